This design comes from an exercise in tuning for small area, a short achievable clock period and few clock cycles on the open sky130 flow, not from production work. RTL that was checked went through simulation tests only; none was proved equivalent to the original. Runs are listed by start time; runs that overlapped did not see each other's results, and the first one shown may already differ from the original design. The series may have gaps, and a smaller design here may also do less where the tests do not look. No functional check of the RTL was part of runs 2, 3, 6 to 9, 14, 20, 21 and 23. Power is estimated from default activity; no workload was simulated.

[design/flow/config.mk]
export PLATFORM = sky130hd
export DESIGN_NAME = md_unit
export DESIGN_NICKNAME = md_unit
export VERILOG_FILES = /design/flow/design.v
export SDC_FILE = /design/flow/constraint.sdc
export NUM_CORES = 4
export LEC_CHECK = 0
export CAP_MARGIN = 20
export CORE_MARGIN = 2
export CORE_UTILIZATION = 40
export SLEW_MARGIN = 20
[design/flow/constraint.sdc]
create_clock -name core_clock -period 5.5 [get_ports {CLK}]
set_input_delay 1.1000 -clock core_clock [delete_from_list [all_inputs] [get_ports {CLK}]]
set_output_delay 1.1000 -clock core_clock [all_outputs]
set_load 0.01 [all_outputs]
[design/flow/design.v]
`default_nettype none
package md_pkg;
    localparam int XLEN  = 32;    
    localparam int STEPS = 32;    
    localparam int CNT_W = 6;     
    typedef enum logic [2:0] {
        OP_NONE  = 3'd0,
        OP_MULT  = 3'd1,
        OP_MULTU = 3'd2,
        OP_DIV   = 3'd3,
        OP_DIVU  = 3'd4,
        OP_MTHI  = 3'd5,
        OP_MTLO  = 3'd6
    } md_op_t;
    typedef struct packed {
        logic [XLEN-1:0] mag_a;    
        logic [XLEN-1:0] mag_b;    
    } md_operands_t;
    typedef struct packed {
        logic [XLEN-1:0] hi;       
        logic [XLEN-1:0] lo;       
    } md_result_t;
endpackage
`default_nettype wire
`timescale 1ns/100ps
`default_nettype none
import md_pkg::*;
module md_mul_core (
    input  logic         CLK,
    input  logic         RST_X,
    input  logic         start,
    input  md_pkg::md_operands_t operands,
    output md_pkg::md_result_t   product,
    output logic         busy
);
    logic [XLEN-1:0]   multiplicand;
    logic [2*XLEN-1:0] acc;           
    logic [CNT_W-1:0]  count;
    logic [XLEN:0]     sum;
    assign busy    = (count < CNT_W'(STEPS));
    assign sum     = {1'b0, acc[2*XLEN-1:XLEN]} + {1'b0, multiplicand};
    assign product = md_pkg::md_result_t'(acc);
    always_ff @(posedge CLK or negedge RST_X) begin
        if (!RST_X) begin
            count <= CNT_W'(STEPS);
        end else if (start) begin
            count <= '0;
        end else if (busy) begin
            count <= count + 1'b1;
        end
    end
    always_ff @(posedge CLK) begin
        if (start) begin
            multiplicand <= operands.mag_a;
            acc          <= {{XLEN{1'b0}}, operands.mag_b};
        end else if (busy) begin
            if (acc[0]) begin
                acc <= {sum, acc[XLEN-1:1]};      
            end else begin
                acc <= {1'b0, acc[2*XLEN-1:1]};
            end
        end
    end
endmodule
`default_nettype wire
`timescale 1ns/100ps
`default_nettype none
import md_pkg::*;
module md_div_core (
    input  logic         CLK,
    input  logic         RST_X,
    input  logic         start,
    input  md_pkg::md_operands_t operands,
    output md_pkg::md_result_t   quot_rem,
    output logic         busy
);
    logic [XLEN-1:0]   divisor;
    logic [2*XLEN-1:0] rq;            
    logic [CNT_W-1:0]  count;
    logic [XLEN:0]     upper;         
    logic [XLEN:0]     diff;
    logic              fits;
    assign busy     = (count < CNT_W'(STEPS));
    assign upper    = rq[2*XLEN-1:XLEN-1];
    assign diff     = upper - {1'b0, divisor};
    assign fits     = (upper >= {1'b0, divisor});
    assign quot_rem = md_pkg::md_result_t'(rq);
    always_ff @(posedge CLK or negedge RST_X) begin
        if (!RST_X) begin
            count <= CNT_W'(STEPS);
        end else if (start) begin
            count <= '0;
        end else if (busy) begin
            count <= count + 1'b1;
        end
    end
    always_ff @(posedge CLK) begin
        if (start) begin
            divisor <= operands.mag_b;
            rq      <= {{XLEN{1'b0}}, operands.mag_a};
        end else if (busy) begin
            if (fits) begin
                rq <= {diff[XLEN-1:0], rq[XLEN-2:0], 1'b1};    
            end else begin
                rq <= {rq[2*XLEN-2:0], 1'b0};                   
            end
        end
    end
endmodule
`default_nettype wire
`timescale 1ns/100ps
`default_nettype none
import md_pkg::*;
module md_sign_fix (
    input  logic            CLK,
    input  logic            RST_X,
    input  logic            start,
    input  md_pkg::md_op_t          op,
    input  logic [XLEN-1:0] a,
    input  logic [XLEN-1:0] b,
    output logic            core_start,
    output md_pkg::md_operands_t    operands,
    input  md_pkg::md_result_t      mul_raw,
    input  md_pkg::md_result_t      div_raw,
    input  logic            mul_busy,
    input  logic            div_busy,
    output logic            busy,
    output md_pkg::md_result_t      result,
    output logic            finish
);
    logic              is_arith;
    logic              is_signed;
    logic              is_div_q;
    logic              signed_q;
    logic              sign_a_q;
    logic              sign_b_q;
    logic              zero_div_q;
    logic              busy_q;
    logic              neg_diff;      
    logic              neg_rem;
    logic [2*XLEN-1:0] prod;
    assign is_arith   = (op == OP_MULT) || (op == OP_MULTU) ||
                        (op == OP_DIV) || (op == OP_DIVU);
    assign is_signed  = (op == OP_MULT) || (op == OP_DIV);
    assign core_start = start && is_arith;
    assign operands.mag_a = (is_signed && a[XLEN-1]) ? -a : a;
    assign operands.mag_b = (is_signed && b[XLEN-1]) ? -b : b;
    always_ff @(posedge CLK or negedge RST_X) begin
        if (!RST_X) begin
            is_div_q   <= 1'b0;
            signed_q   <= 1'b0;
            sign_a_q   <= 1'b0;
            sign_b_q   <= 1'b0;
            zero_div_q <= 1'b0;
        end else if (core_start) begin
            is_div_q   <= (op == OP_DIV) || (op == OP_DIVU);
            signed_q   <= is_signed;
            sign_a_q   <= a[XLEN-1];
            sign_b_q   <= b[XLEN-1];
            zero_div_q <= (b == '0);
        end
    end
    assign busy = is_div_q ? div_busy : mul_busy;
    always_ff @(posedge CLK or negedge RST_X) begin
        if (!RST_X) begin
            busy_q <= 1'b0;
            finish <= 1'b0;
        end else begin
            busy_q <= busy;
            finish <= busy_q && !busy;
        end
    end
    assign neg_diff = signed_q && (sign_a_q ^ sign_b_q);
    assign neg_rem  = signed_q && sign_a_q;     
    assign prod     = {mul_raw.hi, mul_raw.lo};
    always_comb begin
        if (!is_div_q) begin
            result = neg_diff ? md_pkg::md_result_t'(-prod) : mul_raw;
        end else if (zero_div_q) begin
            result = '0;
        end else begin
            result.hi = neg_rem ? -div_raw.hi : div_raw.hi;
            result.lo = neg_diff ? -div_raw.lo : div_raw.lo;
        end
    end
endmodule
`default_nettype wire
`timescale 1ns/100ps
`default_nettype none
import md_pkg::*;
module md_hilo (
    input  logic            CLK,
    input  logic            RST_X,
    input  logic            start,
    input  md_pkg::md_op_t          op,
    input  logic [XLEN-1:0] a,
    input  md_pkg::md_result_t      result,
    input  logic            finish,
    output logic [XLEN-1:0] hi,
    output logic [XLEN-1:0] lo
);
    logic [XLEN-1:0] hi_q;
    logic [XLEN-1:0] lo_q;
    logic            mthi;
    logic            mtlo;
    assign mthi = start && (op == OP_MTHI);
    assign mtlo = start && (op == OP_MTLO);
    always_ff @(posedge CLK or negedge RST_X) begin
        if (!RST_X) begin
            hi_q <= '0;
            lo_q <= '0;
        end else if (finish) begin
            hi_q <= result.hi;
            lo_q <= result.lo;
        end else begin
            if (mthi) hi_q <= a;
            if (mtlo) lo_q <= a;
        end
    end
    assign hi = finish ? result.hi : hi_q;
    assign lo = finish ? result.lo : lo_q;
endmodule
`default_nettype wire
`timescale 1ns/100ps
`default_nettype none
import md_pkg::*;
module md_unit (
    input  logic            CLK,
    input  logic            RST_X,
    input  logic            start,
    input  md_pkg::md_op_t          op,
    input  logic [XLEN-1:0] a,
    input  logic [XLEN-1:0] b,
    output logic            busy,
    output logic            done,
    output logic [XLEN-1:0] hi,
    output logic [XLEN-1:0] lo
);
    logic         core_start;
    md_pkg::md_operands_t operands;
    md_pkg::md_result_t   mul_raw;
    md_pkg::md_result_t   div_raw;
    logic         mul_busy;
    logic         div_busy;
    md_pkg::md_result_t   result;
    md_sign_fix u_sign_fix (
        .CLK        (CLK),
        .RST_X      (RST_X),
        .start      (start),
        .op         (op),
        .a          (a),
        .b          (b),
        .core_start (core_start),
        .operands   (operands),
        .mul_raw    (mul_raw),
        .div_raw    (div_raw),
        .mul_busy   (mul_busy),
        .div_busy   (div_busy),
        .busy       (busy),
        .result     (result),
        .finish     (done)           
    );
    md_mul_core u_mul (
        .CLK      (CLK),
        .RST_X    (RST_X),
        .start    (core_start),
        .operands (operands),
        .product  (mul_raw),
        .busy     (mul_busy)
    );
    md_div_core u_div (
        .CLK      (CLK),
        .RST_X    (RST_X),
        .start    (core_start),
        .operands (operands),
        .quot_rem (div_raw),
        .busy     (div_busy)
    );
    md_hilo u_hilo (
        .CLK    (CLK),
        .RST_X  (RST_X),
        .start  (start),
        .op     (op),
        .a      (a),
        .result (result),
        .finish (done),
        .hi     (hi),
        .lo     (lo)
    );
endmodule
`default_nettype wire
[design/flow/run.sh]
#!/bin/bash
# synth_recipe.tcl (not shown) runs the flow's synth.tcl, then flattens the netlist and writes it again
# the make line also repeats each setting of config.mk as NAME=value (left out here)
make -C /OpenROAD-flow-scripts/flow DESIGN_CONFIG=/design/flow/config.mk WORK_HOME=/design/flow/orfs CLKGATE_MAP_FILE= SYNTH_SCRIPT=/design/flow/synth_recipe.tcl finish
==> impl_metrics.ini, run 1 <==
[route]
drc = 0
wl_per_cell_um = 22.1
dr.first_iter.drc_count = 1851
drt_pre_antenna_iters = 8
drt-vias-per-instance = 5.86
vias = 18279
routed_wl_um = 68900
ant_nets = 0

[layout]
fin_util_pct = 47.4
mostFrequentLayoutCells = nand2_1 (266), nor2_1 (215), a21oi_1 (205), o21ai_0 (174), clkdlybuf4s50_1 (133)
synthToLayoutAreaGrowth_pct = 17.3
multi_input_area_mm2 = 0.0117
fillCellCount = 4737
nNetsFinal = 2568
seqCellArea_mm2 = 0.00721
layout_commonest_cell = nand2_1
drive_gt1_share_pct = 6.36

[worst_hold_path]
hold_start = u_sign_fix.sign_b_q
whs_path_depth = 2
hold_class = flip-flop to flip-flop
worst_hold_path.endpoint = u_sign_fix.sign_b_q

[worst_setup_path]
critPathKind = flip-flop to primary output
worstPathRequired_ps = 4400
crit_path_end_kind = primary output
cp.arrival_ps = 4280
ff2ff_setup_slack_ps = 1260
worstSetupStartpointType = flip-flop
critPathMaxFanout = 6
worstReg2RegEnd = u_div.rq[58]
reg2regPathDepth = 13
rr_startpoint = u_div.rq[31]

[timing]
finalClockSkew_ps = 17.2
period_share_pct = 97.8
period_needed_ps = 5380
drv_slew = 0
final_hold_viol_count = 0
clock.fmax_mhz = 186
max-slew-margin-rel_pct = 27.6
worst_pin_slew_ps = 1080
setup_viol = 0

[clocking]
htree_levels = 2
numCtsBuffers = 36
cts.sinks = 275
cts_tree = done
clockRootBuffer = clkbuf_16
path_clk_slew_ps = 60
worstSkewPairLatency_ps = 570
clock_path_buffers = 3

[die]
dieArea_mm2 = 0.0511
start_util_pct = 40.4
dieWidth_um = 226
io_pins = 136
core_mm2 = 0.0488
die_h_um = 226
std_cell_rows = 81

[placed_design]
io_buffers = 135
finalWeightedCongestion = 0.934
dpl.hpwl_um = 51800

[power_and_ir_drop]
totalPowerFinal_w = 0.0112
ir_drop_mv = 0.248
powerDensity_mw_per_mm2 = 486
p_leak_nw = 9.58

[synthesis]
syn_avg_cell_area_um2 = 8.47
netlist_instances = 2329
synth_ff_type = edfxtp_1
ys_ff_latch = 275
synth_fp_nets = 2472
yosysUniqueCellTypes = 84
syn-cell-area_mm2 = 0.0197
ys_seq_area_share_pct = 36.5
yosysWarnings = 4
async_flop_share_pct = 30.2
synth_edf_count = 128

[grt]
grt_util_all_layers_pct = 26.6
grt_max_degree = 94
grt_pass1_wl_um = 104000
grt_pass1_vias = 16942
overflow = 0
grt_antenna_before_repair = 1

[flow_run]
drv_cap = 0

[outcome]
status = timing/DRC/antenna clean
-- area by class of cell --
type	count	share of cell area [%]
multi-input cells	1816	50.6
clock buffers	49	4.32
well taps	664	3.59
flip-flops and latches	275	31.1
diodes	1	0.0108
clock inverters	17	0.984
repair buffers	187	7.58
inverters	109	1.79
-- state kept, by name (all words and copies together) (netlist names), 6 cells and up --
signal,count
u_hilo.hi_q,32
u_hilo.lo_q,32
u_div.rq,64
u_div.divisor,32
u_mul.count,6
u_mul.multiplicand,32
u_div.count,6
u_mul.acc,64
-- timing repair --
action,4_1_cts,5_1_grt
resized for setup,4,8
cloned,0,0
hold buffers,0,0
setup buffers,3,2
setup endpoints to repair,12,20
pin swaps,2,3
-- report_power, final --
part / switching (W) / leakage [nW] / internal (W)
sequential: 0.000759 / 2.84 / 0.00283
clock: 0.000985 / 0.589 / 0.00148
combinational: 0.00289 / 6.15 / 0.00230
-- metrics by stage --
stage / area (um2) / worst slack [ps] / setup TNS, ps / cells / hold slack [ps]
floorplan: 19700 / 770 / 0 / 2329 / 439
global placement: 21800 / 163 / 0 / 3046 / 450
detailed placement: 21800 / 63.4 / 0 / 3046 / 474
CTS: 23100 / 0.620 / 0 / 3115 / 506
global route: 23100 / -5.08 / -6.20 / 3117 / 520
finish: 23100 / 120 / 0 / 3118 / 500
-- metal layers --
| layer | wire length, um | vias up | GRT usage [%] |
|---|---|---|---|
| li1 | - | 8586 | - |
| met1 | 30800 | 8862 | 38.3 |
| met2 | 30500 | 721 | 41.0 |
| met3 | 5450 | 108 | 3.77 |
| met4 | 2120 | 2 | 8.74 |
| met5 | 13 | - | 0 |
-- cells by family after synthesis --
| logic type | after synthesis | synth area share, % |
|---|---|---|
| multiplexers | 96 | 4.92 |
| adder cells (fa/ha/maj) | 73 | 4.71 |
| XOR/XNOR | 230 | 10.2 |
| AND/OR/NAND/NOR | 737 | 17.6 |
| AO/OA/AOI/OAI | 680 | 21.5 |
| buffers and inverters | 238 | 4.55 |
| flip-flops | 275 | 36.5 |
-- critical path, cell delays in order, from the launching register on --
cell and delay [ps]:
edfxtp_1 450, or4_1 670, nor4_4 290, nand4_1 160, buf_4 200, or2_0 420
o21ai_0 290, xor2_1 100, o221a_2 290, nor2_1 250, clkdlybuf4s50_1 600
-- worst max path at each step --
stage,from,end
after floorplan,u_mul.acc[0],hi[18]
after global placement,u_mul.acc[1],hi[18]
after detailed placement,u_mul.acc[1],hi[18]
after CTS,u_mul.acc[1],hi[18]
after global routing,u_mul.acc[18],hi[18]
final,u_mul.acc[12],hi[11]
-- cells in the mapped netlist, drive strengths merged, types with 20 or more instances --
master | instances | area share, %
ha | 71 | 4.5
clkbuf | 113 | 2.2
xor2 | 113 | 5.0
nor2 | 217 | 4.1
o31ai | 29 | 1.2
nor2b | 20 | 0.63
a21o | 42 | 1.6
nor4 | 30 | 1.1
a21oi | 205 | 5.2
mux2i | 89 | 4.5
nor3 | 33 | 0.84
dfrtp | 81 | 10
edfxtp | 128 | 19
o221ai | 20 | 0.89
or3 | 23 | 0.73
nand2 | 268 | 5.1
a31oi | 34 | 1.1
o21ai | 176 | 4.5
inv | 107 | 2.0
dfxtp | 64 | 6.5
or4 | 21 | 0.82
a22oi | 20 | 0.76
nand3 | 36 | 0.91
xnor2 | 117 | 5.2
Testbench counts, summed over its fixed seeds: cycles 43,528.
==> run 2, diff against run 1 <==
==> design/flow/design.v (replaced) <==
`default_nettype none
package md_pkg;
    localparam int XLEN = 32;    
    typedef enum logic [2:0] {
        OP_NONE  = 3'd0,
        OP_MULT  = 3'd1,
        OP_MULTU = 3'd2,
        OP_DIV   = 3'd3,
        OP_DIVU  = 3'd4,
        OP_MTHI  = 3'd5,
        OP_MTLO  = 3'd6
    } md_op_t;
endpackage
`default_nettype wire
`timescale 1ns/100ps
`default_nettype none
module md_unit (
    input  logic        CLK,
    input  logic        RST_X,
    input  logic        start,
    input  md_pkg::md_op_t op,
    input  logic [31:0] a,
    input  logic [31:0] b,
    output logic        busy,
    output logic        done,
    output logic [31:0] hi,
    output logic [31:0] lo
);
    localparam logic [2:0] S_IDLE = 3'd0;
    localparam logic [2:0] S_MUL  = 3'd1;    
    localparam logic [2:0] S_MFIX = 3'd2;    
    localparam logic [2:0] S_DNEG = 3'd3;    
    localparam logic [2:0] S_DIV  = 3'd4;    
    localparam logic [2:0] S_QNEG = 3'd5;    
    localparam logic [2:0] S_RNEG = 3'd6;    
    logic [2:0]  state, state_n;
    logic [31:0] hi_n, lo_n;
    logic        hx, hx_n;           
    logic [31:0] m;                  
    logic        ms;                 
    logic        p, p_n;             
    logic [5:0]  cnt, cnt_n;         
    logic        sgn, na, nb, zb;    
    logic        done_n;
    logic [1:0]  asel;               
    logic        ainv;
    logic [1:0]  bsel;               
    logic        binv;
    logic [34:0] opa, opb, s;
    logic [34:0] m35;
    assign m35 = {{2{ms}}, ms, m};
    always_comb begin
        case (asel)
            2'd0:    opa = {{2{hx}}, hx, hi};
            2'd1:    opa = {2'b00, hi, lo[31]};
            default: opa = {3'b000, lo};
        endcase
        opa = opa ^ {35{ainv}};
        case (bsel)
            2'd1:    opb = m35;
            2'd2:    opb = {m35[33:0], 1'b0};
            default: opb = '0;
        endcase
        opb = opb ^ {35{binv}};
    end
    assign s = opa + opb + {34'b0, ainv | binv};
    logic b_nz, b_two, b_neg;
    assign b_nz  = !(lo[1] == lo[0] && lo[0] == p);
    assign b_two = (lo[1] != lo[0]) && (lo[0] == p);
    assign b_neg = lo[1];
    logic mk16, mk4;
    assign mk16 = (lo[15:0] == {16{p}}) && (cnt <= 6'd16);
    assign mk4  = (lo[3:0]  == {4{p}})  && (cnt <= 6'd28);
    logic [31:0] dv;                 
    logic [31:0] gmask;              
    logic        fits;
    logic        dk16, dk4;
    assign dv = m ^ {32{ms}};
    always_comb begin
        gmask[31] = 1'b1;
        for (int j = 30; j >= 0; j--) gmask[j] = gmask[j+1] & !dv[j+1];
    end
    assign dk16 = (hi[31:16] == '0) && ((({hi[15:0], lo[31:16]}) & gmask) == '0)
                  && (cnt <= 6'd16);
    assign dk4  = (hi[31:28] == '0) && ((({hi[27:0], lo[31:28]}) & gmask) == '0)
                  && (cnt <= 6'd28);
    assign fits = !s[34];
    logic is_mul, is_div, is_sgn;
    assign is_mul = (op == md_pkg::OP_MULT) || (op == md_pkg::OP_MULTU);
    assign is_div = (op == md_pkg::OP_DIV)  || (op == md_pkg::OP_DIVU);
    assign is_sgn = (op == md_pkg::OP_MULT) || (op == md_pkg::OP_DIV);
    always_comb begin
        state_n = state;
        hi_n    = hi;
        lo_n    = lo;
        hx_n    = hx;
        p_n     = p;
        cnt_n   = cnt;
        done_n  = 1'b0;
        asel    = 2'd0;
        ainv    = 1'b0;
        bsel    = 2'd0;
        binv    = 1'b0;
        case (state)
            S_MUL: begin
                asel = 2'd0;
                if (mk16) begin
                    {hx_n, hi_n, lo_n} = {{16{hx}}, hx, hi, lo[31:16]};
                    cnt_n = cnt + 6'd16;
                end else if (mk4) begin
                    {hx_n, hi_n, lo_n} = {{4{hx}}, hx, hi, lo[31:4]};
                    cnt_n = cnt + 6'd4;
                end else begin
                    bsel = b_nz ? (b_two ? 2'd2 : 2'd1) : 2'd0;
                    binv = b_nz & b_neg;
                    {hx_n, hi_n, lo_n} = {s[34:0], lo[31:2]};
                    p_n   = lo[1];
                    cnt_n = cnt + 6'd2;
                end
                if (cnt_n[5]) begin
                    if (!sgn && p_n) state_n = S_MFIX;
                    else begin
                        state_n = S_IDLE;
                        done_n  = 1'b1;
                    end
                end
            end
            S_MFIX: begin
                asel    = 2'd0;
                bsel    = 2'd1;
                hi_n    = s[31:0];
                state_n = S_IDLE;
                done_n  = 1'b1;
            end
            S_DNEG: begin
                asel    = 2'd2;
                ainv    = 1'b1;
                lo_n    = s[31:0];
                state_n = S_DIV;
            end
            S_DIV: begin
                asel = 2'd1;
                bsel = 2'd1;
                binv = !ms;
                if (zb) begin
                    hi_n  = '0;
                    lo_n  = '0;
                    cnt_n = 6'd32;
                end else if (dk16) begin
                    {hi_n, lo_n} = {hi[15:0], lo, 16'b0};
                    cnt_n = cnt + 6'd16;
                end else if (dk4) begin
                    {hi_n, lo_n} = {hi[27:0], lo, 4'b0};
                    cnt_n = cnt + 6'd4;
                end else begin
                    hi_n  = fits ? s[31:0] : {hi[30:0], lo[31]};
                    lo_n  = {lo[30:0], fits};
                    cnt_n = cnt + 6'd1;
                end
                if (cnt_n[5]) begin
                    if (!zb && (na ^ nb)) state_n = S_QNEG;
                    else if (!zb && na)   state_n = S_RNEG;
                    else begin
                        state_n = S_IDLE;
                        done_n  = 1'b1;
                    end
                end
            end
            S_QNEG: begin
                asel = 2'd2;
                ainv = 1'b1;
                lo_n = s[31:0];
                if (na) state_n = S_RNEG;
                else begin
                    state_n = S_IDLE;
                    done_n  = 1'b1;
                end
            end
            S_RNEG: begin
                asel    = 2'd0;
                ainv    = 1'b1;
                hi_n    = s[31:0];
                state_n = S_IDLE;
                done_n  = 1'b1;
            end
            default: ;
        endcase
        if (start) begin
            if (is_mul || is_div) begin
                hi_n    = '0;
                hx_n    = 1'b0;
                lo_n    = a;
                p_n     = 1'b0;
                cnt_n   = '0;
                state_n = is_mul ? S_MUL : ((is_sgn && a[31]) ? S_DNEG : S_DIV);
            end else if (op == md_pkg::OP_MTHI) begin
                hi_n = a;
            end else if (op == md_pkg::OP_MTLO) begin
                lo_n = a;
            end
        end
    end
    always_ff @(posedge CLK or negedge RST_X) begin
        if (!RST_X) begin
            state <= S_IDLE;
            done  <= 1'b0;
            hi    <= '0;
            lo    <= '0;
        end else begin
            state <= state_n;
            done  <= done_n;
            hi    <= hi_n;
            lo    <= lo_n;
        end
    end
    always_ff @(posedge CLK) begin
        hx  <= hx_n;
        p   <= p_n;
        cnt <= cnt_n;
        if (start && (is_mul || is_div)) begin
            m   <= b;
            ms  <= is_sgn && b[31];
            sgn <= is_sgn;
            na  <= is_sgn && a[31];
            nb  <= is_sgn && b[31];
            zb  <= (b == '0);
        end
    end
    assign busy = (state != S_IDLE);
endmodule
`default_nettype wire
==> run 2 against run 1 <==
Effect of this change:
- still clean on timing, DRC and antenna
- final area shrank 20%
- via count grew 1.2%
- total power grew 25%
- maximum frequency grew 0.48%
- area after synthesis shrank 27%
- sequential share of layout area shrank 15 points
- non-clock buffer count grew 234
- wire length grew 22%
- die area shrank 26%
- hold slack gained 130 ps
- critical endpoint is now hi[2]
==> impl_metrics.ini, run 2 <==
[die]
die_h_um = 194
io_pins = 136
dieArea_mm2 = 0.0376
dieWidth_um = 194
start_util_pct = 40.6
core_mm2 = 0.0356
std_cell_rows = 69

[grt]
grt_use_met3_pct = 15.0
grt_pass1_wl_um = 120000
top_usage_layer = met2
grt_max_degree = 142
grt_pass1_vias = 17419
grt.met2_usage_pct = 64.4
overflow = 0
grt_use_met1_pct = 52.3
grt_util_all_layers_pct = 43.1
grt_antenna_before_repair = 4

[flow_run]
drv_cap = 0

[clocking]
clock_path_buffers = 2
worstSkewPairLatency_ps = 420
htree_levels = 3
cts.sinks = 112
clockRootBuffer = clkbuf_16
cts_tree = done
holdBufCountCts = 0
numCtsBuffers = 9
path_clk_slew_ps = 80

[worst_setup_path]
worstPathRequired_ps = 5790
endpoint = hi[2]
reg2regPathDepth = 27
cp.arrival_ps = 5640
crit_path_end_kind = flip-flop
critPathMaxFanout = 14
worstReg2RegEnd = hi[2]
rr_startpoint = lo[4]
worstSetupStartpointType = flip-flop
ff2ff_setup_slack_ps = 150
crit_path_start = lo[4]
critPathKind = flip-flop to flip-flop

[route]
drt_pre_antenna_iters = 9
routed_wl_um = 84300
wl_per_cell_um = 31.5
ant_nets = 0
drt-vias-per-instance = 6.90
drc = 0
vias = 18496
dr.first_iter.drc_count = 2795

[outcome]
status = timing/DRC/antenna clean

[worst_hold_path]
hold_class = flip-flop to flip-flop

[timing]
drv_slew = 0
setup_viol = 0
final_hold_viol_count = 0
period_needed_ps = 5350
clock.fmax_mhz = 187
max-slew-margin-rel_pct = 18.5
whs_ps = 625
finalClockSkew_ps = 23.7
period_share_pct = 97.3
worst_pin_slew_ps = 1210
rsz0062_at_grt = yes
tns_ps = 0

[placed_design]
io_buffers = 135
finalWeightedCongestion = 1.05
dpl.hpwl_um = 60500

[synthesis]
ys_ff_latch = 112
syn-cell-area_mm2 = 0.0144
yosysWarnings = 1
netlist_instances = 1993
ys_seq_area_share_pct = 20.4
synthTopCellsByArea = dfrtp_1 (12%), a21oi_1 (8.1%), edfxtp_1 (7.5%), nand2_1 (6.2%), mux4_2 (4.8%)
synth_top_area_share_pct = 11.8
yosysTopAreaCell = dfrtp_1
synth_edf_count = 36
yosys-top-cells-count = nand2_1 (238), a21oi_1 (233), nor2_1 (178)
syn_avg_cell_area_um2 = 7.25
synth_fp_nets = 2106
synth_ff_type = dfrtp_1
async_flop_share_pct = 60.7
yosysUniqueCellTypes = 87
yosysMostFrequentCell = nand2_1

[layout]
layout_commonest_cell = buf_4
top_regs = hi (32), lo (32), m (32)
synthToLayoutAreaGrowth_pct = 28.1
nNetsFinal = 2321
drive_gt1_share_pct = 19.7
mostFrequentLayoutCells = buf_4 (273), nand2_1 (235), a21oi_1 (223), nor2_1 (172), clkdlybuf4s50_1 (134)

[power_and_ir_drop]
powerDensity_mw_per_mm2 = 761
ir_drop_mv = 0.358
p_leak_nw = 7.17
totalPowerFinal_w = 0.0141
run 2: cell count changes after synthesis, sizes merged, moves of 29 or more:
cell    change
clkbuf     +60
dfxtp      -56
edfxtp     -92
ha         -30
inv        -47
mux4       +31
nand2      -29
nor2       -37
o211ai     +30
o21ai      -34
xnor2      -58
xor2      -101
run 2: timing repair:
item | in CTS | in global routing
setup buffers | 1 | 5
gates cloned | 0 | 2
endpoints found under the setup margin | 34 | 43
endpoints found under the hold margin | 0 | 0
gates resized for setup | 11 | 74
pin swaps | 4 | 36
run 2: cell families after synthesis:
logic type	share of synthesized area (%)
and+or+nand+nor	19.6
DFF	20.4
AOI/OAI and AO/OA	34.4
adders and majority gates	3.83
xor gates and xnor gates	4.31
buffers and inverters	7.64
muxes	9.84
run 2: layout make-up:
| cell class | count | area, um2 |
|---|---|---|
| diodes | 6 | 15.0 |
| clock buffers | 13 | 262 |
| clock inverters | 3 | 21.3 |
| fillers | 3566 | 17100 |
| inverters | 60 | 225 |
| multi-input cells | 1604 | 10800 |
| flip-flops and latches | 112 | 2950 |
| well taps | 461 | 577 |
| repair buffers | 421 | 3640 |
run 2: worst min-delay path by stage:
stage	end	slack (ps)	cells past startpoint	from
2_1_floorplan	cnt[0]	520	2	cnt[0]
3_3_place_gp	p	610	3	p
3_5_place_dp	p	620	3	p
4_1_cts	p	630	3	p
5_1_grt	p	650	3	p
6_report	p	620	3	p
run 2: report_power, final:
part	internal, W	total, W	switching [W]
combinational	0.00481	0.0116	0.00680
clock	0.000340	0.000735	0.000395
sequential	0.00111	0.00173	0.000616
total	0.00626	0.0141	0.00782
run 2: through the flow:
stage | utilization [%] | worst slack (ps) | area (um2) | std cells
after floorplan | - | 11.3 | 14500 | 1993
after global placement | 49.8 | -255 | 17700 | 2650
after detailed placement | 49.8 | -178 | 17700 | 2650
after CTS | 50.8 | 28.9 | 18100 | 2667
after global routing | 52.0 | -93.9 | 18500 | 2674
final | 52.0 | 146 | 18500 | 2680
run 2: worst max-delay path: stages, from the launching register on:
cell and delay (ps):
dfrtp_1 380, or4_1 520, o21ai_2 140, buf_4 120
and4_2 250, nor2_2 50, nand2_2 90, o22ai_4 90
inv_1 80, ha_1 200, nor2b_4 210, buf_12 140
buf_12 150, a22oi_2 70, xnor2_1 130, ha_1 310
a211oi_2 320, o31ai_4 110, a21oi_2 210, o31a_1 250
a21oi_4 80, o31ai_1 230, buf_4 170, nand2_1 80
buf_4 210, a211oi_1 230, nor3_1 110, a221o_1 280
run 2: routing by layer:
metal | part of all wire [%] | wire length (um)
met1 | 37 | 30900
met2 | 42 | 35300
met3 | 13 | 10900
met4 | 8.5 | 7160
met5 | 0.034 | 29
==> run 3, diff against run 2 <==
--- a/design/flow/design.v
+++ b/design/flow/design.v
@@ -44,28 +44,12 @@
     logic        done_n;
-    logic [1:0]  asel;               
-    logic        ainv;
-    logic [1:0]  bsel;               
-    logic        binv;
-    logic [34:0] opa, opb, s;
-    logic [34:0] m35;
+    logic        c_aen, c_amul, c_bm1, c_bm2, c_blo, c_bhi, c_inv;
+    logic        c_aen_n, c_amul_n, c_bm1_n, c_bm2_n, c_blo_n, c_bhi_n, c_inv_n;
+    logic [34:0] opa, opb, s, m35;
+    logic [35:0] sum_c;
     assign m35 = {{2{ms}}, ms, m};
-    always_comb begin
-        case (asel)
-            2'd0:    opa = {{2{hx}}, hx, hi};
-            2'd1:    opa = {2'b00, hi, lo[31]};
-            default: opa = {3'b000, lo};
-        endcase
-        opa = opa ^ {35{ainv}};
-        case (bsel)
-            2'd1:    opb = m35;
-            2'd2:    opb = {m35[33:0], 1'b0};
-            default: opb = '0;
-        endcase
-        opb = opb ^ {35{binv}};
-    end
-    assign s = opa + opb + {34'b0, ainv | binv};
-    logic b_nz, b_two, b_neg;
-    assign b_nz  = !(lo[1] == lo[0] && lo[0] == p);
-    assign b_two = (lo[1] != lo[0]) && (lo[0] == p);
-    assign b_neg = lo[1];
+    assign opa = {{2{hx & c_amul}}, hx, hi} & {35{c_aen}};
+    assign opb = ((m35 & {35{c_bm1}}) | ({m35[33:0], 1'b0} & {35{c_bm2}}) |
+                  ({3'b0, lo} & {35{c_blo}}) | ({3'b0, hi} & {35{c_bhi}})) ^ {35{c_inv}};
+    assign sum_c = {opa, 1'b1} + {opb, c_inv};
+    assign s     = sum_c[35:1];
     logic mk16, mk4;
@@ -75,15 +59,15 @@
     logic [31:0] gmask;              
-    logic        fits;
-    logic        dk16, dk4;
+    logic        dk16, dk4, dlast, fits;
     assign dv = m ^ {32{ms}};
     always_comb begin
+        for (int j = 0; j < 31; j++) gmask[j] = ((dv >> (j + 1)) == '0);
         gmask[31] = 1'b1;
-        for (int j = 30; j >= 0; j--) gmask[j] = gmask[j+1] & !dv[j+1];
-    end
-    assign dk16 = (hi[31:16] == '0) && ((({hi[15:0], lo[31:16]}) & gmask) == '0)
+    end
+    assign dk16 = ({hx, hi[31:17]} == '0) && (({hi[16:0], lo[31:17]} & gmask) == '0)
                   && (cnt <= 6'd16);
-    assign dk4  = (hi[31:28] == '0) && ((({hi[27:0], lo[31:28]}) & gmask) == '0)
+    assign dk4  = ({hx, hi[31:29]} == '0) && (({hi[28:0], lo[31:29]} & gmask) == '0)
                   && (cnt <= 6'd28);
-    assign fits = !s[34];
-    logic is_mul, is_div, is_sgn;
+    assign dlast = cnt[5];           
+    assign fits  = !s[34];
+    logic is_mul, is_div, is_sgn, arith;
     assign is_mul = (op == md_pkg::OP_MULT) || (op == md_pkg::OP_MULTU);
@@ -91,2 +75,4 @@
     assign is_sgn = (op == md_pkg::OP_MULT) || (op == md_pkg::OP_DIV);
+    assign arith  = start && (is_mul || is_div);
+    logic [1:0] lom_n;               
     always_comb begin
@@ -99,9 +85,5 @@
         done_n  = 1'b0;
-        asel    = 2'd0;
-        ainv    = 1'b0;
-        bsel    = 2'd0;
-        binv    = 1'b0;
+        lom_n   = lo[3:2];
         case (state)
             S_MUL: begin
-                asel = 2'd0;
                 if (mk16) begin
@@ -109,2 +91,3 @@
                     cnt_n = cnt + 6'd16;
+                    lom_n = lo[17:16];
                 end else if (mk4) begin
@@ -112,5 +95,4 @@
                     cnt_n = cnt + 6'd4;
+                    lom_n = lo[5:4];
                 end else begin
-                    bsel = b_nz ? (b_two ? 2'd2 : 2'd1) : 2'd0;
-                    binv = b_nz & b_neg;
                     {hx_n, hi_n, lo_n} = {s[34:0], lo[31:2]};
@@ -118,2 +100,3 @@
                     cnt_n = cnt + 6'd2;
+                    lom_n = lo[3:2];
                 end
@@ -128,4 +111,2 @@
             S_MFIX: begin
-                asel    = 2'd0;
-                bsel    = 2'd1;
                 hi_n    = s[31:0];
@@ -135,4 +116,2 @@
             S_DNEG: begin
-                asel    = 2'd2;
-                ainv    = 1'b1;
                 lo_n    = s[31:0];
@@ -141,26 +120,26 @@
             S_DIV: begin
-                asel = 2'd1;
-                bsel = 2'd1;
-                binv = !ms;
                 if (zb) begin
-                    hi_n  = '0;
-                    lo_n  = '0;
-                    cnt_n = 6'd32;
+                    hi_n    = '0;
+                    lo_n    = '0;
+                    state_n = S_IDLE;
+                    done_n  = 1'b1;
                 end else if (dk16) begin
-                    {hi_n, lo_n} = {hi[15:0], lo, 16'b0};
+                    {hx_n, hi_n, lo_n} = {hi[16:0], lo, 16'b0};
                     cnt_n = cnt + 6'd16;
                 end else if (dk4) begin
-                    {hi_n, lo_n} = {hi[27:0], lo, 4'b0};
+                    {hx_n, hi_n, lo_n} = {hi[28:0], lo, 4'b0};
                     cnt_n = cnt + 6'd4;
                 end else begin
-                    hi_n  = fits ? s[31:0] : {hi[30:0], lo[31]};
                     lo_n  = {lo[30:0], fits};
                     cnt_n = cnt + 6'd1;
-                end
-                if (cnt_n[5]) begin
-                    if (!zb && (na ^ nb)) state_n = S_QNEG;
-                    else if (!zb && na)   state_n = S_RNEG;
-                    else begin
-                        state_n = S_IDLE;
-                        done_n  = 1'b1;
+                    if (dlast) begin
+                        hi_n = fits ? s[31:0] : hi;
+                        if (na ^ nb)  state_n = S_QNEG;
+                        else if (na)  state_n = S_RNEG;
+                        else begin
+                            state_n = S_IDLE;
+                            done_n  = 1'b1;
+                        end
+                    end else begin
+                        {hx_n, hi_n} = fits ? {s[31:0], lo[31]} : {hi, lo[31]};
                     end
@@ -169,4 +148,2 @@
             S_QNEG: begin
-                asel = 2'd2;
-                ainv = 1'b1;
                 lo_n = s[31:0];
@@ -179,4 +156,2 @@
             S_RNEG: begin
-                asel    = 2'd0;
-                ainv    = 1'b1;
                 hi_n    = s[31:0];
@@ -194,3 +169,4 @@
                 cnt_n   = '0;
-                state_n = is_mul ? S_MUL : ((is_sgn && a[31]) ? S_DNEG : S_DIV);
+                lom_n   = a[1:0];
+                state_n = is_mul ? S_MUL : ((is_sgn && a[31] && b != '0) ? S_DNEG : S_DIV);
             end else if (op == md_pkg::OP_MTHI) begin
@@ -201,2 +177,40 @@
         end
+    end
+    logic ms_n;
+    assign ms_n = arith ? (is_sgn && b[31]) : ms;
+    always_comb begin
+        c_aen_n  = 1'b1;
+        c_amul_n = 1'b0;
+        c_bm1_n  = 1'b0;
+        c_bm2_n  = 1'b0;
+        c_blo_n  = 1'b0;
+        c_bhi_n  = 1'b0;
+        c_inv_n  = 1'b0;
+        case (state_n)
+            S_MUL: begin
+                c_amul_n = 1'b1;
+                c_bm1_n  = (lom_n[0] ^ p_n);
+                c_bm2_n  = (lom_n[1] != lom_n[0]) && (lom_n[0] == p_n);
+                c_inv_n  = lom_n[1] && !(lom_n[0] && p_n);
+            end
+            S_MFIX: begin
+                c_amul_n = 1'b1;
+                c_bm1_n  = 1'b1;
+            end
+            S_DIV: begin
+                c_bm1_n  = 1'b1;
+                c_inv_n  = !ms_n;
+            end
+            S_DNEG, S_QNEG: begin
+                c_aen_n  = 1'b0;
+                c_blo_n  = 1'b1;
+                c_inv_n  = 1'b1;
+            end
+            S_RNEG: begin
+                c_aen_n  = 1'b0;
+                c_bhi_n  = 1'b1;
+                c_inv_n  = 1'b1;
+            end
+            default: ;
+        endcase
     end
@@ -216,6 +230,13 @@
     always_ff @(posedge CLK) begin
-        hx  <= hx_n;
-        p   <= p_n;
-        cnt <= cnt_n;
-        if (start && (is_mul || is_div)) begin
+        hx     <= hx_n;
+        p      <= p_n;
+        cnt    <= cnt_n;
+        c_aen  <= c_aen_n;
+        c_amul <= c_amul_n;
+        c_bm1  <= c_bm1_n;
+        c_bm2  <= c_bm2_n;
+        c_blo  <= c_blo_n;
+        c_bhi  <= c_bhi_n;
+        c_inv  <= c_inv_n;
+        if (arith) begin
             m   <= b;
==> run 3 against run 2 <==
Effect of this change:
- global-route usage fell by 1.0 points
- largest cell class unchanged
- utilization fell by 3.9 points
- sequential power fell by 8%
- still clean
==> impl_metrics.ini, run 3 <==
[grt]
grt.met2_usage_pct = 61.1
top_usage_layer = met2
grt_pass1_wl_um = 112000
grt_pass1_vias = 16460
grt_max_degree = 76
grt_util_all_layers_pct = 42.1
grt_use_met3_pct = 17.7
grt_use_met1_pct = 51.1
overflow = 0
grt_antenna_before_repair = 4

[synthesis]
synth_edf_count = 36
syn_avg_cell_area_um2 = 7.54
synthTopCellsByArea = dfrtp_1 (12%), edfxtp_1 (7.7%), nand2_1 (6.4%), clkbuf_1 (4.6%), o21ai_0 (4.4%)
synth_fp_nets = 1972
netlist_instances = 1858
yosysWarnings = 1
yosysTopAreaCell = dfrtp_1
ys_ff_latch = 120
synth_top_area_share_pct = 12.1
yosys-top-cells-count = nand2_1 (238), clkbuf_1 (170), nor2_1 (140)
synth_ff_type = dfrtp_1
syn-cell-area_mm2 = 0.0140
ys_seq_area_share_pct = 22.2
async_flop_share_pct = 56.7
yosysMostFrequentCell = nand2_1
yosysUniqueCellTypes = 89

[clocking]
cts_tree = done
numCtsBuffers = 17
clockRootBuffer = clkbuf_16
cts.sinks = 120
clock_path_buffers = 2
post_cts_buffers = 0
htree_levels = 4
path_clk_slew_ps = 60
worstSkewPairLatency_ps = 470

[layout]
fillCellCount = 3458
drive_gt1_share_pct = 11.8
multi_input_area_mm2 = 0.0100
mostFrequentLayoutCells = nand2_1 (237), nor2_1 (137), clkdlybuf4s50_1 (134), o21ai_0 (122), buf_4 (117)
top_regs = hi (32), lo (32), m (32)
nNetsFinal = 2031
synthToLayoutAreaGrowth_pct = 18.7
seqCellArea_mm2 = 0.00311
layout_commonest_cell = nand2_1

[worst_setup_path]
reg2regPathDepth = 12
worstPathRequired_ps = 5820
critPathMaxFanout = 44
ff2ff_setup_slack_ps = 250
crit_path_end_kind = flip-flop
worstReg2RegEnd = lo[3]
crit_path_start = ms
rr_startpoint = ms
worstSetupStartpointType = flip-flop
critPathKind = flip-flop to flip-flop
cp.arrival_ps = 5570

[route]
vias = 17471
wl_per_cell_um = 32.6
routed_wl_um = 77800
dr.first_iter.drc_count = 3371
drt_pre_antenna_iters = 13
drc = 0
drt-vias-per-instance = 7.32
ant_nets = 0

[timing]
max-slew-margin-rel_pct = 25.9
fin_ws_ps = 250
final_hold_viol_count = 0
period_share_pct = 95.5
clock.fmax_mhz = 190
finalClockSkew_ps = 12.1
setup_viol = 0
whs_ps = 589
tns_ps = 0
worst_pin_slew_ps = 1110
period_needed_ps = 5250
drv_slew = 0
rsz0062_at_grt = no

[placed_design]
io_buffers = 135
finalWeightedCongestion = 1.04
dpl_worst_slack_ps = 401
dpl.hpwl_um = 54500

[power_and_ir_drop]
p_leak_nw = 6.47
ir_drop_mv = 0.516
powerDensity_mw_per_mm2 = 666

[die]
die_h_um = 191
std_cell_rows = 68
start_util_pct = 40.5
dieWidth_um = 191
dieArea_mm2 = 0.0365
core_mm2 = 0.0345
io_pins = 136

[worst_hold_path]
hold_start = cnt[4]
hold_class = flip-flop to flip-flop
worst_hold_path.endpoint = cnt[4]
whs_path_depth = 2

[flow_run]
drv_cap = 0

[outcome]
status = timing/DRC/antenna clean
-- run 3: changes by cell type after synthesis, moves of 18 or more --
cell,before,now
a221oi_1,18,60
a22oi_1,43,11
inv_1,60,34
o221ai_1,32,11
a31oi_1,29,58
a21boi_0,33,4
a21oi_1,233,107
nor2_1,178,140
and2_1,13,43
mux2i_1,61,43
a22o_1,4,34
-- run 3: worst max-delay path by stage --
stage / endpoint / slack [ps] / cells after the start
after detailed placement: lo[3] / 400 / 12
final: lo[3] / 250 / 12
after CTS: lo[3] / 380 / 12
after global placement: lo[3] / 460 / 12
after global routing: hi[31] / 160 / 15
after floorplan: hi[8] / 1140 / 20
-- run 3: cells by family after synthesis --
logic type      after synthesis  synth area share, %
fa+ha+maj                    44                 3.93
mux                          75                 7.44
simple gates                625                 20.9
flops                       120                 22.2
xor+xnor                     72                 4.50
compound gates              673                 34.3
buf+inv                     249                 6.85
-- run 3: area by class of cell --
cell class                 count  area share, %
clock buffer                  18           2.71
antenna                        2         0.0301
inverter                      37          0.835
multi-input combinational   1489           60.2
clock inverter                14          0.730
tap                          455           3.42
timing repair buffer         252           13.4
sequential                   120           18.7
-- run 3: report_power, final --
part           switching (W)  total [W]  internal [W]
clock network       0.000501    0.00115      0.000648
logic                0.00521    0.00834       0.00313
registers           0.000435    0.00159       0.00116
-- run 3: what timing repair did --
item | in CTS | in global routing
endpoints found under the hold margin | 0 | 0
setup endpoints to repair | 0 | 1
resized for setup | 0 | 1
hold buffers | 0 | 0
-- run 3: worst max-delay path: stages (launching register included) --
cell,delay [ps]
dfxtp_1,540
buf_4,370
or3_1,440
o32ai_1,580
nand4_1,480
a211oi_1,340
or4b_1,160
or4_2,130
buf_4,620
nand2_1,180
nor2_2,630
a221oi_1,210
nor2_1,360
-- run 3: metrics by stage --
| stage | util (%) | instances | total power [W] | area [um2] |
|---|---|---|---|---|
| finish | 48.1 | 2387 | 0.0111 | 16600 |
| detailed placement | 46.5 | 2353 | 0.00944 | 16100 |
| CTS | 48.1 | 2385 | 0.0106 | 16600 |
| global route | 48.1 | 2385 | 0.0114 | 16600 |
| global placement | 46.4 | 2352 | 0.00945 | 16000 |
| floorplan | - | 1858 | 0.00635 | 14000 |
-- run 3: routing by layer --
metal	wire length (um)	vias up
met5	104	-
met2	32200	1519
li1	-	7229
met1	28300	8279
met3	11100	436
met4	6130	8
==> run 4, diff against run 3 <==
--- a/design/flow/design.v
+++ b/design/flow/design.v
@@ -35,2 +35,3 @@
     localparam logic [2:0] S_RNEG = 3'd6;    
+    localparam logic [2:0] S_RCOR = 3'd7;    
     logic [2:0]  state, state_n;
@@ -38,2 +39,3 @@
     logic        hx, hx_n;           
+    logic        hs, hs_n;           
     logic [31:0] m;                  
@@ -44,4 +46,4 @@
     logic        done_n;
-    logic        c_aen, c_amul, c_bm1, c_bm2, c_blo, c_bhi, c_inv;
-    logic        c_aen_n, c_amul_n, c_bm1_n, c_bm2_n, c_blo_n, c_bhi_n, c_inv_n;
+    logic        c_alo, c_ainv, c_bm1, c_bm2, c_binv;
+    logic        c_alo_n, c_ainv_n, c_bm1_n, c_bm2_n, c_binv_n;
     logic [34:0] opa, opb, s, m35;
@@ -49,6 +51,5 @@
     assign m35 = {{2{ms}}, ms, m};
-    assign opa = {{2{hx & c_amul}}, hx, hi} & {35{c_aen}};
-    assign opb = ((m35 & {35{c_bm1}}) | ({m35[33:0], 1'b0} & {35{c_bm2}}) |
-                  ({3'b0, lo} & {35{c_blo}}) | ({3'b0, hi} & {35{c_bhi}})) ^ {35{c_inv}};
-    assign sum_c = {opa, 1'b1} + {opb, c_inv};
+    assign opa = (c_alo ? {3'b000, lo} : {hs, hs, hx, hi}) ^ {35{c_ainv}};
+    assign opb = ((m35 & {35{c_bm1}}) | ({m35[33:0], 1'b0} & {35{c_bm2}})) ^ {35{c_binv}};
+    assign sum_c = {opa, 1'b1} + {opb, c_ainv | c_binv};
     assign s     = sum_c[35:1];
@@ -59,3 +60,3 @@
     logic [31:0] gmask;              
-    logic        dk16, dk4, dlast, fits;
+    logic        dk16, dk4, dlast, rneg;
     assign dv = m ^ {32{ms}};
@@ -65,8 +66,8 @@
     end
-    assign dk16 = ({hx, hi[31:17]} == '0) && (({hi[16:0], lo[31:17]} & gmask) == '0)
+    assign dk16 = ({hs, hx, hi[31:17]} == '0) && (({hi[16:0], lo[31:17]} & gmask) == '0)
                   && (cnt <= 6'd16);
-    assign dk4  = ({hx, hi[31:29]} == '0) && (({hi[28:0], lo[31:29]} & gmask) == '0)
+    assign dk4  = ({hs, hx, hi[31:29]} == '0) && (({hi[28:0], lo[31:29]} & gmask) == '0)
                   && (cnt <= 6'd28);
     assign dlast = cnt[5];           
-    assign fits  = !s[34];
+    assign rneg  = s[34];             
     logic is_mul, is_div, is_sgn, arith;
@@ -76,2 +77,16 @@
     assign arith  = start && (is_mul || is_div);
+    logic [3:0] sa, sb, tb;
+    logic       swap;
+    always_comb begin
+        for (int i = 0; i < 4; i++) begin
+            sa[i] = (a[8*i +: 8] != {8{a[31]}});
+            sb[i] = (b[8*i +: 8] != {8{b[31]}});
+        end
+        tb[3] = sb[3];
+        for (int i = 2; i >= 0; i--) tb[i] = tb[i+1] | sb[i];
+    end
+    assign swap = is_mul && ((sa & ~tb) != '0);
+    logic [31:0] mpl, mcd;           
+    assign mpl = swap ? b : a;
+    assign mcd = swap ? a : b;
     logic [1:0] lom_n;               
@@ -82,2 +97,3 @@
         hx_n    = hx;
+        hs_n    = hs;
         p_n     = p;
@@ -98,2 +114,3 @@
                     {hx_n, hi_n, lo_n} = {s[34:0], lo[31:2]};
+                    hs_n  = s[34];
                     p_n   = lo[1];
@@ -127,2 +144,3 @@
                     {hx_n, hi_n, lo_n} = {hi[16:0], lo, 16'b0};
+                    hs_n  = 1'b0;
                     cnt_n = cnt + 6'd16;
@@ -130,10 +148,13 @@
                     {hx_n, hi_n, lo_n} = {hi[28:0], lo, 4'b0};
+                    hs_n  = 1'b0;
                     cnt_n = cnt + 6'd4;
                 end else begin
-                    lo_n  = {lo[30:0], fits};
+                    lo_n  = {lo[30:0], !rneg};
                     cnt_n = cnt + 6'd1;
+                    hs_n  = rneg;
                     if (dlast) begin
-                        hi_n = fits ? s[31:0] : hi;
-                        if (na ^ nb)  state_n = S_QNEG;
-                        else if (na)  state_n = S_RNEG;
+                        {hx_n, hi_n} = {rneg, s[31:0]};
+                        if (rneg)           state_n = S_RCOR;
+                        else if (na ^ nb)   state_n = S_QNEG;
+                        else if (na)        state_n = S_RNEG;
                         else begin
@@ -143,4 +164,13 @@
                     end else begin
-                        {hx_n, hi_n} = fits ? {s[31:0], lo[31]} : {hi, lo[31]};
+                        {hx_n, hi_n} = {s[31:0], lo[31]};
                     end
+                end
+            end
+            S_RCOR: begin
+                hi_n = s[31:0];
+                if (na ^ nb)  state_n = S_QNEG;
+                else if (na)  state_n = S_RNEG;
+                else begin
+                    state_n = S_IDLE;
+                    done_n  = 1'b1;
                 end
@@ -166,6 +196,7 @@
                 hx_n    = 1'b0;
-                lo_n    = a;
+                hs_n    = 1'b0;
+                lo_n    = mpl;
                 p_n     = 1'b0;
                 cnt_n   = '0;
-                lom_n   = a[1:0];
+                lom_n   = mpl[1:0];
                 state_n = is_mul ? S_MUL : ((is_sgn && a[31] && b != '0) ? S_DNEG : S_DIV);
@@ -179,20 +210,16 @@
     logic ms_n;
-    assign ms_n = arith ? (is_sgn && b[31]) : ms;
-    always_comb begin
-        c_aen_n  = 1'b1;
-        c_amul_n = 1'b0;
+    assign ms_n = arith ? (is_sgn && mcd[31]) : ms;
+    always_comb begin
+        c_alo_n  = 1'b0;
+        c_ainv_n = 1'b0;
         c_bm1_n  = 1'b0;
         c_bm2_n  = 1'b0;
-        c_blo_n  = 1'b0;
-        c_bhi_n  = 1'b0;
-        c_inv_n  = 1'b0;
+        c_binv_n = 1'b0;
         case (state_n)
             S_MUL: begin
-                c_amul_n = 1'b1;
                 c_bm1_n  = (lom_n[0] ^ p_n);
                 c_bm2_n  = (lom_n[1] != lom_n[0]) && (lom_n[0] == p_n);
-                c_inv_n  = lom_n[1] && !(lom_n[0] && p_n);
+                c_binv_n = lom_n[1] && !(lom_n[0] && p_n);
             end
             S_MFIX: begin
-                c_amul_n = 1'b1;
                 c_bm1_n  = 1'b1;
@@ -201,13 +228,14 @@
                 c_bm1_n  = 1'b1;
-                c_inv_n  = !ms_n;
+                c_binv_n = !hs_n ^ ms_n;
+            end
+            S_RCOR: begin
+                c_bm1_n  = 1'b1;
+                c_binv_n = ms_n;
             end
             S_DNEG, S_QNEG: begin
-                c_aen_n  = 1'b0;
-                c_blo_n  = 1'b1;
-                c_inv_n  = 1'b1;
+                c_alo_n  = 1'b1;
+                c_ainv_n = 1'b1;
             end
             S_RNEG: begin
-                c_aen_n  = 1'b0;
-                c_bhi_n  = 1'b1;
-                c_inv_n  = 1'b1;
+                c_ainv_n = 1'b1;
             end
@@ -231,14 +259,13 @@
         hx     <= hx_n;
+        hs     <= hs_n;
         p      <= p_n;
         cnt    <= cnt_n;
-        c_aen  <= c_aen_n;
-        c_amul <= c_amul_n;
+        c_alo  <= c_alo_n;
+        c_ainv <= c_ainv_n;
         c_bm1  <= c_bm1_n;
         c_bm2  <= c_bm2_n;
-        c_blo  <= c_blo_n;
-        c_bhi  <= c_bhi_n;
-        c_inv  <= c_inv_n;
+        c_binv <= c_binv_n;
         if (arith) begin
-            m   <= b;
-            ms  <= is_sgn && b[31];
+            m   <= mcd;
+            ms  <= ms_n;
             sgn <= is_sgn;
--- a/design/flow/config.mk
+++ b/design/flow/config.mk
@@ -8,4 +8,8 @@
 export CAP_MARGIN = 20
+export CELL_PAD_IN_SITES_DETAIL_PLACEMENT = 1
+export CELL_PAD_IN_SITES_GLOBAL_PLACEMENT = 1
 export CORE_MARGIN = 2
-export CORE_UTILIZATION = 40
+export CORE_UTILIZATION = 30
+export PLACE_DENSITY = 0.45
+export SETUP_SLACK_MARGIN = 1.0
 export SLEW_MARGIN = 20
==> run 4 against run 3 <==
Effect of this change:
- register-to-register slack improved by 780 ps
- flip-flop and latch count fell by 1
- final cell count rose by 22%
- combinational power rose by 59%
- clock-buffer cell count fell by 1
- global-route usage fell by 0.17 points
- non-clock buffer count rose by 96
- first-iteration DRC count fell by 20%
- setup slack improved by 760 ps
- utilization fell by 9.2 points
- synthesized cell count rose by 11%
- final area rose by 18%
- critical path type is now primary input to flip-flop
- critical endpoint is now c_bm2
- largest power group unchanged
==> impl_metrics.ini, run 4 <==
[clocking]
worstSkewPairLatency_ps = 500
htree_levels = 4
clockRootBuffer = clkbuf_16
clock_path_buffers = 2
cts_tree = done
path_clk_slew_ps = 70
numCtsBuffers = 17
cts.sinks = 119
holdBufCountCts = 0

[layout]
final_cells = 2909
layout_commonest_cell = nand2_1
mostFrequentLayoutCells = nand2_1 (262), buf_4 (199), o21ai_0 (153), clkdlybuf4s50_1 (133), a21oi_1 (132)
final_area_mm2 = 0.0195
nNetsFinal = 2333
top_regs = hi (32), lo (32), m (32)
fillCellCount = 5982
synthToLayoutAreaGrowth_pct = 28.0
drive_gt1_share_pct = 19.2

[worst_setup_path]
endpoint = c_bm2
worstSetupStartpointType = primary input
crit_path_end_kind = flip-flop
crit_slowest_cell = nor4_2
critPathKind = primary input to flip-flop
rr_startpoint = c_alo
crit_path_start = a[31]
reg2regPathDepth = 17
crit_chain = clkdlybuf4s50_1 -> buf_4 -> nor4_2 -> a211oi_1 -> or3_2 -> mux2_2 -> nor2_1 -> a31oi_1 -> ha_1 -> nor4_4
worstReg2RegEnd = c_bm2
ff2ff_setup_slack_ps = 1030
max_stage_delay_ps = 710
worstPathRequired_ps = 5840
cp.arrival_ps = 4820
critPathMaxFanout = 11

[power_and_ir_drop]
powerDensity_mw_per_mm2 = 826
totalPowerFinal_w = 0.0161
ir_drop_mv = 0.366
p_leak_nw = 7.22

[synthesis]
synthAdderAreaFrac_pct = 3.74
synth_top_area_share_pct = 11.1
yosysMostFrequentCell = nand2_1
synth_comb_area_leader = compound AO/OA/AOI/OAI gates
synthTopCellsByArea = dfrtp_1 (11%), edfxtp_1 (7.3%), nand2_1 (6.5%), o21ai_0 (5.3%), xnor2_1 (5.2%)
synthMuxAreaShare_pct = 8.53
yosys-top-cells-count = nand2_1 (265), o21ai_0 (161), clkbuf_1 (154)
synth_compound_area_share_pct = 35.1
synth_edf_count = 37
netlist_instances = 2056
async_flop_share_pct = 57.1
yosysWarnings = 1
synth_xor_area_share_pct = 5.91
yosysUniqueCellTypes = 96
syn-cell-area_mm2 = 0.0153
ys_seq_area_share_pct = 20.3
yosysTopAreaCell = dfrtp_1
synth_fp_nets = 2171
ys_ff_latch = 119
syn_avg_cell_area_um2 = 7.42
synth_ff_type = dfrtp_1
synth-simple-area-share_pct = 20.0

[route]
vias = 19891
dr.first_iter.drc_count = 2693
drt_pre_antenna_iters = 6
routed_wl_um = 113000
drc = 0
wl_per_cell_um = 38.7
drt-vias-per-instance = 6.84
ant_nets = 0

[grt]
grt_pass1_wl_um = 156000
overflow = 0
grt_max_degree = 65
grt_antenna_before_repair = 4
grt_util_all_layers_pct = 41.9
grt_pass1_vias = 19392

[die]
die_h_um = 230
io_pins = 136
dieWidth_um = 230
dieArea_mm2 = 0.0527
start_util_pct = 30.4
std_cell_rows = 82
core_mm2 = 0.0502

[timing]
period_needed_ps = 4490
period_share_pct = 81.6
clock.fmax_mhz = 223
setup_viol = 0
drv_slew = 0
final_hold_viol_count = 0
rsz0062_at_grt = yes
max-slew-margin-rel_pct = 26.1
finalClockSkew_ps = 15.3
worst_pin_slew_ps = 1110
fin_ws_ps = 1010
whs_ps = 601

[worst_hold_path]
whs_path_depth = 2
hold_class = flip-flop to flip-flop

[placed_design]
placed_cell_area_mm2 = 0.0180
io_buffers = 135
finalWeightedCongestion = 0.953
dp_cells = 2836
dpl_worst_slack_ps = 157
dpl.hpwl_um = 82700

[flow_run]
drv_cap = 0

[outcome]
status = timing/DRC/antenna clean
==> run 4: changes by cell type after synthesis, moves of 28 or more <==
| cell | before | now |
|---|---|---|
| xnor2_1 | 59 | 90 |
| o21ai_0 | 122 | 161 |
| a211oi_1 | 7 | 35 |
| a22oi_1 | 11 | 73 |
| a221oi_1 | 60 | 19 |
| a21oi_1 | 107 | 139 |
| and2_1 | 43 | 14 |
| mux2i_1 | 43 | 75 |
| mux2_2 | 8 | 47 |
==> run 4: how the worst min path moves through the flow <==
stage            from     end
3_5_place_dp   cnt[0]  cnt[0]
6_report       cnt[0]  cnt[0]
4_1_cts        cnt[0]  cnt[0]
2_1_floorplan      hs      hs
5_1_grt         RST_X  hi[28]
3_3_place_gp   cnt[0]  cnt[0]
==> run 4: layout make-up <==
| class | count | area, um2 | area share [%] |
|---|---|---|---|
| antenna | 6 | 15.0 | 0.0768 |
| clock buffer | 17 | 425 | 2.18 |
| clock inverter | 15 | 136 | 0.698 |
| inverter | 37 | 139 | 0.711 |
| multi-input combinational | 1695 | 11800 | 60.2 |
| sequential | 119 | 3110 | 15.9 |
| tap | 672 | 841 | 4.30 |
| timing repair buffer | 348 | 3120 | 16.0 |
==> run 4: per-layer routing <==
metal	up-vias	track usage [%]	wire length [um]
li1	8153	-	-
met1	9990	55.2	46100
met2	1403	60.5	46300
met3	343	11.0	12000
met4	2	26.7	8270
met5	-	0	15
==> run 4: timing repair <==
action	CTS	global route
endpoints found under the setup margin	35	32
resized for setup	62	59
gates cloned	2	0
setup buffers	20	13
pin swaps	9	17
==> run 4: critical path, delay by kind of cell <==
kind / cells / cell delay, ps
muxes: 1 / 320
and+or+nand+nor: 4 / 1790
adders and majority gates: 1 / 330
buffers and inverters: 2 / 770
AOI/OAI and AO/OA: 2 / 480
==> run 4: cell families after synthesis <==
| kind of cell | Yosys count |
|---|---|
| compound gates | 776 |
| simple gates | 648 |
| buf+inv | 242 |
| mux | 123 |
| flops | 119 |
| xor+xnor | 103 |
| fa+ha+maj | 45 |
==> run 4: power by group <==
group          internal (W)  leakage (nW)  switching, W  total, W
Combinational       0.00465          5.63       0.00867    0.0133
Sequential          0.00120          1.32      0.000459   0.00166
Clock              0.000593         0.270      0.000566   0.00116
==> run 4: metrics by stage <==
step | utilization (%) | setup TNS (ps)
global route | 38.9 | 0
floorplan | - | 0
global placement | 35.9 | -144
CTS | 38.2 | 0
detailed placement | 36.0 | 0
finish | 39.0 | 0
Testbench counts for the RTL of run 4, summed over its fixed seeds: cycles 13,466.
==> run 5, diff against run 4 <==
--- a/design/flow/config.mk
+++ b/design/flow/config.mk
@@ -8,4 +8,2 @@
 export CAP_MARGIN = 20
-export CELL_PAD_IN_SITES_DETAIL_PLACEMENT = 1
-export CELL_PAD_IN_SITES_GLOBAL_PLACEMENT = 1
 export CORE_MARGIN = 2
@@ -13,3 +11,4 @@
 export PLACE_DENSITY = 0.45
-export SETUP_SLACK_MARGIN = 1.0
+export SETUP_SLACK_MARGIN = 2.0
 export SLEW_MARGIN = 20
+export TNS_END_PERCENT = 5
==> run 5 against run 4 <==
Effect of this change:
- first-iteration DRC count is 15% higher
- largest cell class unchanged
- total power is essentially flat
- combinational power about the same
==> impl_metrics.ini, run 5 <==
[timing]
final_hold_viol_count = 0
rsz0062_at_grt = yes
period_needed_ps = 4010
period_share_pct = 72.9
tns_ps = 0
clock.fmax_mhz = 249
finalClockSkew_ps = 14.9
setup_viol = 0
max-slew-margin-rel_pct = 23.6
drv_slew = 0
worst_pin_slew_ps = 1140

[synthesis]
async_flop_share_pct = 57.1
yosysWarnings = 1
synth_edf_count = 37
ys_ff_latch = 119
synth_top_area_share_pct = 11.1
yosysTopAreaCell = dfrtp_1
yosysUniqueCellTypes = 96
netlist_instances = 2056
syn-cell-area_mm2 = 0.0153
synth_fp_nets = 2171
synthTopCellsByArea = dfrtp_1 (11%), edfxtp_1 (7.3%), nand2_1 (6.5%), o21ai_0 (5.3%), xnor2_1 (5.2%)
yosysMostFrequentCell = nand2_1
synth_ff_type = dfrtp_1
syn_avg_cell_area_um2 = 7.42
ys_seq_area_share_pct = 20.3
yosys-top-cells-count = nand2_1 (265), o21ai_0 (161), clkbuf_1 (154)

[worst_setup_path]
max_stage_delay_ps = 390
rr_startpoint = c_alo
crit_slowest_cell = dfxtp_4
cp.arrival_ps = 4320
crit_top_cell = buf_4
crit_path_end_kind = flip-flop
worstPathRequired_ps = 5800
crit_chain = buf_12 -> buf_16 -> buf_12 -> buf_4 -> mux2i_4 -> xnor2_2 -> ha_4 -> a21oi_2 -> o21ai_1 -> a31oi_2 -> o21ai_4 -> buf_4 -> xnor2_1 -> buf_4 -> a22oi_1 -> nor2_1 -> a221oi_1 -> o31a_1 -> o22ai_1
ff2ff_setup_slack_ps = 1490
reg2regPathDepth = 19
worstReg2RegEnd = lo[17]
critPathMaxFanout = 8
critPathKind = flip-flop to flip-flop
worstSetupStartpointType = flip-flop
crit_path_start = c_alo

[grt]
grt_pass1_vias = 18398
grt_util_all_layers_pct = 38.7
grt_use_met3_pct = 11.3
grt_max_degree = 60
overflow = 0
top_usage_layer = met2
grt_use_met1_pct = 49.9
grt_antenna_before_repair = 4
grt.met2_usage_pct = 55.1
grt_pass1_wl_um = 145000

[placed_design]
io_buffers = 135
dpl.hpwl_um = 75000
finalWeightedCongestion = 1.02

[clocking]
cts.sinks = 119
clockRootBuffer = clkbuf_16
holdBufCountCts = 0
htree_levels = 4
cts_tree = done
path_clk_slew_ps = 60
clock_path_buffers = 2
numCtsBuffers = 17
worstSkewPairLatency_ps = 470

[power_and_ir_drop]
totalPowerFinal_w = 0.0161
powerDensity_mw_per_mm2 = 765
ir_drop_mv = 0.309
p_leak_nw = 7.94

[die]
std_cell_rows = 82
io_pins = 136
dieArea_mm2 = 0.0527
core_mm2 = 0.0502
die_h_um = 230
dieWidth_um = 230
start_util_pct = 30.4

[route]
routed_wl_um = 106000
vias = 20129
dr.first_iter.drc_count = 3101
ant_nets = 0
drc = 0
drt_pre_antenna_iters = 9
wl_per_cell_um = 35.6
drt-vias-per-instance = 6.78

[flow_run]
drv_cap = 0

[worst_hold_path]
hold_class = flip-flop to flip-flop
worst_hold_path.endpoint = cnt[0]
hold_start = cnt[0]
whs_path_depth = 2

[layout]
nNetsFinal = 2397
drive_gt1_share_pct = 26.1
top_regs = hi (32), lo (32), m (32)
synthToLayoutAreaGrowth_pct = 38.3
mostFrequentLayoutCells = nand2_1 (258), buf_4 (238), o21ai_0 (148), nor2_1 (126), a21oi_1 (125)
layout_commonest_cell = nand2_1

[outcome]
status = timing/DRC/antenna clean
## run 5: cell counts after synthesis
No cell type changed its count.
## run 5: cell families after synthesis
family	share of synthesized area [%]
fa+ha+maj	3.74
mux	8.53
compound gates	35.1
flops	20.3
xor+xnor	5.91
buf+inv	6.54
simple gates	20.0
## run 5: layout make-up
class                           count  area, um2
Clock inverter                     14        123
Antenna cell                        4       10.0
Sequential cell                   119       3130
Clock buffer                       18        429
Tap cell                          672        841
Fill cell                        5088      29100
Multi-Input combinational cell   1698      12600
Timing Repair Buffer              409       3800
Inverter                           37        145
## run 5: worst max-delay path by stage
stage | end | slack (ps) | depth (start not counted)
6_report | lo[17] | 1490 | 19
3_5_place_dp | hi[27] | 460 | 14
2_1_floorplan | c_binv | 1770 | 13
5_1_grt | lo[17] | 1420 | 19
3_3_place_gp | hi[27] | 500 | 14
4_1_cts | c_binv | 1570 | 13
## run 5: layer usage
layer  vias to the layer above  routed length (um)
met5                         -                   0
met4                         0                8590
met3                       392               12000
met2                      1579               43400
met1                      9863               41900
li1                       8295                   -
## run 5: repair_timing
item,in CTS,in global routing
pin swaps,52,79
resized for setup,166,166
endpoints found under the setup margin,115,146
gates cloned,4,2
setup buffers,65,59
## run 5: through the flow
stage	hold WS, ps	util (%)	area, um2	setup slack, ps	std cells
floorplan	533	-	15400	1770	2056
global placement	571	35.6	17900	501	2805
detailed placement	581	35.6	17900	456	2805
CTS	595	39.5	19800	1570	2906
global route	622	42.0	21100	1420	2967
finish	593	42.1	21100	1490	2971
## run 5: worst max-delay path: cells and delay by family (launching register included)
| family | cells | cell delay (ps) |
|---|---|---|
| mux | 1 | 260 |
| flops | 1 | 390 |
| compound gates | 8 | 1580 |
| xor+xnor | 2 | 300 |
| simple gates | 1 | 60 |
| buf+inv | 6 | 990 |
| fa+ha+maj | 1 | 260 |
## run 5: where the power goes
group	switching [W]	internal, W	leakage [nW]
Combinational	0.00800	0.00517	6.37
Sequential	0.000645	0.00121	1.31
Clock	0.000503	0.000623	0.272
Total	0.00914	0.00700	7.94
==> run 6, diff against run 5 <==
==> design/flow/design.v (replaced) <==
`default_nettype none
package md_pkg;
    localparam int XLEN = 32;    
    typedef enum logic [2:0] {
        OP_NONE  = 3'd0,
        OP_MULT  = 3'd1,
        OP_MULTU = 3'd2,
        OP_DIV   = 3'd3,
        OP_DIVU  = 3'd4,
        OP_MTHI  = 3'd5,
        OP_MTLO  = 3'd6
    } md_op_t;
endpackage
`default_nettype wire
`timescale 1ns/100ps
`default_nettype none
module md_unit (
    input  logic        CLK,
    input  logic        RST_X,
    input  logic        start,
    input  md_pkg::md_op_t op,
    input  logic [31:0] a,
    input  logic [31:0] b,
    output logic        busy,
    output logic        done,
    output logic [31:0] hi,
    output logic [31:0] lo
);
    localparam logic [3:0] S_IDLE  = 4'd0;
    localparam logic [3:0] S_MUL   = 4'd1;    
    localparam logic [3:0] S_MFIX  = 4'd2;    
    localparam logic [3:0] S_DNEG  = 4'd3;    
    localparam logic [3:0] S_DPRE  = 4'd4;    
    localparam logic [3:0] S_DIV   = 4'd5;    
    localparam logic [3:0] S_RCOR  = 4'd6;    
    localparam logic [3:0] S_RPREP = 4'd7;    
    localparam logic [3:0] S_RNEG  = 4'd8;    
    localparam logic [3:0] S_DSEL  = 4'd9;    
    logic [3:0]  state, state_n;
    logic [31:0] hi_n, lo_n;
    logic        hx, hx_n;           
    logic        hs, hs_n;           
    logic [31:0] m;                  
    logic        ms;                 
    logic        p, p_n;             
    logic [5:0]  cnt, cnt_n;         
    logic        sgn, na, qn, zb;    
    logic        sp, sp_n;           
    logic        done_n;
    logic [34:0] breg, breg_n, s;
    logic        bcin, bcin_n;
    logic [35:0] sum_c;
    assign sum_c = {hs, hs, hx, hi, 1'b1} + {breg, bcin};
    assign s     = sum_c[35:1];
    logic mk16, mk4;
    logic c16, c4;                   
    assign c16  = cnt[5] | cnt[4];
    assign c4   = |cnt[5:2];
    assign mk16 = (lo[15:0] == {16{p}}) && c16;
    assign mk4  = (lo[3:0]  == {4{p}})  && c4;
    logic [31:0] dv;                 
    logic [31:0] gmask;              
    logic        dk16, dk4, dlast, rneg;
    assign dv = m ^ {32{ms}};
    always_comb begin
        for (int j = 0; j < 31; j++) gmask[j] = ((dv >> (j + 1)) == '0);
        gmask[31] = 1'b1;
    end
    assign dk16 = ({hs, hx, hi[31:17]} == '0) && (({hi[16:0], lo[31:17]} & gmask) == '0)
                  && c16;
    assign dk4  = ({hs, hx, hi[31:29]} == '0) && (({hi[28:0], lo[31:29]} & gmask) == '0)
                  && c4;
    assign dlast = (cnt == '0);      
    assign rneg  = s[34];            
    logic is_mul, is_div, is_sgn, arith;
    assign is_mul = (op == md_pkg::OP_MULT) || (op == md_pkg::OP_MULTU);
    assign is_div = (op == md_pkg::OP_DIV)  || (op == md_pkg::OP_DIVU);
    assign is_sgn = (op == md_pkg::OP_MULT) || (op == md_pkg::OP_DIV);
    assign arith  = start && (is_mul || is_div);
    logic a_neg, b_neg, b_zero;
    assign a_neg  = is_sgn && a[31];
    assign b_neg  = is_sgn && b[31];
    assign b_zero = (b == '0);
    logic [2:0] sa, sb;
    logic       swap;
    always_comb begin
        for (int i = 0; i < 3; i++) begin
            sa[i] = ((a >> (8 * i + 8)) != ({32{a[31]}} >> (8 * i + 8)));
            sb[i] = ((b >> (8 * i + 8)) != ({32{b[31]}} >> (8 * i + 8)));
        end
    end
    assign swap = is_mul && ((sa & ~sb) != '0);
    logic [31:0] mpl, mcd;           
    assign mpl = swap ? b : a;
    assign mcd = swap ? a : b;
    function automatic logic [2:0] booth(input logic x1, input logic x0, input logic p0);
        booth[2] = x0 ^ p0;
        booth[1] = (x1 != x0) && (x0 == p0);
        booth[0] = x1 && !(x0 && p0);
    endfunction
    function automatic logic [35:0] dmul(input logic [2:0] d, input logic [34:0] x);
        logic [34:0] v;
        v = ((x & {35{d[2]}}) | ({x[33:0], 1'b0} & {35{d[1]}})) ^ {35{d[0]}};
        dmul = {v, d[0]};
    endfunction
    logic [1:0]  lom_n;              
    logic [1:0]  xsel;               
    logic [2:0]  dig;                
    logic [34:0] xop;
    logic        mend;               
    logic [34:0] m35, a35, b35, h35;
    assign m35 = {{2{ms}}, ms, m};
    assign a35 = {{3{is_sgn & a[31]}}, a};
    assign b35 = {{3{is_sgn & b[31]}}, b};
    assign h35 = {3'b000, hi};
    logic h_hold, h_a, h_mst, h_ms4, h_ms16, h_s, h_dst, h_ds4, h_ds16;
    logic l_hold, l_mpl, l_mst, l_ms4, l_ms16, l_s, l_dst, l_ds4, l_ds16;
    logic x_dlast;                   
    always_comb begin
        state_n = state;
        p_n     = p;
        cnt_n   = cnt;
        done_n  = 1'b0;
        lom_n   = lo[3:2];
        xsel    = 2'd0;
        dig     = 3'b000;
        mend    = 1'b0;
        sp_n    = sp;
        {h_hold, h_a, h_mst, h_ms4, h_ms16, h_s, h_dst, h_ds4, h_ds16} = '0;
        {l_hold, l_mpl, l_mst, l_ms4, l_ms16, l_s, l_dst, l_ds4, l_ds16} = '0;
        x_dlast = 1'b0;
        if (start) begin
            if (is_mul) begin
                cnt_n   = 6'd32;
                l_mpl   = 1'b1;
                p_n     = 1'b0;
                state_n = S_MUL;
                xsel    = swap ? 2'd1 : 2'd2;
                dig     = booth(mpl[1], mpl[0], 1'b0);
            end else if (is_div) begin
                cnt_n   = 6'd32;
                l_mpl   = 1'b1;
                if (b_zero || (!a_neg && !b_neg)) begin
                    state_n = S_DIV;
                    xsel    = 2'd2;
                    dig     = 3'b101;                       
                end else if (a_neg) begin
                    h_a     = 1'b1;
                    state_n = b_neg ? S_DPRE : S_DNEG;
                    xsel    = 2'd1;
                    dig     = 3'b011;                       
                end else begin
                    h_a     = 1'b1;
                    state_n = S_DPRE;
                    xsel    = 2'd2;
                    dig     = 3'b100;                       
                end
            end else if (op == md_pkg::OP_MTHI) begin
                h_a    = 1'b1;
                l_hold = 1'b1;
            end else if (op == md_pkg::OP_MTLO) begin
                h_hold = 1'b1;
                l_mpl  = 1'b1;
            end else begin
                h_hold = 1'b1;
                l_hold = 1'b1;
            end
        end else begin
            case (state)
                S_MUL: begin
                    if (mk16) begin
                        h_ms16 = 1'b1;
                        l_ms16 = 1'b1;
                        cnt_n  = cnt - 6'd16;
                        lom_n  = lo[17:16];
                        mend   = (cnt == 6'd16);
                    end else if (mk4) begin
                        h_ms4  = 1'b1;
                        l_ms4  = 1'b1;
                        cnt_n  = cnt - 6'd4;
                        lom_n  = lo[5:4];
                        mend   = (cnt == 6'd4);
                    end else begin
                        h_mst  = 1'b1;
                        l_mst  = 1'b1;
                        p_n    = lo[1];
                        cnt_n  = cnt - 6'd2;
                        lom_n  = lo[3:2];
                        mend   = (cnt == 6'd2);
                    end
                    dig = booth(lom_n[1], lom_n[0], p_n);
                    if (mend) begin
                        if (!sgn && p_n) begin
                            state_n = S_MFIX;
                            dig     = 3'b100;                   
                        end else begin
                            state_n = S_IDLE;
                            done_n  = 1'b1;
                        end
                    end
                end
                S_MFIX: begin
                    h_s     = 1'b1;
                    l_hold  = 1'b1;
                    state_n = S_IDLE;
                    done_n  = 1'b1;
                end
                S_DNEG: begin
                    h_s     = 1'b1;
                    l_hold  = 1'b1;
                    state_n = S_DPRE;
                    dig     = 3'b101;                           
                end
                S_DPRE: begin
                    l_s     = 1'b1;
                    sp_n    = rneg;
                    dig     = {2'b10, !ms};                     
                    if (qn) begin
                        h_hold  = 1'b1;
                        state_n = S_DSEL;
                    end else begin
                        state_n = S_DIV;
                    end
                end
                S_DSEL: begin
                    dig = {2'b10, !ms};                         
                    if (sp) begin
                        h_hold = 1'b1;
                        if (na) state_n = S_RPREP;
                        else begin
                            state_n = S_IDLE;
                            done_n  = 1'b1;
                        end
                    end else begin
                        l_hold  = 1'b1;
                        state_n = S_DIV;
                    end
                end
                S_DIV: begin
                    if (zb) begin
                        state_n = S_IDLE;
                        done_n  = 1'b1;
                    end else if (dk16) begin
                        h_ds16 = 1'b1;
                        l_ds16 = 1'b1;
                        cnt_n  = cnt - 6'd16;
                    end else if (dk4) begin
                        h_ds4  = 1'b1;
                        l_ds4  = 1'b1;
                        cnt_n  = cnt - 6'd4;
                    end else begin
                        l_dst  = 1'b1;
                        cnt_n  = cnt - 6'd1;
                        if (dlast) begin
                            h_s     = 1'b1;
                            x_dlast = 1'b1;
                            if (rneg)     state_n = S_RCOR;
                            else if (na)  state_n = S_RPREP;
                            else begin
                                state_n = S_IDLE;
                                done_n  = 1'b1;
                            end
                        end else begin
                            h_dst = 1'b1;
                        end
                    end
                    dig = {2'b10, !hs_n ^ ms};
                end
                S_RCOR: begin
                    h_s    = 1'b1;
                    l_hold = 1'b1;
                    if (na) state_n = S_RPREP;
                    else begin
                        state_n = S_IDLE;
                        done_n  = 1'b1;
                    end
                end
                S_RPREP: begin
                    h_hold  = 1'b1;
                    l_hold  = 1'b1;
                    state_n = S_RNEG;
                    xsel    = 2'd3;
                    dig     = 3'b011;                           
                end
                S_RNEG: begin
                    h_s     = 1'b1;
                    l_hold  = 1'b1;
                    state_n = S_IDLE;
                    done_n  = 1'b1;
                end
                default: begin
                    h_hold = 1'b1;
                    l_hold = 1'b1;
                end
            endcase
        end
    end
    always_comb begin
        hi_n = ({32{h_hold}} & hi)
             | ({32{h_a}}    & a)
             | ({32{h_mst}}  & s[33:2])
             | ({32{h_ms4}}  & {{4{hx}}, hi[31:4]})
             | ({32{h_ms16}} & {{16{hx}}, hi[31:16]})
             | ({32{h_s}}    & s[31:0])
             | ({32{h_dst}}  & {s[30:0], lo[31]})
             | ({32{h_ds4}}  & {hi[27:0], lo[31:28]})
             | ({32{h_ds16}} & {hi[15:0], lo[31:16]});
        lo_n = ({32{l_hold}} & lo)
             | ({32{l_mpl}}  & mpl)
             | ({32{l_mst}}  & {s[1:0], lo[31:2]})
             | ({32{l_ms4}}  & {hi[3:0], lo[31:4]})
             | ({32{l_ms16}} & {hi[15:0], lo[31:16]})
             | ({32{l_s}}    & s[31:0])
             | ({32{l_dst}}  & {lo[30:0], rneg ^ !qn})
             | ({32{l_ds4}}  & {lo[27:0], {4{qn}}})
             | ({32{l_ds16}} & {lo[15:0], {16{qn}}});
        hx_n = (h_hold & hx) | h_ms4 & hx | h_ms16 & hx | (h_mst & s[34])
             | (h_dst & s[31]) | (h_ds4 & hi[28]) | (h_ds16 & hi[16])
             | (x_dlast & rneg) | (h_s & !x_dlast & hx);
        hs_n = (h_hold & hs) | h_ms4 & hs | h_ms16 & hs | (h_mst & s[34])
             | ((h_dst | x_dlast) & rneg) | (h_s & !x_dlast & hs);
    end
    always_comb begin
        case (xsel)
            2'd0:    xop = m35;
            2'd1:    xop = a35;
            2'd2:    xop = b35;
            default: xop = h35;
        endcase
    end
    assign {breg_n, bcin_n} = dmul(dig, xop);
    always_ff @(posedge CLK or negedge RST_X) begin
        if (!RST_X) begin
            state <= S_IDLE;
            done  <= 1'b0;
            hi    <= '0;
            lo    <= '0;
        end else begin
            state <= state_n;
            done  <= done_n;
            hi    <= hi_n;
            lo    <= lo_n;
        end
    end
    always_ff @(posedge CLK) begin
        hx   <= hx_n;
        hs   <= hs_n;
        p    <= p_n;
        cnt  <= cnt_n;
        breg <= breg_n;
        bcin <= bcin_n;
        sp   <= sp_n;
        if (arith) begin
            m   <= mcd;
            ms  <= is_sgn && mcd[31];
            sgn <= is_sgn;
            na  <= a_neg;
            qn  <= a_neg ^ b_neg;
            zb  <= b_zero;
        end
    end
    assign busy = (state != S_IDLE);
endmodule
`default_nettype wire
--- a/design/flow/config.mk
+++ b/design/flow/config.mk
@@ -8,2 +8,4 @@
 export CAP_MARGIN = 20
+export CELL_PAD_IN_SITES_DETAIL_PLACEMENT = 1
+export CELL_PAD_IN_SITES_GLOBAL_PLACEMENT = 1
 export CORE_MARGIN = 2
==> run 6 against run 5 <==
Effect of this change:
- final cell count is 17% lower
- flip-flop and latch count up 32
- final area fell by 9.3%
- sequential power increased by 32%
- synthesized cell count fell by 19%
- maximum frequency increased by 6.1%
- global-route usage down 2.9 points
- critical endpoint is now lo[1]
- highest routed layer is now met5
==> impl_metrics.ini, run 6 <==
[die]
start_util_pct = 30.4
dieWidth_um = 221
dieArea_mm2 = 0.0488
io_pins = 136
die_h_um = 221
core_mm2 = 0.0465
std_cell_rows = 79

[worst_setup_path]
cp.arrival_ps = 4100
worstPathRequired_ps = 5820
max_stage_delay_ps = 530
worstSetupStartpointType = primary input
critPathMaxFanout = 21
crit_top_cell = buf_4
crit_slowest_cell = dlygate4sd2_1
crit_chain = dlygate4sd2_1 -> buf_4 -> nor2_1 -> nand2_1 -> buf_4 -> inv_1 -> buf_4 -> a222oi_1 -> nand2_1 -> a21oi_1 -> o221ai_1
critPathKind = primary input to flip-flop
crit_path_end_kind = flip-flop

[synthesis]
ys_seq_area_share_pct = 27.1
yosys-top-cells-count = nand2_1 (176), a21oi_1 (104), clkbuf_1 (102)
synth_ff_type = dfrtp_1
netlist_instances = 1675
syn_avg_cell_area_um2 = 8.43
async_flop_share_pct = 45.7
yosysWarnings = 1
synth_edf_count = 45
synth_top_area_share_pct = 12.2
yosysMostFrequentCell = nand2_1
synthTopCellsByArea = dfrtp_1 (12%), edfxtp_1 (9.6%), dfxtp_1 (5.2%), nand2_1 (4.7%), ha_1 (4.2%)
synth_fp_nets = 1793
ys_ff_latch = 151
yosysUniqueCellTypes = 95
syn-cell-area_mm2 = 0.0141
yosysTopAreaCell = dfrtp_1

[route]
dr.first_iter.drc_count = 2206
ant_nets = 0
drt_pre_antenna_iters = 9
routed_wl_um = 89600
drc = 0
vias = 16677
wl_per_cell_um = 36.1
drt-vias-per-instance = 6.73

[layout]
largest_register_ffs = 34
fillCellCount = 5325
synthToLayoutAreaGrowth_pct = 35.5
top_register = breg
layout_commonest_cell = nand2_1
mostFrequentLayoutCells = nand2_1 (171), buf_4 (143), a21oi_1 (100), clkdlybuf4s50_1 (94), nor2_1 (88)
nNetsFinal = 1975
drive_gt1_share_pct = 25.0
final_area_mm2 = 0.0191

[placed_design]
finalWeightedCongestion = 0.956
io_buffers = 135
dpl.hpwl_um = 63000
placed_cell_area_mm2 = 0.0163

[clocking]
cts_tree = done
clockRootBuffer = clkbuf_16
worstSkewPairLatency_ps = 520
cts.sinks = 151
htree_levels = 4
clock_path_buffers = 2
numCtsBuffers = 17
path_clk_slew_ps = 80

[grt]
grt_pass1_wl_um = 127000
grt_util_all_layers_pct = 35.8
grt_pass1_vias = 16329
grt_antenna_before_repair = 1
overflow = 0
grt_max_degree = 63

[timing]
period_needed_ps = 3780
finalClockSkew_ps = 18.4
setup_viol = 0
period_share_pct = 68.8
max-slew-margin-rel_pct = 32.9
worst_pin_slew_ps = 1000
drv_slew = 0
rsz0062_at_grt = yes
final_hold_viol_count = 0
clock.fmax_mhz = 264
tns_ps = 0

[outcome]
status = timing/DRC/antenna clean

[worst_hold_path]
hold_class = primary input to async pin

[power_and_ir_drop]
ir_drop_mv = 0.276
powerDensity_mw_per_mm2 = 566
p_leak_nw = 7.26

[flow_run]
drv_cap = 0
run 6: changes by cell type after synthesis, sizes merged, moves of 34 or more:
cell	before	now
a21oi	139	105
a221o	8	56
a221oi	20	76
a22oi	73	34
clkbuf	156	103
mux2i	76	31
nand2	266	178
nor2	138	94
o21ai	165	59
xnor2	90	22
xor2	13	53
run 6: final cells by class:
| class | count | area, um2 | area share (%) |
|---|---|---|---|
| multi-input cells | 1318 | 10400 | 54.4 |
| flip-flops and latches | 151 | 3830 | 20.0 |
| repair buffers | 331 | 3410 | 17.8 |
| well taps | 607 | 759 | 3.97 |
| clock buffers | 22 | 495 | 2.59 |
| inverters | 38 | 145 | 0.759 |
| clock inverters | 10 | 80.1 | 0.419 |
| diodes | 2 | 5.00 | 0.0262 |
run 6: repair_timing:
action	in CTS	in global routing
setup buffers	57	16
hold buffers	0	0
pin swaps	42	39
endpoints found under the hold margin	0	0
setup endpoints to repair	164	134
gates cloned	14	2
gates resized for setup	228	80
run 6: critical path, delay by kind of cell:
family                 cells  cell delay [ps]
AOI/OAI and AO/OA          3              960
and+or+nand+nor            3              390
buffers and inverters      5             1630
run 6: through the flow:
stage | std cells | power (W) | hold WS [ps] | util (%) | setup WS, ps
after floorplan | 1675 | 0.00574 | 457 | - | 1660
after global placement | 2356 | 0.00864 | 682 | 35.2 | 426
after detailed placement | 2356 | 0.00865 | 684 | 35.2 | 474
after CTS | 2459 | 0.0105 | 391 | 40.0 | 1790
after global routing | 2477 | 0.0112 | 405 | 41.2 | 1670
final | 2479 | 0.0108 | 412 | 41.2 | 1720
run 6: logic make-up after synthesis:
group / count (synthesis) / share of synthesized area, %
AOI/OAI and AO/OA: 613 / 33.9
and+or+nand+nor: 515 / 18.4
buffers and inverters: 208 / 6.67
DFF: 151 / 27.1
xor gates and xnor gates: 75 / 4.65
muxes: 65 / 4.94
adders and majority gates: 48 / 4.31
run 6: routing by layer:
metal | global-route usage (%) | vias up | part of all wire (%)
li1 | - | 7003 | -
met1 | 50.7 | 8530 | 44
met2 | 52.1 | 942 | 42
met3 | 8.63 | 200 | 9.4
met4 | 13.8 | 2 | 4.1
met5 | 0 | - | 0.017
run 6: where the power goes:
group | internal [W] | switching [W] | leakage (nW)
sequential | 0.00159 | 0.000858 | 1.59
combinational | 0.00268 | 0.00446 | 5.38
clock | 0.000647 | 0.000596 | 0.290
total | 0.00492 | 0.00591 | 7.26
run 6: path summary, 6_finish.rpt:
check	startpoint	cells past startpoint	end	slack [ps]
max	start	11	lo[1]	1720
max reg2reg	ms	13	hi[22]	1770
max in group asynchronous	RST_X	2	hi[24]	3840
min in group core_clock	lo[2]	2	lo[6]	700
min	RST_X	1	lo[0]	410
min reg2reg	lo[2]	2	lo[6]	700
==> run 7, diff against run 6 <==
--- a/design/flow/config.mk
+++ b/design/flow/config.mk
@@ -7,2 +7,3 @@
 export LEC_CHECK = 0
+export ABC_AREA = 1
 export CAP_MARGIN = 20
==> run 7 against run 6 <==
Effect of this change:
- final area grew 7.1%
- flip-flop and latch count stayed put
- sequential power hardly changed
- die area is 11% higher
- maximum frequency grew 3.3%
- clock skew increased by 1.0 ps
- still clean
- synthesized cell count up 58%
- register-to-register slack improved by 70 ps
- setup slack gained 120 ps
- first-iteration DRC count is 13% higher
- clock-buffer cell count down 5
- wire length rose by 26%
==> impl_metrics.ini, run 7 <==
[layout]
largest_register_ffs = 34
drive_gt1_share_pct = 15.5
fin_util_pct = 39.7
nNetsFinal = 2965
fillCellCount = 6721
synthToLayoutAreaGrowth_pct = 30.1
mostFrequentLayoutCells = nand2_1 (758), inv_1 (268), nor2_1 (251), a21oi_1 (186), nand3_1 (184)
layout_commonest_cell = nand2_1
final_cells = 3541
top_register = breg

[worst_setup_path]
worstSetupStartpointType = flip-flop
critPathMaxFanout = 6
crit_top_cell = a21oi_1
cp.arrival_ps = 3970
max_stage_delay_ps = 890
crit_chain = ha_1 -> a21oi_1 -> nand2_1 -> a21boi_2 -> xor2_1 -> o22ai_1 -> a21oi_1 -> o2111ai_1 -> a21oi_2 -> o221ai_1
path_buf_inv = 0
crit_path_end_kind = flip-flop
cp_top_family = compound AO/OA/AOI/OAI gates
crit_slowest_cell = xor2_1
worstPathRequired_ps = 5810
critPathKind = flip-flop to flip-flop

[power_and_ir_drop]
ir_drop_mv = 0.320
swShare_pct = 60.9
power_frac_seq_pct = 20.4
p_clk_share_pct = 10.9
p_leak_nw = 9.46
totalPowerFinal_w = 0.0119
internal-power_w = 0.00465
powerDensity_mw_per_mm2 = 579
switchingPower_w = 0.00722
pwr-share-comb_pct = 68.6

[grt]
grt_max_degree = 65
overflow = 0
grt_pass1_wl_um = 154000
grt_util_all_layers_pct = 40.0
grt_pass1_vias = 20586
grt_antenna_before_repair = 2

[synthesis]
synth_comb_area_leader = simple AND/OR/NAND/NOR gates
synth_ff_type = dfrtp_1
ys_seq_area_share_pct = 24.2
netlist_instances = 2648
syn-cell-area_mm2 = 0.0158
synthMuxAreaShare_pct = 0
synth_top_area_share_pct = 19.1
synthAdderAreaFrac_pct = 3.86
syn_avg_cell_area_um2 = 5.95
synth_compound_area_share_pct = 21.0
synth_edf_count = 45
yosysMostFrequentCell = nand2_1
synthTopCellsByArea = nand2_1 (19%), dfrtp_1 (11%), edfxtp_1 (8.6%), inv_1 (7.1%), nor2_1 (6.9%)
synth_fp_nets = 2766
yosysUniqueCellTypes = 56
yosys-top-cells-count = nand2_1 (802), inv_1 (298), nor2_1 (290)
yosysWarnings = 1
async_flop_share_pct = 45.7
synth_xor_area_share_pct = 1.67
synth-simple-area-share_pct = 38.3
yosysTopAreaCell = nand2_1
ys_ff_latch = 151

[clocking]
clockRootBuffer = clkbuf_16
cts.sinks = 151
cts_tree = done
holdBufCountCts = 0
htree_levels = 4
numCtsBuffers = 17
path_clk_slew_ps = 80
clock_path_buffers = 2
worstSkewPairLatency_ps = 520

[route]
drt_pre_antenna_iters = 6
drc = 0
drt-vias-per-instance = 6.07
routed_wl_um = 113000
vias = 21501
wl_per_cell_um = 32.0
dr.first_iter.drc_count = 2483
ant_nets = 0

[timing]
period_needed_ps = 3660
drv_slew = 0
clock.fmax_mhz = 273
setup_viol = 0
period_share_pct = 66.5
worst_pin_slew_ps = 1100
whs_ps = 407
final_hold_viol_count = 0
rsz0062_at_grt = yes
tns_ps = 0
max-slew-margin-rel_pct = 26.1
finalClockSkew_ps = 19.4

[placed_design]
finalWeightedCongestion = 1.02
dp_cells = 3431
io_buffers = 135
dpl.hpwl_um = 86100

[worst_hold_path]
hold_class = primary input to async pin

[outcome]
status = timing/DRC/antenna clean

[die]
dieArea_mm2 = 0.0544
dieWidth_um = 233
die_h_um = 233
std_cell_rows = 83
start_util_pct = 30.5
io_pins = 136
core_mm2 = 0.0516

[flow_run]
drv_cap = 0
-- run 7: changes by cell type after synthesis, sizes merged, moves of 56 or more --
cell / before / now
nor2: 94 / 307
nand3: 70 / 201
a21oi: 105 / 199
nand2: 178 / 816
a221o: 56 / 0
o21ai: 59 / 166
inv: 36 / 313
-- run 7: through the flow --
| stage | setup WS, ps | instance area, um2 |
|---|---|---|
| 2_1_floorplan | 1980 | 15800 |
| 3_3_place_gp | 323 | 18100 |
| 3_5_place_dp | 375 | 18100 |
| 4_1_cts | 1860 | 19200 |
| 5_1_grt | 1900 | 20500 |
| 6_report | 1840 | 20500 |
-- run 7: final timing paths --
check / end / cells past startpoint / startpoint / slack, ps
setup reg to reg: hi[4] / 10 / hi[1] / 1840
hold / removal: state[3] / 1 / RST_X / 410
min in group core_clock: state[1] / 2 / state[1] / 620
hold reg to reg: state[1] / 2 / state[1] / 620
max in group asynchronous: hi[13] / 2 / RST_X / 3780
setup / recovery: hi[4] / 10 / hi[1] / 1840
-- run 7: kinds of logic after synthesis --
logic type / Yosys count
xor+xnor: 30
buf+inv: 428
fa+ha+maj: 48
simple gates: 1437
flops: 151
compound gates: 554
-- run 7: area by class of cell --
class | count | area (um2) | share of cell area (%)
multi-input combinational | 2072 | 11000 | 53.8
sequential | 151 | 3830 | 18.7
timing repair buffer | 283 | 2840 | 13.8
inverter | 315 | 1280 | 6.26
tap | 680 | 851 | 4.15
clock buffer | 17 | 425 | 2.08
clock inverter | 15 | 181 | 0.885
timing repair inverter | 7 | 58.8 | 0.287
antenna | 1 | 2.50 | 0.0122
-- run 7: power by group through the flow --
stage / clock, W / sequential, W / combinational (W)
2_1_floorplan: 0 / 0.00205 / 0.00390
3_3_place_gp: 0 / 0.00240 / 0.00721
3_5_place_dp: 0 / 0.00239 / 0.00728
4_1_cts: 0.00130 / 0.00238 / 0.00745
5_1_grt: 0.00134 / 0.00241 / 0.00853
6_report: 0.00130 / 0.00243 / 0.00815
-- run 7: per-layer routing --
layer	track usage [%]	share of wire, %
met2	59.8	42
met5	0	0.0097
met4	25.3	7.5
met3	9.22	9.7
met1	51.7	41
-- run 7: what timing repair did --
action	in CTS	in global routing
setup buffers	15	46
resized for setup	98	231
pin swaps	4	25
cloned	3	13
setup endpoints to repair	168	169
-- run 7: worst reg2reg max path, stage by stage (launching register included) --
cell	delay, ps
dfrtp_1	450
ha_1	420
a21oi_1	270
nand2_1	210
a21boi_2	290
xor2_1	890
o22ai_1	170
a21oi_1	170
o2111ai_1	130
a21oi_2	190
o221ai_1	270
==> run 8, diff against run 7 <==
--- a/design/flow/design.v
+++ b/design/flow/design.v
@@ -60,9 +60,9 @@
     assign mk4  = (lo[3:0]  == {4{p}})  && c4;
-    logic [31:0] dv;                 
+    logic [4:0]  dmsb;               
+    logic [4:0]  dmsb_n;
+    logic [31:0] dv_in;
     logic [31:0] gmask;              
     logic        dk16, dk4, dlast, rneg;
-    assign dv = m ^ {32{ms}};
     always_comb begin
-        for (int j = 0; j < 31; j++) gmask[j] = ((dv >> (j + 1)) == '0);
-        gmask[31] = 1'b1;
+        for (int j = 0; j < 32; j++) gmask[j] = (5'(j) >= dmsb);
     end
@@ -83,2 +83,7 @@
     assign b_zero = (b == '0);
+    assign dv_in  = b ^ {32{b_neg}};
+    always_comb begin
+        dmsb_n = '0;
+        for (int j = 1; j < 32; j++) if (dv_in[j]) dmsb_n = 5'(j);
+    end
     logic [2:0] sa, sb;
@@ -142,3 +147,3 @@
                 l_mpl   = 1'b1;
-                if (b_zero || (!a_neg && !b_neg)) begin
+                if (!a_neg && !b_neg) begin
                     state_n = S_DIV;
@@ -359,2 +364,3 @@
             zb  <= b_zero;
+            dmsb <= dmsb_n;
         end
--- a/design/flow/config.mk
+++ b/design/flow/config.mk
@@ -7,3 +7,2 @@
 export LEC_CHECK = 0
-export ABC_AREA = 1
 export CAP_MARGIN = 20
==> run 8 against run 7 <==
Effect of this change:
- via count is 19% lower
- area after synthesis down 7.6%
- still clean
- critical path type is now primary input to flip-flop
- highest routed layer unchanged
- die area fell by 7.5%
- utilization up 1.0 points
==> impl_metrics.ini, run 8 <==
[synthesis]
yosysMostFrequentCell = nand2_1
yosysWarnings = 1
synth_edf_count = 50
syn_avg_cell_area_um2 = 7.82
ys_seq_area_share_pct = 27.3
syn-cell-area_mm2 = 0.0146
synth_top_area_share_pct = 11.9
yosysUniqueCellTypes = 83
synth_ff_type = dfrtp_1
async_flop_share_pct = 44.2
yosysTopAreaCell = dfrtp_1
yosys-top-cells-count = nand2_1 (235), clkbuf_1 (149), a21oi_1 (141)
ys_ff_latch = 156
synth_fp_nets = 1980
netlist_instances = 1861
synthTopCellsByArea = dfrtp_1 (12%), edfxtp_1 (10%), nand2_1 (6.1%), dfxtp_1 (5.1%), a21oi_1 (4.8%)

[route]
drc = 0
routed_wl_um = 90200
drt_pre_antenna_iters = 8
dr.first_iter.drc_count = 2137
wl_per_cell_um = 34.0
drt-vias-per-instance = 6.60
vias = 17494
ant_nets = 0

[clocking]
cts_tree = done
holdBufCountCts = 0
worstSkewPairLatency_ps = 510
cts.sinks = 156
numCtsBuffers = 17
clock_path_buffers = 2
clockRootBuffer = clkbuf_16
path_clk_slew_ps = 70
htree_levels = 4

[flow_run]
drv_cap = 0

[worst_setup_path]
worstSetupStartpointType = primary input
reg2regPathDepth = 15
rr_startpoint = hi[24]
critPathKind = primary input to flip-flop
worstReg2RegEnd = breg[24]
ff2ff_setup_slack_ps = 1810
critPathMaxFanout = 8
cp.arrival_ps = 4130
crit_path_end_kind = flip-flop
worstPathRequired_ps = 5930

[layout]
layout_commonest_cell = nand2_1
fin_util_pct = 40.7
largest_register_ffs = 34
mostFrequentLayoutCells = nand2_1 (230), buf_4 (155), nor2_1 (129), a21oi_1 (126), clkdlybuf4s50_1 (85)
nNetsFinal = 2141
top_register = breg
synthToLayoutAreaGrowth_pct = 33.9
drive_gt1_share_pct = 24.8

[placed_design]
dpl.hpwl_um = 63500
io_buffers = 135
finalWeightedCongestion = 0.926

[timing]
period_share_pct = 67.3
drv_slew = 0
worst_pin_slew_ps = 946
clock.fmax_mhz = 270
whs_ps = 549
final_hold_viol_count = 0
setup_viol = 0
rsz0062_at_grt = yes
tns_ps = 0
max-slew-margin-rel_pct = 36.3
finalClockSkew_ps = 18.1
period_needed_ps = 3700

[die]
std_cell_rows = 80
core_mm2 = 0.0478
dieWidth_um = 224
io_pins = 136
dieArea_mm2 = 0.0503
die_h_um = 224
start_util_pct = 30.4

[power_and_ir_drop]
powerDensity_mw_per_mm2 = 587
ir_drop_mv = 0.285
p_leak_nw = 7.61

[grt]
grt_max_degree = 61
overflow = 0
grt_antenna_before_repair = 4
grt_util_all_layers_pct = 35.4
grt_pass1_vias = 17287
grt_pass1_wl_um = 129000

[outcome]
status = timing/DRC/antenna clean

[worst_hold_path]
hold_class = primary input to async pin
==> run 8: cell types whose count changed in the layout (fill, tap and decap cells not counted), moves of 45 or more <==
cell     change
nand2_1    -528
nand3_1    -116
o21ai_0     -67
inv_1      -229
xnor2_1     +45
a221o_1     +49
a21oi_1     -60
nor2_1     -122
==> run 8: worst max-delay path by stage <==
stage	end	slack [ps]	cells past startpoint	startpoint
finish	breg[32]	1800	14	a[28]
floorplan	breg[2]	1770	11	op[0]
CTS	breg[25]	1840	15	b[18]
detailed placement	breg[33]	470	11	b[23]
global placement	breg[33]	510	11	b[23]
global route	breg[32]	1740	14	b[23]
==> run 8: final cells by class <==
| cell class | instances | area [um2] |
|---|---|---|
| diodes | 2 | 5.00 |
| clock buffers | 24 | 567 |
| clock inverters | 8 | 60.1 |
| fillers | 5567 | 28400 |
| inverters | 44 | 176 |
| multi-input cells | 1475 | 10800 |
| flip-flops and latches | 156 | 3990 |
| well taps | 615 | 769 |
| repair buffers | 328 | 3140 |
==> run 8: what timing repair did <==
item	4_1_cts	5_1_grt
endpoints found under the setup margin	140	99
pin swaps	46	23
gates resized for setup	274	59
gates cloned	11	2
setup buffers	63	16
==> run 8: stage by stage <==
stage          setup WS (ps)  total power, W  cells  area, um2
2_1_floorplan           1770         0.00612   1861      15000
3_3_place_gp             506         0.00912   2526      17200
3_5_place_dp             467         0.00916   2526      17200
4_1_cts                 1840          0.0111   2632      19100
5_1_grt                 1740          0.0119   2650      19500
6_report                1800          0.0114   2652      19500
==> run 8: kinds of logic after synthesis <==
logic type	count (synthesis)	synth area share [%]
adder cells (fa/ha/maj)	50	4.33
AND/OR/NAND/NOR	630	20.2
flip-flops	156	27.3
buffers and inverters	233	6.49
XOR/XNOR	69	4.15
multiplexers	57	4.20
AO/OA/AOI/OAI	666	33.4
==> run 8: metal layers <==
layer	vias up	routed length [um]	global-route usage (%)
met5	-	27	0
met3	185	6950	6.35
met2	824	39200	53.4
met1	8977	40300	49.8
met4	4	3660	14.2
li1	7504	-	-
==> run 8: worst max-delay path, cell delays in order <==
cell and delay, ps:
dlygate4sd2_1 240, or4_4 550, nor2_4 160, o22ai_4 100, o211ai_4 290, buf_6 140
mux2i_1 180, buf_4 150, nand2_4 40, a311o_2 490, buf_12 170, buf_16 140
a22oi_2 200, xnor2_1 150
==> run 8: power breakdown <==
group | total, W | internal (W) | switching, W
Sequential | 0.00255 | 0.00164 | 0.000907
Combinational | 0.00757 | 0.00296 | 0.00461
Clock | 0.00132 | 0.000726 | 0.000592
==> run 9, diff against run 8 <==
--- a/design/flow/design.v
+++ b/design/flow/design.v
@@ -60,9 +60,9 @@
     assign mk4  = (lo[3:0]  == {4{p}})  && c4;
-    logic [4:0]  dmsb;               
-    logic [4:0]  dmsb_n;
-    logic [31:0] dv_in;
+    logic [31:0] dv;                 
     logic [31:0] gmask;              
     logic        dk16, dk4, dlast, rneg;
+    assign dv = m ^ {32{ms}};
     always_comb begin
-        for (int j = 0; j < 32; j++) gmask[j] = (5'(j) >= dmsb);
+        for (int j = 0; j < 31; j++) gmask[j] = ((dv >> (j + 1)) == '0);
+        gmask[31] = 1'b1;
     end
@@ -83,7 +83,2 @@
     assign b_zero = (b == '0);
-    assign dv_in  = b ^ {32{b_neg}};
-    always_comb begin
-        dmsb_n = '0;
-        for (int j = 1; j < 32; j++) if (dv_in[j]) dmsb_n = 5'(j);
-    end
     logic [2:0] sa, sb;
@@ -364,3 +359,2 @@
             zb  <= b_zero;
-            dmsb <= dmsb_n;
         end
==> run 9 against run 8 <==
Effect of this change:
- still clean on timing, DRC and antenna
- hold slack worse by 160 ps
- global-route usage is 0.67 points higher
- non-clock buffer count is 5 lower
- critical path depth is 1 lower
- synthesized cell count is 6.8% lower
- final cell count is 4.8% lower
- clock skew is 1.4 ps lower
- area after synthesis is 3.3% lower
- combinational power is 3.3% higher
- flip-flop and latch count is 5 lower
- die area is 3.3% lower
- setup slack worse by 120 ps
- largest cell class unchanged
- largest power group unchanged
==> impl_metrics.ini, run 9 <==
[synthesis]
yosysTopAreaCell = dfrtp_1
syn_avg_cell_area_um2 = 8.11
synthTopCellsByArea = dfrtp_1 (12%), edfxtp_1 (9.6%), nand2_1 (5.4%), dfxtp_1 (5.3%), a221oi_1 (4.7%)
yosysMostFrequentCell = nand2_1
netlist_instances = 1734
ys_ff_latch = 151
yosysUniqueCellTypes = 89
yosys-top-cells-count = nand2_1 (201), nor2_1 (118), clkbuf_1 (116)
yosysWarnings = 1
synth_edf_count = 45
ys_seq_area_share_pct = 27.1
synth_ff_type = dfrtp_1
syn-cell-area_mm2 = 0.0141
synth_fp_nets = 1853
synth_top_area_share_pct = 12.3
async_flop_share_pct = 45.7

[route]
routed_wl_um = 90000
drt-vias-per-instance = 6.69
met1_length_um = 39100
drc = 0
wl_met3_um = 8410
dr.first_iter.drc_count = 2344
vias = 16895
dr_wl_met2_um = 38400
drt_pre_antenna_iters = 7
routed.top_layer = met4
ant_nets = 0
wl_per_cell_um = 35.6

[worst_setup_path]
worstSetupStartpointType = flip-flop
crit_slowest_cell = edfxtp_1
critPathMaxFanout = 17
crit_chain = buf_4 -> buf_4 -> bufbuf_16 -> and4_1 -> o21ai_0 -> o2111ai_4 -> a211o_1 -> or3_4 -> nor2_4 -> buf_4 -> nand2_2 -> o2111ai_1 -> a211o_1
worstReg2RegEnd = lo[8]
worstPathRequired_ps = 5950
path_buf_inv = 4
reg2regPathDepth = 13
ff2ff_setup_slack_ps = 1690
critPathKind = flip-flop to flip-flop
cp.arrival_ps = 4260
crit_path_end_kind = flip-flop
crit_top_cell = buf_4
max_stage_delay_ps = 480
rr_startpoint = ms
cp_top_family = compound AO/OA/AOI/OAI gates

[grt]
grt_pass1_vias = 16090
grt_pass1_wl_um = 124000
grt_max_degree = 65
grt_antenna_before_repair = 2
grt_util_all_layers_pct = 36.0
overflow = 0

[clocking]
cts.sinks = 151
path_clk_slew_ps = 70
clock_path_buffers = 2
cts_tree = done
holdBufCountCts = 0
worstSkewPairLatency_ps = 510
clockRootBuffer = clkbuf_16
numCtsBuffers = 17
htree_levels = 4

[placed_design]
dp_cells = 2403
dpl.hpwl_um = 63800
finalWeightedCongestion = 0.929
io_buffers = 135
dpl_worst_slack_ps = 327

[die]
core_mm2 = 0.0465
die_h_um = 221
io_pins = 136
dieWidth_um = 221
dieArea_mm2 = 0.0486
start_util_pct = 30.3
std_cell_rows = 79

[flow_run]
drv_cap = 0

[outcome]
status = timing/DRC/antenna clean

[timing]
setup_viol = 0
clock.fmax_mhz = 262
fin_ws_ps = 1690
max-slew-margin-rel_pct = 28.6
final_hold_viol_count = 0
period_share_pct = 69.3
rsz0062_at_grt = yes
period_needed_ps = 3810
finalClockSkew_ps = 16.6
worst_pin_slew_ps = 1070
drv_slew = 0
tns_ps = 0
whs_ps = 392

[power_and_ir_drop]
powerDensity_mw_per_mm2 = 616
p_leak_nw = 7.21
ir_drop_mv = 0.429

[worst_hold_path]
hold_class = primary input to async pin

[layout]
drive_gt1_share_pct = 21.0
seqCellArea_mm2 = 0.00384
multi_input_area_mm2 = 0.0103
mostFrequentLayoutCells = nand2_1 (195), buf_4 (153), nor2_1 (110), a21oi_1 (106), clkdlybuf4s50_1 (95)
top_register = breg
synthToLayoutAreaGrowth_pct = 33.4
fillCellCount = 5356
nNetsFinal = 2022
final_cells = 2524
largest_register_ffs = 34
layout_commonest_cell = nand2_1
-- run 9: changes by cell type in the layout (fill, tap and decap cells not counted), moves of 19 or more --
cell	delta
a21oi_1	-20
a221oi_1	+31
a221oi_2	-28
a22oi_2	-30
nand2_1	-35
nor2_1	-19
xnor2_1	-26
xor2_1	+29
-- run 9: per-stage QoR --
step                      power [W]  cell area [um2]  util [%]
after CTS                    0.0110            18300      39.3
after global routing         0.0120            18800      40.4
after detailed placement    0.00924            16400      35.4
after global placement      0.00920            16400      35.4
final                        0.0116            18800      40.4
after floorplan             0.00602            14100         -
-- run 9: layer usage --
layer,track usage (%),vias to the layer above
li1,-,7119
met1,51.6,8571
met2,52.9,1006
met3,6.72,199
met4,14.8,0
met5,0,-
-- run 9: cell type report --
class	instances	share of cell area, %
timing repair buffer	323	16.8
clock buffer	21	2.46
antenna	1	0.0133
sequential	151	20.5
clock inverter	11	0.640
multi-input combinational	1375	54.9
tap	607	4.05
inverter	35	0.700
-- run 9: timing repair --
action | CTS | global route
setup endpoints to repair | 172 | 108
pin swaps | 36 | 24
setup buffers | 54 | 23
resized for setup | 187 | 53
gates cloned | 6 | 5
-- run 9: how the worst max path moves through the flow --
stage | start | slack, ps | cells past startpoint | endpoint
2_1_floorplan | op[0] | 1900 | 14 | hi[28]
3_3_place_gp | b[8] | 240 | 11 | breg[11]
3_5_place_dp | b[8] | 330 | 11 | breg[11]
4_1_cts | lo[10] | 1730 | 15 | breg[12]
5_1_grt | op[2] | 1640 | 13 | hi[12]
6_report | ms | 1690 | 13 | lo[8]
-- run 9: cells by family after synthesis --
family	synth area share [%]
XOR/XNOR	4.67
buffers and inverters	6.16
multiplexers	5.19
AND/OR/NAND/NOR	18.4
flip-flops	27.1
adder cells (fa/ha/maj)	4.41
AO/OA/AOI/OAI	34.1
-- run 9: report_power, final --
group | total, W | switching [W] | internal (W)
Clock | 0.00126 | 0.000571 | 0.000693
Combinational | 0.00782 | 0.00485 | 0.00296
Sequential | 0.00247 | 0.000861 | 0.00161
Total | 0.0116 | 0.00629 | 0.00527
==> run 10, diff against run 9 <==
--- a/design/flow/design.v
+++ b/design/flow/design.v
@@ -60,9 +60,9 @@
     assign mk4  = (lo[3:0]  == {4{p}})  && c4;
-    logic [31:0] dv;                 
+    logic [4:0]  dmsb;               
+    logic [4:0]  dmsb_n;
+    logic [31:0] dv_in;
     logic [31:0] gmask;              
     logic        dk16, dk4, dlast, rneg;
-    assign dv = m ^ {32{ms}};
     always_comb begin
-        for (int j = 0; j < 31; j++) gmask[j] = ((dv >> (j + 1)) == '0);
-        gmask[31] = 1'b1;
+        for (int j = 0; j < 32; j++) gmask[j] = (5'(j) >= dmsb);
     end
@@ -83,2 +83,7 @@
     assign b_zero = (b == '0);
+    assign dv_in  = b ^ {32{b_neg}};
+    always_comb begin
+        dmsb_n = '0;
+        for (int j = 1; j < 32; j++) if (dv_in[j]) dmsb_n = 5'(j);
+    end
     logic [2:0] sa, sb;
@@ -138,3 +143,3 @@
                 xsel    = swap ? 2'd1 : 2'd2;
-                dig     = booth(mpl[1], mpl[0], 1'b0);
+                dig     = swap ? booth(b[1], b[0], 1'b0) : booth(a[1], a[0], 1'b0);
             end else if (is_div) begin
@@ -359,2 +364,3 @@
             zb  <= b_zero;
+            dmsb <= dmsb_n;
         end
==> run 10 against run 9 <==
Effect of this change:
- still clean
- highest routed layer is now met5
- utilization down 1.3 points
- register-to-register slack improved by 40 ps
- hold slack better by 140 ps
- via count grew 1.4%
- global-route usage down 1.7 points
==> impl_metrics.ini, run 10 <==
[worst_setup_path]
path_depth = 13
worstPathRequired_ps = 5890
path_buf_inv = 3
critPathMaxFanout = 48
crit_chain = clkinvlp_4 -> a22oi_1 -> o2111ai_1 -> a2111oi_2 -> nor4b_4 -> o2111ai_4 -> buf_4 -> nor2_4 -> buf_4 -> nand2_1 -> o2111ai_1 -> a221oi_2 -> o21ai_0
rr_startpoint = dmsb[4]
cp.arrival_ps = 4170
cp_top_family = compound AO/OA/AOI/OAI gates
crit_path_end_kind = flip-flop
crit_path_start = dmsb[4]
critPathKind = flip-flop to flip-flop
reg2regPathDepth = 13
crit_slowest_cell = buf_4
worstSetupStartpointType = flip-flop
max_stage_delay_ps = 530

[synthesis]
yosys-top-cells-count = nand2_1 (282), a21oi_1 (150), clkbuf_1 (130)
yosysMostFrequentCell = nand2_1
synth_top_area_share_pct = 12.0
synth_edf_count = 50
syn-cell-area_mm2 = 0.0143
ys_seq_area_share_pct = 27.7
synthTopCellsByArea = dfrtp_1 (12%), edfxtp_1 (10%), nand2_1 (7.4%), a21oi_1 (5.2%), dfxtp_1 (5.2%)
yosysTopAreaCell = dfrtp_1
syn_avg_cell_area_um2 = 7.79
yosysUniqueCellTypes = 94
synth_ff_type = dfrtp_1
async_flop_share_pct = 44.2
ys_ff_latch = 156
yosysWarnings = 1
netlist_instances = 1842
synth_fp_nets = 1961

[layout]
final_area_mm2 = 0.0185
fillCellCount = 5604
layout_commonest_cell = nand2_1
top_register = breg
nNetsFinal = 2112
antenna_cells = 0
fin_util_pct = 39.1
synthToLayoutAreaGrowth_pct = 29.2
mostFrequentLayoutCells = nand2_1 (279), buf_4 (159), a21oi_1 (141), nor2_1 (111), o21ai_0 (109)
drive_gt1_share_pct = 17.8
largest_register_ffs = 34

[timing]
max-slew-margin-rel_pct = 27.8
final_hold_viol_count = 0
clock.fmax_mhz = 265
whs_ps = 536
period_share_pct = 68.6
worst_pin_slew_ps = 1080
finalClockSkew_ps = 15.6
period_needed_ps = 3770
setup_viol = 0
drv_slew = 0
rsz0062_at_grt = yes
tns_ps = 0

[placed_design]
dpl.hpwl_um = 62000
finalWeightedCongestion = 0.881
io_buffers = 135
placed_cell_area_mm2 = 0.0166

[grt]
grt_pass1_vias = 17128
grt_pass1_wl_um = 124000
overflow = 0
grt_max_degree = 61
grt_antenna_before_repair = 2
grt_util_all_layers_pct = 34.3

[power_and_ir_drop]
totalPowerFinal_w = 0.0110
p_leak_nw = 7.39
ir_drop_mv = 0.305
powerDensity_mw_per_mm2 = 591

[die]
io_pins = 136
core_mm2 = 0.0474
std_cell_rows = 80
start_util_pct = 30.2
die_h_um = 223
dieWidth_um = 223
dieArea_mm2 = 0.0496

[clocking]
clock_path_buffers = 2
holdBufCountCts = 0
cts_tree = done
worstSkewPairLatency_ps = 520
path_clk_slew_ps = 70
clockRootBuffer = clkbuf_16
htree_levels = 4
cts.sinks = 156
numCtsBuffers = 17

[worst_hold_path]
hold_class = primary input to async pin

[route]
dr.first_iter.drc_count = 2118
wl_per_cell_um = 32.9
drc = 0
ant_nets = 0
drt_pre_antenna_iters = 8
vias = 17135
routed_wl_um = 86200
drt-vias-per-instance = 6.54

[outcome]
status = timing/DRC/antenna clean

[flow_run]
drv_cap = 0
[run 10: path summary, 6_finish.rpt]
kind                                  to  slack, ps
worst max register to register    hi[10]       1730
worst min register to register        hs        650
worst min-delay path            state[1]        540
min in group core_clock               hs        650
max in group asynchronous         hi[19]       3830
worst max-delay path              hi[10]       1730
[run 10: power breakdown]
part / internal [W] / total (W) / switching (W)
clock: 0.000708 / 0.00128 / 0.000575
sequential: 0.00165 / 0.00251 / 0.000859
combinational: 0.00275 / 0.00716 / 0.00441
[run 10: layout make-up]
| type | instances | area (um2) | area share (%) |
|---|---|---|---|
| tap | 615 | 769 | 4.15 |
| clock buffer | 20 | 437 | 2.36 |
| sequential | 156 | 3990 | 21.5 |
| inverter | 39 | 158 | 0.850 |
| multi-input combinational | 1458 | 9970 | 53.8 |
| timing repair buffer | 321 | 3070 | 16.6 |
| clock inverter | 12 | 144 | 0.776 |
[run 10: worst register-to-register path: cells and delay by family (launching register included)]
kind | cells | cell delay, ps
AOI/OAI and AO/OA | 7 | 1500
buffers and inverters | 3 | 980
and+or+nand+nor | 3 | 640
DFF | 1 | 520
[run 10: through the flow]
step	std cells	worst slack (ps)
2_1_floorplan	1842	1900
3_3_place_gp	2524	499
3_5_place_dp	2524	519
4_1_cts	2603	1760
5_1_grt	2621	1630
6_report	2621	1730
[run 10: metal layers]
metal | up-vias | GRT usage [%] | wire, um
li1 | 7358 | - | -
met1 | 8663 | 47.9 | 38800
met2 | 898 | 50.9 | 36600
met3 | 214 | 6.93 | 7060
met4 | 2 | 15.4 | 3690
met5 | - | 0 | 13
[run 10: kinds of logic after synthesis]
kind of cell | share of synthesized area [%]
AOI/OAI and AO/OA | 34.7
adders and majority gates | 4.40
buffers and inverters | 7.02
muxes | 1.87
xor gates and xnor gates | 4.52
DFF | 27.7
and+or+nand+nor | 19.8
[run 10: repair_timing]
item | CTS | global route
pin swaps | 29 | 8
resized for setup | 161 | 52
setup buffers | 41 | 17
cloned | 6 | 1
setup endpoints to repair | 140 | 106
Testbench counts for the RTL of run 10, summed over its fixed seeds: cycles 13,480.
==> run 11, diff against run 10 <==
--- a/design/flow/config.mk
+++ b/design/flow/config.mk
@@ -13,3 +13,3 @@
 export PLACE_DENSITY = 0.45
-export SETUP_SLACK_MARGIN = 2.0
+export SETUP_SLACK_MARGIN = 3.0
 export SLEW_MARGIN = 20
==> run 11 against run 10 <==
Effect of this change:
- hold slack worse by 96 ps
- synthesized cell count stayed put
- area after synthesis stayed put
- maximum frequency is 1.4% higher
- sequential share of layout area is 0.74 points lower
- first-iteration DRC count is 5.6% lower
- largest cell class unchanged
- largest power group unchanged
==> impl_metrics.ini, run 11 <==
[synthesis]
synthMuxAreaShare_pct = 1.87
synth_fp_nets = 1961
synth_ff_type = dfrtp_1
yosys-top-cells-count = nand2_1 (282), a21oi_1 (150), clkbuf_1 (130)
async_flop_share_pct = 44.2
yosysUniqueCellTypes = 94
synth_compound_area_share_pct = 34.7
synth_xor_area_share_pct = 4.52
netlist_instances = 1842
synth_edf_count = 50
synth_comb_area_leader = compound AO/OA/AOI/OAI gates
synth_top_area_share_pct = 12.0
synth-simple-area-share_pct = 19.8
yosysWarnings = 1
ys_ff_latch = 156
syn-cell-area_mm2 = 0.0143
synthAdderAreaFrac_pct = 4.40
synthTopCellsByArea = dfrtp_1 (12%), edfxtp_1 (10%), nand2_1 (7.4%), a21oi_1 (5.2%), dfxtp_1 (5.2%)
yosysTopAreaCell = dfrtp_1
syn_avg_cell_area_um2 = 7.79
ys_seq_area_share_pct = 27.7
yosysMostFrequentCell = nand2_1

[worst_setup_path]
critPathKind = primary input to flip-flop
crit_path_end_kind = flip-flop
worstSetupStartpointType = primary input
cp.arrival_ps = 4090
worstPathRequired_ps = 5870
critPathMaxFanout = 7

[clocking]
cts_tree = done
holdBufCountCts = 0
cts.sinks = 156
worstSkewPairLatency_ps = 510
clockRootBuffer = clkbuf_16
path_clk_slew_ps = 70
clock_path_buffers = 2
numCtsBuffers = 17
htree_levels = 4

[layout]
top_register = breg
layout_commonest_cell = nand2_1
drive_gt1_share_pct = 22.7
final_area_mm2 = 0.0192
synthToLayoutAreaGrowth_pct = 34.1
fillCellCount = 5589
largest_register_ffs = 34
mostFrequentLayoutCells = nand2_1 (277), buf_4 (165), a21oi_1 (130), nor2_1 (108), o21ai_0 (102)
nNetsFinal = 2139

[timing]
period_share_pct = 67.6
tns_ps = 0
whs_ps = 441
clock.fmax_mhz = 269
drv_slew = 0
worst_pin_slew_ps = 891
finalClockSkew_ps = 18.6
rsz0062_at_grt = yes
period_needed_ps = 3720
max-slew-margin-rel_pct = 40.6
setup_viol = 0
final_hold_viol_count = 0
fin_ws_ps = 1780

[route]
drc = 0
wl_per_cell_um = 32.2
vias = 16998
drt_pre_antenna_iters = 10
routed_wl_um = 85300
ant_nets = 0
dr.first_iter.drc_count = 2000
drt-vias-per-instance = 6.42

[placed_design]
dpl.hpwl_um = 61300
finalWeightedCongestion = 0.904
io_buffers = 135
dpl_worst_slack_ps = 447
placed_cell_area_mm2 = 0.0166

[power_and_ir_drop]
ir_drop_mv = 0.256
totalPowerFinal_w = 0.0112
powerDensity_mw_per_mm2 = 580
p_leak_nw = 7.46

[grt]
grt_antenna_before_repair = 2
grt_max_degree = 61
grt_pass1_vias = 16450
overflow = 0
grt_util_all_layers_pct = 33.5
grt_pass1_wl_um = 122000

[outcome]
status = timing/DRC/antenna clean

[die]
dieArea_mm2 = 0.0496
std_cell_rows = 80
dieWidth_um = 223
die_h_um = 223
start_util_pct = 30.2
io_pins = 136
core_mm2 = 0.0474

[worst_hold_path]
hold_class = primary input to async pin

[flow_run]
drv_cap = 0
==> run 11: layer usage <==
layer / track usage (%) / vias up / share of wire (%)
li1: - / 7414 / -
met5: 0 / - / 0.015
met4: 12.6 / 2 / 4.7
met1: 47.4 / 8524 / 44
met2: 49.9 / 839 / 43
met3: 7.04 / 219 / 8.4
==> run 11: area by class of cell <==
cell class              count  area [um2]  area share (%)
clock inverters            13         171           0.891
diodes                      1        2.50          0.0130
repair buffers            346        3340            17.4
clock buffers              19         433            2.25
inverters                  39         164           0.852
flip-flops and latches    156        4000            20.8
multi-input cells        1459       10400            53.8
well taps                 615         769            4.00
repair inverters            1        5.00          0.0260
==> run 11: cell families after synthesis <==
kind of cell / after synthesis
AO/OA/AOI/OAI: 690
XOR/XNOR: 74
adder cells (fa/ha/maj): 50
buffers and inverters: 229
flip-flops: 156
multiplexers: 26
AND/OR/NAND/NOR: 617
==> run 11: worst max-delay path, stage by stage <==
cell      delay [ps]
buf_8            110
or3_4            370
or4_4            580
o21ai_2          140
o311a_1          250
o31ai_4          150
buf_12           170
buf_12           130
mux2i_2          340
o211ai_1         130
a221o_1          270
a21oi_1          230
o21ai_0          120
==> run 11: timing repair <==
action                                  CTS  global route
resized for setup                       201           137
cloned                                    6             6
pin swaps                                33            33
endpoints found under the hold margin     0             0
setup buffers                            57            31
endpoints found under the setup margin  267           266
==> run 11: path summary, 6_finish.rpt <==
check	from	endpoint	slack [ps]	depth (start not counted)
worst max register to register	breg[15]	state[1]	1830	14
worst max-delay path	b[25]	lo[22]	1780	13
worst min register to register	hx	hx	620	3
min in group core_clock	hx	hx	620	3
max in group asynchronous	RST_X	lo[19]	3850	2
worst min-delay path	RST_X	state[1]	440	1
==> run 11: power breakdown <==
part | leakage, nW | switching (W) | internal [W]
combinational | 5.54 | 0.00437 | 0.00285
clock | 0.290 | 0.000581 | 0.000753
sequential | 1.63 | 0.000961 | 0.00166
==> run 11: stage by stage <==
stage,util [%],std cells
finish,40.6,2649
global route,40.6,2648
CTS,38.7,2611
detailed placement,35.0,2516
global placement,35.0,2516
floorplan,-,1842
==> run 12, diff against run 11 <==
--- a/design/flow/config.mk
+++ b/design/flow/config.mk
@@ -11,5 +11,5 @@
 export CORE_MARGIN = 2
-export CORE_UTILIZATION = 30
-export PLACE_DENSITY = 0.45
-export SETUP_SLACK_MARGIN = 3.0
+export CORE_UTILIZATION = 35
+export PLACE_DENSITY = 0.6
+export SETUP_SLACK_MARGIN = 2.0
 export SLEW_MARGIN = 20
==> run 12 against run 11 <==
Effect of this change:
- maximum frequency rose by 0.30%
- area after synthesis did not move
- final cell count fell by 3.9%
- highest routed layer unchanged
- global-route usage rose by 3.7 points
- wire length fell by 3.6%
- via count rose by 3.0%
- clock-buffer cell count rose by 6
- non-clock buffer count fell by 25
- register-to-register slack improved by 20 ps
==> impl_metrics.ini, run 12 <==
[timing]
period_share_pct = 67.4
drv_slew = 0
fin_ws_ps = 1790
rsz0062_at_grt = yes
finalClockSkew_ps = 14.0
final_hold_viol_count = 0
clock.fmax_mhz = 270
max-slew-margin-rel_pct = 32.1
period_needed_ps = 3710
tns_ps = 0
worst_pin_slew_ps = 1020
setup_viol = 0

[grt]
overflow = 0
grt_util_all_layers_pct = 37.2
grt_max_degree = 65
grt_pass1_wl_um = 116000
grt_antenna_before_repair = 2
grt_pass1_vias = 16884

[die]
dieWidth_um = 206
die_h_um = 206
start_util_pct = 35.3
io_pins = 136
std_cell_rows = 74
dieArea_mm2 = 0.0426
core_mm2 = 0.0406

[synthesis]
synth-simple-area-share_pct = 19.8
synth_top_area_share_pct = 12.0
syn_avg_cell_area_um2 = 7.79
yosys-top-cells-count = nand2_1 (282), a21oi_1 (150), clkbuf_1 (130)
synth_xor_area_share_pct = 4.52
ys_seq_area_share_pct = 27.7
synth_comb_area_leader = compound AO/OA/AOI/OAI gates
ys_ff_latch = 156
synthMuxAreaShare_pct = 1.87
yosysUniqueCellTypes = 94
syn-cell-area_mm2 = 0.0143
synthAdderAreaFrac_pct = 4.40
yosysWarnings = 1
synth_edf_count = 50
synth_fp_nets = 1961
synth_ff_type = dfrtp_1
synth_compound_area_share_pct = 34.7
synthTopCellsByArea = dfrtp_1 (12%), edfxtp_1 (10%), nand2_1 (7.4%), a21oi_1 (5.2%), dfxtp_1 (5.2%)
async_flop_share_pct = 44.2
yosysMostFrequentCell = nand2_1
netlist_instances = 1842
yosysTopAreaCell = dfrtp_1

[outcome]
status = timing/DRC/antenna clean

[clocking]
clock_path_buffers = 2
worstSkewPairLatency_ps = 480
cts_tree = done
path_clk_slew_ps = 70
cts.sinks = 156
clockRootBuffer = clkbuf_16
htree_levels = 4
numCtsBuffers = 17

[layout]
mostFrequentLayoutCells = nand2_1 (276), buf_4 (149), a21oi_1 (140), nor2_1 (109), o21ai_0 (106)
largest_register_ffs = 34
top_register = breg
antenna_cells = 0
layout_commonest_cell = nand2_1
final_area_mm2 = 0.0190
nNetsFinal = 2120
synthToLayoutAreaGrowth_pct = 32.3
fin_util_pct = 46.7
drive_gt1_share_pct = 21.7

[worst_setup_path]
critPathKind = primary input to flip-flop
worstPathRequired_ps = 5870
reg2regPathDepth = 13
rr_startpoint = lo[0]
critPathMaxFanout = 34
crit_path_end_kind = flip-flop
worstReg2RegEnd = breg[26]
worstSetupStartpointType = primary input
cp.arrival_ps = 4080
ff2ff_setup_slack_ps = 1850

[route]
wl_per_cell_um = 32.3
ant_nets = 0
vias = 17515
drt_pre_antenna_iters = 9
routed_wl_um = 82200
dr.first_iter.drc_count = 2632
drc = 0
drt-vias-per-instance = 6.88

[power_and_ir_drop]
p_leak_nw = 7.50
ir_drop_mv = 0.246
powerDensity_mw_per_mm2 = 584

[placed_design]
finalWeightedCongestion = 0.956
dpl_worst_slack_ps = 262
placed_cell_area_mm2 = 0.0165
dpl.hpwl_um = 56700
io_buffers = 135

[flow_run]
drv_cap = 0

[worst_hold_path]
hold_class = primary input to async pin
==> run 12: cell count changes in the layout (fill, tap and decap cells not counted), moves of 7 or more <==
cell and change:
a21oi_2 -9, a22oi_2 +8, a21oi_1 +10, dlymetal6s2s_1 +12, buf_4 -16, a22oi_1 -8
dlygate4sd2_1 -8, ha_1 -7
==> run 12: worst max path at each step <==
stage,from,to,slack [ps],cells after the start
after floorplan,b[8],breg[4],1900,14
after global placement,a[24],lo[24],290,12
after detailed placement,a[24],lo[24],260,12
after CTS,b[25],breg[20],1760,12
after global routing,a[13],breg[26],1710,13
final,b[28],breg[13],1790,12
==> run 12: what timing repair did <==
action / in CTS / in global routing
gates cloned: 7 / 8
endpoints found under the setup margin: 143 / 102
hold buffers: 0 / 0
setup buffers: 37 / 30
pin swaps: 31 / 66
hold endpoints to repair: 0 / 0
gates resized for setup: 134 / 177
==> run 12: area by class of cell <==
type | count | area [um2]
inverter | 39 | 154
timing repair buffer | 321 | 3060
multi-input combinational | 1466 | 10500
clock inverter | 7 | 71.3
sequential | 156 | 4000
tap | 532 | 666
clock buffer | 25 | 561
fill | 4789 | 21700
==> run 12: cell families after synthesis <==
family / after synthesis
xor gates and xnor gates: 74
and+or+nand+nor: 617
DFF: 156
AOI/OAI and AO/OA: 690
buffers and inverters: 229
muxes: 26
adders and majority gates: 50
==> run 12: per-layer routing <==
| layer | vias to the layer above | share of wire [%] | GRT usage [%] |
|---|---|---|---|
| met5 | - | 0.032 | 0 |
| met4 | 4 | 6.1 | 18.1 |
| met3 | 308 | 11 | 8.63 |
| met2 | 1156 | 43 | 55.5 |
| met1 | 8674 | 40 | 50.4 |
| li1 | 7373 | - | - |
==> run 12: power by group <==
group | switching, W | internal (W)
Combinational | 0.00428 | 0.00281
Clock | 0.000562 | 0.000756
Sequential | 0.00101 | 0.00165
Total | 0.00586 | 0.00522
==> run 12: per-stage QoR <==
| step | hold WS, ps | power, W | instances |
|---|---|---|---|
| 2_1_floorplan | 450 | 0.00589 | 1842 |
| 3_3_place_gp | 575 | 0.00853 | 2431 |
| 3_5_place_dp | 578 | 0.00859 | 2431 |
| 4_1_cts | 426 | 0.0103 | 2507 |
| 5_1_grt | 424 | 0.0115 | 2546 |
| 6_report | 420 | 0.0111 | 2546 |
==> run 12: critical path: stages <==
cell	delay [ps]
dlygate4sd2_1	340
or4_4	600
o21ai_2	140
o311a_1	210
o31ai_4	140
buf_6	180
a21oi_2	110
buf_4	380
nand2_1	210
a21oi_1	340
a22oi_2	140
xnor2_1	150
==> run 13, diff against run 12 <==
==> design/flow/flow/run.sh (new file) <==
#!/bin/bash
# Standard layout, with a lighter ABC mapping script for synthesis (one &nf
# round instead of five delay-driven restructuring rounds). Everything else,
# including the synthesis steps around ABC, is ORFS's and the standard flow's own.
set -euo pipefail
here=$(pwd)
rm -rf "$here/scripts_mod"
cp -r "$FLOW_HOME/scripts" "$here/scripts_mod"
cp "$here/flow/abc_speed.script" "$here/scripts_mod/abc_speed.script"
bash "$here/standard.sh" SCRIPTS_DIR="$here/scripts_mod" finish > "$here/standard_flow.log" 2>&1
==> design/flow/flow/abc_speed.script (new file) <==
&get -n
&st
&dch
&nf
&put
buffer -c
topo
stime -c
upsize -c
dnsize -c
==> design/flow/standard.sh (new file) <==
#!/bin/bash
# synth_recipe.tcl (not shown) runs the flow's synth.tcl, then flattens the netlist and writes it again
# the make line also repeats each setting of config.mk as NAME=value (left out here)
make -C /OpenROAD-flow-scripts/flow DESIGN_CONFIG=/design/flow/config.mk WORK_HOME=/design/flow/orfs CLKGATE_MAP_FILE= SYNTH_SCRIPT=/design/flow/synth_recipe.tcl "${@:-finish}"
--- a/design/flow/config.mk
+++ b/design/flow/config.mk
@@ -11,4 +11,4 @@
 export CORE_MARGIN = 2
-export CORE_UTILIZATION = 35
-export PLACE_DENSITY = 0.6
+export CORE_UTILIZATION = 30
+export PLACE_DENSITY = 0.45
 export SETUP_SLACK_MARGIN = 2.0
removed: design/flow/run.sh
==> run 13 against run 12 <==
Effect of this change:
- final cell count shrank 2.6%
- register-to-register slack lost 160 ps
- flip-flop and latch count is the same
- total power shrank 12%
- synthesized cell count shrank 8.0%
- global-route usage shrank 3.4 points
- sequential share of layout area grew 1.3 points
- first-iteration DRC count shrank 17%
==> impl_metrics.ini, run 13 <==
[die]
dieWidth_um = 216
die_h_um = 216
io_pins = 136
core_mm2 = 0.0443
dieArea_mm2 = 0.0467
std_cell_rows = 77
start_util_pct = 30.5

[clocking]
clock_path_buffers = 2
htree_levels = 4
path_clk_slew_ps = 80
clockRootBuffer = clkbuf_16
cts.sinks = 156
holdBufCountCts = 0
cts_tree = done
numCtsBuffers = 17
worstSkewPairLatency_ps = 510

[grt]
grt_antenna_before_repair = 3
grt.met2_usage_pct = 51.0
grt_pass1_wl_um = 115000
grt_max_degree = 70
grt_util_all_layers_pct = 33.8
grt_pass1_vias = 15743
grt_use_met1_pct = 46.8
top_usage_layer = met2
overflow = 0
grt_use_met3_pct = 7.26

[layout]
nNetsFinal = 1993
top_register = breg
layout_commonest_cell = nand2_1
mostFrequentLayoutCells = nand2_1 (281), buf_4 (160), a222oi_1 (93), nor2_1 (90), a21oi_1 (90)
synthToLayoutAreaGrowth_pct = 32.0
fin_util_pct = 40.2
largest_register_ffs = 34
drive_gt1_share_pct = 21.8
fillCellCount = 5202

[worst_setup_path]
crit_path_end_kind = flip-flop
critPathKind = primary input to flip-flop
cp.arrival_ps = 4250
crit_slowest_cell = or4_4
worstPathRequired_ps = 5890
worstSetupStartpointType = primary input
crit_top_cell = buf_4
max_stage_delay_ps = 580
critPathMaxFanout = 51
crit_chain = buf_2 -> or4_4 -> nor3_4 -> a41oi_2 -> nor4_4 -> buf_4 -> buf_12 -> mux2i_1 -> nor2_1 -> a221oi_1 -> buf_4 -> nand2_1

[route]
routed_wl_um = 80800
wl_per_cell_um = 32.6
drc = 0
dr.first_iter.drc_count = 2187
drt-vias-per-instance = 6.43
ant_nets = 0
vias = 15936
drt_pre_antenna_iters = 9

[power_and_ir_drop]
totalPowerFinal_w = 0.00979
p_leak_nw = 7.11
ir_drop_mv = 0.184
powerDensity_mw_per_mm2 = 549

[timing]
worst_pin_slew_ps = 1120
setup_viol = 0
final_hold_viol_count = 0
tns_ps = 0
rsz0062_at_grt = yes
period_needed_ps = 3860
period_share_pct = 70.2
finalClockSkew_ps = 19.0
max-slew-margin-rel_pct = 25.5
clock.fmax_mhz = 259
drv_slew = 0

[outcome]
status = timing/DRC/antenna clean

[synthesis]
ys_seq_area_share_pct = 29.4
yosysUniqueCellTypes = 84
syn-cell-area_mm2 = 0.0135
synth_fp_nets = 1813
synth_ff_type = dfrtp_1
yosysTopAreaCell = dfrtp_1
yosysWarnings = 1
synth_top_area_share_pct = 12.8
synthTopCellsByArea = dfrtp_1 (13%), edfxtp_1 (11%), nand2_1 (7.9%), a222oi_1 (6.9%), dfxtp_1 (5.5%)
synth_edf_count = 50
yosys-top-cells-count = nand2_1 (285), clkbuf_1 (106), nor2_1 (102)
syn_avg_cell_area_um2 = 7.97
async_flop_share_pct = 44.2
yosysMostFrequentCell = nand2_1
netlist_instances = 1694
ys_ff_latch = 156

[placed_design]
dpl.hpwl_um = 58800
finalWeightedCongestion = 0.897
io_buffers = 135

[flow_run]
drv_cap = 0

[worst_hold_path]
hold_class = flip-flop to flip-flop
-- run 13: kinds of logic after synthesis --
kind of cell,count (synthesis),synth area share [%]
simple gates,599,20.0
flops,156,29.4
compound gates,553,29.4
xor+xnor,105,6.81
fa+ha+maj,49,4.60
buf+inv,180,5.60
mux,52,4.13
-- run 13: where the power goes --
part	leakage [nW]	internal (W)	switching [W]
Combinational	5.17	0.00231	0.00380
Sequential	1.64	0.00161	0.000728
Clock	0.298	0.000759	0.000587
-- run 13: stage by stage --
stage	cells	cell area, um2	hold slack [ps]	worst slack (ps)
after floorplan	1694	13700	469	1870
after global placement	2362	15800	566	340
after detailed placement	2362	15800	566	317
after CTS	2453	17400	583	1750
after global routing	2479	17800	613	1570
final	2480	17800	593	1640
-- run 13: repair_timing --
item,4_1_cts,5_1_grt
setup buffers,58,25
pin swaps,37,65
gates cloned,1,1
endpoints found under the setup margin,142,95
gates resized for setup,236,120
-- run 13: path summary, 6_finish.rpt --
check | slack, ps | endpoint | cells after the start | from
setup / recovery | 1640 | lo[22] | 12 | b[25]
hold / removal | 590 | state[2] | 2 | state[2]
setup reg to reg | 1690 | lo[31] | 17 | hi[0]
hold reg to reg | 590 | state[2] | 2 | state[2]
max in group asynchronous | 4230 | hi[29] | 1 | RST_X
min in group asynchronous | 650 | state[0] | 1 | RST_X
-- run 13: worst max-delay path: cells and delay by family --
family	cells	cell delay [ps]
AND/OR/NAND/NOR	5	1230
buffers and inverters	4	820
AO/OA/AOI/OAI	2	570
multiplexers	1	490
-- run 13: cell type report --
| cell class | instances | area (um2) | area share (%) |
|---|---|---|---|
| diodes | 1 | 2.50 | 0.0140 |
| flip-flops and latches | 156 | 3980 | 22.3 |
| well taps | 592 | 741 | 4.16 |
| clock buffers | 18 | 429 | 2.41 |
| inverters | 28 | 105 | 0.590 |
| repair buffers | 313 | 2830 | 15.9 |
| clock inverters | 14 | 194 | 1.09 |
| multi-input cells | 1358 | 9550 | 53.6 |
-- run 13: layer usage --
layer | vias to the layer above | wire length (um)
li1 | 6839 | -
met1 | 8081 | 35800
met2 | 832 | 35100
met3 | 182 | 6530
met4 | 2 | 3390
met5 | - | 13
==> run 14, diff against run 13 <==
--- a/design/flow/design.v
+++ b/design/flow/design.v
@@ -120,2 +120,3 @@
     assign h35 = {3'b000, hi};
+    logic h_apre, l_apre;            
     logic h_hold, h_a, h_mst, h_ms4, h_ms16, h_s, h_dst, h_ds4, h_ds16;
@@ -136,2 +137,3 @@
         x_dlast = 1'b0;
+        {h_apre, l_apre} = '0;
         if (start) begin
@@ -147,3 +149,11 @@
                 l_mpl   = 1'b1;
-                if (!a_neg && !b_neg) begin
+                if (!a_neg && !b_neg && a[31:17] == '0) begin
+                    l_mpl   = 1'b0;
+                    h_apre  = 1'b1;
+                    l_apre  = 1'b1;
+                    cnt_n   = 6'd16;
+                    state_n = S_DIV;
+                    xsel    = 2'd2;
+                    dig     = 3'b101;                       
+                end else if (!a_neg && !b_neg) begin
                     state_n = S_DIV;
@@ -311,3 +321,4 @@
              | ({32{h_ds4}}  & {hi[27:0], lo[31:28]})
-             | ({32{h_ds16}} & {hi[15:0], lo[31:16]});
+             | ({32{h_ds16}} & {hi[15:0], lo[31:16]})
+             | ({32{h_apre}} & {16'b0, a[31:16]});
         lo_n = ({32{l_hold}} & lo)
@@ -320,3 +331,4 @@
              | ({32{l_ds4}}  & {lo[27:0], {4{qn}}})
-             | ({32{l_ds16}} & {lo[15:0], {16{qn}}});
+             | ({32{l_ds16}} & {lo[15:0], {16{qn}}})
+             | ({32{l_apre}} & {a[15:0], 16'b0});
         hx_n = (h_hold & hx) | h_ms4 & hx | h_ms16 & hx | (h_mst & s[34])
==> design/flow/run.sh (new file) <==
#!/bin/bash
# synth_recipe.tcl (not shown) runs the flow's synth.tcl, then flattens the netlist and writes it again
# the make line also repeats each setting of config.mk as NAME=value (left out here)
make -C /OpenROAD-flow-scripts/flow DESIGN_CONFIG=/design/flow/config.mk WORK_HOME=/design/flow/orfs CLKGATE_MAP_FILE= SYNTH_SCRIPT=/design/flow/synth_recipe.tcl finish
removed: design/flow/flow/run.sh
removed: design/flow/flow/abc_speed.script
removed: design/flow/standard.sh
==> run 14 against run 13 <==
Effect of this change:
- clock-buffer cell count shrank 1
- setup slack better by 210 ps
- first-iteration DRC count increased by 23%
- flip-flop and latch count unchanged
- via count is 19% higher
==> impl_metrics.ini, run 14 <==
[outcome]
status = timing/DRC/antenna clean

[synthesis]
ys_ff_latch = 156
yosys-top-cells-count = nand2_1 (345), a21oi_1 (165), clkbuf_1 (158)
synth_edf_count = 50
synthTopCellsByArea = dfrtp_1 (12%), edfxtp_1 (10%), nand2_1 (8.6%), a21oi_1 (5.5%), dfxtp_1 (4.9%)
synth_compound_area_share_pct = 33.3
syn-cell-area_mm2 = 0.0150
netlist_instances = 2001
synth_comb_area_leader = compound AO/OA/AOI/OAI gates
synth-simple-area-share_pct = 23.0
synthAdderAreaFrac_pct = 4.20
async_flop_share_pct = 44.2
synth_top_area_share_pct = 11.5
yosysTopAreaCell = dfrtp_1
yosysMostFrequentCell = nand2_1
synth_fp_nets = 2120
ys_seq_area_share_pct = 26.4
yosysWarnings = 1
synth_xor_area_share_pct = 4.08
synthMuxAreaShare_pct = 2.04
syn_avg_cell_area_um2 = 7.50
synth_ff_type = dfrtp_1
yosysUniqueCellTypes = 85

[layout]
synthToLayoutAreaGrowth_pct = 35.1
top_register = breg
nNetsFinal = 2302
seqCellArea_mm2 = 0.00399
fillCellCount = 5810
drive_gt1_share_pct = 22.7
antenna_cells = 0
layout_commonest_cell = nand2_1
largest_register_ffs = 34
fin_util_pct = 41.3
mostFrequentLayoutCells = nand2_1 (340), buf_4 (179), a21oi_1 (148), nor2_1 (107), clkdlybuf4s50_1 (89)
multi_input_area_mm2 = 0.0111

[clocking]
holdBufCountCts = 0
path_clk_slew_ps = 70
htree_levels = 4
numCtsBuffers = 17
cts_tree = done
clock_path_buffers = 2
worstSkewPairLatency_ps = 520
cts.sinks = 156
clockRootBuffer = clkbuf_16

[die]
core_mm2 = 0.0492
die_h_um = 228
start_util_pct = 30.5
dieArea_mm2 = 0.0518
std_cell_rows = 81
io_pins = 136
dieWidth_um = 228

[route]
drc = 0
vias = 18899
dr.first_iter.drc_count = 2680
drt_pre_antenna_iters = 9
drt-vias-per-instance = 6.61
wl_per_cell_um = 34.8
ant_nets = 0
routed_wl_um = 99600

[worst_setup_path]
worstPathRequired_ps = 5930
critPathMaxFanout = 5
worstSetupStartpointType = primary input
crit_path_end_kind = flip-flop
cp.arrival_ps = 4080
crit_slowest_cell = or4_4
max_stage_delay_ps = 660
critPathKind = primary input to flip-flop
crit_chain = dlygate4sd2_1 -> buf_6 -> or4_4 -> nor2_4 -> nor2_4 -> or3_4 -> nand4b_1 -> a21oi_2 -> or4_4 -> buf_12 -> a22oi_1 -> xnor2_1

[timing]
setup_viol = 0
clock.fmax_mhz = 274
final_hold_viol_count = 0
max-slew-margin-rel_pct = 26.3
period_needed_ps = 3650
fin_ws_ps = 1850
worst_pin_slew_ps = 1100
finalClockSkew_ps = 18.1
drv_slew = 0
period_share_pct = 66.4
tns_ps = 0
rsz0062_at_grt = yes

[grt]
grt_antenna_before_repair = 1
overflow = 0
grt_util_all_layers_pct = 36.2
grt_pass1_wl_um = 136000
grt_pass1_vias = 18149
grt_max_degree = 51

[power_and_ir_drop]
p_leak_nw = 7.73
powerDensity_mw_per_mm2 = 562
ir_drop_mv = 0.207
totalPowerFinal_w = 0.0114

[worst_hold_path]
hold_class = primary input to async pin

[placed_design]
dpl.hpwl_um = 69900
dpl_worst_slack_ps = 412
finalWeightedCongestion = 0.939
io_buffers = 135

[flow_run]
drv_cap = 0
-- run 14: cell type report --
class                           count  area share [%]
Multi-Input combinational cell   1598            54.8
Sequential cell                   156            19.7
Timing Repair Buffer              366            17.6
Tap cell                          664            4.10
Clock buffer                       17            2.10
Inverter                           44           0.888
Clock inverter                     15           0.820
-- run 14: worst max-delay path: cells and delay by family --
family,cells,cell delay [ps]
compound gates,2,270
buf+inv,3,560
simple gates,6,1990
xor+xnor,1,160
-- run 14: path summary, 6_finish.rpt --
path	cells after the start	startpoint	slack (ps)	end
worst max-delay path	12	a[29]	1850	breg[8]
worst min register to register	1	hs	660	hs
worst max register to register	12	hi[2]	1890	breg[8]
min in group core_clock	1	hs	660	hs
max in group asynchronous	2	RST_X	3870	hi[12]
worst min-delay path	1	RST_X	540	state[1]
-- run 14: per-stage QoR --
step | hold WS [ps] | instance area, um2 | cells
global placement | 613 | 17400 | 2717
global route | 552 | 20300 | 2860
finish | 544 | 20300 | 2860
floorplan | 448 | 15000 | 2001
detailed placement | 617 | 17400 | 2717
CTS | 529 | 19200 | 2803
-- run 14: cells by family (layout without fill, tap and decap cells) --
group,Yosys count,count (layout)
AO/OA/AOI/OAI,697,697
adder cells (fa/ha/maj),50,50
flip-flops,156,156
XOR/XNOR,70,70
buffers and inverters,254,442
multiplexers,30,30
AND/OR/NAND/NOR,744,751
-- run 14: routing by layer --
layer	routed length [um]	vias up	part of all wire [%]	global-route usage [%]
li1	-	7990	-	-
met2	44000	1104	44	55.8
met4	4940	0	5.0	15.9
met3	8850	254	8.9	6.63
met1	41800	9551	42	49.2
met5	0	-	0	0
-- run 14: repair_timing --
| item | 4_1_cts | 5_1_grt |
|---|---|---|
| pin swaps | 30 | 51 |
| setup buffers | 45 | 45 |
| gates resized for setup | 246 | 117 |
| setup endpoints to repair | 149 | 103 |
| gates cloned | 9 | 12 |
-- run 14: report_power, final --
group	switching, W	internal [W]	total [W]	leakage (nW)
logic	0.00470	0.00288	0.00758	5.80
clock network	0.000656	0.000609	0.00126	0.291
registers	0.000927	0.00163	0.00255	1.64
total	0.00628	0.00511	0.0114	7.73
==> run 15, diff against run 14 <==
--- a/design/flow/design.v
+++ b/design/flow/design.v
@@ -120,3 +120,2 @@
     assign h35 = {3'b000, hi};
-    logic h_apre, l_apre;            
     logic h_hold, h_a, h_mst, h_ms4, h_ms16, h_s, h_dst, h_ds4, h_ds16;
@@ -137,3 +136,2 @@
         x_dlast = 1'b0;
-        {h_apre, l_apre} = '0;
         if (start) begin
@@ -149,11 +147,3 @@
                 l_mpl   = 1'b1;
-                if (!a_neg && !b_neg && a[31:17] == '0) begin
-                    l_mpl   = 1'b0;
-                    h_apre  = 1'b1;
-                    l_apre  = 1'b1;
-                    cnt_n   = 6'd16;
-                    state_n = S_DIV;
-                    xsel    = 2'd2;
-                    dig     = 3'b101;                       
-                end else if (!a_neg && !b_neg) begin
+                if (!a_neg && !b_neg) begin
                     state_n = S_DIV;
@@ -321,4 +311,3 @@
              | ({32{h_ds4}}  & {hi[27:0], lo[31:28]})
-             | ({32{h_ds16}} & {hi[15:0], lo[31:16]})
-             | ({32{h_apre}} & {16'b0, a[31:16]});
+             | ({32{h_ds16}} & {hi[15:0], lo[31:16]});
         lo_n = ({32{l_hold}} & lo)
@@ -331,4 +320,3 @@
              | ({32{l_ds4}}  & {lo[27:0], {4{qn}}})
-             | ({32{l_ds16}} & {lo[15:0], {16{qn}}})
-             | ({32{l_apre}} & {a[15:0], 16'b0});
+             | ({32{l_ds16}} & {lo[15:0], {16{qn}}});
         hx_n = (h_hold & hx) | h_ms4 & hx | h_ms16 & hx | (h_mst & s[34])
--- a/design/flow/config.mk
+++ b/design/flow/config.mk
@@ -12,4 +12,5 @@
 export CORE_UTILIZATION = 30
+export CTS_BUF_LIST = sky130_fd_sc_hd__clkbuf_4 sky130_fd_sc_hd__clkbuf_8
 export PLACE_DENSITY = 0.45
-export SETUP_SLACK_MARGIN = 2.0
+export SETUP_SLACK_MARGIN = 1.3
 export SLEW_MARGIN = 20
==> run 15 against run 14 <==
Effect of this change:
- the layout now fails its checks (capacitance limit, slew limit)
- largest cell class unchanged
- clock skew increased by 14 ps
- utilization is 4.9 points lower
- wire length fell by 15%
==> impl_metrics.ini, run 15 <==
[timing]
final_hold_viol_count = 0
drv_slew = 8
period_needed_ps = 4210
setup_viol = 0
tns_ps = 0
finalClockSkew_ps = 32.5
period_share_pct = 76.5
clock.fmax_mhz = 238
rsz0062_at_grt = yes
worst_pin_slew_ps = 2130
max-slew-margin-rel_pct = -43.1

[worst_setup_path]
crit_path_start = b[25]
rr_startpoint = hi[31]
path_depth = 11
worstReg2RegEnd = breg[28]
crit_slowest_cell = clkdlybuf4s50_1
critPathKind = primary input to flip-flop
critPathMaxFanout = 7
max_stage_delay_ps = 540
reg2regPathDepth = 11
endpoint = breg[11]
worstPathRequired_ps = 5960
crit_chain = clkdlybuf4s50_1 -> or3_4 -> or4_1 -> o21ai_1 -> o311a_1 -> o31ai_4 -> mux2_2 -> a21oi_1 -> a32oi_4 -> a211o_2 -> xnor2_1
cp.arrival_ps = 4670
worstSetupStartpointType = primary input
ff2ff_setup_slack_ps = 1290
crit_path_end_kind = flip-flop
path_buf_inv = 1
cp_top_family = compound AO/OA/AOI/OAI gates

[grt]
grt_antenna_before_repair = 2
grt_util_all_layers_pct = 32.8
overflow = 0
grt_pass1_vias = 16212
grt_max_degree = 62
grt_pass1_wl_um = 118000

[synthesis]
synth_compound_area_share_pct = 34.7
netlist_instances = 1842
async_flop_share_pct = 44.2
ys_seq_area_share_pct = 27.7
syn-cell-area_mm2 = 0.0143
synthMuxAreaShare_pct = 1.87
yosysUniqueCellTypes = 94
ys_ff_latch = 156
synth_comb_area_leader = compound AO/OA/AOI/OAI gates
synth_ff_type = dfrtp_1
yosys-top-cells-count = nand2_1 (282), a21oi_1 (150), clkbuf_1 (130)
yosysMostFrequentCell = nand2_1
synth_edf_count = 50
synth_top_area_share_pct = 12.0
synthAdderAreaFrac_pct = 4.40
yosysTopAreaCell = dfrtp_1
synthTopCellsByArea = dfrtp_1 (12%), edfxtp_1 (10%), nand2_1 (7.4%), a21oi_1 (5.2%), dfxtp_1 (5.2%)
yosysWarnings = 1
syn_avg_cell_area_um2 = 7.79
synth_xor_area_share_pct = 4.52
synth_fp_nets = 1961
synth-simple-area-share_pct = 19.8

[clocking]
worstSkewPairLatency_ps = 610
clockRootBuffer = clkbuf_8
path_clk_slew_ps = 110
cts_tree = done
cts.sinks = 156
numCtsBuffers = 17
htree_levels = 4
clock_path_buffers = 2

[die]
io_pins = 136
dieWidth_um = 223
dieArea_mm2 = 0.0496
core_mm2 = 0.0474
start_util_pct = 30.2
std_cell_rows = 80
die_h_um = 223

[route]
drc = 0
ant_nets = 0
wl_per_cell_um = 33.1
vias = 16537
drt_pre_antenna_iters = 8
drt-vias-per-instance = 6.49
dr.first_iter.drc_count = 1912
routed_wl_um = 84500

[placed_design]
placed_cell_area_mm2 = 0.0164
finalWeightedCongestion = 0.902
io_buffers = 135
dpl.hpwl_um = 61300
dp_cells = 2500

[layout]
nNetsFinal = 2040
drive_gt1_share_pct = 11.0
mostFrequentLayoutCells = nand2_1 (282), a21oi_1 (147), clkdlybuf4s50_1 (124), nor2_1 (111), o21ai_0 (109)
final_cells = 2550
layout_commonest_cell = nand2_1
synthToLayoutAreaGrowth_pct = 20.4
seqCellArea_mm2 = 0.00397
fillCellCount = 5679
largest_register_ffs = 34
final_area_mm2 = 0.0173
multi_input_area_mm2 = 0.00966
top_register = breg

[power_and_ir_drop]
ir_drop_mv = 0.185
p_leak_nw = 6.73
totalPowerFinal_w = 0.0101
powerDensity_mw_per_mm2 = 587

[outcome]
status = failed layout checks
so.violations = capacitance limit, slew limit

[worst_hold_path]
hold_class = primary input to async pin

[flow_run]
drv_cap = 1
## run 15: cell count changes after synthesis, sizes merged, moves of 10 or more
| cell | delta |
|---|---|
| nand2 | -63 |
| o21ai | +42 |
| clkbuf | -34 |
| a221o | +28 |
| a22oi | -22 |
| a221oi | +18 |
| o2111ai | -16 |
| a21oi | -15 |
| nand4 | -15 |
| buf | +12 |
| nor2b | -11 |
| xnor2 | +10 |
## run 15: cell families (layout without fill, tap and decap cells)
logic type,Yosys count,count (layout)
buffers and inverters,229,315
AO/OA/AOI/OAI,690,696
AND/OR/NAND/NOR,617,617
flip-flops,156,156
other,0,1
multiplexers,26,26
adder cells (fa/ha/maj),50,50
XOR/XNOR,74,74
## run 15: report_power, final
group / switching (W) / internal [W]
clock: 0.000546 / 0.000514
sequential: 0.00102 / 0.00163
combinational: 0.00398 / 0.00244
total: 0.00555 / 0.00459
## run 15: worst min path at each step
stage                to  slack, ps  cells after the start  start
4_1_cts        state[1]        450                      1  RST_X
3_3_place_gp         hs        610                      2     hs
6_report       state[1]        460                      1  RST_X
5_1_grt        state[0]        490                      1  RST_X
3_5_place_dp         hs        620                      2     hs
2_1_floorplan        hs        450                      2     hs
## run 15: repair_timing
action	CTS	global route
setup buffers	0	9
cloned	0	8
setup endpoints to repair	43	83
resized for setup	8	37
pin swaps	0	9
hold buffers	0	0
## run 15: metal layers
layer,share of wire [%],vias up,GRT usage [%],wire length [um]
li1,-,7203,-,-
met1,44,8378,46.2,37400
met2,43,786,48.8,36700
met3,7.9,168,6.52,6630
met4,4.4,2,13.7,3690
met5,0.014,-,0,12
## run 15: metrics by stage
| step | worst slack, ps | util [%] | hold WS [ps] |
|---|---|---|---|
| after floorplan | 1850 | - | 450 |
| after global placement | 534 | 34.7 | 606 |
| after detailed placement | 459 | 34.7 | 618 |
| after CTS | 1200 | 35.7 | 451 |
| after global routing | 1230 | 36.4 | 488 |
| final | 1290 | 36.4 | 465 |
## run 15: final cells by class
cell class	count	area share [%]
clock buffer	19	1.48
timing repair buffer	244	13.2
sequential	156	23.0
tap	615	4.45
multi-input combinational	1463	55.9
inverter	39	0.847
clock inverter	13	1.08
antenna	1	0.0145
## run 15: worst reg2reg max path, delay by kind of cell (launching register included)
family,cells,cell delay [ps]
AO/OA/AOI/OAI,2,810
XOR/XNOR,1,180
buffers and inverters,1,180
flip-flops,1,550
AND/OR/NAND/NOR,7,2380
Testbench counts for the RTL of run 15, summed over its fixed seeds: cycles 13,480.
==> run 16, diff against run 15 <==
--- a/design/flow/config.mk
+++ b/design/flow/config.mk
@@ -14,3 +14,3 @@
 export PLACE_DENSITY = 0.45
-export SETUP_SLACK_MARGIN = 1.3
+export SETUP_SLACK_MARGIN = 1.6
 export SLEW_MARGIN = 20
==> run 16 against run 15 <==
Effect of this change:
- the run now finishes clean
- clock skew fell by 3.5 ps
- area after synthesis is the same
- final cell count up 0.63%
- first-iteration DRC count is 6.2% higher
- combinational power rose by 2%
- wire length rose by 0.37%
- die area unchanged
- setup slack gained 100 ps
- critical endpoint is now lo[24]
- highest routed layer unchanged
==> impl_metrics.ini, run 16 <==
[layout]
multi_input_area_mm2 = 0.00975
synthToLayoutAreaGrowth_pct = 21.9
fillCellCount = 5672
layout_commonest_cell = nand2_1
nNetsFinal = 2056
final_area_mm2 = 0.0175
top_register = breg
drive_gt1_share_pct = 12.7
mostFrequentLayoutCells = nand2_1 (281), a21oi_1 (145), clkdlybuf4s50_1 (118), buf_4 (115), nor2_1 (111)
largest_register_ffs = 34
seqCellArea_mm2 = 0.00398

[clocking]
htree_levels = 4
worstSkewPairLatency_ps = 590
clockRootBuffer = clkbuf_8
clock_path_buffers = 2
holdBufCountCts = 0
path_clk_slew_ps = 110
cts.sinks = 156
cts_tree = done
numCtsBuffers = 17

[worst_setup_path]
worstSetupStartpointType = primary input
max_stage_delay_ps = 850
crit_path_start = a[8]
worstReg2RegEnd = hi[31]
cp_top_family = buffers and inverters
crit_top_cell = a221o_1
critPathMaxFanout = 31
reg2regPathDepth = 13
ff2ff_setup_slack_ps = 1540
rr_startpoint = hi[0]
path_buf_inv = 4
crit_slowest_cell = clkdlybuf4s50_1
cp.arrival_ps = 4570
crit_path_end_kind = flip-flop
crit_chain = clkdlybuf4s50_1 -> nand3_1 -> nor3_1 -> a311oi_2 -> buf_4 -> o31ai_4 -> buf_12 -> inv_1 -> nand2_1 -> a21boi_1 -> o211ai_1 -> a221o_1 -> a221o_1
worstPathRequired_ps = 5960
critPathKind = primary input to flip-flop

[route]
drc = 0
wl_per_cell_um = 33.1
routed_wl_um = 84800
dr.first_iter.drc_count = 2030
drt-vias-per-instance = 6.49
vias = 16656
drt_pre_antenna_iters = 12
ant_nets = 0

[timing]
period_needed_ps = 4110
clock.fmax_mhz = 243
worst_pin_slew_ps = 941
period_share_pct = 74.7
final_hold_viol_count = 0
drv_slew = 0
max-slew-margin-rel_pct = 37.0
tns_ps = 0
setup_viol = 0
finalClockSkew_ps = 29.0
rsz0062_at_grt = yes

[synthesis]
yosysUniqueCellTypes = 94
yosys-top-cells-count = nand2_1 (282), a21oi_1 (150), clkbuf_1 (130)
yosysTopAreaCell = dfrtp_1
synth_edf_count = 50
synth_ff_type = dfrtp_1
ys_seq_area_share_pct = 27.7
ys_ff_latch = 156
synth_fp_nets = 1961
yosysWarnings = 1
async_flop_share_pct = 44.2
yosysMostFrequentCell = nand2_1
synth_top_area_share_pct = 12.0
netlist_instances = 1842
syn-cell-area_mm2 = 0.0143
syn_avg_cell_area_um2 = 7.79
synthTopCellsByArea = dfrtp_1 (12%), edfxtp_1 (10%), nand2_1 (7.4%), a21oi_1 (5.2%), dfxtp_1 (5.2%)

[power_and_ir_drop]
p_leak_nw = 6.79
ir_drop_mv = 0.184
powerDensity_mw_per_mm2 = 585

[die]
io_pins = 136
core_mm2 = 0.0474
dieWidth_um = 223
dieArea_mm2 = 0.0496
std_cell_rows = 80
die_h_um = 223
start_util_pct = 30.2

[placed_design]
placed_cell_area_mm2 = 0.0164
finalWeightedCongestion = 0.902
io_buffers = 135
dpl.hpwl_um = 61300

[grt]
grt_pass1_wl_um = 121000
overflow = 0
grt_pass1_vias = 16457
grt_antenna_before_repair = 3
grt_max_degree = 47
grt_util_all_layers_pct = 33.8

[worst_hold_path]
hold_class = primary input to async pin

[flow_run]
drv_cap = 0

[outcome]
status = timing/DRC/antenna clean
run 16: cell counts after synthesis:
No cell type changed its count.
run 16: how the worst max path moves through the flow:
stage	endpoint	depth (start not counted)	slack [ps]
after floorplan	hi[26]	14	1850
after global placement	lo[24]	12	530
after detailed placement	breg[23]	10	460
after CTS	hi[31]	13	1550
after global routing	breg[32]	16	1340
final	lo[24]	13	1390
run 16: kinds of logic (layout without fill, tap and decap cells):
family	after synthesis	after routing	share of synthesized area, %
adder cells (fa/ha/maj)	50	50	4.40
flip-flops	156	156	27.7
XOR/XNOR	74	74	4.52
AND/OR/NAND/NOR	617	618	19.8
multiplexers	26	26	1.87
other	0	1	0
buffers and inverters	229	330	7.02
AO/OA/AOI/OAI	690	696	34.7
run 16: through the flow:
step	power, W	hold slack (ps)	instances	utilization, %	setup slack [ps]
after floorplan	0.00589	450	1842	-	1850
after global placement	0.00871	606	2500	34.7	534
after detailed placement	0.00874	618	2500	34.7	459
after CTS	0.0100	451	2556	36.5	1550
after global routing	0.0107	497	2566	36.9	1340
final	0.0102	487	2566	36.9	1390
run 16: power breakdown:
| group | total (W) | switching (W) | internal, W |
|---|---|---|---|
| Combinational | 0.00652 | 0.00403 | 0.00249 |
| Clock | 0.00106 | 0.000543 | 0.000514 |
| Sequential | 0.00265 | 0.00101 | 0.00164 |
| Total | 0.0102 | 0.00558 | 0.00465 |
run 16: per-layer routing:
metal / routed length, um / up-vias / track usage, %
li1: - / 7242 / -
met1: 37800 / 8434 / 46.6
met2: 37100 / 807 / 51.4
met3: 6530 / 169 / 6.77
met4: 3320 / 4 / 13.9
met5: 23 / - / 0
run 16: repair_timing:
action / CTS / global route
cloned: 7 / 1
setup buffers: 17 / 8
endpoints found under the hold margin: 0 / 0
setup endpoints to repair: 94 / 90
pin swaps: 12 / 2
resized for setup: 54 / 20
run 16: layout make-up:
type | count | area share, %
sequential | 156 | 22.7
inverter | 39 | 0.858
clock inverter | 13 | 1.07
tap | 615 | 4.40
antenna | 1 | 0.0143
multi-input combinational | 1464 | 55.8
clock buffer | 19 | 1.46
timing repair buffer | 259 | 13.7
==> run 17, diff against run 16 <==
--- a/design/flow/config.mk
+++ b/design/flow/config.mk
@@ -14,3 +14,3 @@
 export PLACE_DENSITY = 0.45
-export SETUP_SLACK_MARGIN = 1.6
+export SETUP_SLACK_MARGIN = 2.0
 export SLEW_MARGIN = 20
==> run 17 against run 16 <==
Effect of this change:
- critical path depth is the same
- sequential share of layout area shrank 1.1 points
- still clean
- global-route usage grew 0.57 points
- largest cell class unchanged
- critical path type unchanged
- setup slack gained 370 ps
- largest power group unchanged
==> impl_metrics.ini, run 17 <==
[worst_setup_path]
crit_slowest_cell = clkdlybuf4s50_1
worstSetupStartpointType = primary input
critPathMaxFanout = 8
crit_path_end_kind = flip-flop
cp.arrival_ps = 4220
path_buf_inv = 3
cp_top_family = compound AO/OA/AOI/OAI gates
crit_chain = clkdlybuf4s50_1 -> nor4_2 -> a21oi_2 -> o311a_1 -> o31ai_4 -> buf_12 -> mux2_4 -> o21ai_2 -> nand4_1 -> and2_4 -> buf_4 -> a22oi_2 -> xnor2_4
critPathKind = primary input to flip-flop
max_stage_delay_ps = 490
worstPathRequired_ps = 5980

[timing]
setup_viol = 0
max-slew-margin-rel_pct = 28.1
finalClockSkew_ps = 26.1
worst_pin_slew_ps = 1080
drv_slew = 0
tns_ps = 0
clock.fmax_mhz = 267
final_hold_viol_count = 0
period_needed_ps = 3740
whs_ps = 454
rsz0062_at_grt = yes
period_share_pct = 68.0

[clocking]
clockRootBuffer = clkbuf_8
cts_tree = done
clock_path_buffers = 2
worstSkewPairLatency_ps = 600
cts.sinks = 156
holdBufCountCts = 0
path_clk_slew_ps = 100
htree_levels = 4
numCtsBuffers = 17

[placed_design]
placed_cell_area_mm2 = 0.0166
dpl.hpwl_um = 62000
dp_cells = 2524
io_buffers = 135
finalWeightedCongestion = 0.881

[layout]
nNetsFinal = 2125
synthToLayoutAreaGrowth_pct = 29.0
top_register = breg
final_area_mm2 = 0.0185
mostFrequentLayoutCells = nand2_1 (279), buf_4 (173), a21oi_1 (140), o21ai_0 (108), nor2_1 (108)
largest_register_ffs = 34
final_cells = 2637
layout_commonest_cell = nand2_1
drive_gt1_share_pct = 19.1

[synthesis]
yosys-top-cells-count = nand2_1 (282), a21oi_1 (150), clkbuf_1 (130)
ys_ff_latch = 156
syn-cell-area_mm2 = 0.0143
yosysMostFrequentCell = nand2_1
synthTopCellsByArea = dfrtp_1 (12%), edfxtp_1 (10%), nand2_1 (7.4%), a21oi_1 (5.2%), dfxtp_1 (5.2%)
async_flop_share_pct = 44.2
syn_avg_cell_area_um2 = 7.79
yosysTopAreaCell = dfrtp_1
synth_top_area_share_pct = 12.0
ys_seq_area_share_pct = 27.7
netlist_instances = 1842
synth_ff_type = dfrtp_1
yosysWarnings = 1
synth_fp_nets = 1961
yosysUniqueCellTypes = 94
synth_edf_count = 50

[route]
dr.first_iter.drc_count = 2357
ant_nets = 0
routed_wl_um = 86800
drc = 0
drt-vias-per-instance = 6.52
vias = 17189
wl_per_cell_um = 32.9
drt_pre_antenna_iters = 9

[die]
start_util_pct = 30.2
die_h_um = 223
core_mm2 = 0.0474
std_cell_rows = 80
dieArea_mm2 = 0.0496
io_pins = 136
dieWidth_um = 223

[grt]
grt_pass1_vias = 17284
grt_util_all_layers_pct = 34.4
overflow = 0
grt_antenna_before_repair = 2
grt_pass1_wl_um = 124000
grt_max_degree = 61

[power_and_ir_drop]
powerDensity_mw_per_mm2 = 585
p_leak_nw = 7.31
totalPowerFinal_w = 0.0108
ir_drop_mv = 0.213

[flow_run]
drv_cap = 0

[outcome]
status = timing/DRC/antenna clean

[worst_hold_path]
hold_class = primary input to async pin
## run 17: cell counts after synthesis
Identical to the previous run, type by type.
## run 17: cells by family (layout without fill, tap and decap cells)
| kind of cell | count (synthesis) | in the layout | synth area share (%) |
|---|---|---|---|
| AOI/OAI and AO/OA | 690 | 691 | 34.7 |
| and+or+nand+nor | 617 | 618 | 19.8 |
| buffers and inverters | 229 | 404 | 7.02 |
| DFF | 156 | 156 | 27.7 |
| xor gates and xnor gates | 74 | 74 | 4.52 |
| adders and majority gates | 50 | 50 | 4.40 |
| muxes | 26 | 26 | 1.87 |
| other | 0 | 3 | 0 |
## run 17: worst paths after layout
check	cells after the start	endpoint	startpoint	slack, ps
worst min-delay path	1	state[1]	RST_X	450
worst max register to register	10	hi[17]	lo[20]	1790
max in group asynchronous	2	hi[22]	RST_X	3930
min in group core_clock	2	hx	hx	620
worst min register to register	2	hx	hx	620
worst max-delay path	13	breg[7]	a[27]	1760
## run 17: metrics by stage
step	setup slack (ps)	util [%]
2_1_floorplan	1900	-
3_3_place_gp	499	35.1
3_5_place_dp	519	35.1
4_1_cts	1860	38.3
5_1_grt	1630	39.0
6_report	1760	39.0
## run 17: final cells by class
type,count,area [um2]
Fill cell,5640,28900
Multi-Input combinational cell,1459,10100
Sequential cell,156,4000
Timing Repair Buffer,333,3130
Tap cell,615,769
Clock buffer,20,256
Inverter,39,154
Clock inverter,12,144
Antenna cell,3,7.51
## run 17: worst reg2reg max path: stages (launching register included)
cell       delay [ps]
dfrtp_1           640
a211oi_2          330
a21oi_1           140
o41a_1            370
a2111oi_4         410
o2111ai_4         200
and3_2            290
buf_12            190
a221o_1           500
a211oi_1          280
o221ai_1          170
## run 17: where the power goes
part           internal [W]  total, W  switching (W)
Clock              0.000460  0.000994       0.000534
Combinational       0.00282   0.00735        0.00452
Sequential          0.00165   0.00249       0.000834
Total               0.00493    0.0108        0.00589
## run 17: metal layers
metal | part of all wire [%] | global-route usage [%]
met5 | 0 | 0
met3 | 8.5 | 7.23
met2 | 42 | 50.4
met4 | 5.0 | 16.3
met1 | 45 | 47.8
## run 17: what timing repair did
action | in CTS | in global routing
pin swaps | 36 | 15
resized for setup | 175 | 50
setup buffers | 55 | 17
hold endpoints to repair | 0 | 0
gates cloned | 4 | 2
endpoints found under the setup margin | 140 | 102
==> run 18, diff against run 17 <==
==> design/flow/flow/run.sh (new file) <==
#!/bin/bash
# Standard layout, with a lighter ABC mapping script for synthesis (one &nf
# round instead of five delay-driven restructuring rounds). Everything else,
# including the synthesis steps around ABC, is ORFS's and the standard flow's own.
set -euo pipefail
here=$(pwd)
rm -rf "$here/scripts_mod"
cp -r "$FLOW_HOME/scripts" "$here/scripts_mod"
cp "$here/flow/abc_speed.script" "$here/scripts_mod/abc_speed.script"
bash "$here/standard.sh" SCRIPTS_DIR="$here/scripts_mod" finish > "$here/standard_flow.log" 2>&1
==> design/flow/flow/abc_speed.script (new file) <==
&get -n
&st
&dch
&nf
&put
topo
stime -c
==> design/flow/standard.sh (new file) <==
#!/bin/bash
# synth_recipe.tcl (not shown) runs the flow's synth.tcl, then flattens the netlist and writes it again
# the make line also repeats each setting of config.mk as NAME=value (left out here)
make -C /OpenROAD-flow-scripts/flow DESIGN_CONFIG=/design/flow/config.mk WORK_HOME=/design/flow/orfs CLKGATE_MAP_FILE= SYNTH_SCRIPT=/design/flow/synth_recipe.tcl "${@:-finish}"
removed: design/flow/run.sh
==> run 18 against run 17 <==
Effect of this change:
- first-iteration DRC count fell by 14%
- flip-flop and latch count did not move
- clock-buffer cell count did not move
- utilization rose by 4.2 points
- critical endpoint is now lo[31]
==> impl_metrics.ini, run 18 <==
[layout]
layout_commonest_cell = nand2_1
synthToLayoutAreaGrowth_pct = 42.3
final_area_mm2 = 0.0181
multi_input_area_mm2 = 0.00971
fillCellCount = 4923
largest_register_ffs = 34
seqCellArea_mm2 = 0.00400
nNetsFinal = 2017
mostFrequentLayoutCells = nand2_1 (277), buf_4 (168), o21ai_0 (94), a222oi_1 (93), nor2_1 (86)
drive_gt1_share_pct = 22.3
top_register = breg

[die]
die_h_um = 210
start_util_pct = 30.4
core_mm2 = 0.0419
dieWidth_um = 210
dieArea_mm2 = 0.0441
io_pins = 136
std_cell_rows = 75

[timing]
finalClockSkew_ps = 22.1
drv_slew = 0
setup_viol = 0
period_share_pct = 70.5
period_needed_ps = 3880
rsz0062_at_grt = yes
tns_ps = 0
max-slew-margin-rel_pct = 24.0
worst_pin_slew_ps = 1140
final_hold_viol_count = 0
clock.fmax_mhz = 258

[worst_setup_path]
critPathMaxFanout = 2
worstPathRequired_ps = 5910
crit_chain = fa_2 -> nand3_2 -> nand2_2 -> a21oi_4 -> o21ai_4 -> a31o_1 -> a31o_1 -> a21oi_2 -> nor2_1 -> a211oi_2 -> o21ai_2 -> a21oi_2 -> o31ai_2 -> buf_4 -> a31oi_4 -> xnor2_1 -> buf_4 -> a222oi_1 -> nand3_1
crit_slowest_cell = dfrtp_1
worstSetupStartpointType = flip-flop
cp.arrival_ps = 4280
max_stage_delay_ps = 420
crit_path_end_kind = flip-flop
critPathKind = flip-flop to flip-flop

[flow_run]
drv_cap = 0

[clocking]
holdBufCountCts = 0
htree_levels = 4
clockRootBuffer = clkbuf_8
numCtsBuffers = 17
clock_path_buffers = 2
path_clk_slew_ps = 100
cts_tree = done
cts.sinks = 156
worstSkewPairLatency_ps = 540

[synthesis]
syn_avg_cell_area_um2 = 8.26
async_flop_share_pct = 44.2
synthTopCellsByArea = dfrtp_1 (14%), edfxtp_1 (12%), nand2_1 (8.4%), a222oi_1 (7.3%), dfxtp_1 (5.8%)
ys_seq_area_share_pct = 31.1
synth_edf_count = 50
synth_fp_nets = 1662
synth_top_area_share_pct = 13.6
yosysUniqueCellTypes = 62
synth_ff_type = dfrtp_1
yosys-top-cells-count = nand2_1 (285), o21ai_0 (124), a21oi_1 (104)
yosysTopAreaCell = dfrtp_1
netlist_instances = 1543
ys_ff_latch = 156
yosysWarnings = 1
syn-cell-area_mm2 = 0.0127
yosysMostFrequentCell = nand2_1

[placed_design]
finalWeightedCongestion = 0.922
dpl.hpwl_um = 58300
io_buffers = 135
placed_cell_area_mm2 = 0.0158

[route]
routed_wl_um = 83900
drt_pre_antenna_iters = 10
drc = 0
dr.first_iter.drc_count = 2019
drt-vias-per-instance = 6.69
vias = 16392
wl_per_cell_um = 34.2
ant_nets = 0

[grt]
grt_pass1_wl_um = 120000
grt_max_degree = 62
grt_util_all_layers_pct = 37.7
overflow = 0
grt_pass1_vias = 16499
grt_antenna_before_repair = 1

[power_and_ir_drop]
p_leak_nw = 7.17
ir_drop_mv = 0.343
powerDensity_mw_per_mm2 = 561

[worst_hold_path]
hold_class = primary input to async pin

[outcome]
status = timing/DRC/antenna clean
==> run 18: final timing paths <==
path                               start       end  slack [ps]  cells past startpoint
worst max-delay path               hi[0]    lo[31]        1620                     19
worst min-delay path               RST_X  state[1]         490                      1
worst max register to register     hi[0]    lo[31]        1620                     19
worst min register to register  state[3]  state[3]         600                      2
max in group asynchronous          RST_X     lo[3]        3860                      2
min in group core_clock         state[3]  state[3]         600                      2
==> run 18: power breakdown <==
| part | switching [W] | internal, W | total, W | leakage, nW |
|---|---|---|---|---|
| logic | 0.00426 | 0.00261 | 0.00686 | 5.32 |
| registers | 0.000686 | 0.00162 | 0.00231 | 1.64 |
| clock network | 0.000523 | 0.000473 | 0.000996 | 0.209 |
==> run 18: worst max-delay path, delay by kind of cell (launching register included) <==
family          cells  cell delay, ps
buf+inv             2             340
flops               1             420
xor+xnor            1              90
compound gates     11            2100
simple gates        4             390
fa+ha+maj           1             420
==> run 18: routing by layer <==
layer | part of all wire (%) | GRT usage, % | vias to the layer above
li1 | - | - | 6893
met1 | 41 | 49.3 | 8282
met2 | 45 | 59.5 | 981
met3 | 8.4 | 6.66 | 234
met4 | 5.5 | 19.5 | 2
met5 | 0.015 | 0 | -
==> run 18: layout make-up <==
class | count | share of cell area [%]
multi-input cells | 1359 | 53.6
flip-flops and latches | 156 | 22.0
repair buffers | 336 | 17.8
well taps | 539 | 3.72
clock buffers | 20 | 1.48
clock inverters | 12 | 0.780
inverters | 28 | 0.642
diodes | 1 | 0.0138
==> run 18: what timing repair did <==
| item | in CTS | in global routing |
|---|---|---|
| gates resized for setup | 329 | 79 |
| endpoints found under the setup margin | 146 | 100 |
| setup buffers | 59 | 18 |
| gates cloned | 8 | 0 |
| pin swaps | 65 | 44 |
| endpoints found under the hold margin | 0 | 0 |
==> run 18: metrics by stage <==
step,setup slack (ps),util [%],instances,power (W),hold slack [ps]
3_3_place_gp,148,37.6,2333,0.00795,548
4_1_cts,1680,42.1,2432,0.00969,503
2_1_floorplan,-3150,-,1543,0.00491,469
5_1_grt,1490,43.2,2450,0.0105,508
6_report,1620,43.2,2451,0.0102,493
3_5_place_dp,65.8,37.6,2333,0.00795,572
==> run 18: logic make-up after synthesis <==
| logic type | synth area share [%] |
|---|---|
| buffers and inverters | 0.854 |
| XOR/XNOR | 7.22 |
| multiplexers | 4.38 |
| AND/OR/NAND/NOR | 20.9 |
| AO/OA/AOI/OAI | 30.6 |
| adder cells (fa/ha/maj) | 4.87 |
| flip-flops | 31.1 |
==> run 19, diff against run 18 <==
==> design/flow/flow/abc_speed.script (replaced) <==
&get -n
&st
&dch
&nf
&put
buffer -c
topo
stime -c
upsize -c
dnsize -c
--- a/design/flow/config.mk
+++ b/design/flow/config.mk
@@ -14,3 +14,3 @@
 export PLACE_DENSITY = 0.45
-export SETUP_SLACK_MARGIN = 2.0
+export SETUP_SLACK_MARGIN = 2.4
 export SLEW_MARGIN = 20
==> run 19 against run 18 <==
Effect of this change:
- global-route usage shrank 3.0 points
- non-clock buffer count shrank 26
- area after synthesis grew 6.0%
- first-iteration DRC count grew 5.4%
- die area grew 5.9%
- highest routed layer unchanged
- clock skew grew 5.5 ps
- clock-buffer cell count shrank 1
- sequential power is essentially flat
- flip-flop and latch count is the same
==> impl_metrics.ini, run 19 <==
[synthesis]
async_flop_share_pct = 44.2
yosysTopAreaCell = dfrtp_1
synth_edf_count = 50
synth_comb_area_leader = compound AO/OA/AOI/OAI gates
ys_seq_area_share_pct = 29.4
synth_xor_area_share_pct = 6.81
netlist_instances = 1694
synth_fp_nets = 1813
synthTopCellsByArea = dfrtp_1 (13%), edfxtp_1 (11%), nand2_1 (7.9%), a222oi_1 (6.9%), dfxtp_1 (5.5%)
synthMuxAreaShare_pct = 4.13
ys_ff_latch = 156
yosysMostFrequentCell = nand2_1
synthAdderAreaFrac_pct = 4.60
yosysWarnings = 1
yosys-top-cells-count = nand2_1 (285), clkbuf_1 (106), nor2_1 (102)
yosysUniqueCellTypes = 84
synth_compound_area_share_pct = 29.4
syn-cell-area_mm2 = 0.0135
synth_top_area_share_pct = 12.8
synth_ff_type = dfrtp_1
syn_avg_cell_area_um2 = 7.97
synth-simple-area-share_pct = 20.0

[timing]
finalClockSkew_ps = 27.5
drv_slew = 0
tns_ps = 0
clock.fmax_mhz = 256
period_share_pct = 71.1
rsz0062_at_grt = yes
setup_viol = 0
max-slew-margin-rel_pct = 35.1
period_needed_ps = 3910
final_hold_viol_count = 0
worst_pin_slew_ps = 963

[clocking]
clockRootBuffer = clkbuf_8
cts.sinks = 156
htree_levels = 4
path_clk_slew_ps = 100
clock_path_buffers = 2
numCtsBuffers = 17
holdBufCountCts = 0
worstSkewPairLatency_ps = 600
cts_tree = done

[grt]
grt.met2_usage_pct = 52.1
grt_pass1_vias = 15986
grt_use_met3_pct = 8.29
overflow = 0
grt_antenna_before_repair = 5
grt_use_met1_pct = 47.2
grt_pass1_wl_um = 117000
grt_util_all_layers_pct = 34.7
top_usage_layer = met2
grt_max_degree = 70

[die]
start_util_pct = 30.5
core_mm2 = 0.0443
die_h_um = 216
std_cell_rows = 77
io_pins = 136
dieWidth_um = 216
dieArea_mm2 = 0.0467

[power_and_ir_drop]
p_leak_nw = 7.01
totalPowerFinal_w = 0.00955
ir_drop_mv = 0.186
swShare_pct = 52.8
internal-power_w = 0.00450
powerDensity_mw_per_mm2 = 545
pwr-share-comb_pct = 63.4
p_clk_share_pct = 12.6
switchingPower_w = 0.00505
power_frac_seq_pct = 24.0

[layout]
nNetsFinal = 1990
mostFrequentLayoutCells = nand2_1 (280), buf_4 (153), nor2_1 (93), a222oi_1 (93), a21oi_1 (91)
final_area_mm2 = 0.0175
synthToLayoutAreaGrowth_pct = 29.9
layout_commonest_cell = nand2_1
largest_register_ffs = 34
drive_gt1_share_pct = 20.9
top_register = breg

[placed_design]
io_buffers = 135
finalWeightedCongestion = 0.893
placed_cell_area_mm2 = 0.0159
dpl.hpwl_um = 60300

[route]
drt-vias-per-instance = 6.43
wl_per_cell_um = 32.9
routed_wl_um = 81600
dr.first_iter.drc_count = 2128
vias = 15921
drc = 0
drt_pre_antenna_iters = 8
ant_nets = 0

[worst_setup_path]
worstPathRequired_ps = 5940
critPathKind = flip-flop to flip-flop
crit_path_end_kind = flip-flop
worstSetupStartpointType = flip-flop
cp.arrival_ps = 4350
critPathMaxFanout = 24

[flow_run]
drv_cap = 0

[worst_hold_path]
hold_class = primary input to async pin

[outcome]
status = timing/DRC/antenna clean
==> run 19: cell types whose count changed after synthesis, sizes merged <==
cell    previous run  this run
clkinv            28         2
clkbuf             0       106
inv                0        26
buf                1        46
==> run 19: stage by stage <==
stage	cells	hold WS, ps	worst slack (ps)	utilization (%)
after CTS	2460	620	1650	38.8
after global routing	2477	580	1460	39.6
final	2477	554	1590	39.6
after detailed placement	2367	599	202	35.9
after floorplan	1694	469	1870	-
after global placement	2367	587	233	35.9
==> run 19: cell families after synthesis <==
group                    Yosys count
AND/OR/NAND/NOR                  599
XOR/XNOR                         105
flip-flops                       156
AO/OA/AOI/OAI                    553
buffers and inverters            180
adder cells (fa/ha/maj)           49
multiplexers                      52
==> run 19: path summary, 6_finish.rpt <==
kind	from	depth (start not counted)	endpoint	slack, ps
max	hi[29]	12	lo[30]	1590
min	RST_X	1	lo[3]	550
max reg2reg	hi[29]	12	lo[30]	1590
min reg2reg	state[2]	2	state[2]	630
max in group asynchronous	RST_X	1	hi[2]	4360
min in group core_clock	state[2]	2	state[2]	630
==> run 19: repair_timing <==
item,4_1_cts,5_1_grt
gates cloned,2,0
endpoints found under the setup margin,152,193
pin swaps,35,48
setup buffers,59,15
resized for setup,175,122
==> run 19: power by group through the flow <==
stage	Clock [W]	Sequential, W	Combinational, W
6_report	0.00120	0.00229	0.00606
5_1_grt	0.00126	0.00231	0.00643
4_1_cts	0.00123	0.00226	0.00573
3_5_place_dp	0	0.00229	0.00550
3_3_place_gp	0	0.00229	0.00549
2_1_floorplan	0	0.00197	0.00322
==> run 19: layout make-up <==
| cell class | count | area (um2) |
|---|---|---|
| Antenna cell | 1 | 2.50 |
| Clock buffer | 19 | 249 |
| Clock inverter | 13 | 262 |
| Fill cell | 5260 | 26800 |
| Inverter | 28 | 105 |
| Multi-Input combinational cell | 1358 | 9390 |
| Sequential cell | 156 | 3980 |
| Tap cell | 592 | 741 |
| Timing Repair Buffer | 310 | 2800 |
==> run 19: metal layers <==
metal	vias to the layer above	part of all wire, %
li1	6827	-
met1	8043	43
met2	887	43
met3	162	9.5
met4	2	4.2
met5	-	0.012
==> run 19: critical path: stages, from the launching register on <==
cell and delay (ps):
dfrtp_1 370, buf_4 200, or4_1 550, nor2_2 160, nand4_1 140, a2111oi_2 410
nand3_1 130, or3_4 450, nor3b_4 230, buf_4 270, a221o_1 420, a211oi_1 290
o21ai_0 130
==> run 20, diff against run 19 <==
--- a/design/flow/design.v
+++ b/design/flow/design.v
@@ -261,8 +261,2 @@
                             x_dlast = 1'b1;
-                            if (rneg)     state_n = S_RCOR;
-                            else if (na)  state_n = S_RPREP;
-                            else begin
-                                state_n = S_IDLE;
-                                done_n  = 1'b1;
-                            end
                         end else begin
@@ -302,2 +296,12 @@
     end
+    logic [3:0] state_nx;
+    logic       done_nx;
+    always_comb begin
+        state_nx = state_n;
+        done_nx  = done_n;
+        if (x_dlast) begin
+            state_nx = rneg ? S_RCOR : (na ? S_RPREP : S_IDLE);
+            done_nx  = !rneg && !na;
+        end
+    end
     always_comb begin
@@ -343,4 +347,4 @@
         end else begin
-            state <= state_n;
-            done  <= done_n;
+            state <= state_nx;
+            done  <= done_nx;
             hi    <= hi_n;
==> design/flow/run.sh (new file) <==
#!/bin/bash
# synth_recipe.tcl (not shown) runs the flow's synth.tcl, then flattens the netlist and writes it again
# the make line also repeats each setting of config.mk as NAME=value (left out here)
make -C /OpenROAD-flow-scripts/flow DESIGN_CONFIG=/design/flow/config.mk WORK_HOME=/design/flow/orfs CLKGATE_MAP_FILE= SYNTH_SCRIPT=/design/flow/synth_recipe.tcl finish
--- a/design/flow/config.mk
+++ b/design/flow/config.mk
@@ -14,3 +14,3 @@
 export PLACE_DENSITY = 0.45
-export SETUP_SLACK_MARGIN = 2.4
+export SETUP_SLACK_MARGIN = 2.0
 export SLEW_MARGIN = 20
removed: design/flow/flow/run.sh
removed: design/flow/flow/abc_speed.script
removed: design/flow/standard.sh
==> run 20 against run 19 <==
Effect of this change:
- still clean on timing, DRC and antenna
- maximum frequency up 9.0%
- flip-flop and latch count stayed put
- die area is 8.9% higher
- final area is 13% higher
- register-to-register slack better by 320 ps
- sequential power rose by 14%
- non-clock buffer count up 61
- area after synthesis is 9.1% higher
- setup slack improved by 320 ps
- largest cell class unchanged
- highest routed layer unchanged
==> impl_metrics.ini, run 20 <==
[flow_run]
drv_cap = 0

[worst_setup_path]
ff2ff_setup_slack_ps = 1910
critPathMaxFanout = 5
worstPathRequired_ps = 5990
cp.arrival_ps = 4070
reg2regPathDepth = 13
critPathKind = flip-flop to flip-flop
worstSetupStartpointType = flip-flop
crit_path_end_kind = flip-flop

[grt]
grt_max_degree = 47
grt_pass1_wl_um = 132000
grt_util_all_layers_pct = 36.1
grt_antenna_before_repair = 6
grt_pass1_vias = 17437
overflow = 0

[placed_design]
dp_cells = 2568
io_buffers = 135
dpl.hpwl_um = 67200
finalWeightedCongestion = 0.933

[die]
die_h_um = 226
start_util_pct = 30.2
std_cell_rows = 81
dieArea_mm2 = 0.0509
core_mm2 = 0.0487
dieWidth_um = 226
io_pins = 136

[route]
routed_wl_um = 92700
drt-vias-per-instance = 6.52
wl_per_cell_um = 34.3
vias = 17635
drt_pre_antenna_iters = 6
dr.first_iter.drc_count = 2081
ant_nets = 0
drc = 0

[synthesis]
syn_avg_cell_area_um2 = 8.05
netlist_instances = 1830
synth_fp_nets = 1950
yosysMostFrequentCell = nand2_1
yosysUniqueCellTypes = 92
synth_edf_count = 50
synth_ff_type = dfrtp_1
synthTopCellsByArea = dfrtp_1 (12%), edfxtp_1 (10%), a221oi_1 (5.4%), dfxtp_1 (5.0%), a21oi_1 (4.3%)
synth_top_area_share_pct = 11.7
yosysTopAreaCell = dfrtp_1
async_flop_share_pct = 44.2
ys_seq_area_share_pct = 26.9
syn-cell-area_mm2 = 0.0147
yosysWarnings = 1
ys_ff_latch = 156
yosys-top-cells-count = nand2_1 (168), clkbuf_1 (144), a21oi_1 (126)

[clocking]
clock_path_buffers = 2
cts.sinks = 156
cts_tree = done
htree_levels = 4
clockRootBuffer = clkbuf_8
worstSkewPairLatency_ps = 600
path_clk_slew_ps = 110
numCtsBuffers = 17

[timing]
setup_viol = 0
rsz0062_at_grt = yes
period_share_pct = 65.2
clock.fmax_mhz = 279
worst_pin_slew_ps = 1210
final_hold_viol_count = 0
tns_ps = 0
finalClockSkew_ps = 23.9
max-slew-margin-rel_pct = 19.0
period_needed_ps = 3590
whs_ps = 559
drv_slew = 0

[power_and_ir_drop]
p_leak_nw = 7.34
powerDensity_mw_per_mm2 = 561
ir_drop_mv = 0.188

[layout]
fin_util_pct = 40.5
top_register = breg
drive_gt1_share_pct = 25.4
largest_register_ffs = 34
final_cells = 2703
mostFrequentLayoutCells = buf_4 (194), nand2_1 (161), a21oi_1 (117), nor2_1 (116), clkdlybuf4s50_1 (91)
synthToLayoutAreaGrowth_pct = 33.9
layout_commonest_cell = buf_4
nNetsFinal = 2141

[outcome]
status = timing/DRC/antenna clean

[worst_hold_path]
hold_class = primary input to async pin
-- run 20: cell types whose count changed in the layout (fill, tap and decap cells not counted), sizes merged, moves of 15 or more --
cell	delta
nand2	-117
a222oi	-63
a221oi	+43
buf	+42
xor2	-40
o211ai	+34
a221o	+32
o21ai	-30
a21oi	+23
nor3	+20
o22ai	-20
nor2	+19
inv	+18
a22oi	+15
-- run 20: timing repair --
action / CTS / global route
setup endpoints to repair: 138 / 99
gates resized for setup: 222 / 112
pin swaps: 36 / 30
hold buffers: 0 / 0
endpoints found under the hold margin: 0 / 0
gates cloned: 5 / 2
setup buffers: 63 / 28
-- run 20: logic make-up (layout without fill, tap and decap cells) --
kind of cell / count (synthesis) / after routing / share of synthesized area [%]
other: 0 / 5 / 0
flip-flops: 156 / 156 / 26.9
adder cells (fa/ha/maj): 50 / 50 / 4.30
buffers and inverters: 247 / 451 / 7.17
multiplexers: 65 / 65 / 4.68
AO/OA/AOI/OAI: 684 / 684 / 34.4
AND/OR/NAND/NOR: 556 / 556 / 18.3
XOR/XNOR: 72 / 72 / 4.28
-- run 20: layout make-up --
| class | instances | area [um2] |
|---|---|---|
| clock buffer | 20 | 269 |
| fill | 5646 | 29000 |
| tap | 664 | 831 |
| sequential | 156 | 4000 |
| inverter | 48 | 194 |
| antenna | 5 | 12.5 |
| timing repair buffer | 371 | 3490 |
| clock inverter | 12 | 139 |
| multi-input combinational | 1427 | 10800 |
-- run 20: routing by layer --
metal	vias to the layer above	GRT usage (%)	share of wire, %
li1	7501	-	-
met2	847	54.5	44
met3	254	9.13	8.3
met5	-	0	0.015
met1	9031	48.2	43
met4	2	16.8	4.6
-- run 20: metrics by stage --
stage          setup WS (ps)  power (W)  cell area (um2)
2_1_floorplan           1750    0.00584            14800
3_3_place_gp             497    0.00887            17200
3_5_place_dp             419    0.00888            17200
4_1_cts                 1930     0.0106            19100
5_1_grt                 1840     0.0115            19700
6_report                1910     0.0111            19700
-- run 20: worst paths after layout --
path / start / end
max in group asynchronous: RST_X / hi[7]
setup / recovery: hi[30] / breg[19]
min in group core_clock: hx / hx
hold reg to reg: hx / hx
hold / removal: RST_X / lo[17]
setup reg to reg: hi[30] / breg[19]
-- run 20: worst max-delay path: stages (launching register included) --
cell and delay [ps]:
dfrtp_1 390, buf_6 120, or4_4 540, nor3_4 330, o2111ai_2 200, nor4_4 400
a31oi_4 240, o2111a_1 320, a211oi_4 240, o211ai_4 110, buf_12 150, buf_12 140
buf_12 150, xnor2_2 130
-- run 20: report_power, final --
| part | switching, W | internal, W |
|---|---|---|
| clock network | 0.000564 | 0.000434 |
| registers | 0.000971 | 0.00164 |
| logic | 0.00442 | 0.00304 |
==> run 21, diff against run 20 <==
==> design/flow/flow/run.sh (new file) <==
#!/bin/bash
# Standard layout, with a lighter ABC mapping script for synthesis (one &nf
# round instead of five delay-driven restructuring rounds). Everything else,
# including the synthesis steps around ABC, is ORFS's and the standard flow's own.
set -euo pipefail
here=$(pwd)
rm -rf "$here/scripts_mod"
cp -r "$FLOW_HOME/scripts" "$here/scripts_mod"
cp "$here/flow/abc_speed.script" "$here/scripts_mod/abc_speed.script"
bash "$here/standard.sh" SCRIPTS_DIR="$here/scripts_mod" finish > "$here/standard_flow.log" 2>&1
==> design/flow/flow/abc_speed.script (new file) <==
&get -n
&st
&dch
&nf
&put
buffer -c
topo
stime -c
upsize -c
dnsize -c
==> design/flow/standard.sh (new file) <==
#!/bin/bash
# synth_recipe.tcl (not shown) runs the flow's synth.tcl, then flattens the netlist and writes it again
# the make line also repeats each setting of config.mk as NAME=value (left out here)
make -C /OpenROAD-flow-scripts/flow DESIGN_CONFIG=/design/flow/config.mk WORK_HOME=/design/flow/orfs CLKGATE_MAP_FILE= SYNTH_SCRIPT=/design/flow/synth_recipe.tcl "${@:-finish}"
removed: design/flow/run.sh
==> run 21 against run 20 <==
Effect of this change:
- clock power grew 7%
- total power down 4.6%
- clock skew is 7.3 ps lower
- area after synthesis fell by 8.6%
- final cell count shrank 7.0%
- flip-flop and latch count is the same
- critical path type unchanged
- highest routed layer unchanged
==> impl_metrics.ini, run 21 <==
[timing]
max-slew-margin-rel_pct = 33.1
drv_slew = 0
setup_viol = 0
rsz0062_at_grt = yes
finalClockSkew_ps = 16.6
tns_ps = 0
whs_ps = 318
final_hold_viol_count = 0
worst_pin_slew_ps = 994
clock.fmax_mhz = 222
period_share_pct = 82.0
period_needed_ps = 4510

[die]
dieArea_mm2 = 0.0466
std_cell_rows = 77
start_util_pct = 30.5
core_mm2 = 0.0442
io_pins = 136
die_h_um = 216
dieWidth_um = 216

[layout]
multi_input_area_mm2 = 0.00920
mostFrequentLayoutCells = nand2_1 (254), nor2_1 (238), clkdlybuf4s50_1 (131), buf_4 (112), a21oi_1 (105)
layout_commonest_cell = nand2_1
antenna_cells = 0
final_cells = 2513
drive_gt1_share_pct = 13.5
fillCellCount = 5255
synthToLayoutAreaGrowth_pct = 27.3
largest_register_ffs = 34
fin_util_pct = 38.8
seqCellArea_mm2 = 0.00397
nNetsFinal = 2028
top_register = breg

[worst_setup_path]
critPathKind = flip-flop to flip-flop
worstSetupStartpointType = flip-flop
worstPathRequired_ps = 5950
cp_top_family = buffers and inverters
path_buf_inv = 23
rr_startpoint = hi[1]
critPathMaxFanout = 4
max_stage_delay_ps = 450
crit_slowest_cell = dfrtp_1
crit_path_end_kind = flip-flop
reg2regPathDepth = 31
cp.arrival_ps = 4960
crit_top_cell = buf_6
worstReg2RegEnd = hi[2]
ff2ff_setup_slack_ps = 990

[synthesis]
syn-cell-area_mm2 = 0.0135
yosysWarnings = 1
yosysTopAreaCell = dfrtp_1
synth_edf_count = 50
yosys-top-cells-count = nand2_1 (255), nor2_1 (242), clkbuf_1 (135)
async_flop_share_pct = 44.2
synth_fp_nets = 1894
synth_top_area_share_pct = 12.8
yosysMostFrequentCell = nand2_1
synthTopCellsByArea = dfrtp_1 (13%), edfxtp_1 (11%), nand2_1 (7.1%), a222oi_1 (6.8%), nor2_1 (6.7%)
syn_avg_cell_area_um2 = 7.59
ys_ff_latch = 156
yosysUniqueCellTypes = 77
ys_seq_area_share_pct = 29.5
synth_ff_type = dfrtp_1
netlist_instances = 1774

[grt]
grt_antenna_before_repair = 3
grt_pass1_wl_um = 117000
grt_util_all_layers_pct = 34.4
grt_max_degree = 65
grt_pass1_vias = 15713
overflow = 0

[clocking]
path_clk_slew_ps = 100
htree_levels = 4
cts_tree = done
clock_path_buffers = 2
holdBufCountCts = 0
numCtsBuffers = 17
clockRootBuffer = clkbuf_8
cts.sinks = 156
worstSkewPairLatency_ps = 580

[power_and_ir_drop]
ir_drop_mv = 0.216
powerDensity_mw_per_mm2 = 616
internal-power_w = 0.00491
power_frac_seq_pct = 22.9
switchingPower_w = 0.00564
swShare_pct = 53.5
pwr-share-comb_pct = 66.9
p_clk_share_pct = 10.1
p_leak_nw = 6.82

[route]
ant_nets = 0
drt_pre_antenna_iters = 10
drt-vias-per-instance = 6.40
vias = 16093
routed_wl_um = 82500
drc = 0
dr.first_iter.drc_count = 2100
wl_per_cell_um = 32.8

[flow_run]
drv_cap = 0

[placed_design]
dp_cells = 2432
dpl.hpwl_um = 58600
finalWeightedCongestion = 0.875
io_buffers = 135

[worst_hold_path]
hold_class = primary input to async pin

[outcome]
status = timing/DRC/antenna clean
-- run 21: cell count changes after synthesis, moves of 29 or more --
cell      change
buf_2        -30
mux2i_1      -29
a221o_1      -35
mux2_2       -29
a221oi_1     -33
o211ai_1     -33
a222oi_1     +61
nand2_1      +87
xor2_1       +61
nor2_1      +121
-- run 21: power by group through the flow --
stage	sequential, W	clock (W)	combinational (W)
after global placement	0.00241	0	0.00589
final	0.00242	0.00107	0.00706
after detailed placement	0.00241	0	0.00591
after floorplan	0.00202	0	0.00353
after global routing	0.00245	0.00113	0.00744
after CTS	0.00239	0.00110	0.00632
-- run 21: timing repair --
item / 4_1_cts / 5_1_grt
pin swaps: 12 / 34
gates resized for setup: 21 / 73
setup buffers: 28 / 16
endpoints found under the hold margin: 0 / 0
setup endpoints to repair: 138 / 138
cloned: 2 / 3
-- run 21: worst max-delay path by stage --
stage | startpoint | end | slack, ps | cells after the start
after CTS | hi[0] | breg[23] | 1000 | 20
after global placement | b[8] | breg[16] | 270 | 14
after global routing | hi[1] | hi[2] | 920 | 31
final | hi[1] | hi[2] | 990 | 31
after detailed placement | b[8] | breg[28] | 290 | 14
after floorplan | a[31] | breg[22] | 1550 | 14
-- run 21: logic make-up after synthesis --
kind of cell | after synthesis | share of synthesized area [%]
adders and majority gates | 50 | 4.70
xor gates and xnor gates | 107 | 7.01
and+or+nand+nor | 732 | 23.8
muxes | 8 | 0.706
DFF | 156 | 29.5
AOI/OAI and AO/OA | 530 | 28.7
buffers and inverters | 191 | 5.56
-- run 21: final cells by class --
type / instances / share of cell area [%]
sequential: 156 / 23.2
multi-input combinational: 1427 / 53.7
timing repair buffer: 283 / 15.8
clock buffer: 21 / 1.65
tap: 592 / 4.32
clock inverter: 11 / 0.949
inverter: 23 / 0.504
-- run 21: through the flow --
stage                     worst slack [ps]  instance area [um2]  power (W)
final                                  990                17100     0.0106
after global routing                   918                17100     0.0110
after CTS                              996                16600    0.00981
after detailed placement               287                15800    0.00832
after global placement                 273                15800    0.00830
after floorplan                       1550                13500    0.00556
-- run 21: worst register-to-register path, delay by kind of cell (launching register included) --
kind / cells / cell delay, ps
buf+inv: 23 / 2470
xor+xnor: 1 / 170
flops: 1 / 450
compound gates: 3 / 680
simple gates: 3 / 330
fa+ha+maj: 1 / 260
-- run 21: per-layer routing --
layer	track usage (%)	wire length, um	vias to the layer above
met2	51.7	35800	893
met5	0	13	-
met3	6.74	7570	149
met1	48.3	36000	8134
li1	-	-	6915
met4	13.7	3060	2
==> run 22, diff against run 21 <==
--- a/design/flow/design.v
+++ b/design/flow/design.v
@@ -261,2 +261,8 @@
                             x_dlast = 1'b1;
+                            if (rneg)     state_n = S_RCOR;
+                            else if (na)  state_n = S_RPREP;
+                            else begin
+                                state_n = S_IDLE;
+                                done_n  = 1'b1;
+                            end
                         end else begin
@@ -296,12 +302,2 @@
     end
-    logic [3:0] state_nx;
-    logic       done_nx;
-    always_comb begin
-        state_nx = state_n;
-        done_nx  = done_n;
-        if (x_dlast) begin
-            state_nx = rneg ? S_RCOR : (na ? S_RPREP : S_IDLE);
-            done_nx  = !rneg && !na;
-        end
-    end
     always_comb begin
@@ -347,4 +343,4 @@
         end else begin
-            state <= state_nx;
-            done  <= done_nx;
+            state <= state_n;
+            done  <= done_n;
             hi    <= hi_n;
==> run 22 against run 21 <==
Effect of this change:
- critical path depth shrank 12
- combinational power shrank 9.3%
- clock-buffer cell count shrank 3
- die area up 0.25%
- wire length decreased by 1.3%
- highest routed layer is now met4
- first-iteration DRC count is 0.43% higher
- synthesized cell count fell by 4.5%
- maximum frequency is 20% higher
- critical path type unchanged
- utilization increased by 1.6 points
- via count decreased by 1.1%
- still clean
- sequential power decreased by 4%
- area after synthesis grew 0.26%
==> impl_metrics.ini, run 22 <==
[outcome]
status = timing/DRC/antenna clean

[power_and_ir_drop]
powerDensity_mw_per_mm2 = 546
totalPowerFinal_w = 0.00978
p_leak_nw = 7.07
ir_drop_mv = 0.187

[worst_setup_path]
critPathKind = flip-flop to flip-flop
crit_slowest_cell = dfrtp_2
ff2ff_setup_slack_ps = 1750
worstSetupStartpointType = flip-flop
crit_path_end_kind = flip-flop
cp.arrival_ps = 4210
max_stage_delay_ps = 430
crit_chain = buf_6 -> ha_4 -> a21oi_4 -> o21ai_2 -> a21oi_4 -> o21ai_2 -> a31o_1 -> a31o_4 -> a21oi_4 -> nor2_2 -> a211oi_2 -> o21ai_2 -> a21oi_2 -> o31ai_4 -> a31oi_4 -> o21bai_1 -> a21oi_1 -> xor2_1 -> o21ai_1
critPathMaxFanout = 4
cp_top_family = compound AO/OA/AOI/OAI gates
path_buf_inv = 1
worstPathRequired_ps = 5960

[timing]
period_needed_ps = 3750
drv_slew = 0
worst_pin_slew_ps = 1150
max-slew-margin-rel_pct = 23.6
setup_viol = 0
clock.fmax_mhz = 266
final_hold_viol_count = 0
tns_ps = 0
period_share_pct = 68.3
rsz0062_at_grt = yes
fin_ws_ps = 1750
finalClockSkew_ps = 29.6

[clocking]
worstSkewPairLatency_ps = 590
holdBufCountCts = 0
path_clk_slew_ps = 100
numCtsBuffers = 17
clockRootBuffer = clkbuf_8
cts.sinks = 156
clock_path_buffers = 2
cts_tree = done
htree_levels = 4

[layout]
synthToLayoutAreaGrowth_pct = 32.6
multi_input_area_mm2 = 0.00970
fillCellCount = 5192
seqCellArea_mm2 = 0.00398
largest_register_ffs = 34
nNetsFinal = 2006
mostFrequentLayoutCells = nand2_1 (277), buf_4 (168), a222oi_1 (93), nor2_1 (87), a21oi_1 (84)
antenna_cells = 0
layout_commonest_cell = nand2_1
top_register = breg
drive_gt1_share_pct = 24.2

[route]
drc = 0
wl_met3_um = 7410
drt_pre_antenna_iters = 10
drt-vias-per-instance = 6.38
ant_nets = 0
wl_per_cell_um = 32.7
dr_wl_met2_um = 35700
routed.top_layer = met4
dr.first_iter.drc_count = 2109
met1_length_um = 35100
vias = 15911
routed_wl_um = 81400

[synthesis]
yosysWarnings = 1
ys_ff_latch = 156
synth_fp_nets = 1813
syn-cell-area_mm2 = 0.0135
synth_edf_count = 50
synth_top_area_share_pct = 12.8
yosysUniqueCellTypes = 84
yosysTopAreaCell = dfrtp_1
ys_seq_area_share_pct = 29.4
yosys-top-cells-count = nand2_1 (285), clkbuf_1 (106), nor2_1 (102)
async_flop_share_pct = 44.2
netlist_instances = 1694
yosysMostFrequentCell = nand2_1
syn_avg_cell_area_um2 = 7.97
synth_ff_type = dfrtp_1
synthTopCellsByArea = dfrtp_1 (13%), edfxtp_1 (11%), nand2_1 (7.9%), a222oi_1 (6.9%), dfxtp_1 (5.5%)

[worst_hold_path]
hold_class = primary input to async pin

[die]
dieArea_mm2 = 0.0467
start_util_pct = 30.5
core_mm2 = 0.0443
io_pins = 136
die_h_um = 216
std_cell_rows = 77
dieWidth_um = 216

[grt]
grt_pass1_wl_um = 115000
grt_antenna_before_repair = 0
grt_pass1_vias = 15723
overflow = 0
grt_max_degree = 70
grt_util_all_layers_pct = 34.1

[placed_design]
finalWeightedCongestion = 0.897
dpl_worst_slack_ps = 317
io_buffers = 135
dpl.hpwl_um = 58800

[flow_run]
drv_cap = 0
[run 22: cell types whose count changed after synthesis, sizes merged, moves of 28 or more]
| cell | previous run | this run |
|---|---|---|
| o22ai | 6 | 34 |
| nor2 | 242 | 103 |
| o21ai | 86 | 124 |
| nand2 | 256 | 285 |
| mux2 | 2 | 30 |
| clkbuf | 136 | 106 |
[run 22: worst paths after layout]
kind / startpoint / end / cells past startpoint
max: hi[4] / hi[31] / 19
min: RST_X / state[0] / 1
max reg2reg: hi[4] / hi[31] / 19
min reg2reg: state[2] / state[2] / 2
max in group asynchronous: RST_X / hi[28] / 1
min in group core_clock: state[2] / state[2] / 2
[run 22: cells by family after synthesis]
kind of cell / after synthesis / synth area share, %
flops: 156 / 29.4
mux: 52 / 4.13
compound gates: 553 / 29.4
simple gates: 599 / 20.0
buf+inv: 180 / 5.60
fa+ha+maj: 49 / 4.60
xor+xnor: 105 / 6.81
[run 22: layer usage]
layer  GRT usage, %  vias to the layer above
met3           6.22                      153
met5              0                        -
met4           14.8                        0
li1               -                     6853
met2           51.5                      886
met1           47.3                     8019
[run 22: cell type report]
class	instances	share of cell area, %
sequential	156	22.2
clock buffer	18	1.35
inverter	28	0.587
tap	592	4.14
clock inverter	14	1.08
timing repair buffer	326	16.5
multi-input combinational	1358	54.1
[run 22: per-stage QoR]
step	instance area [um2]	utilization, %	hold slack (ps)	instances
3_5_place_dp	15800	35.8	566	2362
4_1_cts	17300	38.9	590	2458
2_1_floorplan	13700	-	469	1694
5_1_grt	17900	40.4	575	2492
6_report	17900	40.4	550	2492
3_3_place_gp	15800	35.8	566	2362
[run 22: what timing repair did]
action,4_1_cts,5_1_grt
setup buffers,62,32
gates resized for setup,235,146
pin swaps,48,65
setup endpoints to repair,141,89
cloned,2,2
[run 22: power breakdown]
group	switching [W]	internal [W]
sequential	0.000720	0.00161
combinational	0.00391	0.00249
clock	0.000551	0.000500
Testbench counts for the RTL of run 22, summed over its fixed seeds: cycles 13,480.
==> run 23, diff against run 22 <==
--- a/design/flow/design.v
+++ b/design/flow/design.v
@@ -120,2 +120,3 @@
     assign h35 = {3'b000, hi};
+    logic h_apre, l_apre;            
     logic h_hold, h_a, h_mst, h_ms4, h_ms16, h_s, h_dst, h_ds4, h_ds16;
@@ -136,2 +137,3 @@
         x_dlast = 1'b0;
+        {h_apre, l_apre} = '0;
         if (start) begin
@@ -147,3 +149,11 @@
                 l_mpl   = 1'b1;
-                if (!a_neg && !b_neg) begin
+                if (!a_neg && !b_neg && a[31:17] == '0) begin
+                    l_mpl   = 1'b0;
+                    h_apre  = 1'b1;
+                    l_apre  = 1'b1;
+                    cnt_n   = 6'd16;
+                    state_n = S_DIV;
+                    xsel    = 2'd2;
+                    dig     = 3'b101;                       
+                end else if (!a_neg && !b_neg) begin
                     state_n = S_DIV;
@@ -311,3 +321,4 @@
              | ({32{h_ds4}}  & {hi[27:0], lo[31:28]})
-             | ({32{h_ds16}} & {hi[15:0], lo[31:16]});
+             | ({32{h_ds16}} & {hi[15:0], lo[31:16]})
+             | ({32{h_apre}} & {16'b0, a[31:16]});
         lo_n = ({32{l_hold}} & lo)
@@ -320,3 +331,4 @@
              | ({32{l_ds4}}  & {lo[27:0], {4{qn}}})
-             | ({32{l_ds16}} & {lo[15:0], {16{qn}}});
+             | ({32{l_ds16}} & {lo[15:0], {16{qn}}})
+             | ({32{l_apre}} & {a[15:0], 16'b0});
         hx_n = (h_hold & hx) | h_ms4 & hx | h_ms16 & hx | (h_mst & s[34])
==> run 23 against run 22 <==
Effect of this change:
- still clean on timing, DRC and antenna
- first-iteration DRC count grew 17%
- register-to-register slack lost 150 ps
- total power rose by 13%
- critical path type unchanged
- critical endpoint is now hi[29]
- largest cell class unchanged
- largest power group unchanged
==> impl_metrics.ini, run 23 <==
[clocking]
clockRootBuffer = clkbuf_8
cts_tree = done
htree_levels = 4
cts.sinks = 156
worstSkewPairLatency_ps = 590
numCtsBuffers = 17
path_clk_slew_ps = 110
clock_path_buffers = 2

[timing]
finalClockSkew_ps = 23.8
final_hold_viol_count = 0
clock.fmax_mhz = 256
rsz0062_at_grt = yes
max-slew-margin-rel_pct = 36.6
setup_viol = 0
period_needed_ps = 3910
tns_ps = 0
worst_pin_slew_ps = 948
drv_slew = 0
period_share_pct = 71.0

[synthesis]
yosys-top-cells-count = nand2_1 (266), nor2_1 (210), clkbuf_1 (133)
synth_edf_count = 50
yosysWarnings = 1
synth_top_area_share_pct = 12.5
syn_avg_cell_area_um2 = 7.72
synthMuxAreaShare_pct = 0.290
synthTopCellsByArea = dfrtp_1 (13%), edfxtp_1 (11%), nand2_1 (7.2%), a222oi_1 (6.3%), nor2_1 (5.7%)
synth_compound_area_share_pct = 31.0
synth_xor_area_share_pct = 7.11
synth_comb_area_leader = compound AO/OA/AOI/OAI gates
async_flop_share_pct = 44.2
ys_ff_latch = 156
synth_ff_type = dfrtp_1
synthAdderAreaFrac_pct = 4.50
yosysUniqueCellTypes = 80
synth_fp_nets = 1905
ys_seq_area_share_pct = 28.8
syn-cell-area_mm2 = 0.0138
synth-simple-area-share_pct = 22.3
yosysMostFrequentCell = nand2_1
netlist_instances = 1786
yosysTopAreaCell = dfrtp_1

[worst_setup_path]
critPathKind = flip-flop to flip-flop
cp.arrival_ps = 4380
critPathMaxFanout = 5
worstReg2RegEnd = hi[29]
crit_path_end_kind = flip-flop
crit_slowest_cell = dfrtp_2
rr_startpoint = hi[4]
worstPathRequired_ps = 5970
reg2regPathDepth = 19
max_stage_delay_ps = 470
cp_top_family = compound AO/OA/AOI/OAI gates
crit_chain = ha_4 -> a21o_1 -> a311oi_2 -> buf_4 -> o21ai_4 -> a21bo_2 -> a21o_1 -> a31oi_4 -> o31ai_4 -> a21oi_2 -> o21ai_2 -> a31oi_4 -> nor2_1 -> a211oi_2 -> buf_4 -> xnor2_4 -> buf_6 -> a222oi_1 -> nand2_1
path_buf_inv = 3
worstSetupStartpointType = flip-flop
ff2ff_setup_slack_ps = 1590

[power_and_ir_drop]
totalPowerFinal_w = 0.0111
switchingPower_w = 0.00603
ir_drop_mv = 0.264
p_leak_nw = 7.45
swShare_pct = 54.5
power_frac_seq_pct = 21.3
pwr-share-comb_pct = 69.6
internal-power_w = 0.00504
powerDensity_mw_per_mm2 = 602
p_clk_share_pct = 9.1

[layout]
largest_register_ffs = 34
synthToLayoutAreaGrowth_pct = 33.4
fillCellCount = 5391
nNetsFinal = 2093
seqCellArea_mm2 = 0.00398
multi_input_area_mm2 = 0.00987
top_register = breg
drive_gt1_share_pct = 20.1
mostFrequentLayoutCells = nand2_1 (262), nor2_1 (200), buf_4 (171), clkdlybuf4s50_1 (101), a222oi_1 (87)
layout_commonest_cell = nand2_1

[route]
wl_per_cell_um = 34.6
ant_nets = 0
drt_pre_antenna_iters = 14
vias = 16939
drc = 0
drt-vias-per-instance = 6.55
dr.first_iter.drc_count = 2461
routed_wl_um = 89400

[grt]
grt_util_all_layers_pct = 37.4
overflow = 0
grt_antenna_before_repair = 3
grt_pass1_wl_um = 127000
grt_max_degree = 66
grt_pass1_vias = 16945

[die]
dieWidth_um = 218
dieArea_mm2 = 0.0477
io_pins = 136
std_cell_rows = 78
core_mm2 = 0.0454
die_h_um = 218
start_util_pct = 30.4

[placed_design]
finalWeightedCongestion = 0.925
io_buffers = 135
dpl.hpwl_um = 62700

[outcome]
status = timing/DRC/antenna clean

[worst_hold_path]
hold_class = primary input to async pin

[flow_run]
drv_cap = 0
## run 23: cells by family after synthesis
family | count (synthesis)
simple gates | 692
compound gates | 580
buf+inv | 194
flops | 156
xor+xnor | 111
fa+ha+maj | 49
mux | 4
## run 23: what timing repair did
| action | in CTS | in global routing |
|---|---|---|
| hold buffers | 0 | 0 |
| pin swaps | 58 | 22 |
| setup buffers | 60 | 14 |
| gates cloned | 7 | 0 |
| resized for setup | 199 | 35 |
| endpoints found under the setup margin | 142 | 102 |
| endpoints found under the hold margin | 0 | 0 |
## run 23: stage by stage
step / std cells / utilization, % / hold WS, ps / area, um2 / setup slack (ps)
after CTS: 2573 / 39.9 / 394 / 18100 / 1670
after floorplan: 1786 / - / 543 / 13800 / 1550
after detailed placement: 2474 / 35.9 / 620 / 16300 / 463
after global routing: 2587 / 40.5 / 423 / 18400 / 1410
final: 2588 / 40.5 / 414 / 18400 / 1590
after global placement: 2474 / 35.9 / 610 / 16300 / 508
## run 23: layout make-up
cell class	count	area share [%]
Multi-Input combinational cell	1436	53.6
Clock buffer	19	1.42
Tap cell	600	4.08
Sequential cell	156	21.7
Timing Repair Buffer	345	18.0
Antenna cell	1	0.0136
Inverter	18	0.381
Clock inverter	13	0.748
## run 23: how the worst max path moves through the flow
stage               start       end  cells after the start
floorplan           op[2]   dmsb[0]                     19
global route        a[20]  breg[21]                     19
CTS                 hi[0]    hi[29]                     20
global placement    a[26]   breg[9]                     14
finish              hi[4]    hi[29]                     19
detailed placement  a[26]  breg[30]                     15
## run 23: routing by layer
metal	up-vias	part of all wire, %	track usage (%)
li1	7153	-	-
met4	2	5.0	18.3
met5	-	0.019	0
met3	243	9.6	7.61
met1	8514	42	50.3
met2	1027	44	56.8
## run 23: power groups by stage
stage / combinational (W) / clock (W) / sequential [W]
after floorplan: 0.00364 / 0 / 0.00201
after global placement: 0.00635 / 0 / 0.00232
after detailed placement: 0.00637 / 0 / 0.00231
after CTS: 0.00726 / 0.00102 / 0.00232
after global routing: 0.00806 / 0.00105 / 0.00237
final: 0.00771 / 0.00100 / 0.00236
## run 23: worst register-to-register path: stages (launching register included)
cell	delay [ps]
dfrtp_2	470
ha_4	290
a21o_1	190
a311oi_2	280
buf_4	190
o21ai_4	70
a21bo_2	220
a21o_1	210
a31oi_4	270
o31ai_4	120
a21oi_2	190
o21ai_2	120
a31oi_4	200
nor2_1	70
a211oi_2	150
buf_4	170
xnor2_4	80
buf_6	140
a222oi_1	230
nand2_1	120
==> run 24, diff against run 23 <==
--- a/design/flow/design.v
+++ b/design/flow/design.v
@@ -120,3 +120,2 @@
     assign h35 = {3'b000, hi};
-    logic h_apre, l_apre;            
     logic h_hold, h_a, h_mst, h_ms4, h_ms16, h_s, h_dst, h_ds4, h_ds16;
@@ -137,3 +136,2 @@
         x_dlast = 1'b0;
-        {h_apre, l_apre} = '0;
         if (start) begin
@@ -149,11 +147,3 @@
                 l_mpl   = 1'b1;
-                if (!a_neg && !b_neg && a[31:17] == '0) begin
-                    l_mpl   = 1'b0;
-                    h_apre  = 1'b1;
-                    l_apre  = 1'b1;
-                    cnt_n   = 6'd16;
-                    state_n = S_DIV;
-                    xsel    = 2'd2;
-                    dig     = 3'b101;                       
-                end else if (!a_neg && !b_neg) begin
+                if (!a_neg && !b_neg) begin
                     state_n = S_DIV;
@@ -321,4 +311,3 @@
              | ({32{h_ds4}}  & {hi[27:0], lo[31:28]})
-             | ({32{h_ds16}} & {hi[15:0], lo[31:16]})
-             | ({32{h_apre}} & {16'b0, a[31:16]});
+             | ({32{h_ds16}} & {hi[15:0], lo[31:16]});
         lo_n = ({32{l_hold}} & lo)
@@ -331,4 +320,3 @@
              | ({32{l_ds4}}  & {lo[27:0], {4{qn}}})
-             | ({32{l_ds16}} & {lo[15:0], {16{qn}}})
-             | ({32{l_apre}} & {a[15:0], 16'b0});
+             | ({32{l_ds16}} & {lo[15:0], {16{qn}}});
         hx_n = (h_hold & hx) | h_ms4 & hx | h_ms16 & hx | (h_mst & s[34])
--- a/design/flow/config.mk
+++ b/design/flow/config.mk
@@ -16,2 +16,2 @@
 export SLEW_MARGIN = 20
-export TNS_END_PERCENT = 5
+export TNS_END_PERCENT = 0
==> run 24 against run 23 <==
Effect of this change:
- via count is 5.6% lower
- sequential share of layout area is 1.2 points higher
- wire length is 7.8% lower
==> impl_metrics.ini, run 24 <==
[worst_setup_path]
rr_startpoint = breg[5]
crit_chain = ha_4 -> nand2_1 -> nor2_1 -> a21oi_4 -> o21ai_2 -> a31o_1 -> a31o_4 -> a21oi_4 -> nor2_2 -> a211oi_4 -> o21ai_4 -> a21oi_4 -> o31ai_4 -> a31oi_4 -> xnor2_4 -> a222oi_1 -> nand3_1
ff2ff_setup_slack_ps = 1570
crit_top_cell = a21oi_4
critPathKind = flip-flop to flip-flop
crit_path_end_kind = flip-flop
worstSetupStartpointType = flip-flop
cp.arrival_ps = 4350
worstPathRequired_ps = 5930
max_stage_delay_ps = 510
crit_slowest_cell = dfxtp_1
critPathMaxFanout = 4
cp_top_family = compound AO/OA/AOI/OAI gates
crit_path_start = breg[5]
path_buf_inv = 0

[die]
core_mm2 = 0.0443
start_util_pct = 30.5
dieArea_mm2 = 0.0467
dieWidth_um = 216
std_cell_rows = 77
io_pins = 136
die_h_um = 216

[synthesis]
yosysMostFrequentCell = nand2_1
synth_top_area_share_pct = 12.8
ys_seq_area_share_pct = 29.4
synthTopCellsByArea = dfrtp_1 (13%), edfxtp_1 (11%), nand2_1 (7.9%), a222oi_1 (6.9%), dfxtp_1 (5.5%)
yosysTopAreaCell = dfrtp_1
yosys-top-cells-count = nand2_1 (285), clkbuf_1 (106), nor2_1 (102)
async_flop_share_pct = 44.2
yosysWarnings = 1
yosysUniqueCellTypes = 84
syn-cell-area_mm2 = 0.0135
synth_edf_count = 50
synth_fp_nets = 1813
netlist_instances = 1694
synth_ff_type = dfrtp_1
syn_avg_cell_area_um2 = 7.97
ys_ff_latch = 156

[timing]
finalClockSkew_ps = 19.3
whs_ps = 480
final_hold_viol_count = 0
clock.fmax_mhz = 255
setup_viol = 0
max-slew-margin-rel_pct = 29.4
drv_slew = 0
period_share_pct = 71.4
worst_pin_slew_ps = 1060
rsz0062_at_grt = yes
tns_ps = 0
period_needed_ps = 3930

[placed_design]
io_buffers = 135
dpl.hpwl_um = 59900
finalWeightedCongestion = 0.887

[clocking]
htree_levels = 4
holdBufCountCts = 0
cts_tree = done
numCtsBuffers = 17
clock_path_buffers = 2
path_clk_slew_ps = 110
cts.sinks = 156
clockRootBuffer = clkbuf_8
worstSkewPairLatency_ps = 580

[power_and_ir_drop]
p_leak_nw = 6.95
totalPowerFinal_w = 0.00971
powerDensity_mw_per_mm2 = 557
ir_drop_mv = 0.239

[flow_run]
drv_cap = 0

[layout]
layout_commonest_cell = nand2_1
drive_gt1_share_pct = 20.2
top_register = breg
largest_register_ffs = 34
mostFrequentLayoutCells = nand2_1 (281), buf_4 (153), nor2_1 (93), a222oi_1 (93)
antenna_cells = 0
synthToLayoutAreaGrowth_pct = 29.1
nNetsFinal = 1985
fin_util_pct = 39.3

[route]
vias = 15997
ant_nets = 0
drt-vias-per-instance = 6.47
wl_per_cell_um = 33.4
routed_wl_um = 82500
drt_pre_antenna_iters = 9
dr.first_iter.drc_count = 2295
drc = 0

[grt]
grt_max_degree = 63
grt.met2_usage_pct = 52.7
top_usage_layer = met2
grt_use_met3_pct = 7.34
grt_use_met1_pct = 46.3
grt_pass1_vias = 15918
grt_antenna_before_repair = 1
grt_pass1_wl_um = 117000
overflow = 0
grt_util_all_layers_pct = 34.5

[worst_hold_path]
hold_class = primary input to async pin

[outcome]
status = timing/DRC/antenna clean
## run 24: cell count changes after synthesis, sizes merged, moves of 18 or more
cell / previous run / this run
clkbuf: 135 / 106
mux2i: 4 / 22
nor2: 210 / 103
mux2: 0 / 30
a21oi: 73 / 104
a221oi: 66 / 48
## run 24: kinds of logic after synthesis
| group | synth area share [%] |
|---|---|
| AND/OR/NAND/NOR | 20.0 |
| AO/OA/AOI/OAI | 29.4 |
| buffers and inverters | 5.60 |
| flip-flops | 29.4 |
| XOR/XNOR | 6.81 |
| multiplexers | 4.13 |
| adder cells (fa/ha/maj) | 4.60 |
## run 24: where the power goes
group | total [W] | internal, W | switching [W]
sequential | 0.00233 | 0.00162 | 0.000715
clock | 0.00101 | 0.000419 | 0.000592
combinational | 0.00637 | 0.00231 | 0.00406
## run 24: what timing repair did
item | 4_1_cts | 5_1_grt
pin swaps | 38 | 36
endpoints found under the setup margin | 139 | 134
resized for setup | 121 | 83
gates cloned | 1 | 1
setup buffers | 46 | 19
## run 24: per-layer routing
layer | routed length (um) | up-vias | part of all wire (%)
met5 | 12 | - | 0.015
met4 | 4010 | 2 | 4.9
met3 | 6760 | 208 | 8.2
met2 | 36500 | 844 | 44
met1 | 35200 | 8142 | 43
li1 | - | 6801 | -
## run 24: metrics by stage
step / cell area [um2] / worst slack [ps] / cells
2_1_floorplan: 13700 / 1870 / 1694
3_3_place_gp: 16000 / 341 / 2372
3_5_place_dp: 16000 / 345 / 2372
4_1_cts: 17000 / 1580 / 2451
5_1_grt: 17400 / 1450 / 2471
6_report: 17400 / 1570 / 2471
## run 24: cell type report
cell class / count / area [um2]
Clock inverter: 15 / 180
Clock buffer: 17 / 234
Sequential cell: 156 / 3990
Fill cell: 5255 / 26900
Inverter: 28 / 110
Tap cell: 592 / 741
Multi-Input combinational cell: 1358 / 9410
Timing Repair Buffer: 305 / 2770
## run 24: path summary, 6_finish.rpt
kind | end | depth (start not counted)
max | lo[31] | 17
min | done | 1
max reg2reg | lo[31] | 17
min reg2reg | state[3] | 2
max in group asynchronous | hi[18] | 2
min in group core_clock | state[3] | 2
Testbench counts for the RTL of run 24, summed over its fixed seeds: cycles 13,480.

[what the ideal ports hide]
The flow's constraints put no driver on any port. The routed layouts listed below were extracted and timed again, unchanged, in two steps. Step 1 assumes that a clkbuf_16 drives the clock port and a buf_2 every other input. Step 2 also shifts input and output timing later by t, the mid clock arrival at the registers, as if the neighbouring blocks saw the same clock. Slacks: ideal ports / drivers / drivers and shift; pairs: ideal ports / drivers.
run	t, ns	setup slack, ns	hold slack, ns
run 1	0.615	0.120 / 0.065 / 0.681	0.500 / 0.500 / 0.500
run 2	0.463	0.146 / 0.146 / 0.146	0.625 / 0.625 / 0.625
run 3	0.519	0.250 / 0.250 / 0.250	0.589 / 0.589 / 0.589
run 4	0.557	1.014 / 1.027 / 0.495	0.601 / 0.571 / 0.601
run 5	0.520	1.489 / 1.489 / 1.069	0.593 / 0.593 / 0.593
run 6	0.569	1.719 / 1.739 / 1.171	0.412 / 0.373 / 0.698
run 7	0.565	1.840 / 1.840 / 1.393	0.407 / 0.376 / 0.618
run 8	0.563	1.801 / 1.810 / 1.272	0.549 / 0.508 / 0.678
run 9	0.557	1.686 / 1.686 / 1.224	0.392 / 0.355 / 0.700
run 10	0.572	1.727 / 1.727 / 1.196	0.536 / 0.497 / 0.647
run 11	0.565	1.780 / 1.793 / 1.228	0.441 / 0.408 / 0.617
run 12	0.526	1.791 / 1.811 / 1.285	0.420 / 0.396 / 0.610
run 13	0.560	1.639 / 1.674 / 1.114	0.593 / 0.593 / 0.593
run 14	0.568	1.850 / 1.891 / 1.323	0.544 / 0.507 / 0.657
run 15	0.643	1.291 / 1.292 / 0.676	0.465 / 0.435 / 0.648
run 16	0.629	1.391 / 1.417 / 0.787	0.487 / 0.458 / 0.657
run 17	0.639	1.757 / 1.788 / 1.149	0.454 / 0.423 / 0.625
run 18	0.583	1.621 / 1.621 / 1.118	0.493 / 0.460 / 0.598
run 19	0.635	1.591 / 1.591 / 1.035	0.554 / 0.539 / 0.625
run 20	0.652	1.913 / 1.913 / 1.263	0.559 / 0.521 / 0.628
run 21	0.627	0.990 / 0.990 / 0.619	0.318 / 0.294 / 0.605
run 22	0.631	1.746 / 1.746 / 1.162	0.550 / 0.536 / 0.595
run 23	0.639	1.593 / 1.593 / 1.026	0.414 / 0.380 / 0.638
run 24	0.623	1.575 / 1.575 / 1.029	0.480 / 0.454 / 0.581
The setup slack of run 20, which loses most, moves by 0.000 ns with the drivers and by -0.650 ns with both steps.
